This design comes from an exercise in tuning for small area on the open sky130 flow, not from production work. The RTL was checked by simulation tests, not by an equivalence proof against the original design. The runs stand in the order in which they began. Some may have run side by side, so a run need not build on the results above it, and the first need not be the original design. The series may have gaps, and a smaller design here may also do less where the tests do not look. No driver is modelled on the clock port, so clocking that relies on it looks cheaper here than on a real chip. Power is estimated from default activity; no workload was simulated.

===== flow/constraint.sdc =====
create_clock -name core_clock -period 15.0 [get_ports {clk}]
set_input_delay 3.0000 -clock core_clock [delete_from_list [all_inputs] [get_ports {clk}]]
set_output_delay 3.0000 -clock core_clock [all_outputs]
set_load 0.01 [all_outputs]

===== flow/run.sh =====
#!/bin/bash
# synth_recipe.tcl (not shown) runs the flow's synth.tcl, then flattens the netlist and writes it again
# the make line also repeats each setting of config.mk as NAME=value (left out here)
make -C /OpenROAD-flow-scripts/flow DESIGN_CONFIG=/design/flow/config.mk WORK_HOME=/design/flow/orfs CLKGATE_MAP_FILE= SYNTH_SCRIPT=/design/flow/synth_recipe.tcl finish

===== flow/design.v =====
package ssnr_pkg;
	localparam int unsigned DbPerLog2Q16 = 197283;
	localparam int unsigned FrameLenReset = 160;
	typedef enum logic [3:0] {
		ST_IDLE,
		ST_ACC,
		ST_FLOG_S,
		ST_FLOG_E,
		ST_FMUL,
		ST_FSUM,
		ST_TLOG_S,
		ST_TLOG_E,
		ST_TMUL,
		ST_DIV,
		ST_OUT
	} state_t;
	typedef struct packed {
		logic        start;
		logic [63:0] value;
	} log_req_t;
	typedef struct packed {
		logic        done;
		logic [21:0] result;
	} log_rsp_t;
endpackage
import ssnr_pkg::*;
module ssnr_log2
(
	input  logic     clk,
	input  logic     arst_n,
	input  ssnr_pkg::log_req_t req,
	output ssnr_pkg::log_rsp_t rsp
);
	logic [63:0] norm_q;
	logic [5:0]  msb_q;
	logic [32:0] m_q;
	logic [15:0] frac_q;
	logic [4:0]  cnt_q;
	logic [1:0]  phase_q;
	logic [65:0] sq;
	logic [34:0] sqs;
	assign sq  = {33'd0, m_q} * {33'd0, m_q};
	assign sqs = sq[65:31];
	always_ff @(posedge clk or negedge arst_n) begin
		if (!arst_n) begin
			phase_q <= 2'd0;
			cnt_q   <= 5'd0;
		end else begin
			case (phase_q)
				2'd0: if (req.start) begin
					norm_q  <= req.value;
					msb_q   <= 6'd63;
					phase_q <= 2'd1;
				end
				2'd1: begin
					if (norm_q[63] || msb_q == 6'd0) begin
						m_q     <= {1'b0, norm_q[63:32]};
						frac_q  <= 16'd0;
						cnt_q   <= 5'd0;
						phase_q <= 2'd2;
					end else begin
						norm_q <= norm_q << 1;
						msb_q  <= msb_q - 6'd1;
					end
				end
				2'd2: begin
					if (sqs[32]) begin
						m_q    <= sqs[33:1];
						frac_q <= {frac_q[14:0], 1'b1};
					end else begin
						m_q    <= sqs[32:0];
						frac_q <= {frac_q[14:0], 1'b0};
					end
					cnt_q <= cnt_q + 5'd1;
					if (cnt_q == 5'd15) phase_q <= 2'd3;
				end
				default: phase_q <= 2'd0;
			endcase
		end
	end
	assign rsp.done   = (phase_q == 2'd3);
	assign rsp.result = {msb_q, frac_q};
endmodule
import ssnr_pkg::*;
module segmental_snr_meter
#(
	parameter int MAX_FRAME_LENGTH = 4096
) (
	input  logic        clk,
	input  logic        arst_n,
	input  logic        s_axis_tvalid,
	output logic        s_axis_tready,
	input  logic [31:0] s_axis_tdata,   
	input  logic        s_axis_tlast,
	output logic        m_axis_tvalid,
	input  logic        m_axis_tready,
	output logic [31:0] m_axis_tdata,   
	output logic [1:0]  m_axis_tuser,   
	input  logic        cfg_valid,
	output logic        cfg_ready,
	input  logic [12:0] cfg_data
);
	localparam int PosW = $clog2(MAX_FRAME_LENGTH + 1);
	localparam logic [63:0] MaxLen = 64'(MAX_FRAME_LENGTH);
	ssnr_pkg::state_t state_q, state_d;
	logic [12:0] flen_q;
	logic [63:0] tse_q, tee_q;
	logic [47:0] fse_q, fee_q, dbsum_q;
	logic [PosW-1:0] pos_q;
	logic [31:0] fcnt_q;
	logic sat_q, last_q, osat_q, seg_v_q;
	logic [31:0] sx_q, se_q;
	logic [21:0] logs_q;
	logic [15:0] snr_q, seg_q;
	logic        mvalid_q;
	logic [47:0] rem_q, quo_q, dmag_q;
	logic [5:0]  dcnt_q;
	logic        dneg_q;
	logic [22:0] diff_q;
	logic [63:0] prod_s1;
	logic        rsel_q;
	logic        special_q;
	logic [15:0] special_val_q;
	ssnr_pkg::log_req_t lreq;
	ssnr_pkg::log_rsp_t lrsp;
	ssnr_log2 u_log (.clk(clk), .arst_n(arst_n), .req(lreq), .rsp(lrsp));
	logic signed [15:0] x, y;
	logic signed [16:0] err;
	logic [16:0] ax, ae;
	logic [PosW-1:0] len;
	logic [64:0] tsum_s, tsum_e;
	logic [48:0] fsum_s, fsum_e;
	assign x   = s_axis_tdata[15:0];
	assign y   = s_axis_tdata[31:16];
	assign err = 17'(x) - 17'(y);
	assign ax  = x[15] ? 17'(-(17'(x))) : 17'(x);
	assign ae  = err[16] ? 17'(-err) : 17'(err);
	always_comb begin
		if (flen_q == 13'd0) len = PosW'(1);
		else if (64'(flen_q) > MaxLen) len = PosW'(MAX_FRAME_LENGTH);
		else len = PosW'(flen_q);
	end
	assign tsum_s = {1'b0, tse_q} + 65'(sx_q);
	assign tsum_e = {1'b0, tee_q} + 65'(se_q);
	assign fsum_s = {1'b0, fse_q} + 49'(sx_q);
	assign fsum_e = {1'b0, fee_q} + 49'(se_q);
	assign s_axis_tready = (state_q == ST_IDLE) && !mvalid_q;
	assign cfg_ready     = (state_q == ST_IDLE);
	assign m_axis_tvalid = mvalid_q;
	assign m_axis_tdata  = {seg_q, snr_q};
	assign m_axis_tuser  = {osat_q, seg_v_q};
	logic [63:0] pmag;
	logic [39:0] q8;
	logic signed [40:0] rdb;
	assign pmag = prod_s1[63] ? 64'(-prod_s1) : prod_s1;
	assign q8   = 40'((pmag + 64'd8388608) >> 24);
	assign rdb  = special_q ? 41'(signed'(special_val_q))
		: (prod_s1[63] ? -(41'(q8)) : 41'(q8));
	logic signed [49:0] nsum;
	assign nsum = 50'(signed'(dbsum_q)) + 50'(rdb);
	logic [48:0] trial;
	assign trial = {rem_q, quo_q[47]} - {17'd0, fcnt_q};
	always_comb begin
		state_d     = state_q;
		lreq.start  = 1'b0;
		lreq.value  = rsel_q ? tee_q : tse_q;
		unique case (state_q)
			ST_IDLE:   if (s_axis_tvalid && s_axis_tready) state_d = ST_ACC;
			ST_ACC:    state_d = (64'(pos_q) + 64'd1 >= 64'(len)) ? ST_FLOG_S
				: (last_q ? ST_TLOG_S : ST_IDLE);
			ST_FLOG_S: begin
				lreq.value = rsel_q ? {16'd0, fee_q} : {16'd0, fse_q};
				lreq.start = !special_q;
				if (special_q) state_d = ST_FSUM;
				else if (lrsp.done) state_d = rsel_q ? ST_FMUL : ST_FLOG_S;
			end
			ST_FLOG_E: state_d = ST_FMUL;
			ST_FMUL:   state_d = ST_FSUM;
			ST_FSUM:   state_d = last_q ? ST_TLOG_S : ST_IDLE;
			ST_TLOG_S: begin
				lreq.start = !special_q;
				if (special_q) state_d = ST_DIV;
				else if (lrsp.done) state_d = rsel_q ? ST_TMUL : ST_TLOG_S;
			end
			ST_TLOG_E: state_d = ST_TMUL;
			ST_TMUL:   state_d = ST_DIV;
			ST_DIV:    if (dcnt_q == 6'd49) state_d = ST_OUT;
			ST_OUT:    state_d = ST_IDLE;
			default:   state_d = ST_IDLE;
		endcase
	end
	always_ff @(posedge clk or negedge arst_n) begin
		if (!arst_n) state_q <= ST_IDLE;
		else state_q <= state_d;
	end
	always_ff @(posedge clk or negedge arst_n) begin
		if (!arst_n) begin
			flen_q   <= 13'(ssnr_pkg::FrameLenReset);
			tse_q    <= '0; tee_q <= '0; fse_q <= '0; fee_q <= '0;
			pos_q    <= '0; dbsum_q <= '0; fcnt_q <= '0; sat_q <= 1'b0;
			mvalid_q <= 1'b0; rsel_q <= 1'b0; special_q <= 1'b0;
			last_q   <= 1'b0; dcnt_q <= '0;
		end else begin
			if (mvalid_q && m_axis_tready) mvalid_q <= 1'b0;
			if (cfg_valid && cfg_ready) flen_q <= cfg_data;
			case (state_q)
				ST_IDLE: if (s_axis_tvalid && s_axis_tready) begin
					sx_q   <= 32'(ax) * 32'(ax);
					se_q   <= 32'(ae) * 32'(ae);
					last_q <= s_axis_tlast;
				end
				ST_ACC: begin
					tse_q <= tsum_s[64] ? '1 : tsum_s[63:0];
					tee_q <= tsum_e[64] ? '1 : tsum_e[63:0];
					if (64'(pos_q) + 64'd1 >= 64'(len)) begin
						pos_q  <= '0;
						fse_q  <= fsum_s[48] ? '1 : fsum_s[47:0];
						fee_q  <= fsum_e[48] ? '1 : fsum_e[47:0];
						rsel_q <= 1'b0;
						special_q <= (fsum_s == '0) || (fsum_e == '0);
						if ((fsum_s == '0) || (fsum_e == '0)) begin
							sat_q <= 1'b1;
							special_val_q <= (fsum_s == '0 && fsum_e == '0) ? 16'd0
								: ((fsum_e == '0) ? 16'h7FFF : 16'h8000);
						end
					end else begin
						pos_q <= pos_q + PosW'(1);
						fse_q <= fsum_s[48] ? '1 : fsum_s[47:0];
						fee_q <= fsum_e[48] ? '1 : fsum_e[47:0];
						if (last_q) begin
							rsel_q <= 1'b0;
							special_q <= (tsum_s == '0) || (tsum_e == '0);
							osat_q <= sat_q || (tsum_s == '0) || (tsum_e == '0);
							special_val_q <= (tsum_s == '0 && tsum_e == '0) ? 16'd0
								: ((tsum_e == '0) ? 16'h7FFF : 16'h8000);
						end
					end
				end
				ST_FLOG_S, ST_TLOG_S: if (lrsp.done && !special_q) begin
					if (!rsel_q) begin
						logs_q <= lrsp.result;
						rsel_q <= 1'b1;
					end else begin
						diff_q <= 23'(logs_q) - 23'(lrsp.result);
					end
				end
				ST_FMUL, ST_TMUL: prod_s1 <= 64'(signed'(diff_q)) * 64'(ssnr_pkg::DbPerLog2Q16);
				default: ;
			endcase
			if (state_q == ST_FSUM) begin
				fse_q <= '0;
				fee_q <= '0;
				if (nsum > 50'sh7FFFFFFFFFFF) dbsum_q <= 48'h7FFFFFFFFFFF;
				else if (nsum < -50'sh800000000000) dbsum_q <= 48'h800000000000;
				else dbsum_q <= nsum[47:0];
				if (fcnt_q != '1) fcnt_q <= fcnt_q + 32'd1;
				if (last_q) begin
					rsel_q <= 1'b0;
					special_q <= (tse_q == '0) || (tee_q == '0);
					osat_q <= sat_q || (tse_q == '0) || (tee_q == '0);
					special_val_q <= (tse_q == '0 && tee_q == '0) ? 16'd0
						: ((tee_q == '0) ? 16'h7FFF : 16'h8000);
				end
			end
			if ((state_q == ST_TMUL) || (state_q == ST_TLOG_S && special_q)) begin
				dneg_q <= dbsum_q[47];
				dmag_q <= dbsum_q[47] ? 48'(-dbsum_q) : dbsum_q;
				dcnt_q <= '0;
			end
			if (state_q == ST_DIV) begin
				dcnt_q <= dcnt_q + 6'd1;
				if (dcnt_q == 6'd0) begin
					snr_q <= (rdb > 41'sd32767) ? 16'h7FFF
						: ((rdb < -41'sd32768) ? 16'h8000 : rdb[15:0]);
					rem_q <= '0;
					quo_q <= dmag_q + 48'(fcnt_q >> 1);
				end else if (dcnt_q <= 6'd48) begin
					if (!trial[48]) begin
						rem_q <= trial[47:0];
						quo_q <= {quo_q[46:0], 1'b1};
					end else begin
						rem_q <= {rem_q[46:0], quo_q[47]};
						quo_q <= {quo_q[46:0], 1'b0};
					end
				end
			end
			if (state_q == ST_OUT) begin
				seg_v_q <= (fcnt_q != '0);
				if (fcnt_q == '0) seg_q <= 16'd0;
				else if (quo_q > 48'd32767 && !dneg_q) seg_q <= 16'h7FFF;
				else if (quo_q > 48'd32768 && dneg_q) seg_q <= 16'h8000;
				else seg_q <= dneg_q ? 16'(-quo_q[15:0]) : quo_q[15:0];
				mvalid_q <= 1'b1;
				tse_q <= '0; tee_q <= '0; fse_q <= '0; fee_q <= '0;
				pos_q <= '0; dbsum_q <= '0; fcnt_q <= '0; sat_q <= 1'b0;
			end
		end
	end
endmodule

===== flow/config.mk =====
export PLATFORM = sky130hd
export DESIGN_NAME = segmental_snr_meter
export DESIGN_NICKNAME = segmental_snr_meter
export VERILOG_FILES = /design/flow/design.v
export SDC_FILE = /design/flow/constraint.sdc
export NUM_CORES = 4
export LEC_CHECK = 0
export CAP_MARGIN = 20
export CORE_MARGIN = 2
export CORE_UTILIZATION = 40
export SLEW_MARGIN = 20

==> results of run 1 <==
-- stage by stage --
step	util [%]	hold WS (ns)	setup slack (ns)
6_report	43.4	0.445	1.85
3_3_place_gp	42.0	0.429	1.21
2_1_floorplan	-	0.426	2.59
3_5_place_dp	42.1	0.432	1.04
4_1_cts	43.4	0.448	1.85
5_1_grt	43.4	0.456	1.14
-- worst min path at each step --
stage,from,to,slack (ns),cells after the start
2_1_floorplan,u_log.frac_q[10],logs_q[10],0.43,0
5_1_grt,u_log.frac_q[14],logs_q[14],0.46,0
6_report,u_log.frac_q[4],logs_q[4],0.45,0
4_1_cts,u_log.frac_q[4],logs_q[4],0.45,0
3_3_place_gp,u_log.frac_q[2],logs_q[2],0.43,0
3_5_place_dp,u_log.frac_q[6],logs_q[6],0.43,0
-- routing by layer --
layer	track usage (%)	wire length [µm]	vias up	part of all wire, %
met5	0	0	-	0
met2	37.6	143000	2338	47
li1	-	-	38157	-
met4	8.68	13200	0	4.3
met3	2.51	15600	544	5.1
met1	30.2	132000	41208	43
-- final cells by class --
type                    count  area share (%)
repair buffers            208            1.57
well taps                3533            3.84
diodes                      4         0.00869
multi-input cells        8350            65.3
inverters                1987            6.48
flip-flops and latches    815            19.7
clock buffers             126            2.36
clock inverters            64           0.692
-- cell usage after synthesis (198+ instances only) --
library cell	instances
inv_1	1964
fa_1	1348
nand2_1	1059
ha_1	954
nor2_1	805
a21oi_1	529
o21ai_0	477
edfxtp_1	463
clkbuf_1	401
xnor2_1	401
dfrtp_1	350
and2_1	268
nand3_1	198
-- sequential cells by signal, summed over array words and instances, names as in the netlist, 16 cells and up --
signal	count
dbsum_q	48
diff_q	23
dmag_q	48
fcnt_q	32
fee_q	48
fse_q	48
logs_q	22
prod_s1	42
quo_q	48
rem_q	48
se_q	31
seg_q	16
snr_q	16
special_val_q	16
sx_q	31
tee_q	64
tse_q	64
u_log.frac_q	16
u_log.m_q	33
u_log.norm_q	64
-- logic make-up (layout without fill, tap and decap cells) --
| logic type | Yosys count | in the layout | share of synthesized area, % |
|---|---|---|---|
| buffers and inverters | 2440 | 2385 | 8.61 |
| other | 2 | 49 | 0.00703 |
| adders and majority gates | 2302 | 2302 | 36.5 |
| xor gates and xnor gates | 571 | 571 | 4.68 |
| muxes | 168 | 168 | 2.22 |
| and+or+nand+nor | 3214 | 3214 | 14.3 |
| DFF | 815 | 815 | 21.3 |
| AOI/OAI and AO/OA | 2050 | 2050 | 12.5 |
==> results_dict.tcl, run 1 <==
set metrics [dict create \
    status "complete, no violations" \
    ys_async_sr_fraction_pct 43.2 \
    clockRootBuffer "clkbuf_16" \
    cts.sinks 815 \
    area_growth_syn_to_layout_pct 7.84 \
    cp_top_family "adder cells" \
    track_usage_pct 22.6 \
    grt_pass1_vias 85744 \
    syn_avg_cell_area_um2 9.23 \
    clk_pin_slew_ns 0.06 \
    dp.cells 14892 \
    io_pins 88 \
    end_kind "flop" \
    hpwl_um 238000 \
    die_x_um 521 \
    die_h_um 521 \
    clk_latency_ns 0.79 \
    holdCritPathClass "flop to flop" \
    skew_ns 0.0731 \
    drt_iter0_markers 6133 \
    dr.pass1.iters 7 \
    fin_nets 13816 \
    cp_max_fo 15 \
    layoutNonFillerInstCount 15087 \
    grt_start_max_net_pins 93 \
    cts_tree "done" \
    period_minus_slack_ns 13.15 \
    worstReg2RegStart "u_log.m_q[12]" \
    synth_top_area_share_pct 25.3 \
    cap_violations 0 \
    startpoint "s_axis_tdata[0]" \
    finalHoldViolations 0 \
    postPlaceCellArea_um2 112000 \
    cts_hold_buf 0 \
    slew_headroom_pct 26.4 \
    cts_buffers 101 \
    post-route-period-util_pct 87.7 \
    yosysTopAreaCell "fa_1" \
    setup_violations 0 \
    antenna_found_initial 5 \
    tns_ns 0 \
    netlist_top_cells_area "fa_1 25%, edfxtp_1 13%, ha_1 11%, dfrtp_1 8.2%, inv_1 6.9%" \
    critPathKind "input pin to flop" \
    via_count 82247 \
    path_depth 42 \
    gp_congestion 0.928 \
    critPathArrivalTime_ns 13.67 \
    wl_um 304000 \
    rows 189 \
    clk_path_buf_depth 3 \
    cts_setup_buffers 0 \
    ys_warn_count 2 \
    htree_levels 3 \
    fin_area_um2 115000 \
    grt_overflow 0 \
    via_per_inst 5.45 \
    drive_above_1_share_pct 4.81 \
    drc 0 \
    coreArea_um2 265000 \
    maxSlewViolCount 0 \
    synth_cell_type_count 109 \
    dieArea_um2 271000 \
    port_buffers 87 \
    fillerInstances 25779 \
    rsz0062_at_grt "false" \
    crit_required_ns 15.51 \
    reg2reg_to "u_log.m_q[2]" \
    netlist_area_um2 107000 \
    grt_pass1_wl_um 486000 \
    synth_edf_count 463 \
    ant_nets 0 \
    cpMaxStageDelayCell "xnor2_1" \
    start_util_pct 40.2 \
    r2r_slack_ns 3.17 \
    clock.fmax_ghz 0.0760 \
    reg2regPathDepth 30 \
    mostFrequentLayoutCells "1964 x inv_1, 1348 x fa_1, 1059 x nand2_1" \
    seq_area_frac_synth_pct 21.3 \
    crit_path_end "se_q[31]" \
    startpoint_type "input pin" \
    final_common_cell "inv_1" \
    post_cts_resized 0 \
    ys.flop_type "edfxtp_1" \
    wire_per_inst_um 20.1 \
    tightest_slew_ns 1.10 \
    multiInputGateArea_um2 75200 \
    cp_slowest_stage_delay_ns 0.64 \
    ys_seq_elements 815 \
    path_buf_inv 9 \
    register_area_um2 22700 \
    syn_inst 11562 \
]
Power of run 1 is not shown: default switching activity piles up to over one toggle a cycle in this logic, so the estimate is an artifact.
==> run 2, diff against run 1 <==
==> flow/design.v (replaced) <==
package ssnr_pkg;
	localparam int unsigned DbPerLog2Q16 = 197283;
	localparam int unsigned FrameLenReset = 160;
endpackage
module ssnr_sq17 (
	input  logic [16:0] v,
	output logic [31:0] q
);
	wire p1 = v[0] & v[1];
	wire p2 = v[0] & v[2];
	wire p3 = v[0] & v[3];
	wire p4 = v[0] & v[4];
	wire p5 = v[0] & v[5];
	wire p6 = v[0] & v[6];
	wire p7 = v[0] & v[7];
	wire p8 = v[0] & v[8];
	wire p9 = v[0] & v[9];
	wire p10 = v[0] & v[10];
	wire p11 = v[0] & v[11];
	wire p12 = v[0] & v[12];
	wire p13 = v[0] & v[13];
	wire p14 = v[0] & v[14];
	wire p15 = v[0] & v[15];
	wire p16 = v[1] & v[2];
	wire p17 = v[1] & v[3];
	wire p18 = v[1] & v[4];
	wire p19 = v[1] & v[5];
	wire p20 = v[1] & v[6];
	wire p21 = v[1] & v[7];
	wire p22 = v[1] & v[8];
	wire p23 = v[1] & v[9];
	wire p24 = v[1] & v[10];
	wire p25 = v[1] & v[11];
	wire p26 = v[1] & v[12];
	wire p27 = v[1] & v[13];
	wire p28 = v[1] & v[14];
	wire p29 = v[1] & v[15];
	wire p30 = v[2] & v[3];
	wire p31 = v[2] & v[4];
	wire p32 = v[2] & v[5];
	wire p33 = v[2] & v[6];
	wire p34 = v[2] & v[7];
	wire p35 = v[2] & v[8];
	wire p36 = v[2] & v[9];
	wire p37 = v[2] & v[10];
	wire p38 = v[2] & v[11];
	wire p39 = v[2] & v[12];
	wire p40 = v[2] & v[13];
	wire p41 = v[2] & v[14];
	wire p42 = v[2] & v[15];
	wire p43 = v[3] & v[4];
	wire p44 = v[3] & v[5];
	wire p45 = v[3] & v[6];
	wire p46 = v[3] & v[7];
	wire p47 = v[3] & v[8];
	wire p48 = v[3] & v[9];
	wire p49 = v[3] & v[10];
	wire p50 = v[3] & v[11];
	wire p51 = v[3] & v[12];
	wire p52 = v[3] & v[13];
	wire p53 = v[3] & v[14];
	wire p54 = v[3] & v[15];
	wire p55 = v[4] & v[5];
	wire p56 = v[4] & v[6];
	wire p57 = v[4] & v[7];
	wire p58 = v[4] & v[8];
	wire p59 = v[4] & v[9];
	wire p60 = v[4] & v[10];
	wire p61 = v[4] & v[11];
	wire p62 = v[4] & v[12];
	wire p63 = v[4] & v[13];
	wire p64 = v[4] & v[14];
	wire p65 = v[4] & v[15];
	wire p66 = v[5] & v[6];
	wire p67 = v[5] & v[7];
	wire p68 = v[5] & v[8];
	wire p69 = v[5] & v[9];
	wire p70 = v[5] & v[10];
	wire p71 = v[5] & v[11];
	wire p72 = v[5] & v[12];
	wire p73 = v[5] & v[13];
	wire p74 = v[5] & v[14];
	wire p75 = v[5] & v[15];
	wire p76 = v[6] & v[7];
	wire p77 = v[6] & v[8];
	wire p78 = v[6] & v[9];
	wire p79 = v[6] & v[10];
	wire p80 = v[6] & v[11];
	wire p81 = v[6] & v[12];
	wire p82 = v[6] & v[13];
	wire p83 = v[6] & v[14];
	wire p84 = v[6] & v[15];
	wire p85 = v[7] & v[8];
	wire p86 = v[7] & v[9];
	wire p87 = v[7] & v[10];
	wire p88 = v[7] & v[11];
	wire p89 = v[7] & v[12];
	wire p90 = v[7] & v[13];
	wire p91 = v[7] & v[14];
	wire p92 = v[7] & v[15];
	wire p93 = v[8] & v[9];
	wire p94 = v[8] & v[10];
	wire p95 = v[8] & v[11];
	wire p96 = v[8] & v[12];
	wire p97 = v[8] & v[13];
	wire p98 = v[8] & v[14];
	wire p99 = v[8] & v[15];
	wire p100 = v[9] & v[10];
	wire p101 = v[9] & v[11];
	wire p102 = v[9] & v[12];
	wire p103 = v[9] & v[13];
	wire p104 = v[9] & v[14];
	wire p105 = v[9] & v[15];
	wire p106 = v[10] & v[11];
	wire p107 = v[10] & v[12];
	wire p108 = v[10] & v[13];
	wire p109 = v[10] & v[14];
	wire p110 = v[10] & v[15];
	wire p111 = v[11] & v[12];
	wire p112 = v[11] & v[13];
	wire p113 = v[11] & v[14];
	wire p114 = v[11] & v[15];
	wire p115 = v[12] & v[13];
	wire p116 = v[12] & v[14];
	wire p117 = v[12] & v[15];
	wire p118 = v[13] & v[14];
	wire p119 = v[13] & v[15];
	wire p120 = v[14] & v[15];
	wire p121 = ~(v[16] & v[0]);
	wire p122 = ~(v[16] & v[1]);
	wire p123 = ~(v[16] & v[2]);
	wire p124 = ~(v[16] & v[3]);
	wire p125 = ~(v[16] & v[4]);
	wire p126 = ~(v[16] & v[5]);
	wire p127 = ~(v[16] & v[6]);
	wire p128 = ~(v[16] & v[7]);
	wire p129 = ~(v[16] & v[8]);
	wire p130 = ~(v[16] & v[9]);
	wire p131 = ~(v[16] & v[10]);
	wire p132 = ~(v[16] & v[11]);
	wire p133 = ~(v[16] & v[12]);
	wire p134 = ~(v[16] & v[13]);
	wire p135 = ~(v[16] & v[14]);
	wire s136 = p11 ^ p24;
	wire c137 = p11 & p24;
	wire s138 = p12 ^ p25;
	wire c139 = p12 & p25;
	wire s140 = p13 ^ p26 ^ p38;
	wire c141 = (p13 & p26) | (p13 & p38) | (p26 & p38);
	wire s142 = p49 ^ p59;
	wire c143 = p49 & p59;
	wire s144 = p14 ^ p27 ^ p39;
	wire c145 = (p14 & p27) | (p14 & p39) | (p27 & p39);
	wire s146 = p50 ^ p60;
	wire c147 = p50 & p60;
	wire s148 = p15 ^ p28 ^ p40;
	wire c149 = (p15 & p28) | (p15 & p40) | (p28 & p40);
	wire s150 = p51 ^ p61 ^ p70;
	wire c151 = (p51 & p61) | (p51 & p70) | (p61 & p70);
	wire s152 = p78 ^ p85;
	wire c153 = p78 & p85;
	wire s154 = p29 ^ p41 ^ p52;
	wire c155 = (p29 & p41) | (p29 & p52) | (p41 & p52);
	wire s156 = p62 ^ p71 ^ p79;
	wire c157 = (p62 & p71) | (p62 & p79) | (p71 & p79);
	wire s158 = p86 ^ p121 ^ 1'b1;
	wire c159 = (p86 & p121) | (p86 & 1'b1) | (p121 & 1'b1);
	wire s160 = p42 ^ p53 ^ p63;
	wire c161 = (p42 & p53) | (p42 & p63) | (p53 & p63);
	wire s162 = p72 ^ p80 ^ p87;
	wire c163 = (p72 & p80) | (p72 & p87) | (p80 & p87);
	wire s164 = p93 ^ v[9] ^ p122;
	wire c165 = (p93 & v[9]) | (p93 & p122) | (v[9] & p122);
	wire s166 = p54 ^ p64 ^ p73;
	wire c167 = (p54 & p64) | (p54 & p73) | (p64 & p73);
	wire s168 = p81 ^ p88 ^ p94;
	wire c169 = (p81 & p88) | (p81 & p94) | (p88 & p94);
	wire s170 = p65 ^ p74 ^ p82;
	wire c171 = (p65 & p74) | (p65 & p82) | (p74 & p82);
	wire s172 = p89 ^ p95 ^ p100;
	wire c173 = (p89 & p95) | (p89 & p100) | (p95 & p100);
	wire s174 = p75 ^ p83 ^ p90;
	wire c175 = (p75 & p83) | (p75 & p90) | (p83 & p90);
	wire s176 = p84 ^ p91 ^ p97;
	wire c177 = (p84 & p91) | (p84 & p97) | (p91 & p97);
	wire s178 = p7 ^ p20;
	wire c179 = p7 & p20;
	wire s180 = p8 ^ p21;
	wire c181 = p8 & p21;
	wire s182 = p9 ^ p22 ^ p34;
	wire c183 = (p9 & p22) | (p9 & p34) | (p22 & p34);
	wire s184 = p45 ^ p55;
	wire c185 = p45 & p55;
	wire s186 = p10 ^ p23 ^ p35;
	wire c187 = (p10 & p23) | (p10 & p35) | (p23 & p35);
	wire s188 = p46 ^ p56;
	wire c189 = p46 & p56;
	wire s190 = s136 ^ p36 ^ p47;
	wire c191 = (s136 & p36) | (s136 & p47) | (p36 & p47);
	wire s192 = p57 ^ p66 ^ v[6];
	wire c193 = (p57 & p66) | (p57 & v[6]) | (p66 & v[6]);
	wire s194 = c137 ^ s138 ^ p37;
	wire c195 = (c137 & s138) | (c137 & p37) | (s138 & p37);
	wire s196 = p48 ^ p58 ^ p67;
	wire c197 = (p48 & p58) | (p48 & p67) | (p58 & p67);
	wire s198 = c139 ^ s140 ^ s142;
	wire c199 = (c139 & s140) | (c139 & s142) | (s140 & s142);
	wire s200 = p68 ^ p76 ^ v[7];
	wire c201 = (p68 & p76) | (p68 & v[7]) | (p76 & v[7]);
	wire s202 = c141 ^ c143 ^ s144;
	wire c203 = (c141 & c143) | (c141 & s144) | (c143 & s144);
	wire s204 = s146 ^ p69 ^ p77;
	wire c205 = (s146 & p69) | (s146 & p77) | (p69 & p77);
	wire s206 = c145 ^ c147 ^ s148;
	wire c207 = (c145 & c147) | (c145 & s148) | (c147 & s148);
	wire s208 = s150 ^ s152 ^ v[8];
	wire c209 = (s150 & s152) | (s150 & v[8]) | (s152 & v[8]);
	wire s210 = c149 ^ c151 ^ c153;
	wire c211 = (c149 & c151) | (c149 & c153) | (c151 & c153);
	wire s212 = s154 ^ s156 ^ s158;
	wire c213 = (s154 & s156) | (s154 & s158) | (s156 & s158);
	wire s214 = c155 ^ c157 ^ c159;
	wire c215 = (c155 & c157) | (c155 & c159) | (c157 & c159);
	wire s216 = s160 ^ s162 ^ s164;
	wire c217 = (s160 & s162) | (s160 & s164) | (s162 & s164);
	wire s218 = c161 ^ c163 ^ c165;
	wire c219 = (c161 & c163) | (c161 & c165) | (c163 & c165);
	wire s220 = s166 ^ s168 ^ p123;
	wire c221 = (s166 & s168) | (s166 & p123) | (s168 & p123);
	wire s222 = c167 ^ c169 ^ s170;
	wire c223 = (c167 & c169) | (c167 & s170) | (c169 & s170);
	wire s224 = s172 ^ v[10] ^ p124;
	wire c225 = (s172 & v[10]) | (s172 & p124) | (v[10] & p124);
	wire s226 = c171 ^ c173 ^ s174;
	wire c227 = (c171 & c173) | (c171 & s174) | (c173 & s174);
	wire s228 = p96 ^ p101 ^ p125;
	wire c229 = (p96 & p101) | (p96 & p125) | (p101 & p125);
	wire s230 = c175 ^ s176 ^ p102;
	wire c231 = (c175 & s176) | (c175 & p102) | (s176 & p102);
	wire s232 = p106 ^ v[11] ^ p126;
	wire c233 = (p106 & v[11]) | (p106 & p126) | (v[11] & p126);
	wire s234 = c177 ^ p92 ^ p98;
	wire c235 = (c177 & p92) | (c177 & p98) | (p92 & p98);
	wire s236 = p103 ^ p107 ^ p127;
	wire c237 = (p103 & p107) | (p103 & p127) | (p107 & p127);
	wire s238 = p99 ^ p104 ^ p108;
	wire c239 = (p99 & p104) | (p99 & p108) | (p104 & p108);
	wire s240 = p111 ^ v[12] ^ p128;
	wire c241 = (p111 & v[12]) | (p111 & p128) | (v[12] & p128);
	wire s242 = p105 ^ p109 ^ p112;
	wire c243 = (p105 & p109) | (p105 & p112) | (p109 & p112);
	wire s244 = p110 ^ p113 ^ p115;
	wire c245 = (p110 & p113) | (p110 & p115) | (p113 & p115);
	wire s246 = p5 ^ p18;
	wire c247 = p5 & p18;
	wire s248 = p6 ^ p19;
	wire c249 = p6 & p19;
	wire s250 = s178 ^ p32 ^ p43;
	wire c251 = (s178 & p32) | (s178 & p43) | (p32 & p43);
	wire s252 = c179 ^ s180 ^ p33;
	wire c253 = (c179 & s180) | (c179 & p33) | (s180 & p33);
	wire s254 = c181 ^ s182 ^ s184;
	wire c255 = (c181 & s182) | (c181 & s184) | (s182 & s184);
	wire s256 = c183 ^ c185 ^ s186;
	wire c257 = (c183 & c185) | (c183 & s186) | (c185 & s186);
	wire s258 = c187 ^ c189 ^ s190;
	wire c259 = (c187 & c189) | (c187 & s190) | (c189 & s190);
	wire s260 = c191 ^ c193 ^ s194;
	wire c261 = (c191 & c193) | (c191 & s194) | (c193 & s194);
	wire s262 = c195 ^ c197 ^ s198;
	wire c263 = (c195 & c197) | (c195 & s198) | (c197 & s198);
	wire s264 = c199 ^ c201 ^ s202;
	wire c265 = (c199 & c201) | (c199 & s202) | (c201 & s202);
	wire s266 = c203 ^ c205 ^ s206;
	wire c267 = (c203 & c205) | (c203 & s206) | (c205 & s206);
	wire s268 = c207 ^ c209 ^ s210;
	wire c269 = (c207 & c209) | (c207 & s210) | (c209 & s210);
	wire s270 = c211 ^ c213 ^ s214;
	wire c271 = (c211 & c213) | (c211 & s214) | (c213 & s214);
	wire s272 = c215 ^ c217 ^ s218;
	wire c273 = (c215 & c217) | (c215 & s218) | (c217 & s218);
	wire s274 = c219 ^ c221 ^ s222;
	wire c275 = (c219 & c221) | (c219 & s222) | (c221 & s222);
	wire s276 = c223 ^ c225 ^ s226;
	wire c277 = (c223 & c225) | (c223 & s226) | (c225 & s226);
	wire s278 = c227 ^ c229 ^ s230;
	wire c279 = (c227 & c229) | (c227 & s230) | (c229 & s230);
	wire s280 = c231 ^ c233 ^ s234;
	wire c281 = (c231 & c233) | (c231 & s234) | (c233 & s234);
	wire s282 = c235 ^ c237 ^ s238;
	wire c283 = (c235 & c237) | (c235 & s238) | (c237 & s238);
	wire s284 = c239 ^ c241 ^ s242;
	wire c285 = (c239 & c241) | (c239 & s242) | (c241 & s242);
	wire s286 = c243 ^ s244 ^ v[13];
	wire c287 = (c243 & s244) | (c243 & v[13]) | (s244 & v[13]);
	wire s288 = c245 ^ p114 ^ p116;
	wire c289 = (c245 & p114) | (c245 & p116) | (p114 & p116);
	wire s290 = p117 ^ p118 ^ v[14];
	wire c291 = (p117 & p118) | (p117 & v[14]) | (p118 & v[14]);
	wire s292 = p3 ^ p16;
	wire c293 = p3 & p16;
	wire s294 = p4 ^ p17;
	wire c295 = p4 & p17;
	wire s296 = s246 ^ p30 ^ v[3];
	wire c297 = (s246 & p30) | (s246 & v[3]) | (p30 & v[3]);
	wire s298 = c247 ^ s248 ^ p31;
	wire c299 = (c247 & s248) | (c247 & p31) | (s248 & p31);
	wire s300 = c249 ^ s250 ^ v[4];
	wire c301 = (c249 & s250) | (c249 & v[4]) | (s250 & v[4]);
	wire s302 = c251 ^ s252 ^ p44;
	wire c303 = (c251 & s252) | (c251 & p44) | (s252 & p44);
	wire s304 = c253 ^ s254 ^ v[5];
	wire c305 = (c253 & s254) | (c253 & v[5]) | (s254 & v[5]);
	wire s306 = c255 ^ s256 ^ s188;
	wire c307 = (c255 & s256) | (c255 & s188) | (s256 & s188);
	wire s308 = c257 ^ s258 ^ s192;
	wire c309 = (c257 & s258) | (c257 & s192) | (s258 & s192);
	wire s310 = c259 ^ s260 ^ s196;
	wire c311 = (c259 & s260) | (c259 & s196) | (s260 & s196);
	wire s312 = c261 ^ s262 ^ s200;
	wire c313 = (c261 & s262) | (c261 & s200) | (s262 & s200);
	wire s314 = c263 ^ s264 ^ s204;
	wire c315 = (c263 & s264) | (c263 & s204) | (s264 & s204);
	wire s316 = c265 ^ s266 ^ s208;
	wire c317 = (c265 & s266) | (c265 & s208) | (s266 & s208);
	wire s318 = c267 ^ s268 ^ s212;
	wire c319 = (c267 & s268) | (c267 & s212) | (s268 & s212);
	wire s320 = c269 ^ s270 ^ s216;
	wire c321 = (c269 & s270) | (c269 & s216) | (s270 & s216);
	wire s322 = c271 ^ s272 ^ s220;
	wire c323 = (c271 & s272) | (c271 & s220) | (s272 & s220);
	wire s324 = c273 ^ s274 ^ s224;
	wire c325 = (c273 & s274) | (c273 & s224) | (s274 & s224);
	wire s326 = c275 ^ s276 ^ s228;
	wire c327 = (c275 & s276) | (c275 & s228) | (s276 & s228);
	wire s328 = c277 ^ s278 ^ s232;
	wire c329 = (c277 & s278) | (c277 & s232) | (s278 & s232);
	wire s330 = c279 ^ s280 ^ s236;
	wire c331 = (c279 & s280) | (c279 & s236) | (s280 & s236);
	wire s332 = c281 ^ s282 ^ s240;
	wire c333 = (c281 & s282) | (c281 & s240) | (s282 & s240);
	wire s334 = c283 ^ s284 ^ p129;
	wire c335 = (c283 & s284) | (c283 & p129) | (s284 & p129);
	wire s336 = c285 ^ s286 ^ p130;
	wire c337 = (c285 & s286) | (c285 & p130) | (s286 & p130);
	wire s338 = c287 ^ s288 ^ p131;
	wire c339 = (c287 & s288) | (c287 & p131) | (s288 & p131);
	wire s340 = c289 ^ s290 ^ p132;
	wire c341 = (c289 & s290) | (c289 & p132) | (s290 & p132);
	wire s342 = c291 ^ p119 ^ p133;
	wire c343 = (c291 & p119) | (c291 & p133) | (p119 & p133);
	wire s344 = p120 ^ v[15] ^ p134;
	wire c345 = (p120 & v[15]) | (p120 & p134) | (v[15] & p134);
	wire s346 = p1 ^ v[1];
	wire c347 = p1 & v[1];
	wire s348 = p2 ^ c347;
	wire c349 = p2 & c347;
	wire s350 = s292 ^ v[2] ^ c349;
	wire c351 = (s292 & v[2]) | (s292 & c349) | (v[2] & c349);
	wire s352 = c293 ^ s294 ^ c351;
	wire c353 = (c293 & s294) | (c293 & c351) | (s294 & c351);
	wire s354 = c295 ^ s296 ^ c353;
	wire c355 = (c295 & s296) | (c295 & c353) | (s296 & c353);
	wire s356 = c297 ^ s298 ^ c355;
	wire c357 = (c297 & s298) | (c297 & c355) | (s298 & c355);
	wire s358 = c299 ^ s300 ^ c357;
	wire c359 = (c299 & s300) | (c299 & c357) | (s300 & c357);
	wire s360 = c301 ^ s302 ^ c359;
	wire c361 = (c301 & s302) | (c301 & c359) | (s302 & c359);
	wire s362 = c303 ^ s304 ^ c361;
	wire c363 = (c303 & s304) | (c303 & c361) | (s304 & c361);
	wire s364 = c305 ^ s306 ^ c363;
	wire c365 = (c305 & s306) | (c305 & c363) | (s306 & c363);
	wire s366 = c307 ^ s308 ^ c365;
	wire c367 = (c307 & s308) | (c307 & c365) | (s308 & c365);
	wire s368 = c309 ^ s310 ^ c367;
	wire c369 = (c309 & s310) | (c309 & c367) | (s310 & c367);
	wire s370 = c311 ^ s312 ^ c369;
	wire c371 = (c311 & s312) | (c311 & c369) | (s312 & c369);
	wire s372 = c313 ^ s314 ^ c371;
	wire c373 = (c313 & s314) | (c313 & c371) | (s314 & c371);
	wire s374 = c315 ^ s316 ^ c373;
	wire c375 = (c315 & s316) | (c315 & c373) | (s316 & c373);
	wire s376 = c317 ^ s318 ^ c375;
	wire c377 = (c317 & s318) | (c317 & c375) | (s318 & c375);
	wire s378 = c319 ^ s320 ^ c377;
	wire c379 = (c319 & s320) | (c319 & c377) | (s320 & c377);
	wire s380 = c321 ^ s322 ^ c379;
	wire c381 = (c321 & s322) | (c321 & c379) | (s322 & c379);
	wire s382 = c323 ^ s324 ^ c381;
	wire c383 = (c323 & s324) | (c323 & c381) | (s324 & c381);
	wire s384 = c325 ^ s326 ^ c383;
	wire c385 = (c325 & s326) | (c325 & c383) | (s326 & c383);
	wire s386 = c327 ^ s328 ^ c385;
	wire c387 = (c327 & s328) | (c327 & c385) | (s328 & c385);
	wire s388 = c329 ^ s330 ^ c387;
	wire c389 = (c329 & s330) | (c329 & c387) | (s330 & c387);
	wire s390 = c331 ^ s332 ^ c389;
	wire c391 = (c331 & s332) | (c331 & c389) | (s332 & c389);
	wire s392 = c333 ^ s334 ^ c391;
	wire c393 = (c333 & s334) | (c333 & c391) | (s334 & c391);
	wire s394 = c335 ^ s336 ^ c393;
	wire c395 = (c335 & s336) | (c335 & c393) | (s336 & c393);
	wire s396 = c337 ^ s338 ^ c395;
	wire c397 = (c337 & s338) | (c337 & c395) | (s338 & c395);
	wire s398 = c339 ^ s340 ^ c397;
	wire c399 = (c339 & s340) | (c339 & c397) | (s340 & c397);
	wire s400 = c341 ^ s342 ^ c399;
	wire c401 = (c341 & s342) | (c341 & c399) | (s342 & c399);
	wire s402 = c343 ^ s344 ^ c401;
	wire c403 = (c343 & s344) | (c343 & c401) | (s344 & c401);
	wire s404 = c345 ^ p135 ^ c403;
	wire c405 = (c345 & p135) | (c345 & c403) | (p135 & c403);
	assign q = {s404, s402, s400, s398, s396, s394, s392, s390, s388, s386, s384, s382, s380, s378, s376, s374, s372, s370, s368, s366, s364, s362, s360, s358, s356, s354, s352, s350, s348, s346, 1'b0, v[0]};
endmodule
module ssnr_add52 (
	input  logic [51:0] a,
	input  logic [51:0] b,
	input  logic        cin,
	output logic [51:0] s
);
	localparam int SEG = 18;
	logic [52:0] c0;      
	logic [51:0] s0;      
	logic [52:0] pre;     
	logic [3:0]  cs;      
	genvar i;
	generate
		for (i = 0; i < 52; i++) begin : g_bit
			logic ci;
			if (i == 0) begin : g_c0
				assign ci = cin;
			end else if (i % SEG == 0) begin : g_cs
				assign ci = 1'b0;
			end else begin : g_cr
				assign ci = c0[i];
			end
			assign s0[i]   = a[i] ^ b[i] ^ ci;
			assign c0[i+1] = (a[i] & b[i]) | (a[i] & ci) | (b[i] & ci);
			if (i < SEG) begin : g_first
				assign s[i] = s0[i];
			end else begin : g_inc
				if (i % SEG == 0) begin : g_p0
					assign pre[i] = 1'b1;
				end else begin : g_pn
					assign pre[i] = pre[i-1] & s0[i-1];
				end
				assign s[i] = s0[i] ^ (cs[i / SEG] & pre[i]);
			end
		end
	endgenerate
	assign c0[0] = 1'b0;
	assign pre[SEG-1:0] = '0;
	assign pre[52] = 1'b0;
	assign cs[0] = cin;
	assign cs[1] = c0[SEG];
	assign cs[2] = c0[2*SEG] | (cs[1] & pre[2*SEG-1] & s0[2*SEG-1]);
	assign cs[3] = 1'b0;
endmodule
module segmental_snr_meter
#(
	parameter int MAX_FRAME_LENGTH = 4096
) (
	input  logic        clk,
	input  logic        arst_n,
	input  logic        s_axis_tvalid,
	output logic        s_axis_tready,
	input  logic [31:0] s_axis_tdata,   
	input  logic        s_axis_tlast,
	output logic        m_axis_tvalid,
	input  logic        m_axis_tready,
	output logic [31:0] m_axis_tdata,   
	output logic [1:0]  m_axis_tuser,   
	input  logic        cfg_valid,
	output logic        cfg_ready,
	input  logic [12:0] cfg_data
);
	localparam logic [17:0] CMul = 18'(ssnr_pkg::DbPerLog2Q16);
	localparam logic [4:0] S_IDLE  = 5'd0;
	localparam logic [4:0] S_FS    = 5'd1;
	localparam logic [4:0] S_FE    = 5'd2;
	localparam logic [4:0] S_LOGN  = 5'd3;
	localparam logic [4:0] S_LOGI  = 5'd4;
	localparam logic [4:0] S_LOADE = 5'd5;
	localparam logic [4:0] S_RATIO = 5'd6;
	localparam logic [4:0] S_DIFF  = 5'd7;
	localparam logic [4:0] S_MUL   = 5'd8;
	localparam logic [4:0] S_RND   = 5'd9;
	localparam logic [4:0] S_DADD  = 5'd10;
	localparam logic [4:0] S_NINC  = 5'd11;
	localparam logic [4:0] S_TS    = 5'd12;
	localparam logic [4:0] S_SNR   = 5'd13;
	localparam logic [4:0] S_SEG0  = 5'd14;
	localparam logic [4:0] S_DX1   = 5'd15;
	localparam logic [4:0] S_DX2   = 5'd16;
	localparam logic [4:0] S_DIV   = 5'd17;
	localparam logic [4:0] S_SEG   = 5'd18;
	localparam logic [4:0] S_OUT   = 5'd19;
	localparam logic [2:0] A_ZERO = 3'd0;
	localparam logic [2:0] A_R    = 3'd1;
	localparam logic [2:0] A_FE   = 3'd2;
	localparam logic [2:0] A_SQ20 = 3'd3;
	localparam logic [2:0] A_KFR  = 3'd4;
	localparam logic [2:0] A_D    = 3'd5;
	localparam logic [3:0] B_ZERO  = 4'd0;
	localparam logic [3:0] B_SQ0   = 4'd1;
	localparam logic [3:0] B_SQ4   = 4'd2;
	localparam logic [3:0] B_SQH4  = 4'd3;
	localparam logic [3:0] B_S     = 4'd4;
	localparam logic [3:0] B_E     = 4'd5;
	localparam logic [3:0] B_LS    = 4'd6;
	localparam logic [3:0] B_RSH   = 4'd7;
	localparam logic [3:0] B_D     = 4'd8;
	localparam logic [3:0] B_NH    = 4'd9;
	localparam logic [3:0] B_NL    = 4'd10;
	localparam logic [3:0] B_N     = 4'd11;
	localparam logic [3:0] B_CONST = 4'd12;
	localparam logic [3:0] B_Q16   = 4'd13;
	logic [4:0]  st;
	logic        mvalid_q, nfr0, ffirst, stopf, a1, b1, c1, sat;
	logic [11:0] lm1, pos;
	logic [1:0]  which;
	logic [2:0]  ph;
	logic [4:0]  cnt;
	logic        lastq, closeq, osat, segv, zs, ze, al, qp, negd;
	logic [51:0] r_q;
	logic [43:0] fe_q;
	logic [50:0] s_q;
	logic [51:0] e_q;
	logic [36:0] d_q;
	logic [20:0] n_q;
	logic [22:0] ls_q;
	logic [5:0]  k_q;
	logic [15:0] fr_q;
	logic [16:0] op_q;
	logic [31:0] sq_q;
	logic [31:0] sq_d;
	ssnr_sq17 u_sq (.v(op_q), .q(sq_d));
	logic [15:0] hh, ll;
	assign hh = al ? r_q[51:36] : r_q[50:35];
	assign ll = al ? r_q[35:20] : r_q[34:19];
	logic        start_a;
	logic [16:0] opa, opb, op_d;
	logic        op_en, sq_en;
	assign start_a = (st == S_IDLE) && s_axis_tvalid && !mvalid_q && !a1 && !stopf;
	always_comb begin
		opa   = {s_axis_tdata[15], s_axis_tdata[15:0]};
		opb   = '0;
		op_en = 1'b0;
		sq_en = 1'b0;
		if (st == S_IDLE) begin
			op_en = start_a || a1;
			sq_en = a1 || b1;
			if (a1) opb = {s_axis_tdata[31], s_axis_tdata[31:16]};
		end else if (st == S_LOGI) begin
			op_en = (ph <= 3'd2);
			sq_en = (ph == 3'd1) || (ph == 3'd2) || (ph == 3'd4);
			opa   = (ph == 3'd1) ? {1'b0, ll} : {1'b0, hh};
			if (ph == 3'd2) opb = {1'b0, ll};
		end
	end
	assign op_d = opa - opb;
	logic [2:0]  asel;
	logic [3:0]  bsel;
	logic        binv, cin;
	logic [51:0] cval;
	logic [51:0] aa, bb, alu;
	logic        spec;
	logic [51:0] specval;
	assign spec = zs || ze;
	assign specval = (zs && ze) ? 52'd0 : (ze ? 52'd32767 : {{36{1'b1}}, 16'h8000});
	always_comb begin
		unique case (asel)
			A_R:     aa = r_q;
			A_FE:    aa = {8'd0, fe_q};
			A_SQ20:  aa = {sq_q, 20'd0};
			A_KFR:   aa = {30'd0, k_q, fr_q};
			A_D:     aa = {{15{d_q[36]}}, d_q};
			default: aa = '0;
		endcase
		unique case (bsel)
			B_SQ0:   bb = {20'd0, sq_q};
			B_SQ4:   bb = {16'd0, sq_q, 4'd0};
			B_SQH4:  bb = {32'd0, sq_q[31:16], 4'd0};
			B_S:     bb = {1'b0, s_q};
			B_E:     bb = e_q;
			B_LS:    bb = {{29{ls_q[22]}}, ls_q};
			B_RSH:   bb = {{25{r_q[51]}}, r_q[51:25]};
			B_D:     bb = {{15{d_q[36]}}, d_q};
			B_NH:    bb = {32'd0, n_q[20:1]};
			B_NL:    bb = {16'd0, n_q, 15'd0};
			B_N:     bb = {31'd0, n_q};
			B_CONST: bb = cval;
			B_Q16:   bb = {36'd0, r_q[15:0]};
			default: bb = '0;
		endcase
	end
	ssnr_add52 u_add (.a(aa), .b(bb ^ {52{binv}}), .cin(cin), .s(alu));
	logic        wr_r, wr_fe, wr_s, wr_e, wr_d, wr_n, wr_ls;
	logic [1:0]  rsh;        
	logic        qbit;
	logic        r_zero;
	logic        rovf;
	logic        cbit;
	assign r_zero = (r_q == '0);
	assign rovf   = !((r_q[51:40] == '0) || (r_q[51:40] == '1));
	assign cbit   = CMul[cnt];
	always_comb begin
		asel  = A_ZERO;
		bsel  = B_ZERO;
		binv  = 1'b0;
		cin   = 1'b0;
		cval  = '0;
		wr_r  = 1'b0;
		wr_fe = 1'b0;
		wr_s  = 1'b0;
		wr_e  = 1'b0;
		wr_d  = 1'b0;
		wr_n  = 1'b0;
		wr_ls = 1'b0;
		rsh   = 2'd0;
		qbit  = 1'b0;
		unique case (st)
			S_IDLE: begin
				if (b1) begin
					asel = ffirst ? A_ZERO : A_R;
					bsel = B_SQ0;
					wr_r = 1'b1;
				end else if (c1) begin
					asel  = ffirst ? A_ZERO : A_FE;
					bsel  = B_SQ0;
					wr_fe = 1'b1;
				end
			end
			S_FS: begin
				asel = A_R;
				bsel = nfr0 ? B_ZERO : B_S;
				wr_s = 1'b1;
			end
			S_FE: begin
				asel = A_FE;
				bsel = nfr0 ? B_ZERO : B_E;
				wr_e = 1'b1;
			end
			S_LOGN: begin
				asel = A_R;
				if (!r_zero && !r_q[51]) begin
					wr_r = 1'b1;
					rsh  = (r_q[51:44] == '0) ? 2'd2 : 2'd1;
				end
			end
			S_LOGI: begin
				unique case (ph)
					3'd2: begin asel = A_SQ20; bsel = B_SQ4; wr_r = 1'b1; end
					3'd3: begin asel = A_R; bsel = B_SQ4; wr_r = 1'b1; end
					3'd4: begin asel = A_R; bsel = B_SQH4; wr_r = 1'b1; end
					3'd5: begin asel = A_R; bsel = B_SQ4; binv = 1'b1; cin = 1'b1; wr_r = 1'b1; end
					default: ;
				endcase
			end
			S_LOADE: begin
				asel = (which == 2'd0 || !ffirst) ? A_FE : A_ZERO;
				bsel = (which == 2'd0 || nfr0) ? B_ZERO : B_E;
				wr_r = 1'b1;
			end
			S_DIFF: begin
				asel  = A_KFR;
				bsel  = B_LS;
				binv  = 1'b1;
				cin   = 1'b1;
				wr_ls = 1'b1;
			end
			S_MUL: begin
				asel = (cnt == 5'd17) ? A_ZERO : A_R;
				bsel = cbit ? B_LS : B_ZERO;
				binv = cbit;
				cin  = cbit;
				wr_r = 1'b1;
				rsh  = 2'd1;
			end
			S_RND: begin
				asel = A_R;
				bsel = B_CONST;
				cval = r_q[51] ? 52'd16777214 : 52'd16777216;
				wr_r = 1'b1;
			end
			S_DADD: begin
				asel = nfr0 ? A_ZERO : A_D;
				bsel = spec ? B_CONST : B_RSH;
				cval = specval;
				wr_d = 1'b1;
			end
			S_NINC: begin
				bsel = nfr0 ? B_ZERO : B_N;
				cin  = 1'b1;
				wr_n = 1'b1;
			end
			S_TS: begin
				asel = ffirst ? A_ZERO : A_R;
				bsel = nfr0 ? B_ZERO : B_S;
				wr_r = 1'b1;
			end
			S_SNR: begin
				bsel  = (spec || rovf) ? B_CONST : B_RSH;
				cval  = spec ? specval : (r_q[51] ? {{36{1'b1}}, 16'h8000} : 52'd32767);
				wr_ls = 1'b1;
			end
			S_SEG0: begin
				wr_r = 1'b1;
			end
			S_DX1: begin
				bsel = B_D;
				binv = d_q[36];
				cin  = d_q[36];
				wr_r = 1'b1;
			end
			S_DX2: begin
				asel = A_R;
				bsel = B_NH;
				wr_r = 1'b1;
			end
			S_DIV: begin
				asel = A_R;
				bsel = B_NL;
				binv = qp;
				cin  = qp;
				wr_r = 1'b1;
				rsh  = 2'd1;
				qbit = !alu[51];
			end
			S_SEG: begin
				bsel = r_q[15] ? B_CONST : B_Q16;
				cval = negd ? {{36{1'b1}}, 16'h8000} : 52'd32767;
				binv = !r_q[15] && negd;
				cin  = !r_q[15] && negd;
				wr_r = 1'b1;
			end
			default: ;
		endcase
	end
	always_ff @(posedge clk or negedge arst_n) begin
		if (!arst_n) begin
			st       <= S_IDLE;
			mvalid_q <= 1'b0;
			nfr0     <= 1'b1;
			ffirst   <= 1'b1;
			stopf    <= 1'b0;
			a1       <= 1'b0;
			b1       <= 1'b0;
			c1       <= 1'b0;
			sat      <= 1'b0;
			lm1      <= 12'(ssnr_pkg::FrameLenReset - 1);
			pos      <= '0;
		end else begin
			a1 <= start_a;
			b1 <= a1 && s_axis_tvalid;
			c1 <= b1;
			if (mvalid_q && m_axis_tready) mvalid_q <= 1'b0;
			if (cfg_valid && cfg_ready) begin
				if (cfg_data == 13'd0) lm1 <= 12'd0;
				else if (cfg_data > 13'd4096) lm1 <= 12'd4095;
				else lm1 <= 12'(cfg_data - 13'd1);
			end
			if (a1 && s_axis_tvalid) begin
				if (pos == lm1) pos <= '0;
				else pos <= pos + 12'd1;
				if (pos == lm1 || s_axis_tlast) stopf <= 1'b1;
			end
			unique case (st)
				S_IDLE: if (c1) begin
					ffirst <= 1'b0;
					if (stopf) st <= closeq ? S_FS : S_TS;
				end
				S_FS:  st <= S_FE;
				S_FE:  st <= S_LOGN;
				S_LOGN: if (r_zero || r_q[51]) begin
					st <= r_zero ? (which[0] ? S_RATIO : S_LOADE) : S_LOGI;
				end
				S_LOGI: if (ph == 3'd5 && cnt == 5'd15) st <= which[0] ? S_RATIO : S_LOADE;
				S_LOADE: st <= S_LOGN;
				S_RATIO: st <= spec ? (which[1] ? S_SNR : S_DADD) : S_DIFF;
				S_DIFF: st <= S_MUL;
				S_MUL:  if (cnt == 5'd0) st <= S_RND;
				S_RND:  st <= which[1] ? S_SNR : S_DADD;
				S_DADD: begin
					st  <= S_NINC;
					sat <= sat || spec;
				end
				S_NINC: begin
					nfr0   <= 1'b0;
					ffirst <= 1'b1;
					if (lastq) st <= S_TS;
					else begin
						st    <= S_IDLE;
						stopf <= 1'b0;
					end
				end
				S_TS:   st <= S_LOGN;
				S_SNR:  st <= nfr0 ? S_SEG0 : S_DX1;
				S_SEG0: st <= S_OUT;
				S_DX1:  st <= S_DX2;
				S_DX2:  st <= S_DIV;
				S_DIV:  if (cnt == 5'd15) st <= S_SEG;
				S_SEG:  st <= S_OUT;
				S_OUT: begin
					st       <= S_IDLE;
					mvalid_q <= 1'b1;
					nfr0     <= 1'b1;
					ffirst   <= 1'b1;
					stopf    <= 1'b0;
					sat      <= 1'b0;
					pos      <= '0;
				end
				default: st <= S_IDLE;
			endcase
		end
	end
	always_ff @(posedge clk) begin
		if (op_en) op_q <= op_d;
		if (sq_en) sq_q <= sq_d;
		if (wr_r) begin
			unique case (rsh)
				2'd1:    r_q <= {alu[50:0], qbit};
				2'd2:    r_q <= {alu[43:0], 8'd0};
				default: r_q <= alu;
			endcase
		end
		if (wr_fe) fe_q <= alu[43:0];
		if (wr_s)  s_q  <= alu[50:0];
		if (wr_e)  e_q  <= alu;
		if (wr_d)  d_q  <= alu[36:0];
		if (wr_n)  n_q  <= alu[20:0];
		if (wr_ls) ls_q <= alu[22:0];
		if (a1 && s_axis_tvalid) begin
			lastq  <= s_axis_tlast;
			closeq <= (pos == lm1);
		end
		unique case (st)
			S_FS: begin
				zs <= 1'b0;
				ze <= 1'b0;
			end
			S_FE: begin
				which <= 2'd0;
				k_q   <= 6'd51;
			end
			S_LOGN: begin
				if (r_zero) begin
					if (which[0]) ze <= 1'b1;
					else zs <= 1'b1;
				end else if (!r_q[51]) begin
					k_q <= k_q - ((r_q[51:44] == '0) ? 6'd8 : 6'd1);
				end else begin
					ph  <= 3'd0;
					cnt <= 5'd0;
					al  <= 1'b1;
				end
			end
			S_LOGI: begin
				if (ph == 3'd5) begin
					ph   <= 3'd0;
					cnt  <= cnt + 5'd1;
					al   <= alu[51];
					fr_q <= {fr_q[14:0], alu[51]};
				end else begin
					ph <= ph + 3'd1;
				end
			end
			S_LOADE: begin
				ls_q  <= {1'b0, k_q, fr_q};
				which <= which + 2'd1;
				k_q   <= 6'd51;
			end
			S_DIFF: cnt <= 5'd17;
			S_MUL:  cnt <= cnt - 5'd1;
			S_TS: begin
				zs    <= 1'b0;
				ze    <= 1'b0;
				which <= 2'd2;
				k_q   <= 6'd51;
			end
			S_SNR: osat <= sat || spec;
			S_SEG0: segv <= 1'b0;
			S_DX1: negd <= d_q[36];
			S_DX2: begin
				qp  <= 1'b1;
				cnt <= 5'd0;
			end
			S_DIV: begin
				qp  <= !alu[51];
				cnt <= cnt + 5'd1;
			end
			S_SEG: segv <= 1'b1;
			default: ;
		endcase
	end
	assign s_axis_tready = a1;
	assign cfg_ready     = (st == S_IDLE) && !a1 && !b1 && !c1 && !stopf;
	assign m_axis_tvalid = mvalid_q;
	assign m_axis_tdata  = {r_q[15:0], ls_q[15:0]};
	assign m_axis_tuser  = {osat, segv};
endmodule
==> results_dict.tcl, run 2 <==
set metrics [dict create \
    ys.flop_type "edfxtp_1" \
    tightest_slew_ns 0.961 \
    dr.pass1.iters 10 \
    grt_start_max_net_pins 62 \
    drc 0 \
    grt_overflow 0 \
    final_common_cell "edfxtp_1" \
    post-route-period-util_pct 95.6 \
    worstReg2RegStart "st[1]" \
    cp_slowest_stage_delay_ns 0.58 \
    synth_comb_area_leader "adder cells" \
    critPathArrivalTime_ns 14.68 \
    die_x_um 262 \
    pre_cts_slack_ns 0.293 \
    wl_met1_um 36300 \
    clock.fmax_ghz 0.0697 \
    synthAdderAreaFrac_pct 14.9 \
    reg2regPathDepth 41 \
    wl_met2_um 41500 \
    critPathKind "flop to flop" \
    cap_violations 0 \
    gp_congestion 0.956 \
    fin_nets 2700 \
    status "complete, no violations" \
    synth_xor_area_share_pct 4.20 \
    area_growth_syn_to_layout_pct 12.1 \
    via_per_inst 6.17 \
    clockRootBuffer "clkbuf_16" \
    die_h_um 262 \
    hp-start "lm1[2]" \
    start_util_pct 40.4 \
    min_to "lm1[2]" \
    clk_latency_ns 0.61 \
    maxSlewViolCount 0 \
    synth_compound_area_share_pct 14.1 \
    track_usage_pct 27.2 \
    end_kind "flop" \
    synth_top_area_share_pct 41.6 \
    wl_met3_um 10400 \
    ys_async_sr_fraction_pct 9.11 \
    holdPathStages 2 \
    cpMaxStageDelayCell "dfrtp_4" \
    startpoint_type "flop" \
    skew_ns 0.0438 \
    coreArea_um2 65700 \
    finalHoldViolations 0 \
    io_pins 88 \
    syn_inst 2414 \
    slew_headroom_pct 35.4 \
    clk_path_buf_depth 3 \
    dieArea_um2 68500 \
    ys_seq_elements 406 \
    netlist_area_um2 26600 \
    netlist_top_cells_area "edfxtp_1 42%, fa_1 12%, nand2_1 4.3%, a221oi_1 3.4%, xnor2_1 3.1%" \
    timing.final.ws_setup_ns 0.656 \
    holdCritPathClass "flop to flop" \
    crit_required_ns 15.34 \
    drive_above_1_share_pct 9.85 \
    seq_area_frac_synth_pct 45.2 \
    rsz0062_at_grt "false" \
    yosys.cell_count.top_type "edfxtp_1" \
    period_minus_slack_ns 14.34 \
    ys_warn_count 1 \
    mostFrequentLayoutCells "368 x edfxtp_1, 305 x nand2_1, 167 x inv_1" \
    grt_pass1_wl_um 137000 \
    rows 94 \
    tns_ns 0 \
    yosys-top-cells-count "368 x edfxtp_1, 306 x nand2_1, 170 x inv_1" \
    via_count 20573 \
    top_layer "met4" \
    largestRegisters "e_q: 52 flops, r_q: 52 flops, s_q: 51 flops" \
    wl_um 92700 \
    cts.sinks 406 \
    cp_max_fo 21 \
    htree_levels 2 \
    syn_avg_cell_area_um2 11.0 \
    hpwl_um 66100 \
    cts_tree "done" \
    synth_cell_type_count 85 \
    synthMuxAreaShare_pct 2.26 \
    clk_pin_slew_ns 0.07 \
    grt_pass1_vias 20577 \
    r2r_slack_ns 0.66 \
    port_buffers 87 \
    setup_violations 0 \
    cts_buffers 45 \
    fillerInstances 6081 \
    yosys.area_share.simple_pct 13.8 \
    synth_edf_count 368 \
    drt_iter0_markers 2945 \
    ant_nets 0 \
    crit_top_cell "fa_1" \
    antenna_found_initial 1 \
    yosysTopAreaCell "edfxtp_1" \
    wire_per_inst_um 27.8 \
    reg2reg_to "al" \
]
run 2: worst max path at each step:
stage               startpoint  endpoint  slack, ns  cells after the start
floorplan                st[0]        al       1.10                     43
global placement         st[1]        qp       0.49                     45
detailed placement       st[1]        qp       0.29                     45
CTS                      st[1]        qp       0.20                     45
global route          which[0]        al       0.06                     46
finish                   st[1]        al       0.66                     41
run 2: cells by family (layout without fill, tap and decap cells):
family	count (synthesis)	after routing
fa+ha+maj	220	220
compound gates	497	497
simple gates	770	770
xor+xnor	125	125
mux	42	42
flops	406	406
other cells	0	1
buf+inv	354	408
run 2: metrics by stage:
stage | cells | utilization (%) | hold WS, ns | cell area [µm²]
2_1_floorplan | 2414 | - | 0.432 | 26600
6_report | 3333 | 45.3 | 0.497 | 29800
4_1_cts | 3329 | 45.2 | 0.498 | 29700
5_1_grt | 3332 | 45.3 | 0.508 | 29800
3_3_place_gp | 3245 | 43.0 | 0.470 | 28300
3_5_place_dp | 3245 | 43.0 | 0.474 | 28300
run 2: area by class of cell:
cell class,instances,area [µm²],area share [%]
Antenna cell,1,2.50,0.00840
Sequential cell,406,12000,40.3
Clock buffer,51,1160,3.89
Clock inverter,33,278,0.932
Tap cell,864,1080,3.63
Multi-Input combinational cell,1654,13300,44.5
Inverter,172,646,2.17
Timing Repair Buffer,152,1360,4.57
run 2: timing repair:
item                                   4_1_cts  5_1_grt
gates resized for setup                      0       18
endpoints found under the hold margin        0        0
setup endpoints to repair                    0       20
hold buffers                                 0        0
setup buffers                                0        2
run 2: critical path: cells and delay by family, from the launching register on:
| kind | cells | cell delay [ns] |
|---|---|---|
| DFF | 1 | 0.58 |
| adders and majority gates | 19 | 8.31 |
| xor gates and xnor gates | 4 | 0.79 |
| AOI/OAI and AO/OA | 2 | 0.66 |
| buffers and inverters | 4 | 0.80 |
| and+or+nand+nor | 12 | 2.91 |
run 2: layer usage:
layer / track usage [%] / up-vias
li1: - / 8810
met1: 36.3 / 10284
met2: 42.3 / 1247
met3: 6.27 / 232
met4: 12.0 / 0
met5: 0 / -
Power of run 2 is left out for the same reason.
==> run 3, diff against run 2 <==
--- a/flow/design.v
+++ b/flow/design.v
@@ -419,12 +419,13 @@
 	input  logic        cin,
 	output logic [51:0] s
 );
-	localparam int SEG = 18;
-	logic [52:0] c0;      
-	logic [51:0] s0;      
-	logic [52:0] pre;     
-	logic [3:0]  cs;      
-	genvar i;
+	localparam int SEG = 13;
+	localparam int NSEG = (52 + SEG - 1) / SEG;
+	logic [52:0] c0;        
+	logic [51:0] s0;        
+	logic [51:0] pre;       
+	logic [NSEG:0] cs;      
+	genvar i, g;
 	generate
 		for (i = 0; i < 52; i++) begin : g_bit
 			logic ci;
@@ -437,25 +438,25 @@
 			end
 			assign s0[i]   = a[i] ^ b[i] ^ ci;
 			assign c0[i+1] = (a[i] & b[i]) | (a[i] & ci) | (b[i] & ci);
+			if (i % SEG == 0) begin : g_p0
+				assign pre[i] = 1'b1;
+			end else begin : g_pn
+				assign pre[i] = pre[i-1] & s0[i-1];
+			end
 			if (i < SEG) begin : g_first
 				assign s[i] = s0[i];
 			end else begin : g_inc
-				if (i % SEG == 0) begin : g_p0
-					assign pre[i] = 1'b1;
-				end else begin : g_pn
-					assign pre[i] = pre[i-1] & s0[i-1];
-				end
 				assign s[i] = s0[i] ^ (cs[i / SEG] & pre[i]);
 			end
 		end
+		assign cs[0] = cin;
+		assign cs[1] = c0[SEG];
+		for (g = 2; g <= NSEG; g++) begin : g_seg
+			localparam int TOP = (g * SEG > 52) ? 51 : g * SEG - 1;
+			assign cs[g] = c0[TOP+1] | (cs[g-1] & pre[TOP] & s0[TOP]);
+		end
 	endgenerate
 	assign c0[0] = 1'b0;
-	assign pre[SEG-1:0] = '0;
-	assign pre[52] = 1'b0;
-	assign cs[0] = cin;
-	assign cs[1] = c0[SEG];
-	assign cs[2] = c0[2*SEG] | (cs[1] & pre[2*SEG-1] & s0[2*SEG-1]);
-	assign cs[3] = 1'b0;
 endmodule
 module segmental_snr_meter
 #(
@@ -496,6 +497,7 @@
 	localparam logic [4:0] S_DIV   = 5'd17;
 	localparam logic [4:0] S_SEG   = 5'd18;
 	localparam logic [4:0] S_OUT   = 5'd19;
+	localparam logic [4:0] S_SAVE  = 5'd20;
 	localparam logic [2:0] A_ZERO = 3'd0;
 	localparam logic [2:0] A_R    = 3'd1;
 	localparam logic [2:0] A_FE   = 3'd2;
@@ -511,7 +513,6 @@
 	localparam logic [3:0] B_LS    = 4'd6;
 	localparam logic [3:0] B_RSH   = 4'd7;
 	localparam logic [3:0] B_D     = 4'd8;
-	localparam logic [3:0] B_NH    = 4'd9;
 	localparam logic [3:0] B_NL    = 4'd10;
 	localparam logic [3:0] B_N     = 4'd11;
 	localparam logic [3:0] B_CONST = 4'd12;
@@ -541,22 +542,18 @@
 	assign ll = al ? r_q[35:20] : r_q[34:19];
 	logic        start_a;
 	logic [16:0] opa, opb, op_d;
-	logic        op_en, sq_en;
+	logic        op_en;
 	assign start_a = (st == S_IDLE) && s_axis_tvalid && !mvalid_q && !a1 && !stopf;
 	always_comb begin
 		opa   = {s_axis_tdata[15], s_axis_tdata[15:0]};
 		opb   = '0;
-		op_en = 1'b0;
-		sq_en = 1'b0;
+		op_en = 1'b1;
 		if (st == S_IDLE) begin
-			op_en = start_a || a1;
-			sq_en = a1 || b1;
 			if (a1) opb = {s_axis_tdata[31], s_axis_tdata[31:16]};
 		end else if (st == S_LOGI) begin
 			op_en = (ph <= 3'd2);
-			sq_en = (ph == 3'd1) || (ph == 3'd2) || (ph == 3'd4);
-			opa   = (ph == 3'd1) ? {1'b0, ll} : {1'b0, hh};
-			if (ph == 3'd2) opb = {1'b0, ll};
+			opa   = (ph == 3'd2) ? {1'b0, ll} : {1'b0, hh};
+			if (ph == 3'd1) opb = {1'b0, ll};
 		end
 	end
 	assign op_d = opa - opb;
@@ -575,7 +572,7 @@
 			A_FE:    aa = {8'd0, fe_q};
 			A_SQ20:  aa = {sq_q, 20'd0};
 			A_KFR:   aa = {30'd0, k_q, fr_q};
-			A_D:     aa = {{15{d_q[36]}}, d_q};
+			A_D:     aa = {15'd0, d_q};
 			default: aa = '0;
 		endcase
 		unique case (bsel)
@@ -585,10 +582,9 @@
 			B_S:     bb = {1'b0, s_q};
 			B_E:     bb = e_q;
 			B_LS:    bb = {{29{ls_q[22]}}, ls_q};
-			B_RSH:   bb = {{25{r_q[51]}}, r_q[51:25]};
+			B_RSH:   bb = {15'd0, {10{r_q[51]}}, r_q[51:25]};
 			B_D:     bb = {{15{d_q[36]}}, d_q};
-			B_NH:    bb = {32'd0, n_q[20:1]};
-			B_NL:    bb = {16'd0, n_q, 15'd0};
+			B_NL:    bb = {15'd0, n_q, 16'd0};
 			B_N:     bb = {31'd0, n_q};
 			B_CONST: bb = cval;
 			B_Q16:   bb = {36'd0, r_q[15:0]};
@@ -652,9 +648,9 @@
 			S_LOGI: begin
 				unique case (ph)
 					3'd2: begin asel = A_SQ20; bsel = B_SQ4; wr_r = 1'b1; end
-					3'd3: begin asel = A_R; bsel = B_SQ4; wr_r = 1'b1; end
-					3'd4: begin asel = A_R; bsel = B_SQH4; wr_r = 1'b1; end
-					3'd5: begin asel = A_R; bsel = B_SQ4; binv = 1'b1; cin = 1'b1; wr_r = 1'b1; end
+					3'd3: begin asel = A_R; bsel = B_SQ4; binv = 1'b1; cin = 1'b1; wr_r = 1'b1; end
+					3'd4: begin asel = A_R; bsel = B_SQ4; wr_r = 1'b1; end
+					3'd5: begin asel = A_R; bsel = B_SQH4; wr_r = 1'b1; end
 					default: ;
 				endcase
 			end
@@ -663,6 +659,10 @@
 				bsel = (which == 2'd0 || nfr0) ? B_ZERO : B_E;
 				wr_r = 1'b1;
 			end
+			S_SAVE: begin
+				asel  = A_KFR;
+				wr_ls = 1'b1;
+			end
 			S_DIFF: begin
 				asel  = A_KFR;
 				bsel  = B_LS;
@@ -713,10 +713,11 @@
 				binv = d_q[36];
 				cin  = d_q[36];
 				wr_r = 1'b1;
+				rsh  = 2'd1;
 			end
 			S_DX2: begin
 				asel = A_R;
-				bsel = B_NH;
+				bsel = B_N;
 				wr_r = 1'b1;
 			end
 			S_DIV: begin
@@ -774,9 +775,10 @@
 				S_FS:  st <= S_FE;
 				S_FE:  st <= S_LOGN;
 				S_LOGN: if (r_zero || r_q[51]) begin
-					st <= r_zero ? (which[0] ? S_RATIO : S_LOADE) : S_LOGI;
+					st <= r_zero ? (which[0] ? S_RATIO : S_SAVE) : S_LOGI;
 				end
-				S_LOGI: if (ph == 3'd5 && cnt == 5'd15) st <= which[0] ? S_RATIO : S_LOADE;
+				S_LOGI: if (ph == 3'd5 && cnt == 5'd15) st <= which[0] ? S_RATIO : S_SAVE;
+				S_SAVE:  st <= S_LOADE;
 				S_LOADE: st <= S_LOGN;
 				S_RATIO: st <= spec ? (which[1] ? S_SNR : S_DADD) : S_DIFF;
 				S_DIFF: st <= S_MUL;
@@ -817,7 +819,7 @@
 	end
 	always_ff @(posedge clk) begin
 		if (op_en) op_q <= op_d;
-		if (sq_en) sq_q <= sq_d;
+		sq_q <= sq_d;
 		if (wr_r) begin
 			unique case (rsh)
 				2'd1:    r_q <= {alu[50:0], qbit};
@@ -867,7 +869,6 @@
 				end
 			end
 			S_LOADE: begin
-				ls_q  <= {1'b0, k_q, fr_q};
 				which <= which + 2'd1;
 				k_q   <= 6'd51;
 			end
==> results_dict.tcl, run 3 <==
set metrics [dict create \
    synth_compound_area_share_pct 13.1 \
    comb_power_share_pct 20.7 \
    cp_max_fo 38 \
    end_kind "flop" \
    syn_avg_cell_area_um2 10.9 \
    drive_above_1_share_pct 7.21 \
    register_area_um2 11700 \
    ys_seq_elements 406 \
    coreArea_um2 64200 \
    port_buffers 87 \
    grt_pass1_vias 20084 \
    grt_start_max_net_pins 53 \
    tns_ns 0 \
    reg2regPathDepth 48 \
    post_cts_resized 0 \
    maxSlewViolCount 0 \
    startpoint_type "flop" \
    synth_comb_area_leader "adder cells" \
    yosys.area_share.simple_pct 14.4 \
    via_count 19949 \
    io_pins 88 \
    cts_setup_buffers 0 \
    ys_async_sr_fraction_pct 9.11 \
    grt_overflow 0 \
    r2r_slack_ns 1.44 \
    mostFrequentLayoutCells "338 x edfxtp_1, 316 x nand2_1, 167 x inv_1" \
    crit_top_cell "fa_1" \
    synth_top_area_share_pct 39.2 \
    fin_nets 2651 \
    clockRootBuffer "clkbuf_16" \
    cts.sinks 406 \
    cpMaxStageDelayCell "xor2_1" \
    fillerInstances 5987 \
    cts_buffers 45 \
    crit_required_ns 15.32 \
    yosysTopAreaCell "edfxtp_1" \
    cp_slowest_stage_delay_ns 0.76 \
    clk_latency_ns 0.62 \
    final_core_util_pct 45.0 \
    clk_path_buf_depth 3 \
    wire_per_inst_um 27.5 \
    synthAdderAreaFrac_pct 15.3 \
    via_per_inst 6.10 \
    slew_headroom_pct 32.5 \
    ys.flop_type "edfxtp_1" \
    clk_pin_slew_ns 0.06 \
    wl_um 89900 \
    tightest_slew_ns 1.01 \
    largestRegisters "e_q: 52 flops, r_q: 52 flops, s_q: 51 flops" \
    die_h_um 258 \
    clock.fmax_ghz 0.0738 \
    yosys-top-cells-count "338 x edfxtp_1, 316 x nand2_1, 170 x inv_1" \
    power.share.clock_pct 34.6 \
    final_common_cell "edfxtp_1" \
    area_growth_syn_to_layout_pct 11.7 \
    skew_ns 0.0360 \
    cts_tree "done" \
    cap_violations 0 \
    antenna_found_initial 0 \
    gp_congestion 0.954 \
    period_minus_slack_ns 13.56 \
    htree_levels 2 \
    grt_pass1_wl_um 133000 \
    synth_edf_count 338 \
    p_sw_share_pct 31.3 \
    holdCritPathClass "flop to flop" \
    start_util_pct 40.3 \
    netlist_area_um2 25900 \
    track_usage_pct 26.8 \
    yosys.cell_count.top_type "edfxtp_1" \
    ys_warn_count 1 \
    synth_cell_type_count 84 \
    vdd_drop_max_uv 78.8 \
    seq_area_frac_synth_pct 45.2 \
    critPathKind "flop to flop" \
    netlist_top_cells_area "edfxtp_1 39%, fa_1 12%, nand2_1 4.6%, a222oi_1 2.9%, ha_1 2.9%" \
    power_leakage_nw 10.8 \
    synth_xor_area_share_pct 4.31 \
    p_int_mw 2.23 \
    finalHoldViolations 0 \
    setup_violations 0 \
    seqPwrFrac_pct 44.7 \
    ant_nets 0 \
    status "complete, no violations" \
    holdPathStages 0 \
    dieArea_um2 66800 \
    hpwl_um 62900 \
    multiInputGateArea_um2 12800 \
    rsz0062_at_grt "false" \
    drc 0 \
    dr.pass1.iters 10 \
    die_x_um 258 \
    synthMuxAreaShare_pct 1.94 \
    critPathArrivalTime_ns 13.87 \
    post-route-period-util_pct 90.4 \
    cts_hold_buf 0 \
    rows 93 \
    syn_inst 2376 \
    power_switching_mw 1.01 \
    drt_iter0_markers 2754 \
    p_per_area_nw_per_um2 112 \
]
-- run 3: changes by cell type after synthesis, sizes merged, moves of 14 or more --
cell / previous run / this run
o21ai: 67 / 85
clkbuf: 125 / 105
mux2: 25 / 3
a21boi: 21 / 2
a221oi: 102 / 74
edfxtp: 368 / 338
mux2i: 5 / 22
a222oi: 61 / 75
dfxtp: 1 / 31
xor2: 28 / 59
buf: 57 / 71
xnor2: 96 / 66
-- run 3: per-stage QoR --
step	setup WS [ns]	cell area, µm²	hold WS (ns)	total power, mW	cells
after floorplan	2.78	25900	0.400	1.83	2376
after global placement	1.82	27500	0.430	2.13	3188
after detailed placement	1.64	27500	0.440	2.15	3188
after CTS	1.59	28900	0.454	3.26	3268
after global routing	0.927	28900	0.466	3.43	3268
final	1.44	28900	0.453	3.24	3269
-- run 3: logic make-up after synthesis --
family,after synthesis
DFF,406
buffers and inverters,347
adders and majority gates,222
AOI/OAI and AO/OA,458
muxes,36
xor gates and xnor gates,126
and+or+nand+nor,781
-- run 3: final timing paths --
path / startpoint / to
min in group asynchronous: arst_n / pos[4]
max reg2reg: st[2] / r_q[51]
min reg2reg: fr_q[12] / fr_q[13]
max: st[2] / r_q[51]
min: fr_q[12] / fr_q[13]
max in group asynchronous: arst_n / lm1[5]
-- run 3: cell type report --
class	instances	area share [%]
antenna	1	0.00865
clock buffer	63	4.37
clock inverter	17	0.658
inverter	171	2.22
multi-input combinational	1623	44.4
sequential	406	40.5
tap	855	3.70
timing repair buffer	133	4.19
-- run 3: worst max-delay path: cells and delay by family (launching register included) --
family          cells  cell delay [ns]
compound gates      2             0.38
simple gates       19             4.04
flops               1             0.70
xor+xnor            4             1.38
buf+inv             8             1.37
fa+ha+maj          15             5.41
-- run 3: metal layers --
layer	global-route usage, %	share of wire [%]
met4	11.9	4.8
met3	6.47	11
met1	35.4	39
met2	42.1	45
met5	0	0
-- run 3: power groups by stage --
| stage | registers (mW) | clock network, mW | logic (mW) |
|---|---|---|---|
| CTS | 1.43 | 1.14 | 0.696 |
| floorplan | 1.33 | 0 | 0.496 |
| global placement | 1.45 | 0 | 0.673 |
| global route | 1.44 | 1.18 | 0.817 |
| finish | 1.45 | 1.12 | 0.670 |
| detailed placement | 1.45 | 0 | 0.697 |
==> run 4, diff against run 3 <==
--- a/flow/design.v
+++ b/flow/design.v
@@ -500,37 +500,35 @@
 	localparam logic [4:0] S_SAVE  = 5'd20;
 	localparam logic [2:0] A_ZERO = 3'd0;
 	localparam logic [2:0] A_R    = 3'd1;
-	localparam logic [2:0] A_FE   = 3'd2;
+	localparam logic [2:0] A_SQ0  = 3'd2;
 	localparam logic [2:0] A_SQ20 = 3'd3;
 	localparam logic [2:0] A_KFR  = 3'd4;
-	localparam logic [2:0] A_D    = 3'd5;
+	localparam logic [2:0] A_E    = 3'd5;
+	localparam logic [2:0] A_RSH  = 3'd6;
 	localparam logic [3:0] B_ZERO  = 4'd0;
 	localparam logic [3:0] B_SQ0   = 4'd1;
 	localparam logic [3:0] B_SQ4   = 4'd2;
 	localparam logic [3:0] B_SQH4  = 4'd3;
 	localparam logic [3:0] B_S     = 4'd4;
-	localparam logic [3:0] B_E     = 4'd5;
-	localparam logic [3:0] B_LS    = 4'd6;
-	localparam logic [3:0] B_RSH   = 4'd7;
-	localparam logic [3:0] B_D     = 4'd8;
-	localparam logic [3:0] B_NL    = 4'd10;
-	localparam logic [3:0] B_N     = 4'd11;
-	localparam logic [3:0] B_CONST = 4'd12;
-	localparam logic [3:0] B_Q16   = 4'd13;
+	localparam logic [3:0] B_FE    = 4'd5;
+	localparam logic [3:0] B_D     = 4'd6;
+	localparam logic [3:0] B_NL    = 4'd7;
+	localparam logic [3:0] B_N     = 4'd8;
+	localparam logic [3:0] B_CONST = 4'd9;
+	localparam logic [3:0] B_Q16   = 4'd10;
 	logic [4:0]  st;
 	logic        mvalid_q, nfr0, ffirst, stopf, a1, b1, c1, sat;
 	logic [11:0] lm1, pos;
 	logic [1:0]  which;
 	logic [2:0]  ph;
 	logic [4:0]  cnt;
-	logic        lastq, closeq, osat, segv, zs, ze, al, qp, negd;
+	logic        lastq, closeq, osat, segv, zs, ze, qp, negd;
 	logic [51:0] r_q;
 	logic [43:0] fe_q;
 	logic [50:0] s_q;
 	logic [51:0] e_q;
 	logic [36:0] d_q;
 	logic [20:0] n_q;
-	logic [22:0] ls_q;
 	logic [5:0]  k_q;
 	logic [15:0] fr_q;
 	logic [16:0] op_q;
@@ -538,8 +536,8 @@
 	logic [31:0] sq_d;
 	ssnr_sq17 u_sq (.v(op_q), .q(sq_d));
 	logic [15:0] hh, ll;
-	assign hh = al ? r_q[51:36] : r_q[50:35];
-	assign ll = al ? r_q[35:20] : r_q[34:19];
+	assign hh = r_q[51:36];
+	assign ll = r_q[35:20];
 	logic        start_a;
 	logic [16:0] opa, opb, op_d;
 	logic        op_en;
@@ -569,10 +567,11 @@
 	always_comb begin
 		unique case (asel)
 			A_R:     aa = r_q;
-			A_FE:    aa = {8'd0, fe_q};
+			A_SQ0:   aa = {20'd0, sq_q};
 			A_SQ20:  aa = {sq_q, 20'd0};
 			A_KFR:   aa = {30'd0, k_q, fr_q};
-			A_D:     aa = {15'd0, d_q};
+			A_E:     aa = e_q;
+			A_RSH:   aa = {15'd0, {18{r_q[43]}}, r_q[43:25]};
 			default: aa = '0;
 		endcase
 		unique case (bsel)
@@ -580,9 +579,7 @@
 			B_SQ4:   bb = {16'd0, sq_q, 4'd0};
 			B_SQH4:  bb = {32'd0, sq_q[31:16], 4'd0};
 			B_S:     bb = {1'b0, s_q};
-			B_E:     bb = e_q;
-			B_LS:    bb = {{29{ls_q[22]}}, ls_q};
-			B_RSH:   bb = {15'd0, {10{r_q[51]}}, r_q[51:25]};
+			B_FE:    bb = {8'd0, fe_q};
 			B_D:     bb = {{15{d_q[36]}}, d_q};
 			B_NL:    bb = {15'd0, n_q, 16'd0};
 			B_N:     bb = {31'd0, n_q};
@@ -592,14 +589,14 @@
 		endcase
 	end
 	ssnr_add52 u_add (.a(aa), .b(bb ^ {52{binv}}), .cin(cin), .s(alu));
-	logic        wr_r, wr_fe, wr_s, wr_e, wr_d, wr_n, wr_ls;
+	logic        wr_r, wr_fe, wr_s, wr_e, wr_d, wr_n;
 	logic [1:0]  rsh;        
 	logic        qbit;
 	logic        r_zero;
 	logic        rovf;
 	logic        cbit;
 	assign r_zero = (r_q == '0);
-	assign rovf   = !((r_q[51:40] == '0) || (r_q[51:40] == '1));
+	assign rovf   = !((r_q[43:40] == '0) || (r_q[43:40] == '1));
 	assign cbit   = CMul[cnt];
 	always_comb begin
 		asel  = A_ZERO;
@@ -613,7 +610,6 @@
 		wr_e  = 1'b0;
 		wr_d  = 1'b0;
 		wr_n  = 1'b0;
-		wr_ls = 1'b0;
 		rsh   = 2'd0;
 		qbit  = 1'b0;
 		unique case (st)
@@ -623,8 +619,8 @@
 					bsel = B_SQ0;
 					wr_r = 1'b1;
 				end else if (c1) begin
-					asel  = ffirst ? A_ZERO : A_FE;
-					bsel  = B_SQ0;
+					asel  = A_SQ0;
+					bsel  = ffirst ? B_ZERO : B_FE;
 					wr_fe = 1'b1;
 				end
 			end
@@ -634,8 +630,8 @@
 				wr_s = 1'b1;
 			end
 			S_FE: begin
-				asel = A_FE;
-				bsel = nfr0 ? B_ZERO : B_E;
+				asel = nfr0 ? A_ZERO : A_E;
+				bsel = B_FE;
 				wr_e = 1'b1;
 			end
 			S_LOGN: begin
@@ -650,29 +646,34 @@
 					3'd2: begin asel = A_SQ20; bsel = B_SQ4; wr_r = 1'b1; end
 					3'd3: begin asel = A_R; bsel = B_SQ4; binv = 1'b1; cin = 1'b1; wr_r = 1'b1; end
 					3'd4: begin asel = A_R; bsel = B_SQ4; wr_r = 1'b1; end
-					3'd5: begin asel = A_R; bsel = B_SQH4; wr_r = 1'b1; end
+					3'd5: begin asel = A_R; bsel = B_SQH4; wr_r = 1'b1; rsh = alu[51] ? 2'd0 : 2'd1; end
 					default: ;
 				endcase
 			end
 			S_LOADE: begin
-				asel = (which == 2'd0 || !ffirst) ? A_FE : A_ZERO;
-				bsel = (which == 2'd0 || nfr0) ? B_ZERO : B_E;
+				asel = (which == 2'd0 || nfr0) ? A_ZERO : A_E;
+				bsel = (which == 2'd0 || !ffirst) ? B_FE : B_ZERO;
 				wr_r = 1'b1;
 			end
+			S_RATIO: begin
+				bsel = B_CONST;
+				cval = {specval[26:0], 25'd0};
+				wr_r = spec;
+			end
 			S_SAVE: begin
 				asel  = A_KFR;
-				wr_ls = 1'b1;
+				wr_fe = 1'b1;
 			end
 			S_DIFF: begin
 				asel  = A_KFR;
-				bsel  = B_LS;
+				bsel  = B_FE;
 				binv  = 1'b1;
 				cin   = 1'b1;
-				wr_ls = 1'b1;
+				wr_fe = 1'b1;
 			end
 			S_MUL: begin
 				asel = (cnt == 5'd17) ? A_ZERO : A_R;
-				bsel = cbit ? B_LS : B_ZERO;
+				bsel = cbit ? B_FE : B_ZERO;
 				binv = cbit;
 				cin  = cbit;
 				wr_r = 1'b1;
@@ -681,13 +682,12 @@
 			S_RND: begin
 				asel = A_R;
 				bsel = B_CONST;
-				cval = r_q[51] ? 52'd16777214 : 52'd16777216;
+				cval = r_q[43] ? 52'd16777214 : 52'd16777216;
 				wr_r = 1'b1;
 			end
 			S_DADD: begin
-				asel = nfr0 ? A_ZERO : A_D;
-				bsel = spec ? B_CONST : B_RSH;
-				cval = specval;
+				asel = A_RSH;
+				bsel = nfr0 ? B_ZERO : B_D;
 				wr_d = 1'b1;
 			end
 			S_NINC: begin
@@ -701,9 +701,10 @@
 				wr_r = 1'b1;
 			end
 			S_SNR: begin
-				bsel  = (spec || rovf) ? B_CONST : B_RSH;
-				cval  = spec ? specval : (r_q[51] ? {{36{1'b1}}, 16'h8000} : 52'd32767);
-				wr_ls = 1'b1;
+				asel  = rovf ? A_ZERO : A_RSH;
+				bsel  = rovf ? B_CONST : B_ZERO;
+				cval  = r_q[43] ? {{36{1'b1}}, 16'h8000} : 52'd32767;
+				wr_fe = 1'b1;
 			end
 			S_SEG0: begin
 				wr_r = 1'b1;
@@ -775,11 +776,11 @@
 				S_FS:  st <= S_FE;
 				S_FE:  st <= S_LOGN;
 				S_LOGN: if (r_zero || r_q[51]) begin
-					st <= r_zero ? (which[0] ? S_RATIO : S_SAVE) : S_LOGI;
+					st <= r_zero ? (which[0] ? S_RATIO : S_LOADE) : S_LOGI;
 				end
-				S_LOGI: if (ph == 3'd5 && cnt == 5'd15) st <= which[0] ? S_RATIO : S_SAVE;
-				S_SAVE:  st <= S_LOADE;
-				S_LOADE: st <= S_LOGN;
+				S_LOGI: if (ph == 3'd5 && cnt == 5'd15) st <= which[0] ? S_RATIO : S_LOADE;
+				S_LOADE: st <= S_SAVE;
+				S_SAVE:  st <= S_LOGN;
 				S_RATIO: st <= spec ? (which[1] ? S_SNR : S_DADD) : S_DIFF;
 				S_DIFF: st <= S_MUL;
 				S_MUL:  if (cnt == 5'd0) st <= S_RND;
@@ -832,7 +833,6 @@
 		if (wr_e)  e_q  <= alu;
 		if (wr_d)  d_q  <= alu[36:0];
 		if (wr_n)  n_q  <= alu[20:0];
-		if (wr_ls) ls_q <= alu[22:0];
 		if (a1 && s_axis_tvalid) begin
 			lastq  <= s_axis_tlast;
 			closeq <= (pos == lm1);
@@ -855,20 +855,18 @@
 				end else begin
 					ph  <= 3'd0;
 					cnt <= 5'd0;
-					al  <= 1'b1;
 				end
 			end
 			S_LOGI: begin
 				if (ph == 3'd5) begin
 					ph   <= 3'd0;
 					cnt  <= cnt + 5'd1;
-					al   <= alu[51];
 					fr_q <= {fr_q[14:0], alu[51]};
 				end else begin
 					ph <= ph + 3'd1;
 				end
 			end
-			S_LOADE: begin
+			S_SAVE: begin
 				which <= which + 2'd1;
 				k_q   <= 6'd51;
 			end
@@ -898,6 +896,6 @@
 	assign s_axis_tready = a1;
 	assign cfg_ready     = (st == S_IDLE) && !a1 && !b1 && !c1 && !stopf;
 	assign m_axis_tvalid = mvalid_q;
-	assign m_axis_tdata  = {r_q[15:0], ls_q[15:0]};
+	assign m_axis_tdata  = {r_q[15:0], fe_q[15:0]};
 	assign m_axis_tuser  = {osat, segv};
 endmodule
==> results_dict.tcl, run 4 <==
set metrics [dict create \
    status "complete, no violations" \
    rsz0062_at_grt "false" \
    post-route-period-util_pct 92.0 \
    cts_buffers 43 \
    ant_nets 0 \
    final_core_util_pct 45.7 \
    drc 0 \
    tightest_slew_ns 1.07 \
    netlist_top_cells_area "edfxtp_1 38%, fa_1 13%, a22oi_1 4.1%, nand2_1 4.0%, xnor2_1 3.4%" \
    seq_area_frac_synth_pct 44.6 \
    grt_pass1_wl_um 124000 \
    synth_top_area_share_pct 38.3 \
    gp_congestion 0.944 \
    drt_iter0_markers 2767 \
    cts_hold_buf 0 \
    via_count 18969 \
    cp_slowest_stage_delay_ns 0.87 \
    clk_pin_slew_ns 0.07 \
    holdCritPathClass "flop to flop" \
    dr.pass1.iters 7 \
    cp_max_fo 21 \
    rows 90 \
    clock.fmax_ghz 0.0725 \
    wire_per_inst_um 27.1 \
    clk_path_buf_depth 3 \
    skew_ns 0.0273 \
    yosysTopAreaCell "edfxtp_1" \
    htree_levels 2 \
    ys.flop_type "edfxtp_1" \
    clk_latency_ns 0.58 \
    maxSlewViolCount 0 \
    cts_tree "done" \
    cts_setup_buffers 0 \
    coreArea_um2 60600 \
    final_common_cell "edfxtp_1" \
    tns_ns 0 \
    via_per_inst 6.13 \
    cts.sinks 382 \
    port_buffers 87 \
    drive_above_1_share_pct 7.66 \
    holdPathStages 0 \
    crit_top_cell "fa_1" \
    ys_warn_count 1 \
    finalHoldViolations 0 \
    start_util_pct 40.7 \
    dieArea_um2 63600 \
    cpMaxStageDelayCell "nor4_1" \
    ys_async_sr_fraction_pct 9.69 \
    grt_start_max_net_pins 53 \
    syn_avg_cell_area_um2 10.9 \
    wl_um 83800 \
    track_usage_pct 26.3 \
    antenna_found_initial 0 \
    syn_inst 2254 \
    die_h_um 252 \
    reg2regPathDepth 42 \
    slew_headroom_pct 28.3 \
    cap_violations 0 \
    startpoint_type "flop" \
    critPathArrivalTime_ns 14.21 \
    grt_pass1_vias 18903 \
    synth_edf_count 314 \
    clockRootBuffer "clkbuf_16" \
    io_pins 88 \
    fin_nets 2549 \
    area_growth_syn_to_layout_pct 12.4 \
    num_antenna_cells 0 \
    die_x_um 252 \
    yosys.cell_count.top_type "edfxtp_1" \
    period_minus_slack_ns 13.80 \
    ys_seq_elements 382 \
    yosys-top-cells-count "314 x edfxtp_1, 265 x nand2_1, 177 x inv_1" \
    largestRegisters "e_q: 52 flops, r_q: 52 flops, s_q: 51 flops" \
    synth_cell_type_count 76 \
    grt_overflow 0 \
    end_kind "flop" \
    crit_required_ns 15.40 \
    hpwl_um 59900 \
    critPathKind "flop to flop" \
    mostFrequentLayoutCells "314 x edfxtp_1, 265 x nand2_1, 177 x inv_1" \
    fillerInstances 5528 \
    setup_violations 0 \
    netlist_area_um2 24600 \
    post_cts_resized 0 \
]
-- run 4: cell count changes in the layout (fill, tap and decap cells not counted), moves of 12 or more --
cell      before  now
a21oi_1       70   58
a221o_1        2   19
a221oi_1      73   32
a222oi_1      75   43
a22oi_1       55  136
edfxtp_1     338  314
nand2_1      316  265
nor2_1       137   64
o21ai_0       82  105
xnor2_1       65   96
xor2_1        59   35
-- run 4: logic make-up after synthesis --
kind of cell	count (synthesis)	synth area share, %
multiplexers	20	0.828
flip-flops	382	44.6
AND/OR/NAND/NOR	648	12.9
AO/OA/AOI/OAI	502	14.6
adder cells (fa/ha/maj)	225	16.3
buffers and inverters	344	5.95
XOR/XNOR	133	4.81
-- run 4: area by class of cell --
cell class | instances | area [µm²] | share of cell area (%)
clock buffers | 54 | 1200 | 4.33
clock inverters | 25 | 332 | 1.20
flip-flops and latches | 382 | 11000 | 39.7
repair buffers | 141 | 1270 | 4.59
well taps | 782 | 978 | 3.53
multi-input cells | 1528 | 12300 | 44.2
inverters | 180 | 676 | 2.44
-- run 4: through the flow --
step / std cells / hold slack, ns / setup slack (ns) / cell area [µm²]
2_1_floorplan: 2254 / 0.426 / 3.02 / 24600
3_3_place_gp: 3013 / 0.436 / 1.66 / 26200
3_5_place_dp: 3013 / 0.444 / 1.46 / 26200
4_1_cts: 3092 / 0.466 / 1.38 / 27700
5_1_grt: 3092 / 0.480 / 0.515 / 27700
6_report: 3092 / 0.471 / 1.20 / 27700
-- run 4: routing by layer --
layer	vias to the layer above	share of wire, %	global-route usage (%)
met4	0	3.7	9.45
met5	-	0	0
li1	8146	-	-
met2	1168	45	41.1
met3	204	11	5.95
met1	9451	40	36.1
-- run 4: worst max-delay path, delay by kind of cell (launching register included) --
family	cells	cell delay (ns)
fa+ha+maj	15	6.46
compound gates	6	1.64
flops	1	0.64
simple gates	13	3.06
buf+inv	4	0.81
xor+xnor	4	1.01
-- run 4: path summary, 6_finish.rpt --
check	startpoint	endpoint	slack (ns)
max in group asynchronous	arst_n	lm1[8]	11.86
hold reg to reg	fr_q[2]	fr_q[3]	0.47
min in group asynchronous	arst_n	st[4]	2.57
setup reg to reg	r_q[43]	r_q[35]	1.20
hold / removal	fr_q[2]	fr_q[3]	0.47
setup / recovery	r_q[43]	r_q[35]	1.20
Power of run 4 is not shown: default switching activity piles up to over one toggle a cycle in this logic, so the estimate is an artifact.
==> run 5, diff against run 4 <==
--- a/flow/design.v
+++ b/flow/design.v
@@ -515,7 +515,6 @@
 	localparam logic [3:0] B_NL    = 4'd7;
 	localparam logic [3:0] B_N     = 4'd8;
 	localparam logic [3:0] B_CONST = 4'd9;
-	localparam logic [3:0] B_Q16   = 4'd10;
 	logic [4:0]  st;
 	logic        mvalid_q, nfr0, ffirst, stopf, a1, b1, c1, sat;
 	logic [11:0] lm1, pos;
@@ -580,11 +579,10 @@
 			B_SQH4:  bb = {32'd0, sq_q[31:16], 4'd0};
 			B_S:     bb = {1'b0, s_q};
 			B_FE:    bb = {8'd0, fe_q};
-			B_D:     bb = {{15{d_q[36]}}, d_q};
+			B_D:     bb = {11'd0, {4{d_q[36]}}, d_q};    
 			B_NL:    bb = {15'd0, n_q, 16'd0};
 			B_N:     bb = {31'd0, n_q};
 			B_CONST: bb = cval;
-			B_Q16:   bb = {36'd0, r_q[15:0]};
 			default: bb = '0;
 		endcase
 	end
@@ -728,13 +726,16 @@
 				cin  = qp;
 				wr_r = 1'b1;
 				rsh  = 2'd1;
-				qbit = !alu[51];
+				qbit = !alu[40] ^ negd;
 			end
 			S_SEG: begin
-				bsel = r_q[15] ? B_CONST : B_Q16;
-				cval = negd ? {{36{1'b1}}, 16'h8000} : 52'd32767;
-				binv = !r_q[15] && negd;
-				cin  = !r_q[15] && negd;
+				if (r_q[15] ^ negd) begin
+					bsel = B_CONST;
+					cval = negd ? {{36{1'b1}}, 16'h8000} : 52'd32767;
+				end else begin
+					asel = A_R;
+					cin  = negd;
+				end
 				wr_r = 1'b1;
 			end
 			default: ;
@@ -886,7 +887,7 @@
 				cnt <= 5'd0;
 			end
 			S_DIV: begin
-				qp  <= !alu[51];
+				qp  <= !alu[40];
 				cnt <= cnt + 5'd1;
 			end
 			S_SEG: segv <= 1'b1;
==> results_dict.tcl, run 5 <==
set metrics [dict create \
    status "complete, no violations" \
    skew_ns 0.0142 \
    cpMaxStageDelayCell "nor4_2" \
    netlist_top_cells_area "edfxtp_1 37%, fa_1 13%, nand2_1 4.9%, ha_1 3.2%, a22oi_1 3.0%" \
    register_area_um2 11000 \
    cts_buffers 46 \
    cap_violations 0 \
    grt_overflow 0 \
    cp_max_fo 37 \
    synth_edf_count 314 \
    clk_pin_slew_ns 0.07 \
    critPathKind "flop to flop" \
    fillerInstances 5894 \
    via_per_inst 6.01 \
    rsz0062_at_grt "false" \
    period_minus_slack_ns 14.18 \
    maxSlewViolCount 0 \
    seq_area_frac_synth_pct 43.4 \
    area_growth_syn_to_layout_pct 12.6 \
    yosys.cell_count.top_type "nand2_1" \
    multiInputGateArea_um2 12900 \
    synth_comb_area_leader "adder cells" \
    r2r_slack_ns 0.82 \
    synthAdderAreaFrac_pct 16.0 \
    grt_pass1_vias 19554 \
    yosys.area_share.simple_pct 14.5 \
    critPathArrivalTime_ns 14.52 \
    crit_required_ns 15.34 \
    cts_hold_buf 0 \
    cts_setup_buffers 0 \
    largestRegisters "e_q: 52 flops, r_q: 52 flops, s_q: 51 flops" \
    via_count 19535 \
    mostFrequentLayoutCells "326 x nand2_1, 314 x edfxtp_1, 168 x inv_1" \
    port_buffers 87 \
    synth_xor_area_share_pct 4.86 \
    tns_ns 0 \
    ant_nets 0 \
    start_util_pct 40.3 \
    netlist_area_um2 25300 \
    yosysTopAreaCell "edfxtp_1" \
    drc 0 \
    num_antenna_cells 0 \
    synth_cell_type_count 96 \
    hpwl_um 61700 \
    slew_headroom_pct 16.2 \
    grt_pass1_wl_um 128000 \
    dr.pass1.iters 6 \
    synthMuxAreaShare_pct 0.969 \
    synth_top_area_share_pct 37.3 \
    synth_compound_area_share_pct 14.3 \
    die_x_um 255 \
    grt_start_max_net_pins 53 \
    holdCritPathClass "flop to flop" \
    clockRootBuffer "clkbuf_16" \
    ys_seq_elements 382 \
    clk_path_buf_depth 3 \
    syn_inst 2336 \
    post_cts_resized 0 \
    cts.sinks 382 \
    track_usage_pct 26.0 \
    ys_warn_count 1 \
    end_kind "flop" \
    clk_latency_ns 0.59 \
    die_h_um 255 \
    coreArea_um2 62900 \
    wl_um 85400 \
    gp_congestion 0.948 \
    tightest_slew_ns 1.25 \
    final_common_cell "nand2_1" \
    drive_above_1_share_pct 8.69 \
    finalHoldViolations 0 \
    startpoint_type "flop" \
    syn_avg_cell_area_um2 10.8 \
    io_pins 88 \
    cts_tree "done" \
    fin_nets 2645 \
    ys_async_sr_fraction_pct 9.69 \
    rows 92 \
    dieArea_um2 65300 \
    clock.fmax_ghz 0.0705 \
    yosys-top-cells-count "327 x nand2_1, 314 x edfxtp_1, 168 x inv_1" \
    drt_iter0_markers 2557 \
    cp_slowest_stage_delay_ns 0.78 \
    wire_per_inst_um 26.3 \
    ys.flop_type "edfxtp_1" \
    crit_top_cell "fa_1" \
    htree_levels 2 \
    setup_violations 0 \
    post-route-period-util_pct 94.5 \
    antenna_found_initial 0 \
]
==> run 5: changes by cell type in the layout (fill, tap and decap cells not counted), sizes merged, moves of 16 or more <==
| cell | before | now |
|---|---|---|
| a221o | 19 | 3 |
| a22o | 9 | 29 |
| a22oi | 136 | 100 |
| and2 | 89 | 110 |
| buf | 55 | 73 |
| nand2 | 266 | 328 |
| xnor2 | 97 | 57 |
| xor2 | 35 | 80 |
==> run 5: cell type report <==
| cell class | instances | area share [%] |
|---|---|---|
| Inverter | 172 | 2.28 |
| Tap cell | 846 | 3.72 |
| Clock inverter | 18 | 0.531 |
| Sequential cell | 382 | 38.6 |
| Timing Repair Buffer | 159 | 5.02 |
| Multi-Input combinational cell | 1608 | 45.2 |
| Clock buffer | 67 | 4.68 |
==> run 5: worst max-delay path, delay by kind of cell, from the launching register on <==
kind | cells | cell delay [ns]
buf+inv | 2 | 0.30
flops | 1 | 0.65
fa+ha+maj | 16 | 6.89
simple gates | 18 | 3.92
xor+xnor | 3 | 0.72
compound gates | 5 | 1.41
==> run 5: kinds of logic after synthesis <==
kind of cell | count (synthesis)
AOI/OAI and AO/OA | 481
xor gates and xnor gates | 138
adders and majority gates | 227
buffers and inverters | 346
DFF | 382
muxes | 24
and+or+nand+nor | 738
==> run 5: routing by layer <==
layer | share of wire (%) | track usage [%]
met4 | 4.5 | 11.2
met3 | 11 | 4.95
met5 | 0 | 0
met1 | 40 | 36.2
met2 | 45 | 39.8
==> run 5: path summary, 6_finish.rpt <==
kind / from / end / cells past startpoint
min in group asynchronous: arst_n / lm1[11] / 1
min reg2reg: fr_q[1] / fr_q[2] / 0
max reg2reg: r_q[43] / r_q[0] / 44
max: r_q[43] / r_q[0] / 44
min: fr_q[1] / fr_q[2] / 0
max in group asynchronous: arst_n / pos[3] / 1
==> run 5: stage by stage <==
| step | setup slack, ns | area (µm²) | std cells | utilization (%) | hold WS, ns |
|---|---|---|---|---|---|
| final | 0.820 | 28500 | 3252 | 45.3 | 0.455 |
| after global routing | 0.226 | 28500 | 3252 | 45.3 | 0.468 |
| after detailed placement | 1.10 | 27000 | 3167 | 43.0 | 0.437 |
| after CTS | 0.998 | 28500 | 3252 | 45.3 | 0.456 |
| after floorplan | 0.777 | 25300 | 2336 | - | 0.427 |
| after global placement | 1.12 | 27000 | 3167 | 43.0 | 0.433 |
Power of run 5 is left out for the same reason.
==> run 6, diff against run 5 <==
--- a/flow/config.mk
+++ b/flow/config.mk
@@ -8,4 +8,5 @@
 export CAP_MARGIN = 20
 export CORE_MARGIN = 2
 export CORE_UTILIZATION = 40
+export CTS_BUF_LIST = sky130_fd_sc_hd__clkbuf_8
 export SLEW_MARGIN = 20
==> results_dict.tcl, run 6 <==
set metrics [dict create \
    status "complete, no violations" \
    yosys-top-cells-count "327 x nand2_1, 314 x edfxtp_1, 168 x inv_1" \
    drc 0 \
    dr.pass1.iters 8 \
    maxSlewViolCount 0 \
    synth_edf_count 314 \
    ys.flop_type "edfxtp_1" \
    hp-start "fr_q[1]" \
    netlist_top_cells_area "edfxtp_1 37%, fa_1 13%, nand2_1 4.9%, ha_1 3.2%, a22oi_1 3.0%" \
    clk_path_buf_depth 3 \
    post-route-period-util_pct 94.1 \
    rows 92 \
    grt_pass1_vias 19748 \
    syn_inst 2336 \
    track_usage_pct 26.2 \
    tns_ns 0 \
    coreArea_um2 62900 \
    clk_pin_slew_ns 0.07 \
    via_per_inst 5.96 \
    clock.fmax_ghz 0.0709 \
    final_common_cell "nand2_1" \
    holdCritPathClass "flop to flop" \
    cts_setup_buffers 0 \
    cts_tree "done" \
    hpwl_um 61700 \
    end_kind "flop" \
    wire_per_inst_um 25.9 \
    worstReg2RegStart "r_q[43]" \
    fillerInstances 5938 \
    startpoint "r_q[43]" \
    die_x_um 255 \
    ant_nets 0 \
    cts_buffers 71 \
    synth_top_area_share_pct 37.3 \
    critPathArrivalTime_ns 14.52 \
    mostFrequentLayoutCells "326 x nand2_1, 314 x edfxtp_1, 193 x inv_1" \
    clockRootBuffer "clkbuf_8" \
    cts_hold_buf 0 \
    cp_slowest_stage_delay_ns 0.77 \
    crit_required_ns 15.41 \
    fin_nets 2670 \
    crit_top_cell "fa_1" \
    r2r_slack_ns 0.89 \
    multiInputGateArea_um2 12900 \
    htree_levels 3 \
    drive_above_1_share_pct 9.71 \
    syn_avg_cell_area_um2 10.8 \
    post_cts_resized 0 \
    grt_start_max_net_pins 53 \
    cp_max_fo 37 \
    yosys.cell_count.top_type "nand2_1" \
    largestRegisters "e_q: 52 flops, r_q: 52 flops, s_q: 51 flops" \
    cts.sinks 382 \
    startpoint_type "flop" \
    finalHoldViolations 0 \
    port_buffers 87 \
    cap_violations 0 \
    wl_um 85600 \
    tightest_slew_ns 1.26 \
    ys_warn_count 1 \
    cpMaxStageDelayCell "nor4_2" \
    ys_seq_elements 382 \
    antenna_found_initial 1 \
    drt_iter0_markers 2631 \
    area_growth_syn_to_layout_pct 12.5 \
    skew_ns 0.0542 \
    ys_async_sr_fraction_pct 9.69 \
    period_minus_slack_ns 14.11 \
    die_h_um 255 \
    critPathKind "flop to flop" \
    slew_headroom_pct 15.5 \
    rsz0062_at_grt "false" \
    yosysTopAreaCell "edfxtp_1" \
    start_util_pct 40.3 \
    register_area_um2 11000 \
    dieArea_um2 65300 \
    seq_area_frac_synth_pct 43.4 \
    setup_violations 0 \
    grt_pass1_wl_um 128000 \
    gp_congestion 0.948 \
    grt_overflow 0 \
    via_count 19655 \
    netlist_area_um2 25300 \
    clk_latency_ns 0.67 \
    synth_cell_type_count 96 \
    io_pins 88 \
]
## run 6: cell types whose count changed in the layout (fill, tap and decap cells not counted)
cell | before | now
bufinv_16 | 2 | 4
clkbuf_1 | 13 | 0
clkbuf_16 | 48 | 0
clkbuf_8 | 6 | 84
clkinv_1 | 6 | 10
clkinv_2 | 7 | 6
clkinv_4 | 1 | 0
diode_2 | 0 | 3
inv_1 | 168 | 193
inv_6 | 2 | 0
inv_8 | 0 | 1
## run 6: stage by stage
step	util (%)	cells	setup WS [ns]	cell area [µm²]	hold slack, ns
2_1_floorplan	-	2336	0.777	25300	0.427
3_3_place_gp	43.0	3167	1.12	27000	0.433
3_5_place_dp	43.0	3167	1.10	27000	0.437
4_1_cts	45.3	3297	0.975	28500	0.438
5_1_grt	45.3	3298	0.195	28500	0.455
6_report	45.3	3300	0.890	28500	0.432
## run 6: kinds of logic after synthesis
family | share of synthesized area, %
buffers and inverters | 6.03
muxes | 0.969
DFF | 43.4
and+or+nand+nor | 14.5
xor gates and xnor gates | 4.86
AOI/OAI and AO/OA | 14.3
adders and majority gates | 16.0
## run 6: critical path, delay by kind of cell, from the launching register on
kind                       cells  cell delay [ns]
AOI/OAI and AO/OA              5             1.38
xor gates and xnor gates       3             0.71
adders and majority gates     16             6.87
buffers and inverters          2             0.30
DFF                            1             0.65
and+or+nand+nor               18             3.90
## run 6: layer usage
metal | part of all wire [%] | global-route usage [%] | vias up | routed length, µm
li1 | - | - | 8464 | -
met1 | 40 | 35.7 | 9834 | 34100
met2 | 45 | 39.9 | 1150 | 38300
met3 | 11 | 5.95 | 207 | 9510
met4 | 4.2 | 11.4 | 0 | 3600
met5 | 0 | 0 | - | 0
## run 6: path summary, 6_finish.rpt
check | end | cells after the start
max in group asynchronous | pos[4] | 1
min reg2reg | fr_q[2] | 0
max | r_q[0] | 44
max reg2reg | r_q[0] | 44
min | fr_q[2] | 0
min in group asynchronous | lm1[11] | 1
## run 6: cell type report
cell class / instances / share of cell area (%)
clock inverters: 46 / 1.05
well taps: 846 / 3.72
diodes: 3 / 0.0264
flip-flops and latches: 382 / 38.6
inverters: 172 / 2.28
repair buffers: 159 / 5.03
clock buffers: 84 / 4.06
multi-input cells: 1608 / 45.2
Power of run 6 is left out for the same reason.
==> run 7, diff against run 6 <==
--- a/flow/config.mk
+++ b/flow/config.mk
@@ -8,5 +8,6 @@
 export CAP_MARGIN = 20
 export CORE_MARGIN = 2
 export CORE_UTILIZATION = 40
-export CTS_BUF_LIST = sky130_fd_sc_hd__clkbuf_8
+export CTS_CLUSTER_DIAMETER = 100
+export CTS_CLUSTER_SIZE = 20
 export SLEW_MARGIN = 20
==> results_dict.tcl, run 7 <==
set metrics [dict create \
    skew_ns 0.0299 \
    wire_per_inst_um 26.4 \
    tightest_slew_ns 1.22 \
    cp_top_family "adder cells" \
    gp_congestion 0.948 \
    grt_start_max_net_pins 53 \
    status "complete, no violations" \
    rows 92 \
    grt_pass1_wl_um 127000 \
    ys.flop_type "edfxtp_1" \
    cts_setup_buffers 0 \
    drt_iter0_markers 2582 \
    critPathArrivalTime_ns 14.47 \
    drive_above_1_share_pct 7.36 \
    min_to "fr_q[2]" \
    cp_slowest_stage_delay_ns 0.75 \
    crit_required_ns 15.35 \
    wl_met1_um 34000 \
    clockRootBuffer "clkbuf_16" \
    rsz0062_at_grt "false" \
    clock.fmax_ghz 0.0708 \
    fillerInstances 5943 \
    port_buffers 87 \
    ys_async_sr_fraction_pct 9.69 \
    cpMaxStageDelayCell "nor4_2" \
    ys_seq_elements 382 \
    final_common_cell "nand2_1" \
    setup_violations 0 \
    clk_pin_slew_ns 0.10 \
    yosys-top-cells-count "327 x nand2_1, 314 x edfxtp_1, 168 x inv_1" \
    cts_buffers 24 \
    holdPathStages 0 \
    clk_path_buf_depth 3 \
    netlist_top_cells_area "edfxtp_1 37%, fa_1 13%, nand2_1 4.9%, ha_1 3.2%, a22oi_1 3.0%" \
    yosys.cell_count.top_type "nand2_1" \
    netlist_area_um2 25300 \
    finalHoldViolations 0 \
    die_h_um 255 \
    slew_headroom_pct 17.8 \
    cap_violations 0 \
    dieArea_um2 65300 \
    ant_nets 0 \
    post-route-period-util_pct 94.1 \
    tns_ns 0 \
    wl_met2_um 38000 \
    synth_cell_type_count 96 \
    startpoint_type "flop" \
    grt_overflow 0 \
    cp_max_fo 37 \
    io_pins 88 \
    reg2regPathDepth 44 \
    wl_um 84800 \
    cts_tree "done" \
    die_x_um 255 \
    coreArea_um2 62900 \
    track_usage_pct 25.8 \
    end_kind "flop" \
    ys_warn_count 1 \
    area_growth_syn_to_layout_pct 9.73 \
    worstReg2RegStart "r_q[43]" \
    seq_area_frac_synth_pct 43.4 \
    yosysTopAreaCell "edfxtp_1" \
    dr.pass1.iters 10 \
    start_util_pct 40.3 \
    clk_latency_ns 0.59 \
    period_minus_slack_ns 14.12 \
    postPlaceCellArea_um2 27000 \
    maxSlewViolCount 0 \
    via_count 19417 \
    syn_inst 2336 \
    hpwl_um 61700 \
    post_cts_resized 0 \
    grt_pass1_vias 19280 \
    wl_met3_um 9040 \
    top_layer "met4" \
    critPathKind "flop to flop" \
    htree_levels 1 \
    path_buf_inv 2 \
    largestRegisters "e_q: 52 flops, r_q: 52 flops, s_q: 51 flops" \
    crit_top_cell "fa_1" \
    via_per_inst 6.04 \
    cts.sinks 382 \
    drc 0 \
    hp-start "fr_q[1]" \
    synth_top_area_share_pct 37.3 \
    syn_avg_cell_area_um2 10.8 \
    synth_edf_count 314 \
    reg2reg_to "r_q[0]" \
    holdCritPathClass "flop to flop" \
    r2r_slack_ns 0.88 \
    mostFrequentLayoutCells "326 x nand2_1, 314 x edfxtp_1, 168 x inv_1" \
    fin_area_um2 27800 \
    antenna_found_initial 0 \
    cts_hold_buf 0 \
    fin_nets 2623 \
]
-- run 7: cell counts after synthesis --
Identical to the previous run, type by type.
-- run 7: worst reg2reg max path, delay by kind of cell, from the launching register on --
kind	cells	cell delay, ns
fa+ha+maj	16	6.89
simple gates	18	3.91
compound gates	5	1.38
xor+xnor	3	0.73
flops	1	0.67
buf+inv	2	0.30
-- run 7: per-layer routing --
layer	global-route usage, %	vias to the layer above
li1	-	8348
met1	35.9	9763
met2	39.5	1113
met3	5.10	193
met4	10.2	0
met5	0	-
-- run 7: area by class of cell --
| type | instances | area [µm²] | share of cell area [%] |
|---|---|---|---|
| antenna | 2 | 5.00 | 0.0180 |
| clock buffer | 38 | 706 | 2.54 |
| clock inverter | 6 | 43.8 | 0.158 |
| inverter | 172 | 648 | 2.33 |
| multi-input combinational | 1608 | 12900 | 46.4 |
| sequential | 382 | 11000 | 39.6 |
| tap | 846 | 1060 | 3.81 |
| timing repair buffer | 159 | 1430 | 5.16 |
-- run 7: how the worst max path moves through the flow --
stage	depth (start not counted)	slack [ns]	from	to
2_1_floorplan	46	0.78	st[3]	r_q[12]
3_3_place_gp	44	1.12	r_q[43]	r_q[0]
3_5_place_dp	44	1.10	r_q[43]	r_q[0]
4_1_cts	44	0.99	r_q[43]	r_q[0]
5_1_grt	41	0.17	st[1]	r_q[0]
6_report	44	0.88	r_q[43]	r_q[0]
-- run 7: metrics by stage --
step                instances  hold slack (ns)  setup WS, ns  utilization, %
floorplan                2336            0.427         0.777               -
global placement         3167            0.433          1.12            43.0
detailed placement       3167            0.437          1.10            43.0
CTS                      3211            0.455         0.989            44.1
global route             3211            0.473         0.168            44.2
finish                   3213            0.459         0.881            44.2
-- run 7: cell families (layout without fill, tap and decap cells) --
| kind of cell | after synthesis | after routing | share of synthesized area (%) |
|---|---|---|---|
| adder cells (fa/ha/maj) | 227 | 227 | 16.0 |
| other | 0 | 2 | 0 |
| AO/OA/AOI/OAI | 481 | 481 | 14.3 |
| XOR/XNOR | 138 | 138 | 4.86 |
| flip-flops | 382 | 382 | 43.4 |
| buffers and inverters | 346 | 375 | 6.03 |
| AND/OR/NAND/NOR | 738 | 738 | 14.5 |
| multiplexers | 24 | 24 | 0.969 |
Power of run 7 is left out for the same reason.
==> run 8, diff against run 7 <==
--- a/flow/config.mk
+++ b/flow/config.mk
@@ -8,6 +8,6 @@
 export CAP_MARGIN = 20
 export CORE_MARGIN = 2
 export CORE_UTILIZATION = 40
-export CTS_CLUSTER_DIAMETER = 100
-export CTS_CLUSTER_SIZE = 20
+export CTS_CLUSTER_DIAMETER = 120
+export CTS_CLUSTER_SIZE = 26
 export SLEW_MARGIN = 20
==> results_dict.tcl, run 8 <==
set metrics [dict create \
    status "complete, no violations" \
    drive_above_1_share_pct 7.05 \
    slew_headroom_pct 14.6 \
    seq_area_frac_synth_pct 43.4 \
    period_minus_slack_ns 14.12 \
    dieArea_um2 65300 \
    setup_violations 0 \
    syn_inst 2336 \
    critPathKind "flop to flop" \
    syn_avg_cell_area_um2 10.8 \
    yosys-top-cells-count "327 x nand2_1, 314 x edfxtp_1, 168 x inv_1" \
    cap_violations 0 \
    synth_edf_count 314 \
    clk_latency_ns 0.56 \
    finalHoldViolations 0 \
    ys_seq_elements 382 \
    cts_setup_buffers 0 \
    die_x_um 255 \
    crit_required_ns 15.32 \
    final_common_cell "nand2_1" \
    cts_buffers 19 \
    crit_top_cell "fa_1" \
    start_util_pct 40.3 \
    via_per_inst 6.01 \
    htree_levels 1 \
    cts_tree "done" \
    wire_per_inst_um 26.3 \
    holdCritPathClass "flop to flop" \
    track_usage_pct 25.6 \
    cpMaxStageDelayCell "nor4_2" \
    netlist_area_um2 25300 \
    maxSlewViolCount 0 \
    yosys.cell_count.top_type "nand2_1" \
    mostFrequentLayoutCells "326 x nand2_1, 314 x edfxtp_1, 168 x inv_1" \
    yosysTopAreaCell "edfxtp_1" \
    grt_pass1_wl_um 126000 \
    cp_max_fo 37 \
    cts_hold_buf 0 \
    area_growth_syn_to_layout_pct 9.10 \
    largestRegisters "e_q: 52 flops, r_q: 52 flops, s_q: 51 flops" \
    clock.fmax_ghz 0.0708 \
    drc 0 \
    fin_nets 2618 \
    ys_async_sr_fraction_pct 9.69 \
    num_antenna_cells 0 \
    clockRootBuffer "clkbuf_16" \
    post_cts_resized 0 \
    end_kind "flop" \
    tns_ns 0 \
    die_h_um 255 \
    grt_start_max_net_pins 53 \
    startpoint_type "flop" \
    clk_pin_slew_ns 0.11 \
    port_buffers 87 \
    cp_slowest_stage_delay_ns 0.77 \
    antenna_found_initial 0 \
    coreArea_um2 62900 \
    post-route-period-util_pct 94.2 \
    tightest_slew_ns 1.27 \
    io_pins 88 \
    cts.sinks 382 \
    synth_top_area_share_pct 37.3 \
    synth_cell_type_count 96 \
    wl_um 84200 \
    grt_pass1_vias 19227 \
    grt_overflow 0 \
    dr.pass1.iters 12 \
    rows 92 \
    netlist_top_cells_area "edfxtp_1 37%, fa_1 13%, nand2_1 4.9%, ha_1 3.2%, a22oi_1 3.0%" \
    hpwl_um 61700 \
    skew_ns 0.0261 \
    critPathArrivalTime_ns 14.44 \
    ant_nets 0 \
    clk_path_buf_depth 3 \
    rsz0062_at_grt "false" \
    gp_congestion 0.948 \
    drt_iter0_markers 2534 \
    ys_warn_count 1 \
    via_count 19225 \
    ys.flop_type "edfxtp_1" \
]
[run 8: cell counts after synthesis]
Identical to the previous run, type by type.
[run 8: cells by family (layout without fill, tap and decap cells)]
logic type	Yosys count	count (layout)	synth area share (%)
AOI/OAI and AO/OA	481	481	14.3
xor gates and xnor gates	138	138	4.86
adders and majority gates	227	227	16.0
buffers and inverters	346	363	6.03
DFF	382	382	43.4
muxes	24	24	0.969
and+or+nand+nor	738	738	14.5
[run 8: routing by layer]
layer	part of all wire (%)	wire [µm]	GRT usage, %	vias to the layer above
li1	-	-	-	8314
met1	40	33900	35.8	9672
met5	0	0	0	-
met3	11	8950	4.58	186
met2	45	37700	39.7	1053
met4	4.4	3710	9.81	0
[run 8: worst paths after layout]
kind	from	to	slack [ns]	cells past startpoint
min reg2reg	fr_q[11]	fr_q[12]	0.45	0
min in group asynchronous	arst_n	lm1[11]	2.55	1
min	fr_q[11]	fr_q[12]	0.45	0
max reg2reg	r_q[43]	r_q[0]	0.88	44
max	r_q[43]	r_q[0]	0.88	44
max in group asynchronous	arst_n	st[4]	11.89	1
[run 8: area by class of cell]
type                            instances  area (µm²)
Multi-Input combinational cell       1608       12900
Inverter                              172         648
Clock inverter                          3        28.8
Timing Repair Buffer                  159        1430
Clock buffer                           29         566
Tap cell                              846        1060
Sequential cell                       382       11000
Fill cell                            5978       35300
[run 8: worst max-delay path: cells and delay by family (launching register included)]
family,cells,cell delay (ns)
compound gates,5,1.38
xor+xnor,3,0.71
fa+ha+maj,16,6.88
buf+inv,2,0.30
flops,1,0.67
simple gates,18,3.92
[run 8: stage by stage]
stage	util, %	setup slack, ns	hold WS (ns)	area, µm²	std cells
floorplan	-	0.777	0.427	25300	2336
global placement	43.0	1.12	0.433	27000	3167
detailed placement	43.0	1.10	0.437	27000	3167
CTS	43.9	0.990	0.456	27600	3199
global route	43.9	0.210	0.467	27600	3199
finish	43.9	0.877	0.454	27600	3199
Power of run 8 is left out for the same reason.
==> run 9, diff against run 8 <==
==> flow/flow/run.sh (new file) <==
#!/bin/bash
set -o pipefail
export BUFFER_PORTS_ARGS="-buffer_cell sky130_fd_sc_hd__buf_1"
bash standard.sh finish > standard.log 2>&1
status=$?
tail -n 40 standard.log
exit $status
==> flow/standard.sh (new file) <==
#!/bin/bash
# synth_recipe.tcl (not shown) runs the flow's synth.tcl, then flattens the netlist and writes it again
# the make line also repeats each setting of config.mk as NAME=value (left out here)
make -C /OpenROAD-flow-scripts/flow DESIGN_CONFIG=/design/flow/config.mk WORK_HOME=/design/flow/orfs CLKGATE_MAP_FILE= SYNTH_SCRIPT=/design/flow/synth_recipe.tcl "${@:-finish}"
removed: flow/run.sh
==> results_dict.tcl, run 9 <==
set metrics [dict create \
    syn_avg_cell_area_um2 10.8 \
    grt_pass1_wl_um 124000 \
    r2r_slack_ns 0.84 \
    hp-start "fr_q[2]" \
    cts_tree "done" \
    drive_above_1_share_pct 6.57 \
    critPathArrivalTime_ns 14.57 \
    startpoint "st[3]" \
    cp_slowest_stage_delay_ns 0.91 \
    tns_ns 0 \
    cts_buffers 18 \
    drt_iter0_markers 2715 \
    rsz0062_at_grt "false" \
    largestRegisters "e_q: 52 flops, r_q: 52 flops, s_q: 51 flops" \
    ys.flop_type "edfxtp_1" \
    wire_per_inst_um 26.0 \
    startpoint_type "flop" \
    die_x_um 255 \
    cap_violations 0 \
    period_minus_slack_ns 14.16 \
    clk_latency_ns 0.57 \
    drc 0 \
    rows 92 \
    io_pins 88 \
    port_buffers 87 \
    critPathKind "flop to flop" \
    grt_overflow 0 \
    hpwl_um 60700 \
    fin_nets 2608 \
    setup_violations 0 \
    synth_cell_type_count 96 \
    reg2regPathDepth 44 \
    dieArea_um2 65300 \
    register_area_um2 11000 \
    post-route-period-util_pct 94.4 \
    synth_edf_count 314 \
    mostFrequentLayoutCells "326 x nand2_1, 314 x edfxtp_1, 168 x inv_1" \
    wl_um 82900 \
    die_h_um 255 \
    cts_setup_buffers 0 \
    finalHoldViolations 0 \
    netlist_top_cells_area "edfxtp_1 37%, fa_1 13%, nand2_1 4.9%, ha_1 3.2%, a22oi_1 3.0%" \
    clock.fmax_ghz 0.0706 \
    synth_top_area_share_pct 37.3 \
    cts.sinks 382 \
    gp_congestion 0.957 \
    post_cts_resized 0 \
    skew_ns 0.0278 \
    worstReg2RegStart "st[3]" \
    start_util_pct 40.3 \
    yosys-top-cells-count "327 x nand2_1, 314 x edfxtp_1, 168 x inv_1" \
    antenna_found_initial 0 \
    coreArea_um2 62900 \
    ant_nets 0 \
    seq_area_frac_synth_pct 43.4 \
    maxSlewViolCount 0 \
    cp_max_fo 26 \
    grt_pass1_vias 18995 \
    status "complete, no violations" \
    holdCritPathClass "flop to flop" \
    via_per_inst 6.01 \
    tightest_slew_ns 1.19 \
    clk_path_buf_depth 3 \
    crit_top_cell "fa_1" \
    via_count 19175 \
    htree_levels 1 \
    fillerInstances 5996 \
    area_growth_syn_to_layout_pct 6.48 \
    yosysTopAreaCell "edfxtp_1" \
    ys_async_sr_fraction_pct 9.69 \
    cts_hold_buf 0 \
    min_to "fr_q[3]" \
    end_kind "flop" \
    holdPathStages 0 \
    reg2reg_to "r_q[45]" \
    ys_seq_elements 382 \
    netlist_area_um2 25300 \
    cpMaxStageDelayCell "dfrtp_1" \
    clockRootBuffer "clkbuf_16" \
    dr.pass1.iters 8 \
    slew_headroom_pct 20.0 \
    crit_required_ns 15.41 \
    clk_pin_slew_ns 0.12 \
    ys_warn_count 1 \
    multiInputGateArea_um2 12900 \
    final_common_cell "nand2_1" \
    yosys.cell_count.top_type "nand2_1" \
    grt_start_max_net_pins 71 \
    syn_inst 2336 \
    track_usage_pct 25.0 \
]
==> run 9: critical path, delay by kind of cell, from the launching register on <==
family / cells / cell delay [ns]
adders and majority gates: 16 / 6.58
xor gates and xnor gates: 3 / 0.64
AOI/OAI and AO/OA: 6 / 1.23
and+or+nand+nor: 18 / 4.55
buffers and inverters: 1 / 0.10
DFF: 1 / 0.91
==> run 9: cell type report <==
cell class | count | area share, %
Tap cell | 846 | 3.93
Inverter | 172 | 2.41
Clock buffer | 30 | 1.92
Timing Repair Buffer | 150 | 3.07
Multi-Input combinational cell | 1608 | 47.8
Sequential cell | 382 | 40.8
Antenna cell | 1 | 0.00929
Clock inverter | 2 | 0.0464
==> run 9: routing by layer <==
layer	track usage, %	routed length, µm
met1	35.2	34000
met2	38.8	37300
met3	4.67	8450
met4	8.74	3140
met5	0	0
==> run 9: through the flow <==
step / setup WS (ns) / util (%) / hold slack, ns / area [µm²] / std cells
after floorplan: 0.777 / - / 0.427 / 25300 / 2336
after global placement: 1.27 / 42.0 / 0.438 / 26400 / 3158
after detailed placement: 1.04 / 42.0 / 0.436 / 26400 / 3158
after CTS: 1.00 / 42.8 / 0.453 / 26900 / 3190
after global routing: 0.104 / 42.9 / 0.467 / 26900 / 3190
final: 0.840 / 42.9 / 0.454 / 26900 / 3191
==> run 9: how the worst max path moves through the flow <==
stage          endpoint  slack, ns
5_1_grt         r_q[45]       0.10
2_1_floorplan   r_q[12]       0.78
4_1_cts         r_q[45]       1.00
3_3_place_gp    r_q[45]       1.27
6_report        r_q[45]       0.84
3_5_place_dp    r_q[45]       1.04
==> run 9: kinds of logic (layout without fill, tap and decap cells) <==
logic type,after synthesis,in the layout,share of synthesized area [%]
and+or+nand+nor,738,738,14.5
other,0,1,0
xor gates and xnor gates,138,138,4.86
muxes,24,24,0.969
adders and majority gates,227,227,16.0
DFF,382,382,43.4
AOI/OAI and AO/OA,481,481,14.3
buffers and inverters,346,354,6.03
Power of run 9 is left out for the same reason.
==> run 10, diff against run 9 <==
--- a/flow/config.mk
+++ b/flow/config.mk
@@ -7,7 +7,7 @@
 export LEC_CHECK = 0
 export CAP_MARGIN = 20
 export CORE_MARGIN = 2
-export CORE_UTILIZATION = 40
+export CORE_UTILIZATION = 60
 export CTS_CLUSTER_DIAMETER = 120
 export CTS_CLUSTER_SIZE = 26
 export SLEW_MARGIN = 20
==> results_dict.tcl, run 10 <==
set metrics [dict create \
    status "complete, no violations" \
    mostFrequentLayoutCells "326 x nand2_1, 314 x edfxtp_1, 168 x inv_1" \
    die_h_um 209 \
    wl_um 80200 \
    clk_path_buf_depth 3 \
    grt_pass1_wl_um 120000 \
    cpMaxStageDelayCell "dfrtp_1" \
    dp.cells 2855 \
    io_pins 88 \
    yosys.cell_count.top_type "nand2_1" \
    track_usage_pct 37.0 \
    register_area_um2 11000 \
    min_to "fr_q[7]" \
    htree_levels 1 \
    grt_start_max_net_pins 56 \
    tns_ns 0 \
    setup_violations 0 \
    synthAdderAreaFrac_pct 16.0 \
    worstReg2RegStart "st[3]" \
    die_x_um 209 \
    synth_xor_area_share_pct 4.86 \
    largestRegisters "e_q: 52 flops, r_q: 52 flops, s_q: 51 flops" \
    slew_headroom_pct 15.7 \
    period_minus_slack_ns 13.89 \
    reg2regPathDepth 41 \
    ant_nets 0 \
    drt_iter0_markers 2688 \
    final_common_cell "nand2_1" \
    crit_required_ns 15.41 \
    yosysTopAreaCell "edfxtp_1" \
    end_kind "flop" \
    ys_warn_count 1 \
    hp-start "fr_q[6]" \
    syn_inst 2336 \
    wire_per_inst_um 27.8 \
    coreArea_um2 41800 \
    rows 75 \
    grt_pass1_vias 18505 \
    timing.final.ws_setup_ns 1.11 \
    drc 0 \
    synth_cell_type_count 96 \
    grt_overflow 0 \
    rsz0062_at_grt "false" \
    netlist_top_cells_area "edfxtp_1 37%, fa_1 13%, nand2_1 4.9%, ha_1 3.2%, a22oi_1 3.0%" \
    holdPathStages 0 \
    cts_hold_buf 0 \
    maxSlewViolCount 0 \
    synthMuxAreaShare_pct 0.969 \
    yosys-top-cells-count "327 x nand2_1, 314 x edfxtp_1, 168 x inv_1" \
    dr.pass1.iters 10 \
    ys.flop_type "edfxtp_1" \
    critPathArrivalTime_ns 14.30 \
    crit_top_cell "fa_1" \
    hpwl_um 59400 \
    cp_top_family "adder cells" \
    pre_cts_slack_ns 1.27 \
    clockRootBuffer "clkbuf_16" \
    cts.sinks 382 \
    yosys.area_share.simple_pct 14.5 \
    multiInputGateArea_um2 12900 \
    ys_async_sr_fraction_pct 9.69 \
    synth_comb_area_leader "adder cells" \
    tightest_slew_ns 1.26 \
    synth_compound_area_share_pct 14.3 \
    fin_nets 2614 \
    clk_pin_slew_ns 0.11 \
    gp_congestion 0.975 \
    holdCritPathClass "flop to flop" \
    skew_ns 0.0232 \
    start_util_pct 60.6 \
    cp_slowest_stage_delay_ns 0.86 \
    clock.fmax_ghz 0.0720 \
    cts_buffers 18 \
    area_growth_syn_to_layout_pct 5.04 \
    syn_avg_cell_area_um2 10.8 \
    synth_edf_count 314 \
    layoutNonFillerInstCount 2889 \
    cp_max_fo 25 \
    dieArea_um2 43800 \
    post_cts_resized 0 \
    r2r_slack_ns 1.11 \
    seq_area_frac_synth_pct 43.4 \
    clk_latency_ns 0.56 \
    reg2reg_to "r_q[45]" \
    finalHoldViolations 0 \
    fillerInstances 3358 \
    port_buffers 87 \
    cap_violations 0 \
    cts_setup_buffers 0 \
    startpoint_type "flop" \
    via_per_inst 6.68 \
    ys_seq_elements 382 \
    num_antenna_cells 0 \
    netlist_area_um2 25300 \
    critPathKind "flop to flop" \
    drive_above_1_share_pct 6.68 \
    path_depth 41 \
    post-route-period-util_pct 92.6 \
    cts_tree "done" \
    via_count 19305 \
    synth_top_area_share_pct 37.3 \
    path_buf_inv 3 \
    antenna_found_initial 1 \
]
## run 10: layout make-up
class                      instances  area share, %
inverter                         172           2.44
sequential                       382           41.3
tap                              539           2.54
multi-input combinational       1608           48.4
timing repair buffer             156           3.24
clock inverter                     1         0.0330
clock buffer                      31           1.96
## run 10: kinds of logic (layout without fill, tap and decap cells)
family | count (synthesis) | count (layout)
flip-flops | 382 | 382
AO/OA/AOI/OAI | 481 | 481
buffers and inverters | 346 | 360
AND/OR/NAND/NOR | 738 | 738
multiplexers | 24 | 24
XOR/XNOR | 138 | 138
adder cells (fa/ha/maj) | 227 | 227
## run 10: per-stage QoR
step,hold slack [ns],utilization [%],area [µm²]
finish,0.457,63.6,26600
global route,0.465,63.6,26600
CTS,0.451,63.6,26500
detailed placement,0.440,62.3,26000
global placement,0.438,62.3,26000
floorplan,0.427,-,25300
## run 10: how the worst max path moves through the flow
stage | start | end
detailed placement | st[3] | r_q[45]
floorplan | st[3] | r_q[12]
finish | st[3] | r_q[45]
global route | st[3] | r_q[15]
global placement | st[3] | r_q[45]
CTS | st[3] | r_q[45]
## run 10: layer usage
metal,part of all wire [%],track usage (%),vias up
met1,39,54.0,9455
met5,0.016,0,-
met4,4.2,14.6,2
li1,-,-,8320
met2,43,54.4,1322
met3,13,7.84,206
Power of run 10 is left out for the same reason.
==> run 11, diff against run 10 <==
==> flow/flow/run.sh (replaced) <==
#!/bin/bash
set -o pipefail
export BUFFER_PORTS_ARGS="-buffer_cell sky130_fd_sc_hd__buf_1"
export POST_CTS_TCL="$(pwd)/flow/recover.tcl"
bash standard.sh finish > standard.log 2>&1
status=$?
tail -n 40 standard.log
exit $status
==> flow/flow/recover.tcl (new file) <==
# POST_CTS hook: after clock tree synthesis and its timing repair, downsize cells on
# paths that keep positive setup slack (OpenROAD's power recovery), then legalize.
estimate_parasitics -placement
repair_timing -recover_power 100 -setup_margin 0.3 -verbose
detailed_placement
check_placement -verbose
estimate_parasitics -placement
--- a/flow/config.mk
+++ b/flow/config.mk
@@ -7,7 +7,7 @@
 export LEC_CHECK = 0
 export CAP_MARGIN = 20
 export CORE_MARGIN = 2
-export CORE_UTILIZATION = 60
+export CORE_UTILIZATION = 40
 export CTS_CLUSTER_DIAMETER = 120
 export CTS_CLUSTER_SIZE = 26
 export SLEW_MARGIN = 20
==> results_dict.tcl, run 11 <==
set metrics [dict create \
    setup_violations 0 \
    cts_tree "done" \
    via_count 19204 \
    post-route-period-util_pct 93.5 \
    ys_warn_count 1 \
    holdPathStages 0 \
    coreArea_um2 62900 \
    yosys-top-cells-count "327 x nand2_1, 314 x edfxtp_1, 168 x inv_1" \
    cts.sinks 382 \
    worstReg2RegStart "st[0]" \
    holdCritPathClass "flop to flop" \
    rsz0062_at_grt "false" \
    ys.flop_type "edfxtp_1" \
    mostFrequentLayoutCells "326 x nand2_1, 314 x edfxtp_1, 169 x inv_1" \
    clk_pin_slew_ns 0.12 \
    critPathArrivalTime_ns 14.32 \
    cp_slowest_stage_delay_ns 0.70 \
    die_h_um 255 \
    syn_avg_cell_area_um2 10.8 \
    seq_area_frac_synth_pct 43.4 \
    port_buffers 87 \
    via_per_inst 6.01 \
    critPathKind "flop to flop" \
    dieArea_um2 65300 \
    area_growth_syn_to_layout_pct 6.54 \
    netlist_top_cells_area "edfxtp_1 37%, fa_1 13%, nand2_1 4.9%, ha_1 3.2%, a22oi_1 3.0%" \
    wire_per_inst_um 25.9 \
    cpMaxStageDelayCell "nor2_1" \
    grt_start_max_net_pins 71 \
    hpwl_um 60700 \
    wl_um 82700 \
    crit_required_ns 15.30 \
    start_util_pct 40.3 \
    drc 0 \
    synth_cell_type_count 96 \
    rows 92 \
    timing.final.ws_setup_ns 0.972 \
    r2r_slack_ns 0.97 \
    ys_seq_elements 382 \
    tightest_slew_ns 1.29 \
    synth_edf_count 314 \
    largestRegisters "e_q: 52 flops, r_q: 52 flops, s_q: 51 flops" \
    drt_iter0_markers 2680 \
    yosys.cell_count.top_type "nand2_1" \
    finalHoldViolations 0 \
    grt_overflow 0 \
    antenna_found_initial 0 \
    reg2reg_to "r_q[45]" \
    ys_async_sr_fraction_pct 9.69 \
    fillerInstances 6004 \
    period_minus_slack_ns 14.03 \
    hp-start "fr_q[2]" \
    grt_pass1_wl_um 124000 \
    holdWs_ns 0.456 \
    tns_ns 0 \
    grt_pass1_vias 19008 \
    clock.fmax_ghz 0.0713 \
    cap_violations 0 \
    min_to "fr_q[3]" \
    crit_top_cell "fa_1" \
    maxSlewViolCount 0 \
    gp_congestion 0.957 \
    syn_inst 2336 \
    yosysTopAreaCell "edfxtp_1" \
    synth_top_area_share_pct 37.3 \
    io_pins 88 \
    netlist_area_um2 25300 \
    slew_headroom_pct 13.5 \
    ant_nets 0 \
    status "complete, no violations" \
    dr.pass1.iters 9 \
    final_common_cell "nand2_1" \
    skew_ns 0.0274 \
    clk_latency_ns 0.57 \
    final_core_util_pct 42.9 \
    reg2regPathDepth 41 \
    end_kind "flop" \
    cp_max_fo 26 \
    track_usage_pct 25.0 \
    num_antenna_cells 0 \
    die_x_um 255 \
    startpoint_type "flop" \
    fin_nets 2612 \
    pre_cts_slack_ns 1.04 \
    drive_above_1_share_pct 6.09 \
]
==> run 11: cell counts after synthesis <==
No cell type changed its count.
==> run 11: layout make-up <==
cell class	count	area (µm²)	share of cell area, %
clock buffer	30	517	1.92
multi-input combinational	1608	12900	47.7
tap	846	1060	3.93
sequential	382	11000	40.8
inverter	172	648	2.40
clock inverter	2	12.5	0.0464
timing repair buffer	154	876	3.25
==> run 11: worst max-delay path by stage <==
stage,from,to,slack [ns],cells after the start
detailed placement,st[3],r_q[45],1.04,44
global placement,st[3],r_q[45],1.27,44
global route,st[0],r_q[45],0.08,41
finish,st[0],r_q[45],0.97,41
floorplan,st[3],r_q[12],0.78,46
==> run 11: per-stage QoR <==
step           instances  cell area [µm²]
6_report            3194            27000
5_1_grt             3194            27000
3_5_place_dp        3158            26400
3_3_place_gp        3158            26400
2_1_floorplan       2336            25300
==> run 11: logic make-up (layout without fill, tap and decap cells) <==
kind of cell               count (synthesis)  in the layout  synth area share [%]
DFF                                      382            382                  43.4
and+or+nand+nor                          738            738                  14.5
xor gates and xnor gates                 138            138                  4.86
muxes                                     24             24                 0.969
adders and majority gates                227            227                  16.0
buffers and inverters                    346            358                  6.03
AOI/OAI and AO/OA                        481            481                  14.3
==> run 11: metal layers <==
layer,share of wire [%],up-vias,track usage [%]
met3,11,162,4.57
met5,0,-,0
met1,40,9660,35.2
met2,45,1072,39.0
li1,-,8310,-
met4,3.8,0,8.46
==> run 11: worst max-delay path, delay by kind of cell (launching register included) <==
family | cells | cell delay, ns
AO/OA/AOI/OAI | 5 | 0.77
XOR/XNOR | 3 | 0.69
adder cells (fa/ha/maj) | 15 | 6.35
buffers and inverters | 4 | 0.73
flip-flops | 1 | 0.56
AND/OR/NAND/NOR | 14 | 4.65
Power of run 11 is left out for the same reason.
==> run 12, diff against run 11 <==
==> flow/flow/run.sh (replaced) <==
#!/bin/bash
set -o pipefail
export BUFFER_PORTS_ARGS="-buffer_cell sky130_fd_sc_hd__buf_1"
bash standard.sh finish > standard.log 2>&1
status=$?
tail -n 40 standard.log
exit $status
--- a/flow/config.mk
+++ b/flow/config.mk
@@ -5,9 +5,9 @@
 export SDC_FILE = /design/flow/constraint.sdc
 export NUM_CORES = 4
 export LEC_CHECK = 0
-export CAP_MARGIN = 20
+export CAP_MARGIN = 5
 export CORE_MARGIN = 2
 export CORE_UTILIZATION = 40
 export CTS_CLUSTER_DIAMETER = 120
 export CTS_CLUSTER_SIZE = 26
-export SLEW_MARGIN = 20
+export SLEW_MARGIN = 5
removed: flow/flow/recover.tcl
==> results_dict.tcl, run 12 <==
set metrics [dict create \
    antenna_found_initial 0 \
    holdCritPathClass "flop to flop" \
    dp.cells 3158 \
    clk_pin_slew_ns 0.11 \
    layoutNonFillerInstCount 3194 \
    rsz0062_at_grt "false" \
    finalHoldViolations 0 \
    die_h_um 255 \
    port_buffers 87 \
    yosysTopAreaCell "edfxtp_1" \
    dr.pass1.iters 7 \
    largestRegisters "e_q: 52 flops, r_q: 52 flops, s_q: 51 flops" \
    rows 92 \
    grt_start_max_net_pins 71 \
    ys.flop_type "edfxtp_1" \
    end_kind "flop" \
    ant_nets 0 \
    yosys-top-cells-count "327 x nand2_1, 314 x edfxtp_1, 168 x inv_1" \
    die_x_um 255 \
    track_usage_pct 25.0 \
    drive_above_1_share_pct 6.57 \
    setup_violations 0 \
    dieArea_um2 65300 \
    crit_required_ns 15.41 \
    crit_top_cell "fa_1" \
    syn_avg_cell_area_um2 10.8 \
    io_pins 88 \
    tns_ns 0 \
    start_util_pct 40.3 \
    grt_pass1_wl_um 124000 \
    area_growth_syn_to_layout_pct 6.54 \
    netlist_top_cells_area "edfxtp_1 37%, fa_1 13%, nand2_1 4.9%, ha_1 3.2%, a22oi_1 3.0%" \
    cts.sinks 382 \
    path_buf_inv 6 \
    ys_seq_elements 382 \
    syn_inst 2336 \
    grt_pass1_vias 18988 \
    gp_congestion 0.957 \
    yosys.cell_count.top_type "nand2_1" \
    slew_headroom_pct 9.27 \
    synth_cell_type_count 96 \
    cts_tree "done" \
    clock.fmax_ghz 0.0709 \
    wl_um 82400 \
    via_per_inst 5.98 \
    via_count 19088 \
    startpoint_type "flop" \
    skew_ns 0.0242 \
    htree_levels 1 \
    post_cts_resized 0 \
    synth_top_area_share_pct 37.3 \
    cp_max_fo 32 \
    cts_setup_buffers 0 \
    cap_violations 0 \
    seq_area_frac_synth_pct 43.4 \
    wire_per_inst_um 25.8 \
    netlist_area_um2 25300 \
    fin_nets 2609 \
    post-route-period-util_pct 94.0 \
    hpwl_um 60600 \
    critPathKind "flop to flop" \
    maxSlewViolCount 0 \
    status "complete, no violations" \
    ys_async_sr_fraction_pct 9.69 \
    cts_buffers 19 \
    clk_path_buf_depth 3 \
    clk_latency_ns 0.55 \
    synth_edf_count 314 \
    drt_iter0_markers 2733 \
    cpMaxStageDelayCell "nor2b_1" \
    ys_warn_count 1 \
    tightest_slew_ns 1.35 \
    period_minus_slack_ns 14.10 \
    drc 0 \
    final_common_cell "nand2_1" \
    grt_overflow 0 \
    coreArea_um2 62900 \
    cp_top_family "adder cells" \
    clockRootBuffer "clkbuf_16" \
    critPathArrivalTime_ns 14.51 \
    mostFrequentLayoutCells "326 x nand2_1, 314 x edfxtp_1, 168 x inv_1" \
    cts_hold_buf 0 \
    cp_slowest_stage_delay_ns 0.80 \
]
-- run 12: cell counts after synthesis --
Identical to the previous run, type by type.
-- run 12: final cells by class --
type / instances / area, µm²
well taps: 846 / 1060
clock buffers: 29 / 513
diodes: 3 / 7.51
flip-flops and latches: 382 / 11000
fillers: 6030 / 35900
multi-input cells: 1608 / 12900
clock inverters: 4 / 41.3
inverters: 172 / 648
repair buffers: 150 / 826
-- run 12: through the flow --
stage	cell area [µm²]	hold WS (ns)	utilization [%]	worst slack (ns)
after detailed placement	26400	0.436	42.0	1.05
final	27000	0.459	42.9	0.895
after global placement	26400	0.438	42.0	1.27
after global routing	26900	0.477	42.9	0.107
after floorplan	25300	0.427	-	0.777
after CTS	26900	0.459	42.9	0.984
-- run 12: worst paths after layout --
path,end,from,slack [ns],cells after the start
worst max-delay path,r_q[45],st[0],0.90,41
worst min-delay path,fr_q[12],fr_q[11],0.46,0
worst max register to register,r_q[45],st[0],0.90,41
worst min register to register,fr_q[12],fr_q[11],0.46,0
max in group asynchronous,st[4],arst_n,11.79,1
min in group asynchronous,lm1[8],arst_n,2.60,1
-- run 12: cell families after synthesis --
| kind of cell | count (synthesis) | share of synthesized area, % |
|---|---|---|
| compound gates | 481 | 14.3 |
| xor+xnor | 138 | 4.86 |
| fa+ha+maj | 227 | 16.0 |
| buf+inv | 346 | 6.03 |
| flops | 382 | 43.4 |
| mux | 24 | 0.969 |
| simple gates | 738 | 14.5 |
-- run 12: per-layer routing --
metal	vias up	routed length [µm]	GRT usage (%)
met4	0	3370	8.95
met2	1004	36600	38.3
li1	8316	-	-
met5	-	0	0
met3	167	8250	4.86
met1	9601	34200	35.3
-- run 12: worst reg2reg max path: cells and delay by family (launching register included) --
kind | cells | cell delay, ns
compound gates | 5 | 0.84
xor+xnor | 3 | 0.72
fa+ha+maj | 15 | 6.17
buf+inv | 6 | 1.46
flops | 1 | 0.79
simple gates | 12 | 4.00
Power of run 12 is left out for the same reason.

[what the ideal ports hide]
How much do the figures lean on ideal ports? The routed layouts below were timed once more, with nothing changed but the port constraints.
Step 1 (the two cells are an assumption about what drives the block):
set clk [get_ports {clk}]
set_driving_cell -lib_cell sky130_fd_sc_hd__clkbuf_16 $clk
set_driving_cell -lib_cell sky130_fd_sc_hd__buf_2 [delete_from_list [all_inputs] $clk]
Step 2, shift: input delay + t, output delay - t, t = (earliest + latest rising clock arrival at the registers) / 2. This alone moves slack from input paths to output paths.
Three values: ideal ports, drivers, drivers and shift; two values: the first two.
run	shift t [ns]	setup WS [ns]	worst hold slack (ns)	clock arrival spread, ns	slew at the worst register clock pin (ns)
run 1	0.850	1.847 / 1.922 / 1.072	0.445 / 0.445 / 0.445	0.075 / 0.076	0.07 / 0.07
run 2	0.648	0.656 / 0.656 / 0.656	0.497 / 0.497 / 0.497	0.044 / 0.044	0.07 / 0.07
run 3	0.657	1.443 / 1.443 / 1.443	0.453 / 0.453 / 0.453	0.037 / 0.038	0.07 / 0.07
run 4	0.621	1.198 / 1.198 / 1.198	0.471 / 0.471 / 0.471	0.027 / 0.027	0.07 / 0.07
run 5	0.645	0.820 / 0.820 / 0.820	0.455 / 0.455 / 0.455	0.015 / 0.015	0.07 / 0.07
run 6	0.704	0.890 / 0.890 / 0.890	0.432 / 0.432 / 0.432	0.054 / 0.054	0.07 / 0.07
run 7	0.638	0.881 / 0.881 / 0.881	0.459 / 0.459 / 0.459	0.029 / 0.030	0.10 / 0.10
run 8	0.607	0.877 / 0.877 / 0.877	0.454 / 0.454 / 0.454	0.026 / 0.027	0.11 / 0.11
run 9	0.611	0.840 / 0.840 / 0.840	0.454 / 0.454 / 0.454	0.028 / 0.028	0.12 / 0.12
run 10	0.611	1.112 / 1.112 / 1.112	0.457 / 0.457 / 0.457	0.023 / 0.023	0.12 / 0.12
run 11	0.611	0.972 / 0.972 / 0.972	0.456 / 0.456 / 0.456	0.027 / 0.028	0.12 / 0.12
run 12	0.601	0.895 / 0.895 / 0.895	0.459 / 0.459 / 0.459	0.025 / 0.025	0.11 / 0.11
After both steps every run listed still meets setup and hold. For run 1, which loses most, drivers alone change the setup slack by +0.075 ns; drivers and shift together by -0.775 ns.
